Source: an optimization exercise on an open RTL-to-GDS flow (aim: small area). Production flows keep margins and buffers that such runs may drop.
Function was checked by simulation only, so behaviour that the tests miss may differ from the original.
Runs are listed by start time; runs that overlapped did not see each other's results, and the first one shown may already differ from the original design.
Not every run is shown, and edits may drop behaviour that the tests do not exercise.
No activity file was given, so power comes from the tool's default toggle rates.

`design/flow/design.v`:
```
module pa_clic_int_cond #(
  parameter int INT_NUM     = 128,
  parameter int SYNC_STAGES = 2,
  parameter int FILT_CNT_W  = 3
) (
  input  logic                  forever_cpuclk,
  input  logic                  cpurst,
  input  logic [INT_NUM-1:0]    pad_int_raw,
  input  logic [INT_NUM-1:0]    int_edge_mode,
  input  logic [FILT_CNT_W-1:0] filt_thresh,
  input  logic                  clic_clk_en,
  input  logic                  int_cond_ovf_clr,
  input  logic                  pad_yy_scan_mode,
  output logic [INT_NUM-1:0]    pad_clic_int_vld,
  output logic [INT_NUM-1:0]    int_cond_ovf
);
  logic [INT_NUM-1:0]    sync_q [SYNC_STAGES];
  logic [INT_NUM-1:0]    s;
  logic [INT_NUM-1:0]    f_q;
  logic [INT_NUM-1:0]    f_nxt;
  logic [INT_NUM-1:0]    f_dly_q;
  logic [FILT_CNT_W-1:0] cnt_q   [INT_NUM];
  logic [FILT_CNT_W-1:0] cnt_nxt [INT_NUM];
  logic [INT_NUM-1:0]    pend_q;
  logic [INT_NUM-1:0]    pend_nxt;
  logic [INT_NUM-1:0]    ovf_q;
  logic [INT_NUM-1:0]    ovf_nxt;
  logic [INT_NUM-1:0]    rise;
  logic [INT_NUM-1:0]    hold;
  assign s = sync_q[SYNC_STAGES-1];
  always_ff @(posedge forever_cpuclk) begin
    if (cpurst) begin
      for (int i = 0; i < SYNC_STAGES; i++)
        sync_q[i] <= '0;
    end else begin
      sync_q[0] <= pad_int_raw;
      for (int i = 1; i < SYNC_STAGES; i++)
        sync_q[i] <= sync_q[i-1];
    end
  end
  always_comb begin
    f_nxt = f_q;
    for (int i = 0; i < INT_NUM; i++) begin
      cnt_nxt[i] = cnt_q[i];
      if (s[i] == f_q[i]) begin
        cnt_nxt[i] = '0;
      end else if (cnt_q[i] >= filt_thresh) begin
        f_nxt[i]   = s[i];
        cnt_nxt[i] = '0;
      end else begin
        cnt_nxt[i] = cnt_q[i] + FILT_CNT_W'(1);
      end
    end
  end
  assign rise = f_q & ~f_dly_q;
  assign hold = pend_q & ~{INT_NUM{clic_clk_en}};
  assign pend_nxt = int_edge_mode & (rise | hold);
  assign ovf_nxt  = (int_edge_mode & rise & hold)
                  | (ovf_q & ~{INT_NUM{int_cond_ovf_clr}});
  always_ff @(posedge forever_cpuclk) begin
    if (cpurst) begin
      f_q     <= '0;
      f_dly_q <= '0;
      pend_q  <= '0;
      ovf_q   <= '0;
      for (int i = 0; i < INT_NUM; i++)
        cnt_q[i] <= '0;
    end else begin
      f_q     <= f_nxt;
      f_dly_q <= f_q;
      pend_q  <= pend_nxt;
      ovf_q   <= ovf_nxt;
      for (int i = 0; i < INT_NUM; i++)
        cnt_q[i] <= cnt_nxt[i];
    end
  end
  assign pad_clic_int_vld = pad_yy_scan_mode ? pad_int_raw
                          : (int_edge_mode & pend_q)
                          | (~int_edge_mode & f_q);
  assign int_cond_ovf = ovf_q;
endmodule
```
`design/flow/run.sh`:
```
#!/bin/bash
# synth_recipe.tcl (not shown) runs the flow's synth.tcl, then flattens the netlist and writes it again
# the make line also repeats each setting of config.mk as NAME=value (left out here)
make -C /OpenROAD-flow-scripts/flow DESIGN_CONFIG=/design/flow/config.mk WORK_HOME=/design/flow/orfs CLKGATE_MAP_FILE= SYNTH_SCRIPT=/design/flow/synth_recipe.tcl finish
```
`design/flow/config.mk`:
```
export PLATFORM = sky130hd
export DESIGN_NAME = pa_clic_int_cond
export DESIGN_NICKNAME = pa_clic_int_cond
export VERILOG_FILES = /design/flow/design.v
export SDC_FILE = /design/flow/constraint.sdc
export NUM_CORES = 4
export LEC_CHECK = 0
export CAP_MARGIN = 20
export CORE_MARGIN = 2
export CORE_UTILIZATION = 45
export SLEW_MARGIN = 20
```
`design/flow/constraint.sdc`:
```
create_clock -name core_clock -period 4.0 [get_ports {forever_cpuclk}]
set_input_delay 0.8000 -clock core_clock [delete_from_list [all_inputs] [get_ports {forever_cpuclk}]]
set_output_delay 0.8000 -clock core_clock [all_outputs]
set_load 0.01 [all_outputs]
```
==> out/summary.log, run 1 <==
qor: run.cap_viol_max_count 0
qor: grt.total_global_routing_track_utilization 0.1905
qor: floorplan.boundaryPins 520
qor: grt.grt-busiest-layer met2
qor: clocking.post_cts_buffers 0
qor: clocking.cts-resized-gates 0
qor: worst_setup_path.worst_ep_arrival_time 2500 ps
qor: logic_synthesis.syn-num-nets 5800
qor: worst_setup_path.end_kind primary output
qor: worst_setup_path.worst-r2r-cell-count 5
qor: grt.grt-ovfl-total 0
qor: worst_setup_path.timing.critical_path.required 3200 ps
qor: grt.grt_start_max_net_pins 141
qor: floorplan.row_count 122
qor: finish.area_growth_syn_to_layout 22.87%
qor: routing.post_detailed_route_drc_marker_count 0
qor: finish.finish.net_count 6346
qor: logic_synthesis.synthDominantAreaCellType sky130_fd_sc_hd__dfxtp_1
qor: routing.post_drt_wl_per_cell 15.33 µm
qor: finish.share_of_cells_above_drive_strength_1 0.06681
qor: logic_synthesis.synthXorXnorAreaFrac 0.04471
qor: grt.antenna_violations_before_repair 7
qor: timing.final_max_slew_viol_count 0
qor: logic_synthesis.synth-simple-area-share 0.1704
qor: clocking.worstSkewPairLatency 720 ps
qor: logic_synthesis.synthesized_cell_area 0.05014 mm²
qor: timing.worst_tran_pin_value 1018 ps
qor: logic_synthesis.muxShareOfSynthArea 0.05430
qor: routing.detailedRoute.firstPassIterationCount 5
qor: grt.grt_pass1_vias 34470
qor: timing.setup_repair_after_global_routing_missed_its_margin false
qor: worst_setup_path.path_class input pin to primary output
qor: worst_setup_path.crit_start int_edge_mode[66]
qor: grt.use_met2 0.3056
qor: logic_synthesis.sequential_fraction_of_the_synthesis_area 0.4599
qor: clocking.clock_tree_from_tritoncts done
qor: routing.via_count 35100
qor: worst_setup_path.cp-endpoint pad_clic_int_vld[66]
qor: timing.final.setup_skew 28.11 ps
qor: timing.tns 0 ps
qor: logic_synthesis.yosys.area_share.adder 0.1278
qor: clocking.postCtsHoldBufs 0
qor: logic_synthesis.top_cells_by_area_in_the_synthesized_netlist sky130_fd_sc_hd__dfxtp_1 46%, sky130_fd_sc_hd__ha_1 13%, sky130_fd_sc_hd__nor2b_1 11%, sky130_fd_sc_hd__nor2_1 3.8%, sky130_fd_sc_hd__mux2_2 2.6%
qor: worst_setup_path.slowest_delay 530 ps
qor: timing.final_critical_path_setup_slack 697.5 ps
qor: worst_setup_path.critPathSlowestCell sky130_fd_sc_hd__clkdlybuf4s50_1
qor: worst_setup_path.cp_max_fo 3
qor: placement.dp_slack 656.2 ps
qor: logic_synthesis.yosysWarnings 4
qor: routing.viasPerCell 4.901
qor: worst_setup_path.worstPathCellList clkdlybuf4s50_1, mux2i_1, o21ai_0, clkdlybuf4s50_1
qor: worst_setup_path.worstReg2RegStart cnt_q[74][0]
qor: logic_synthesis.synthesis.instances 5024
qor: pwr.power-per-cell-area 419.7 mW/mm²
qor: clocking.tritoncts.num_buffers 131
qor: clocking.cts_max_path_buffers 3
qor: timing.timing.fmax 302.8 MHz
qor: floorplan.die_x 337.8 µm
qor: worst_setup_path.timing.reg2reg.setup_slack 2470 ps
qor: floorplan.die_height 337.8 µm
qor: routing.totalWireLength 109.8 mm
qor: logic_synthesis.register_bit_total_from_synthesis 1152
qor: logic_synthesis.avgSynthCellArea 9.981 µm²
qor: worst_setup_path.setup.worst_path.start_class input pin
qor: timing.finalCritPeriodShare 0.8256
qor: timing.finalCriticalPeriod 3303 ps
qor: routing.drtAntennaViolNets 0
qor: placement.place.gp.congestion 0.7378
qor: grt.use_met1 0.2587
qor: pwr.power.ir.vdd_worst 0.4097 mV
qor: logic_synthesis.share_of_the_synthesized_area_in_compound_gates_ao_oa_aoi_oai 0.1085
qor: logic_synthesis.synth_largest_type_area_fraction 0.4599
qor: pwr.power.static_leakage 0.02759 µW
qor: min_path.worst_min_delay_path_class flip-flop to flip-flop
qor: floorplan.placeableCoreArea 0.1107 mm²
qor: worst_setup_path.critical_path.reg2reg.endpoint f_q[74]
qor: logic_synthesis.synth.lib_cells_used.distinct 23
qor: placement.dp.final_hpwl 74.76 mm
qor: clocking.htreeDepth 4
qor: grt.grt_first_pass_wirelength 176.9 mm
qor: timing.final-hold-violation-count 0
qor: clocking.worst_setup_hold_path_clk_slew 60 ps
qor: status.outcome complete, no violations
qor: timing.slew-limit-headroom 0.3213
qor: routing.detail_route.iter0.violations 1188
qor: worst_setup_path.cp_common_cell sky130_fd_sc_hd__clkdlybuf4s50_1
qor: floorplan.die_area 0.1141 mm²
qor: timing.setup_viol 0
qor: floorplan.start_util 0.4531
qor: clocking.clock_sink_count 1152
qor: logic_synthesis.largest_family_of_logic_cells_by_synthesized_area simple AND/OR/NAND/NOR gates
qor: grt.groute.layer.met3.usage 0.04119
qor: clocking.clock-root-buffer sky130_fd_sc_hd__clkbuf_16
qor: placement.buffer_ports.inserted 519
## critical path, delay by kind of cell
family / cells / cell delay, ps
mux: 1 / 510
buf+inv: 2 / 1030
compound gates: 1 / 150
## stage by stage
stage                     cells    util  total power (µW)  area [µm²]  hold WS [ps]
final                      7162  0.5567             25860       61610         420.9
after detailed placement   6925  0.5161             13870       57120         421.2
after CTS                  7161  0.5567             26280       61610         426.0
after global placement     6925  0.5161             13840       57120         415.6
after floorplan            5024       -             13000       50150         413.8
after global routing       7161  0.5567             26960       61610         434.1
## kinds of logic after synthesis
group                    count (synthesis)
XOR/XNOR                               256
AO/OA/AOI/OAI                          768
buffers and inverters                  415
adder cells (fa/ha/maj)                512
AND/OR/NAND/NOR                       1665
flip-flops                            1152
multiplexers                           256
## metal layers
layer | up-vias | part of all wire
li1 | 18270 | -
met3 | 142 | 0.047
met1 | 16120 | 0.49
met2 | 559 | 0.44
met5 | - | 0.00057
met4 | 10 | 0.017
## state kept, by name, summed over array words and instances, names as in the netlist
register / flops
cnt_q: 384
f_dly_q: 128
f_q: 128
ovf_q: 128
pend_q: 128
sync_q: 256
## synth_stat cells
cell / count
sky130_fd_sc_hd__dfxtp_1: 1152
sky130_fd_sc_hd__nor2b_1: 856
sky130_fd_sc_hd__ha_1: 512
sky130_fd_sc_hd__nor2_1: 511
sky130_fd_sc_hd__inv_1: 259
sky130_fd_sc_hd__nand2_1: 257
sky130_fd_sc_hd__o21ai_0: 256
sky130_fd_sc_hd__a21oi_1: 129
sky130_fd_sc_hd__mux2i_1: 128
sky130_fd_sc_hd__o2111ai_1: 128
sky130_fd_sc_hd__o211a_1: 128
sky130_fd_sc_hd__xnor2_1: 128
sky130_fd_sc_hd__xor2_1: 128
sky130_fd_sc_hd__a32oi_1: 127
sky130_fd_sc_hd__mux2_2: 114
sky130_fd_sc_hd__buf_2: 93
sky130_fd_sc_hd__clkbuf_1: 43
sky130_fd_sc_hd__and2b_1: 40
sky130_fd_sc_hd__buf_4: 14
sky130_fd_sc_hd__mux2_1: 14
sky130_fd_sc_hd__buf_1: 5
sky130_fd_sc_hd__inv_2: 1
sky130_fd_sc_hd__nand3_1: 1
## layout make-up
type,instances,area (µm²)
fill,9740,49060
multi-input combinational,3457,25360
sequential,1152,23060
timing repair buffer,568,5846
clock buffer,200,4038
tap,1488,1862
inverter,260,993.5
clock inverter,36,452.9
antenna,1,2.502
## worst min path at each step
stage / slack, ps / startpoint / endpoint / depth (start not counted)
final: 420 / sync_q[0][45] / sync_q[1][45] / 1
after global routing: 430 / sync_q[0][45] / sync_q[1][45] / 1
after CTS: 430 / sync_q[0][45] / sync_q[1][45] / 1
after detailed placement: 420 / sync_q[0][0] / sync_q[1][0] / 1
after global placement: 420 / sync_q[0][12] / sync_q[1][12] / 1
after floorplan: 410 / sync_q[0][0] / sync_q[1][0] / 1
## placed cells by master, fill, tap and decap left out, drive strengths merged, types with 20 or more instances in the layout
cell type / instances
dfxtp: 1152
nor2b: 856
clkdlybuf4s50: 515
ha: 512
nor2: 511
inv: 261
nand2: 257
o21ai: 256
clkbuf: 201
a21oi: 129
mux2i: 128
o211a: 128
xor2: 128
o2111ai: 128
xnor2: 128
mux2: 128
a32oi: 127
buf: 52
and2b: 40
clkinv: 20
## where the power goes
group | switching, µW | internal, µW
sequential | 115 | 11700
combinational | 947 | 847
clock | 4670 | 7590
==> run 2: changes to the inputs <==
==> design/flow/design.v (replaced) <==
module pa_clic_int_cond #(
  parameter int INT_NUM     = 128,
  parameter int SYNC_STAGES = 2,
  parameter int FILT_CNT_W  = 3
) (
  input  logic                  forever_cpuclk,
  input  logic                  cpurst,
  input  logic [INT_NUM-1:0]    pad_int_raw,
  input  logic [INT_NUM-1:0]    int_edge_mode,
  input  logic [FILT_CNT_W-1:0] filt_thresh,
  input  logic                  clic_clk_en,
  input  logic                  int_cond_ovf_clr,
  input  logic                  pad_yy_scan_mode,
  output logic [INT_NUM-1:0]    pad_clic_int_vld,
  output logic [INT_NUM-1:0]    int_cond_ovf
);
  logic rst_d1, rst_d2;
  always_ff @(posedge forever_cpuclk) begin
    rst_d1 <= cpurst;
    rst_d2 <= rst_d1;
  end
  wire rf = cpurst | rst_d1 | rst_d2;
  wire nt0 = ~filt_thresh[0];
  wire nt1 = ~filt_thresh[1];
  wire nt2 = ~filt_thresh[2];
  logic [INT_NUM-1:0] a_q, s_q, f_q, fd_q, p_q, o_q;
  logic [INT_NUM-1:0] c0_q, c1_q, c2_q;
  always_ff @(posedge forever_cpuclk) begin
    a_q  <= pad_int_raw;
    s_q  <= a_q;
    fd_q <= f_q;
  end
  for (genvar i = 0; i < INT_NUM; i++) begin : g_line
    wire c0 = c0_q[i];
    wire c1 = c1_q[i];
    wire c2 = c2_q[i];
    wire lo = (c1 & (c0 | nt0)) | (nt1 & (c1 | c0 | nt0));
    wire ge = (c2 & lo) | (nt2 & (c2 | lo));
    wire d  = s_q[i] ^ f_q[i];
    wire g  = ~rf & d & ~ge;
    wire rise = f_q[i] & ~fd_q[i];
    wire hold = p_q[i] & ~clic_clk_en;
    always_ff @(posedge forever_cpuclk) begin
      f_q[i]  <= ~rf & (ge ? s_q[i] : f_q[i]);
      c0_q[i] <= g & ~c0;
      c1_q[i] <= g & ((c1 & ~c0) | (~c1 & c0));
      c2_q[i] <= g & ((c2 & ~c1) | (c2 & ~c0) | (~c2 & c1 & c0));
      p_q[i]  <= ~cpurst & int_edge_mode[i] & (rise | hold);
      o_q[i]  <= ~cpurst & ((int_edge_mode[i] & rise & hold) | (o_q[i] & ~int_cond_ovf_clr));
    end
  end
  assign pad_clic_int_vld = pad_yy_scan_mode ? pad_int_raw
                          : (int_edge_mode & p_q) | (~int_edge_mode & f_q);
  assign int_cond_ovf = o_q;
endmodule
--- a/design/flow/config.mk
+++ b/design/flow/config.mk
@@ -10,2 +10,3 @@
 export CORE_UTILIZATION = 45
+export CTS_BUF_LIST = sky130_fd_sc_hd__clkbuf_4
 export SLEW_MARGIN = 20
==> run 2 against run 1 <==
Net effect:
- global-route usage increased by 0.96 points
- combinational power down 8%
- clock power shrank 16%
- critical path type is now flip-flop to primary output
- worst hold slack got worse by 250 ps
- largest cell class is now registers
- maximum frequency fell by 2.9%
- clock-buffer cell count rose by 265
- highest routed layer unchanged
- non-clock buffer count increased by 3
- critical path depth is the same
- wire length fell by 2.8%
- sequential share of layout area increased by 3.5 points
- cell count up 0.20%
==> out/summary.log, run 2 <==
qor: logic_synthesis.synth_top_cells_by_count 1154 x sky130_fd_sc_hd__dfxtp_1, 818 x sky130_fd_sc_hd__nor2_1, 384 x sky130_fd_sc_hd__inv_1 [was 1152 x sky130_fd_sc_hd__dfxtp_1, 856 x sky130_fd_sc_hd__nor2b_1, 512 x sky130_fd_sc_hd__ha_1]
qor: grt.antenna_violations_before_repair 6 [was 7]
qor: grt.grt_start_max_net_pins 140 [was 141]
qor: worst_setup_path.timing.reg2reg.setup_slack 2160 ps [was 2470 ps]
qor: finish.layout.cells.most_common sky130_fd_sc_hd__dfxtp_1 [unchanged]
qor: worst_setup_path.end_kind primary output [unchanged]
qor: floorplan.die_x 323.6 µm [was 337.8 µm]
qor: timing.final_max_slew_viol_count 0 [unchanged]
qor: finish.final_cell_mix 1154 x sky130_fd_sc_hd__dfxtp_1, 818 x sky130_fd_sc_hd__nor2_1, 514 x sky130_fd_sc_hd__clkdlybuf4s50_1 [was 1152 x sky130_fd_sc_hd__dfxtp_1, 856 x sky130_fd_sc_hd__nor2b_1, 515 x sky130_fd_sc_hd__clkdlybuf4s50_1]
qor: clocking.clock-root-buffer sky130_fd_sc_hd__clkbuf_4 [was sky130_fd_sc_hd__clkbuf_16]
qor: timing.worst_tran_pin_value 984.8 ps [was 1018 ps]
qor: worst_setup_path.cp_top_family buffers and inverters [unchanged]
qor: logic_synthesis.avgSynthCellArea 9.319 µm² [was 9.981 µm²]
qor: finish.postLayoutCoreUtil 0.5553 [was 0.5567]
qor: timing.tns 0 ps [unchanged]
qor: pwr.totalPowerFinal 23720 µW [was 25860 µW]
qor: pwr.power.ir.vdd_worst 0.2325 mV [was 0.4097 mV]
qor: pwr.power.static_leakage 0.02056 µW [was 0.02759 µW]
qor: timing.setup_viol 0 [unchanged]
qor: routing.via_count 35920 [was 35100]
qor: grt.total_global_routing_track_utilization 0.2000 [was 0.1905]
qor: placement.place.gp.congestion 0.7611 [was 0.7378]
qor: run.cap_viol_max_count 0 [unchanged]
qor: logic_synthesis.synthDominantAreaCellType sky130_fd_sc_hd__dfxtp_1 [unchanged]
qor: clocking.htreeDepth 5 [was 4]
qor: worst_setup_path.timing.critical_path.required 3200 ps [about the same]
qor: logic_synthesis.async_sr_flop_fraction 0 [unchanged]
qor: clocking.cts-resized-gates 0 [unchanged]
qor: logic_synthesis.synth_ff_type sky130_fd_sc_hd__dfxtp_1 [unchanged]
qor: grt.grt-ovfl-total 0 [unchanged]
qor: timing.setup_repair_after_global_routing_missed_its_margin false [unchanged]
qor: worst_setup_path.worstPathCellList mux2i_1, buf_4, o21ai_0, clkdlybuf4s50_1 [was clkdlybuf4s50_1, mux2i_1, o21ai_0, clkdlybuf4s50_1]
qor: logic_synthesis.synth.lib_cells_used.distinct 29 [was 23]
qor: logic_synthesis.count_of_flip_flops_with_a_built_in_enable_after_synthesis 0 [unchanged]
qor: placement.dp.final_hpwl 72.05 mm [was 74.76 mm]
qor: worst_setup_path.setup.worst_path.start_class flip-flop [was input pin]
qor: timing.final-hold-violation-count 0 [unchanged]
qor: routing.detailedRoute.firstPassIterationCount 7 [was 5]
qor: finish.finish.net_count 5998 [was 6346]
qor: worst_setup_path.slowest_delay 570 ps [was 530 ps]
qor: finish.share_of_cells_above_drive_strength_1 0.1241 [was 0.06681]
qor: finish.area_growth_syn_to_layout 22.76% [was 22.87%]
qor: logic_synthesis.sequential_fraction_of_the_synthesis_area 0.5027 [was 0.4599]
qor: floorplan.start_util 0.4523 [was 0.4531]
qor: clocking.worst_setup_hold_path_clk_slew 70 ps [was 60 ps]
qor: worst_setup_path.path_class flip-flop to primary output [was input pin to primary output]
qor: worst_setup_path.cp_max_fo 5 [was 3]
qor: logic_synthesis.synthesized_cell_area 0.04595 mm² [was 0.05014 mm²]
qor: routing.viasPerCell 5.005 [was 4.901]
qor: routing.totalWireLength 106.7 mm [was 109.8 mm]
qor: logic_synthesis.syn-num-nets 5323 [was 5800]
qor: floorplan.boundaryPins 520 [unchanged]
qor: floorplan.die_height 323.6 µm [was 337.8 µm]
qor: timing.finalCriticalPeriod 3403 ps [was 3303 ps]
qor: clocking.cts_max_path_buffers 4 [was 3]
qor: grt.grt_pass1_vias 34660 [was 34470]
qor: timing.slew-limit-headroom 0.3435 [was 0.3213]
qor: timing.timing.fmax 293.9 MHz [was 302.8 MHz]
qor: status.outcome complete, no violations [unchanged]
qor: grt.grt_first_pass_wirelength 171.1 mm [was 176.9 mm]
qor: routing.drtAntennaViolNets 0 [unchanged]
qor: logic_synthesis.yosysWarnings 1 [was 4]
qor: routing.post_detailed_route_drc_marker_count 0 [unchanged]
qor: logic_synthesis.top_cells_by_area_in_the_synthesized_netlist sky130_fd_sc_hd__dfxtp_1 50%, sky130_fd_sc_hd__nor2_1 6.7%, sky130_fd_sc_hd__a221oi_2 3.9%, sky130_fd_sc_hd__mux2i_1 3.9%, sky130_fd_sc_hd__a32oi_1 3.9% [was sky130_fd_sc_hd__dfxtp_1 46%, sky130_fd_sc_hd__ha_1 13%, sky130_fd_sc_hd__nor2b_1 11%, sky130_fd_sc_hd__nor2_1 3.8%, sky130_fd_sc_hd__mux2_2 2.6%]
qor: routing.post_drt_wl_per_cell 14.86 µm [was 15.33 µm]
qor: logic_synthesis.synth_most_common_cell sky130_fd_sc_hd__dfxtp_1 [unchanged]
qor: floorplan.row_count 117 [was 122]
qor: worst_setup_path.worst_ep_arrival_time 2600 ps [was 2500 ps]
qor: worst_setup_path.cp_num_buf_inv 2 [unchanged]
qor: logic_synthesis.synthesis.instances 4931 [was 5024]
qor: floorplan.placeableCoreArea 0.1016 mm² [was 0.1107 mm²]
qor: placement.buffer_ports.inserted 519 [unchanged]
qor: placement.dp_slack 781.1 ps [was 656.2 ps]
qor: worst_setup_path.critPathSlowestCell sky130_fd_sc_hd__clkdlybuf4s50_1 [unchanged]
qor: logic_synthesis.synth_largest_type_area_fraction 0.5027 [was 0.4599]
qor: timing.final_critical_path_setup_slack 597.4 ps [was 697.5 ps]
qor: routing.detail_route.iter0.violations 1446 [was 1188]
qor: pwr.power-per-cell-area 420.5 mW/mm² [was 419.7 mW/mm²]
qor: min_path.worst_min_delay_path_class input pin to flip-flop [was flip-flop to flip-flop]
qor: timing.finalCritPeriodShare 0.8506 [was 0.8256]
qor: clocking.clock_sink_count 1154 [was 1152]
qor: clocking.tritoncts.num_buffers 318 [was 131]
qor: clocking.worstSkewPairLatency 1130 ps [was 720 ps]
qor: logic_synthesis.register_bit_total_from_synthesis 1154 [was 1152]
qor: timing.final.setup_skew 62.29 ps [was 28.11 ps]
qor: clocking.clock_tree_from_tritoncts done [unchanged]
qor: floorplan.die_area 0.1047 mm² [was 0.1141 mm²]
[run 2: cell count changes in the layout (fill, tap and decap cells not counted), moves of 129 or more]
| cell | change |
|---|---|
| sky130_fd_sc_hd__clkbuf_16 | -139 |
| sky130_fd_sc_hd__ha_1 | -384 |
| sky130_fd_sc_hd__nor3b_1 | +129 |
| sky130_fd_sc_hd__clkbuf_4 | +465 |
| sky130_fd_sc_hd__nor2b_1 | -600 |
| sky130_fd_sc_hd__nor2_1 | +307 |
[run 2: final cells by class]
class	instances	area, µm²
diodes	5	12.51
inverters	385	1455
clock buffers	465	3491
repair buffers	571	5884
flip-flops and latches	1154	23100
well taps	1368	1712
fillers	9360	45180
clock inverters	52	365.4
multi-input cells	3176	20390
[run 2: final timing paths]
check	from	depth (start not counted)	to
hold / removal	pad_int_raw[63]	1	a_q[63]
setup / recovery	f_q[109]	4	pad_clic_int_vld[109]
setup reg to reg	rst_d1	5	c0_q[15]
hold reg to reg	a_q[22]	0	s_q[22]
[run 2: per-stage QoR]
step                      hold slack (ps)  cell area [µm²]  std cells
after detailed placement            312.1            52500       6649
final                               168.3            56420       7176
after global placement              310.4            52500       6649
after CTS                           3.870            56400       7171
after global routing                27.16            56410       7173
after floorplan                     309.6            45950       4931
[run 2: layer usage]
layer  track usage  vias to the layer above  wire length [µm]
met3       0.05794                      109              6418
li1              -                    18420                 -
met1        0.2575                    16700             50890
met2        0.3233                      684             47910
met4       0.06235                        4              1432
met5             0                        -                23
[run 2: logic make-up (layout without fill, tap and decap cells)]
logic type,Yosys count,count (layout),synth area share
flip-flops,1154,1154,0.5027
other,0,5,0
XOR/XNOR,128,128,0.02440
multiplexers,180,180,0.03921
buffers and inverters,601,1473,0.05375
AND/OR/NAND/NOR,1821,1821,0.1932
adder cells (fa/ha/maj),128,128,0.03485
AO/OA/AOI/OAI,919,919,0.1519
[run 2: where the power goes]
| part | switching [µW] | internal (µW) |
|---|---|---|
| clock network | 4610 | 5650 |
| logic | 921 | 730 |
| registers | 113 | 11700 |
| total | 5640 | 18100 |
[run 2: worst reg2reg max path, cell delays in order, from the launching register on]
cell                      delay [ps]
sky130_fd_sc_hd__dfxtp_1         390
sky130_fd_sc_hd__or3_4           620
sky130_fd_sc_hd__buf_4           430
sky130_fd_sc_hd__nor2_1          100
sky130_fd_sc_hd__o21ai_1         110
sky130_fd_sc_hd__nor2_1           60
[run 2: what timing repair did]
action	4_1_cts	5_1_grt
endpoints found under the hold margin	23	0
setup buffers	0	0
hold buffers	5	0
==> run 3: changes to the inputs <==
--- a/design/flow/config.mk
+++ b/design/flow/config.mk
@@ -10,3 +10,2 @@
 export CORE_UTILIZATION = 45
-export CTS_BUF_LIST = sky130_fd_sc_hd__clkbuf_4
 export SLEW_MARGIN = 20
==> run 3 against run 2 <==
Net effect:
- clock power rose by 11%
- register-to-register slack barely moved
- cell area rose by 0.36%
- first-iteration DRC count fell by 2.4%
- utilization rose by 0.20 points
- sequential power barely moved
- worst hold slack improved by 150 ps
- via count fell by 3.0%
- critical path type is now input pin to primary output
- largest power group unchanged
==> out/summary.log, run 3 <==
qor: logic_synthesis.top_cells_by_area_in_the_synthesized_netlist sky130_fd_sc_hd__dfxtp_1 50%, sky130_fd_sc_hd__nor2_1 6.7%, sky130_fd_sc_hd__a221oi_2 3.9%, sky130_fd_sc_hd__mux2i_1 3.9%, sky130_fd_sc_hd__a32oi_1 3.9% [unchanged]
qor: clocking.post_cts_buffers 0 [unchanged]
qor: worst_setup_path.timing.critical_path.required 3200 ps [about the same]
qor: timing.finalCritPeriodShare 0.8089 [was 0.8506]
qor: logic_synthesis.register_bit_total_from_synthesis 1154 [unchanged]
qor: timing.finalCriticalPeriod 3236 ps [was 3403 ps]
qor: timing.worst_tran_pin_value 985.7 ps [was 984.8 ps]
qor: clocking.cts_max_path_buffers 3 [was 4]
qor: timing.final-hold-violation-count 0 [unchanged]
qor: pwr.power-per-cell-area 438.3 mW/mm² [was 420.5 mW/mm²]
qor: placement.buffer_ports.inserted 519 [unchanged]
qor: grt.grt_pass1_vias 32900 [was 34660]
qor: timing.tns 0 ps [unchanged]
qor: timing.slew-limit-headroom 0.3428 [was 0.3435]
qor: routing.detailedRoute.firstPassIterationCount 6 [was 7]
qor: routing.via_count 34830 [was 35920]
qor: clocking.postCtsHoldBufs 0 [was 5]
qor: logic_synthesis.synthesis.instances 4931 [unchanged]
qor: placement.placed_area 0.05250 mm² [unchanged]
qor: clocking.tritoncts.num_buffers 120 [was 318]
qor: finish.final_cell_mix 1154 x sky130_fd_sc_hd__dfxtp_1, 818 x sky130_fd_sc_hd__nor2_1, 514 x sky130_fd_sc_hd__clkdlybuf4s50_1 [unchanged]
qor: logic_synthesis.synth_most_common_cell sky130_fd_sc_hd__dfxtp_1 [unchanged]
qor: grt.grt-ovfl-total 0 [unchanged]
qor: timing.setup_repair_after_global_routing_missed_its_margin false [unchanged]
qor: logic_synthesis.synth_largest_type_area_fraction 0.5027 [unchanged]
qor: finish.fill_cells 9090 [was 9360]
qor: finish.share_of_cells_above_drive_strength_1 0.07927 [was 0.1241]
qor: run.cap_viol_max_count 0 [unchanged]
qor: worst_setup_path.worst_ep_arrival_time 2440 ps [was 2600 ps]
qor: timing.timing.fmax 309.0 MHz [was 293.9 MHz]
qor: clocking.worst_setup_hold_path_clk_slew 60 ps [was 70 ps]
qor: logic_synthesis.synthesized_cell_area 0.04595 mm² [unchanged]
qor: worst_setup_path.path_class input pin to primary output [was flip-flop to primary output]
qor: clocking.htreeDepth 3 [was 5]
qor: clocking.cts-resized-gates 0 [unchanged]
qor: clocking.worstSkewPairLatency 690 ps [was 1130 ps]
qor: finish.layout.cells.most_common sky130_fd_sc_hd__dfxtp_1 [unchanged]
qor: clocking.clock_tree_from_tritoncts done [unchanged]
qor: floorplan.boundaryPins 520 [unchanged]
qor: logic_synthesis.synthDominantAreaCellType sky130_fd_sc_hd__dfxtp_1 [unchanged]
qor: finish.layout.cell_area.non_filler 0.05662 mm² [was 0.05642 mm²]
qor: floorplan.row_count 117 [unchanged]
qor: placement.dp.final_hpwl 72.05 mm [unchanged]
qor: worst_setup_path.end_kind primary output [unchanged]
qor: finish.finish.net_count 5795 [was 5998]
qor: routing.viasPerCell 5.067 [was 5.005]
qor: worst_setup_path.slowest_delay 560 ps [was 570 ps]
qor: logic_synthesis.syn-num-nets 5323 [unchanged]
qor: min_path.worst_min_delay_path_class flip-flop to flip-flop [was input pin to flip-flop]
qor: logic_synthesis.synth_ff_type sky130_fd_sc_hd__dfxtp_1 [unchanged]
qor: floorplan.start_util 0.4523 [unchanged]
qor: routing.totalWireLength 105.0 mm [was 106.7 mm]
qor: finish.postLayoutCoreUtil 0.5573 [was 0.5553]
qor: clocking.clock-root-buffer sky130_fd_sc_hd__clkbuf_16 [was sky130_fd_sc_hd__clkbuf_4]
qor: logic_synthesis.yosysWarnings 1 [unchanged]
qor: routing.post_detailed_route_drc_marker_count 0 [unchanged]
qor: worst_setup_path.worstPathCellList clkbuf_8, buf_12, nand2_1, o21ai_0, clkdlybuf4s50_1 [was mux2i_1, buf_4, o21ai_0, clkdlybuf4s50_1]
qor: grt.total_global_routing_track_utilization 0.1957 [was 0.2000]
qor: floorplan.placeableCoreArea 0.1016 mm² [unchanged]
qor: worst_setup_path.cp_max_fo 88 [was 5]
qor: logic_synthesis.count_of_flip_flops_with_a_built_in_enable_after_synthesis 0 [unchanged]
qor: grt.grt_first_pass_wirelength 167.7 mm [was 171.1 mm]
qor: worst_setup_path.setup.worst_path.start_class input pin [was flip-flop]
qor: floorplan.die_x 323.6 µm [unchanged]
qor: timing.final_max_slew_viol_count 0 [unchanged]
qor: logic_synthesis.synth_top_cells_by_count 1154 x sky130_fd_sc_hd__dfxtp_1, 818 x sky130_fd_sc_hd__nor2_1, 384 x sky130_fd_sc_hd__inv_1 [unchanged]
qor: placement.place.gp.congestion 0.7611 [unchanged]
qor: logic_synthesis.sequential_fraction_of_the_synthesis_area 0.5027 [unchanged]
qor: status.outcome complete, no violations [unchanged]
qor: timing.final.setup_skew 23.52 ps [was 62.29 ps]
qor: logic_synthesis.avgSynthCellArea 9.319 µm² [unchanged]
qor: floorplan.die_area 0.1047 mm² [unchanged]
qor: floorplan.die_height 323.6 µm [unchanged]
qor: logic_synthesis.synth.lib_cells_used.distinct 29 [unchanged]
qor: routing.post_drt_wl_per_cell 15.27 µm [was 14.86 µm]
qor: worst_setup_path.critPathSlowestCell sky130_fd_sc_hd__clkdlybuf4s50_1 [unchanged]
qor: pwr.power.static_leakage 0.02026 µW [was 0.02056 µW]
qor: routing.drtAntennaViolNets 0 [unchanged]
qor: grt.grt_start_max_net_pins 140 [unchanged]
qor: pwr.power.ir.vdd_worst 0.3490 mV [was 0.2325 mV]
qor: routing.detail_route.iter0.violations 1412 [was 1446]
qor: timing.setup_viol 0 [unchanged]
qor: logic_synthesis.async_sr_flop_fraction 0 [unchanged]
qor: finish.area_growth_syn_to_layout 23.21% [was 22.76%]
qor: clocking.clock_sink_count 1154 [unchanged]
qor: timing.fin_hold_ws 319.5 ps [was 168.3 ps]
qor: grt.antenna_violations_before_repair 10 [was 6]
[run 3: cell counts after synthesis]
Identical to the previous run, type by type.
[run 3: kinds of logic (layout without fill, tap and decap cells)]
logic type,count (synthesis),count (layout),synth area share
compound gates,919,919,0.1519
other cells,0,5,0
buf+inv,601,1170,0.05375
flops,1154,1154,0.5027
mux,180,180,0.03921
simple gates,1821,1821,0.1932
fa+ha+maj,128,128,0.03485
xor+xnor,128,128,0.02440
[run 3: layout make-up]
cell class                 count  area [µm²]  share of cell area
sequential                  1154       23100              0.4080
inverter                     385        1455             0.02570
clock buffer                 179        3647             0.06442
multi-input combinational   3176       20390              0.3602
timing repair buffer         566        5834              0.1030
antenna                        5       12.51           0.0002210
tap                         1368        1712             0.03023
clock inverter                40       462.9            0.008176
[run 3: final timing paths]
kind                         start                   end  slack, ps  cells after the start
hold / removal              a_q[4]                s_q[4]        320                      0
setup / recovery  pad_yy_scan_mode  pad_clic_int_vld[60]        760                      5
setup reg to reg            rst_d1             c0_q[113]       2150                      5
hold reg to reg             a_q[4]                s_q[4]        320                      0
[run 3: through the flow]
stage | total power (µW) | cells | setup slack (ps)
after floorplan | 12960 | 4931 | 1424
after global placement | 13700 | 6649 | 789.4
after detailed placement | 13720 | 6649 | 781.1
after CTS | 25160 | 6868 | 781.6
after global routing | 25810 | 6869 | 660.7
final | 24820 | 6873 | 764.2
[run 3: report_power, final]
part           total [µW]  switching, µW  internal [µW]
Combinational        1650            920            727
Sequential          11800            114          11700
Clock               11400           4520           6840
[run 3: per-layer routing]
| metal | up-vias | GRT usage | wire [µm] |
|---|---|---|---|
| met4 | 6 | 0.04938 | 2070 |
| li1 | 17840 | - | - |
| met3 | 140 | 0.04608 | 5775 |
| met5 | - | 0 | 35 |
| met2 | 562 | 0.3198 | 46750 |
| met1 | 16280 | 0.2602 | 50340 |
[run 3: worst max-delay path: cells and delay by family]
| family | cells | cell delay, ps |
|---|---|---|
| AO/OA/AOI/OAI | 1 | 80 |
| buffers and inverters | 3 | 1350 |
| AND/OR/NAND/NOR | 1 | 80 |
==> run 4: changes to the inputs <==
==> design/flow/flow/run.sh (new file) <==
#!/bin/bash
# Own layout flow: the standard ORFS flow (standard.sh), with
#  - an area-oriented ABC mapping script in place of ORFS's abc_area.script,
#    and no half/full-adder extraction before ABC,
#  - the smallest buffer for the port buffers,
#  - small clock-tree buffers and no dummy clock-tree loads.
# Registers, their names and cell types are the standard synthesis's.
set -euo pipefail
W=$PWD
rm -rf "$W/scripts_mod"
cp -r "$FLOW_HOME/scripts" "$W/scripts_mod"
cp "$W/flow/abc_area.script" "$W/scripts_mod/abc_area.script"
bash "$W/standard.sh" \
  SCRIPTS_DIR="$W/scripts_mod" \
  ABC_AREA=1 \
  ADDER_MAP_FILE= \
  BUFFER_PORTS_ARGS="-buffer_cell sky130_fd_sc_hd__buf_1" \
  CTS_ARGS="-sink_clustering_enable -repair_clock_nets -buf_list sky130_fd_sc_hd__clkbuf_4 -dont_use_dummy_load" \
  finish > "$W/flow_make.log" 2>&1
==> design/flow/flow/abc_area.script (new file) <==
strash
&get -n
&deepsyn -T 30
&put
dch -f
map -a
mfs2
strash
dch -f
map -a
topo
==> design/flow/standard.sh (new file) <==
#!/bin/bash
# synth_recipe.tcl (not shown) runs the flow's synth.tcl, then flattens the netlist and writes it again
# the make line also repeats each setting of config.mk as NAME=value (left out here)
make -C /OpenROAD-flow-scripts/flow DESIGN_CONFIG=/design/flow/config.mk WORK_HOME=/design/flow/orfs CLKGATE_MAP_FILE= SYNTH_SCRIPT=/design/flow/synth_recipe.tcl "${@:-finish}"
removed: design/flow/run.sh
==> run 4 against run 3 <==
Net effect:
- first-iteration DRC count up 12%
- global-route usage up 0.98 points
- clock skew up 53 ps
- flip-flop and latch count unchanged
- utilization down 0.65 points
- register-to-register slack worse by 120 ps
- clock power down 33%
- critical endpoint is now pad_clic_int_vld[37]
==> out/summary.log, run 4 <==
qor: routing.via_count 34790 [was 34830]
qor: logic_synthesis.synthDominantAreaCellType sky130_fd_sc_hd__dfxtp_1 [unchanged]
qor: finish.finish.net_count 6266 [was 5795]
qor: timing.slew-limit-headroom 0.4060 [was 0.3428]
qor: logic_synthesis.synth_most_common_cell sky130_fd_sc_hd__dfxtp_1 [unchanged]
qor: placement.place.gp.congestion 0.7723 [was 0.7611]
qor: pwr.totalPowerFinal 20800 µW [was 24820 µW]
qor: routing.drtAntennaViolNets 0 [unchanged]
qor: pwr.power-per-cell-area 420.9 mW/mm² [was 438.3 mW/mm²]
qor: worst_setup_path.path_class input pin to primary output [unchanged]
qor: routing.totalWireLength 96.12 mm [was 105.0 mm]
qor: worst_setup_path.cp_max_fo 3 [was 88]
qor: finish.finish.cell_count_without_fillers 7185 [was 6873]
qor: worst_setup_path.timing.critical_path.required 3200 ps [about the same]
qor: logic_synthesis.register_bit_total_from_synthesis 1154 [unchanged]
qor: finish.area_growth_syn_to_layout 21.77% [was 23.21%]
qor: logic_synthesis.muxShareOfSynthArea 0 [was 0.03921]
qor: timing.worst_tran_pin_value 890.9 ps [was 985.7 ps]
qor: floorplan.start_util 0.4523 [about the same]
qor: logic_synthesis.share_of_the_synthesized_area_in_compound_gates_ao_oa_aoi_oai 0.1698 [was 0.1519]
qor: floorplan.die_x 304.3 µm [was 323.6 µm]
qor: logic_synthesis.synth.lib_cells_used.distinct 13 [was 29]
qor: worst_setup_path.worst_ep_arrival_time 2470 ps [was 2440 ps]
qor: timing.setup_viol 0 [unchanged]
qor: timing.finalCriticalPeriod 3272 ps [was 3236 ps]
qor: worst_setup_path.critPathSlowestCell sky130_fd_sc_hd__dlygate4sd3_1 [was sky130_fd_sc_hd__clkdlybuf4s50_1]
qor: run.cap_viol_max_count 0 [unchanged]
qor: finish.postLayoutCoreUtil 0.5508 [was 0.5573]
qor: clocking.worstSkewPairLatency 1130 ps [was 690 ps]
qor: grt.grt_start_max_net_pins 135 [was 140]
qor: clocking.clock_sink_count 1154 [unchanged]
qor: worst_setup_path.slowest_delay 580 ps [was 560 ps]
qor: logic_synthesis.largest_family_of_logic_cells_by_synthesized_area compound AO/OA/AOI/OAI gates [was simple AND/OR/NAND/NOR gates]
qor: routing.post_detailed_route_drc_marker_count 0 [unchanged]
qor: timing.final-hold-violation-count 0 [unchanged]
qor: timing.final_max_slew_viol_count 0 [unchanged]
qor: grt.grt_first_pass_wirelength 157.8 mm [was 167.7 mm]
qor: logic_synthesis.synth-simple-area-share 0.1581 [was 0.1932]
qor: logic_synthesis.synthesis.instances 4872 [was 4931]
qor: logic_synthesis.avgSynthCellArea 8.331 µm² [was 9.319 µm²]
qor: logic_synthesis.synth_largest_type_area_fraction 0.5692 [was 0.5027]
qor: placement.number_of_placed_instances_with_taps_included 6604 [was 6649]
qor: logic_synthesis.yosysWarnings 1 [unchanged]
qor: pwr.power.static_leakage 0.01755 µW [was 0.02026 µW]
qor: floorplan.boundaryPins 520 [unchanged]
qor: clocking.clock_tree_from_tritoncts done [unchanged]
qor: logic_synthesis.synth_top_cells_by_count 1154 x sky130_fd_sc_hd__dfxtp_1, 772 x sky130_fd_sc_hd__clkinv_1, 766 x sky130_fd_sc_hd__o21ai_0 [was 1154 x sky130_fd_sc_hd__dfxtp_1, 818 x sky130_fd_sc_hd__nor2_1, 384 x sky130_fd_sc_hd__inv_1]
qor: min_path.worst_min_delay_path_class input pin to flip-flop [was flip-flop to flip-flop]
qor: placement.dp.final_hpwl 64.14 mm [was 72.05 mm]
qor: logic_synthesis.async_sr_flop_fraction 0 [unchanged]
qor: timing.setup_repair_after_global_routing_missed_its_margin false [unchanged]
qor: logic_synthesis.yosys.area_share.adder 0.03157 [was 0.03485]
qor: finish.share_of_cells_above_drive_strength_1 0.08167 [was 0.07927]
qor: pwr.power.ir.vdd_worst 0.2673 mV [was 0.3490 mV]
qor: finish.final_cell_mix 1154 x sky130_fd_sc_hd__dfxtp_1, 770 x sky130_fd_sc_hd__clkinv_1, 766 x sky130_fd_sc_hd__o21ai_0 [was 1154 x sky130_fd_sc_hd__dfxtp_1, 818 x sky130_fd_sc_hd__nor2_1, 514 x sky130_fd_sc_hd__clkdlybuf4s50_1]
qor: grt.grt-ovfl-total 0 [unchanged]
qor: routing.detailedRoute.firstPassIterationCount 5 [was 6]
qor: logic_synthesis.synthXorXnorAreaFrac 0 [was 0.02440]
qor: floorplan.placeableCoreArea 0.08974 mm² [was 0.1016 mm²]
qor: status.outcome complete, no violations [unchanged]
qor: worst_setup_path.end_kind primary output [unchanged]
qor: logic_synthesis.syn-num-nets 5136 [was 5323]
qor: clocking.tritoncts.num_buffers 315 [was 120]
qor: placement.buffer_ports.inserted 519 [unchanged]
qor: logic_synthesis.count_of_flip_flops_with_a_built_in_enable_after_synthesis 0 [unchanged]
qor: routing.viasPerCell 4.842 [was 5.067]
qor: logic_synthesis.sequential_fraction_of_the_synthesis_area 0.5692 [was 0.5027]
qor: finish.layout.cells.most_common sky130_fd_sc_hd__dfxtp_1 [unchanged]
qor: timing.finalCritPeriodShare 0.8179 [was 0.8089]
qor: clocking.clock-root-buffer sky130_fd_sc_hd__clkbuf_4 [was sky130_fd_sc_hd__clkbuf_16]
qor: timing.final.setup_skew 76.85 ps [was 23.52 ps]
qor: timing.timing.fmax 305.7 MHz [was 309.0 MHz]
qor: floorplan.die_height 304.3 µm [was 323.6 µm]
qor: grt.antenna_violations_before_repair 8 [was 10]
qor: floorplan.die_area 0.09261 mm² [was 0.1047 mm²]
qor: clocking.htreeDepth 5 [was 3]
qor: worst_setup_path.worstPathCellList dlygate4sd3_1, buf_1, clkinv_1, o21ai_0, o21ai_0, buf_1 [was clkbuf_8, buf_12, nand2_1, o21ai_0, clkdlybuf4s50_1]
qor: grt.grt_pass1_vias 33960 [was 32900]
qor: grt.total_global_routing_track_utilization 0.2055 [was 0.1957]
qor: routing.post_drt_wl_per_cell 13.38 µm [was 15.27 µm]
qor: routing.detail_route.iter0.violations 1583 [was 1412]
qor: worst_setup_path.setup.worst_path.start_class input pin [unchanged]
qor: clocking.cts_max_path_buffers 4 [was 3]
qor: logic_synthesis.synth_ff_type sky130_fd_sc_hd__dfxtp_1 [unchanged]
qor: logic_synthesis.synthesized_cell_area 0.04059 mm² [was 0.04595 mm²]
qor: logic_synthesis.top_cells_by_area_in_the_synthesized_netlist sky130_fd_sc_hd__dfxtp_1 57%, sky130_fd_sc_hd__o21ai_0 9.4%, sky130_fd_sc_hd__clkinv_1 7.1%, sky130_fd_sc_hd__nor2_1 5.9%, sky130_fd_sc_hd__nand2_1 4.7% [was sky130_fd_sc_hd__dfxtp_1 50%, sky130_fd_sc_hd__nor2_1 6.7%, sky130_fd_sc_hd__a221oi_2 3.9%, sky130_fd_sc_hd__mux2i_1 3.9%, sky130_fd_sc_hd__a32oi_1 3.9%]
qor: clocking.worst_setup_hold_path_clk_slew 50 ps [was 60 ps]
qor: floorplan.row_count 110 [was 117]
## run 4: cell count changes after synthesis, moves of 175 or more
cell                       delta
sky130_fd_sc_hd__a32oi_1    -205
sky130_fd_sc_hd__clkinv_1   +772
sky130_fd_sc_hd__inv_1      -384
sky130_fd_sc_hd__mux2i_1    -180
sky130_fd_sc_hd__nand2_1    +202
sky130_fd_sc_hd__nor2_1     -175
sky130_fd_sc_hd__nor2b_1    -256
sky130_fd_sc_hd__o21ai_0    +587
## run 4: repair_timing
action                    CTS  global route
gates resized for setup     0             0
hold endpoints to repair  384             0
setup buffers               0             0
hold buffers              257             0
## run 4: logic make-up after synthesis
family / Yosys count
AND/OR/NAND/NOR: 1538
flip-flops: 1154
buffers and inverters: 772
AO/OA/AOI/OAI: 1280
adder cells (fa/ha/maj): 128
## run 4: per-stage QoR
stage,hold WS (ps),setup TNS (ps),setup WS [ps],area (µm²)
global route,63.04,0,510.2,49420
global placement,309.8,0,1191,44460
CTS,7.929,0,747.7,49400
finish,151.7,0,728.4,49420
floorplan,309.6,-299780,-748.9,40600
detailed placement,312.1,0,1186,44460
## run 4: cell type report
class / instances / area (µm²)
well taps: 1176 / 1471
diodes: 9 / 22.52
flip-flops and latches: 1154 / 23100
multi-input cells: 2946 / 14610
inverters: 772 / 2903
repair buffers: 813 / 4951
clock buffers: 315 / 2365
fillers: 8420 / 40310
## run 4: worst paths after layout
kind	from	to	slack, ps	cells past startpoint
max reg2reg	rst_d1	c1_q[113]	2030	6
min	clic_clk_en	p_q[42]	150	4
max	int_edge_mode[37]	pad_clic_int_vld[37]	730	6
min reg2reg	a_q[20]	s_q[20]	290	0
## run 4: routing by layer
layer / part of all wire / up-vias / GRT usage
li1: - / 18460 / -
met1: 0.45 / 15460 / 0.2434
met2: 0.48 / 712 / 0.3557
met3: 0.049 / 159 / 0.04812
met4: 0.023 / 2 / 0.08807
met5: 0.00014 / - / 0
## run 4: where the power goes
group | internal [µW] | leakage, µW | switching (µW) | total (µW)
combinational | 535 | 0.00669 | 836 | 1370
clock | 3580 | 0.00145 | 4020 | 7600
sequential | 11700 | 0.00941 | 112 | 11800
## run 4: worst max-delay path: cells and delay by family
family	cells	cell delay, ps
AOI/OAI and AO/OA	2	690
buffers and inverters	4	980
==> run 5: changes to the inputs <==
--- a/design/flow/flow/run.sh
+++ b/design/flow/flow/run.sh
@@ -2,3 +2,3 @@
 # Own layout flow: the standard ORFS flow (standard.sh), with
-#  - an area-oriented ABC mapping script in place of ORFS's abc_area.script,
+#  - an area-oriented ABC mapping script (flow/abc_area.script) in place of ORFS's,
 #    and no half/full-adder extraction before ABC,
@@ -17,3 +17,3 @@
   BUFFER_PORTS_ARGS="-buffer_cell sky130_fd_sc_hd__buf_1" \
-  CTS_ARGS="-sink_clustering_enable -repair_clock_nets -buf_list sky130_fd_sc_hd__clkbuf_4 -dont_use_dummy_load" \
+  CTS_ARGS="-sink_clustering_enable -repair_clock_nets -buf_list sky130_fd_sc_hd__clkbuf_8 -sink_clustering_size 16 -sink_clustering_max_diameter 80 -dont_use_dummy_load" \
   finish > "$W/flow_make.log" 2>&1
==> design/flow/flow/abc_area.script (replaced) <==
strash
dch -f
map -a
mfs2
strash
dch -f
map -a
topo
==> run 5 against run 4 <==
Net effect:
- cell area shrank 8.5%
- global-route usage down 1.2 points
- die area fell by 0.79%
- first-iteration DRC count grew 2.9%
- sequential power about the same
- clock-buffer cell count shrank 233
- synthesized cell count fell by 5.3%
- clock power decreased by about 30%
- utilization decreased by 4.0 points
- register-to-register slack improved by 50 ps
- via count is 7.3% lower
- sequential share of layout area grew 4.3 points
==> out/summary.log, run 5 <==
qor: status.outcome complete, no violations [unchanged]
qor: placement.place.gp.congestion 0.7907 [was 0.7723]
qor: placement.dp_slack 1097 ps [was 1186 ps]
qor: finish.multi_input_comb_area 0.01619 mm² [was 0.01461 mm²]
qor: floorplan.die_height 303.1 µm [was 304.3 µm]
qor: clocking.htreeDepth 3 [was 5]
qor: logic_synthesis.register_bit_total_from_synthesis 1154 [unchanged]
qor: min_path.worst_min_delay_path_class input pin to flip-flop [unchanged]
qor: clocking.worst_setup_hold_path_clk_slew 100 ps [was 50 ps]
qor: logic_synthesis.top_cells_by_area_in_the_synthesized_netlist sky130_fd_sc_hd__dfxtp_1 57%, sky130_fd_sc_hd__nor2_1 8.4%, sky130_fd_sc_hd__o21ai_0 6.4%, sky130_fd_sc_hd__nand2_1 6.0%, sky130_fd_sc_hd__xor2_1 5.6% [was sky130_fd_sc_hd__dfxtp_1 57%, sky130_fd_sc_hd__o21ai_0 9.4%, sky130_fd_sc_hd__clkinv_1 7.1%, sky130_fd_sc_hd__nor2_1 5.9%, sky130_fd_sc_hd__nand2_1 4.7%]
qor: finish.layout.cells.most_common sky130_fd_sc_hd__dfxtp_1 [unchanged]
qor: clocking.worstSkewPairLatency 730 ps [was 1130 ps]
qor: finish.share_of_cells_above_drive_strength_1 0.02287 [was 0.08167]
qor: logic_synthesis.async_sr_flop_fraction 0 [unchanged]
qor: clocking.clock-root-buffer sky130_fd_sc_hd__clkbuf_8 [was sky130_fd_sc_hd__clkbuf_4]
qor: pwr.power.ir.vdd_worst 0.2500 mV [was 0.2673 mV]
qor: placement.buffer_ports.inserted 519 [unchanged]
qor: clocking.clock_tree_from_tritoncts done [unchanged]
qor: floorplan.row_count 109 [was 110]
qor: timing.setup_repair_after_global_routing_missed_its_margin false [unchanged]
qor: worst_setup_path.path_class input pin to primary output [unchanged]
qor: logic_synthesis.count_of_flip_flops_with_a_built_in_enable_after_synthesis 0 [unchanged]
qor: routing.post_detailed_route_drc_marker_count 0 [unchanged]
qor: timing.final.setup_skew 39.72 ps [was 76.85 ps]
qor: logic_synthesis.syn-num-nets 4880 [was 5136]
qor: floorplan.placeableCoreArea 0.08851 mm² [was 0.08974 mm²]
qor: timing.timing.fmax 344.2 MHz [was 305.7 MHz]
qor: worst_setup_path.timing.critical_path.required 3200 ps [about the same]
qor: timing.final_max_slew_viol_count 0 [unchanged]
qor: worst_setup_path.slowest_delay 460 ps [was 580 ps]
qor: worst_setup_path.setup.worst_path.start_class input pin [unchanged]
qor: floorplan.die_x 303.1 µm [was 304.3 µm]
qor: grt.grt-busiest-layer met2 [unchanged]
qor: timing.worst_tran_pin_value 995.0 ps [was 890.9 ps]
qor: finish.seq_area 0.02310 mm² [unchanged]
qor: worst_setup_path.cp_top_family buffers and inverters [unchanged]
qor: grt.grt_first_pass_wirelength 144.7 mm [was 157.8 mm]
qor: worst_setup_path.critPathSlowestCell sky130_fd_sc_hd__o21ai_0 [was sky130_fd_sc_hd__dlygate4sd3_1]
qor: clocking.cts_max_path_buffers 3 [was 4]
qor: timing.finalCritPeriodShare 0.7264 [was 0.8179]
qor: finish.final_cell_mix 1154 x sky130_fd_sc_hd__dfxtp_1, 896 x sky130_fd_sc_hd__nor2_1, 640 x sky130_fd_sc_hd__nand2_1 [was 1154 x sky130_fd_sc_hd__dfxtp_1, 770 x sky130_fd_sc_hd__clkinv_1, 766 x sky130_fd_sc_hd__o21ai_0]
qor: grt.grt_start_max_net_pins 187 [was 135]
qor: grt.grt-ovfl-total 0 [unchanged]
qor: worst_setup_path.worst_ep_arrival_time 2110 ps [was 2470 ps]
qor: finish.area_growth_syn_to_layout 12.31% [was 21.77%]
qor: logic_synthesis.yosysWarnings 1 [unchanged]
qor: logic_synthesis.synthesized_cell_area 0.04026 mm² [was 0.04059 mm²]
qor: routing.viasPerCell 5.027 [was 4.842]
qor: logic_synthesis.synth_largest_type_area_fraction 0.5738 [was 0.5692]
qor: grt.use_met1 0.2574 [was 0.2434]
qor: routing.totalWireLength 91.91 mm [was 96.12 mm]
qor: logic_synthesis.synthesis.instances 4616 [was 4872]
qor: clocking.cts-resized-gates 0 [unchanged]
qor: timing.finalCriticalPeriod 2905 ps [was 3272 ps]
qor: logic_synthesis.synth_ff_type sky130_fd_sc_hd__dfxtp_1 [unchanged]
qor: grt.groute.layer.met3.usage 0.03227 [was 0.04812]
qor: grt.grt_pass1_vias 28900 [was 33960]
qor: finish.fill_cells 8582 [was 8420]
qor: worst_setup_path.worstPathCellList clkbuf_4, buf_12, o21ai_0, buf_1 [was dlygate4sd3_1, buf_1, clkinv_1, o21ai_0, o21ai_0, buf_1]
qor: routing.via_count 32250 [was 34790]
qor: timing.fin_hold_ws 184.7 ps [was 151.7 ps]
qor: timing.setup_viol 0 [unchanged]
qor: logic_synthesis.synth.lib_cells_used.distinct 13 [unchanged]
qor: floorplan.die_area 0.09188 mm² [was 0.09261 mm²]
qor: pwr.power.static_leakage 0.01683 µW [was 0.01755 µW]
qor: clocking.post_cts_buffers 0 [unchanged]
qor: logic_synthesis.synth_most_common_cell sky130_fd_sc_hd__dfxtp_1 [unchanged]
qor: worst_setup_path.end_kind primary output [unchanged]
qor: grt.use_met2 0.3239 [was 0.3557]
qor: finish.postLayoutCoreUtil 0.5109 [was 0.5508]
qor: placement.dp.final_hpwl 61.76 mm [was 64.14 mm]
qor: logic_synthesis.synth_top_cells_by_count 1154 x sky130_fd_sc_hd__dfxtp_1, 896 x sky130_fd_sc_hd__nor2_1, 640 x sky130_fd_sc_hd__nand2_1 [was 1154 x sky130_fd_sc_hd__dfxtp_1, 772 x sky130_fd_sc_hd__clkinv_1, 766 x sky130_fd_sc_hd__o21ai_0]
qor: logic_synthesis.avgSynthCellArea 8.722 µm² [was 8.331 µm²]
qor: grt.antenna_violations_before_repair 6 [was 8]
qor: routing.drtAntennaViolNets 0 [unchanged]
qor: worst_setup_path.cp_num_buf_inv 3 [was 4]
qor: floorplan.start_util 0.4549 [was 0.4523]
qor: clocking.postCtsHoldBufs 0 [was 257]
qor: logic_synthesis.synthDominantAreaCellType sky130_fd_sc_hd__dfxtp_1 [unchanged]
qor: grt.total_global_routing_track_utilization 0.1934 [was 0.2055]
qor: worst_setup_path.cp_max_fo 115 [was 3]
qor: routing.detailedRoute.firstPassIterationCount 5 [unchanged]
qor: logic_synthesis.sequential_fraction_of_the_synthesis_area 0.5738 [was 0.5692]
qor: clocking.clock_sink_count 1154 [unchanged]
qor: timing.slew-limit-headroom 0.3367 [was 0.4060]
qor: timing.final-hold-violation-count 0 [unchanged]
qor: floorplan.boundaryPins 520 [unchanged]
qor: routing.post_drt_wl_per_cell 14.33 µm [was 13.38 µm]
qor: routing.detail_route.iter0.violations 1629 [was 1583]
qor: pwr.power-per-cell-area 403.8 mW/mm² [was 420.9 mW/mm²]
qor: clocking.tritoncts.num_buffers 82 [was 315]
qor: timing.final_critical_path_setup_slack 1095 ps [was 728.4 ps]
qor: run.cap_viol_max_count 0 [unchanged]
qor: finish.finish.net_count 5512 [was 6266]
run 5: worst paths after layout:
check	depth (start not counted)	slack [ps]	startpoint	end
setup / recovery	4	1090	pad_yy_scan_mode	pad_clic_int_vld[86]
hold reg to reg	0	310	a_q[88]	s_q[88]
setup reg to reg	4	2080	rst_d1	c1_q[36]
hold / removal	1	180	pad_int_raw[91]	a_q[91]
run 5: cell families after synthesis:
family	Yosys count	share of synthesized area
flops	1154	0.5738
compound gates	1024	0.1472
xor+xnor	256	0.05569
simple gates	1921	0.1990
buf+inv	261	0.02433
run 5: final cells by class:
type	instances	share of cell area
timing repair buffer	548	0.05147
clock buffer	82	0.02496
multi-input combinational	3201	0.3581
tap	1165	0.03223
inverter	261	0.02216
antenna	4	0.0002214
sequential	1154	0.5109
run 5: metal layers:
metal  wire [µm]  part of all wire
met5          13           0.00014
met4        2238             0.024
met3        4322             0.047
met2       42070              0.46
met1       43260              0.47
run 5: power by group:
group          internal [µW]  total [µW]  leakage [µW]  switching [µW]
clock network           1850        5330      0.000590            3480
registers              11700       11800       0.00941             123
logic                    346        1110       0.00683             761
run 5: per-stage QoR:
stage	instance area, µm²	power [µW]	std cells	setup TNS, ps
floorplan	40280	12620	4616	-329380
global placement	44080	13190	6329	0
detailed placement	44080	13210	6329	0
CTS	45210	18520	6411	0
global route	45210	19090	6413	0
finish	45220	18260	6415	0
==> run 6: changes to the inputs <==
==> design/flow/flow/run.sh (replaced) <==
#!/bin/bash
# Own layout flow. the standard ORFS flow (standard.sh) with:
#  - the logic mapped by hand (flow/gen_netlist.py) instead of by ABC: the
#    netlist keeps the standard synthesis's registers (names and cell type),
#    and Yosys proves it equivalent to the RTL before the layout starts;
#  - the smallest buffer for the port buffers;
#  - clkbuf_8 clock-tree buffers, larger sink clusters, no dummy loads.
# Each tool writes its full output to a log of its own in this folder.
set -euo pipefail
W=$PWD
# 1. the standard synthesis, for its register names
bash "$W/standard.sh" synth > "$W/log_std_synth.log" 2>&1
R="$W/orfs/results/$FLOW_PLATFORM/pa_clic_int_cond/base"
cp "$R/1_2_yosys.v" "$W/std_synth.v"
python3 "$W/flow/gen_netlist.py" "$W/hand.v" > "$W/log_gen.log" 2>&1
regs() { grep -o '^ *sky130_fd_sc_hd__df[a-z0-9_]* \\[^ ]*' "$1" | sed 's/^ *//' | sort; }
regs "$W/std_synth.v" > "$W/regs_std.txt"
regs "$W/hand.v" > "$W/regs_hand.txt"
if ! cmp -s "$W/regs_std.txt" "$W/regs_hand.txt"; then
  echo "register mismatch between standard synthesis and hand netlist" >&2
  diff "$W/regs_std.txt" "$W/regs_hand.txt" | head >&2
  exit 1
fi
yosys -s "$W/flow/equiv.ys" > "$W/log_equiv.log" 2>&1
# 3. the layout of the hand-mapped netlist
rm -rf "$W/orfs"
bash "$W/standard.sh" \
  SYNTH_NETLIST_FILES="$W/hand.v" \
  BUFFER_PORTS_ARGS="-buffer_cell sky130_fd_sc_hd__buf_1" \
  CTS_ARGS="-sink_clustering_enable -repair_clock_nets -buf_list sky130_fd_sc_hd__clkbuf_8 -sink_clustering_size 16 -sink_clustering_max_diameter 80 -dont_use_dummy_load" \
  finish > "$W/log_orfs.log" 2>&1
==> design/flow/flow/equiv.ys (new file) <==
# Proves the hand-mapped netlist (hand.v) equivalent to the RTL (design.v),
# registers paired by name.
read_verilog -sv design.v
prep -flatten -top pa_clic_int_cond
async2sync
dffunmap
splitnets -driver
opt_clean
rename pa_clic_int_cond gold
design -stash gold
read_liberty -ignore_miss_func /OpenROAD-flow-scripts/flow/platforms/sky130hd/lib/sky130_fd_sc_hd__tt_025C_1v80.lib
read_verilog hand.v
hierarchy -top pa_clic_int_cond
flatten
splitnets -driver
opt_clean
rename pa_clic_int_cond gate
design -stash gate
design -copy-from gold -as gold gold
design -copy-from gate -as gate gate
equiv_make gold gate equiv
hierarchy -top equiv
equiv_simple
equiv_induct
equiv_status -assert
==> design/flow/flow/gen_netlist.py (new file) <==
#!/usr/bin/env python3
"""Writes a gate-level netlist (sky130hd cells) of rtl/pa_clic_int_cond.sv.

The registers, their names and cell type are those the standard synthesis
gives the RTL; the logic between them is mapped here by hand, line by line.
usage: gen_netlist.py OUT.v
"""
import sys

N = 128
P = "sky130_fd_sc_hd__"
out = []
cnt = [0]


def cell(typ, pins, name=None):
    cnt[0] += 1
    inst = name if name else f"_h{cnt[0]:05d}_"
    conns = ", ".join(f".{k}({v})" for k, v in pins.items())
    out.append(f"  {P}{typ} {inst} ({conns});")


def ff(reg, d, q):
    cell("dfxtp_1", {"CLK": "forever_cpuclk", "D": d, "Q": q}, name=f"\\{reg}$_DFF_P_ ")


wires = []


def w(name):
    wires.append(name)
    return name


# shared logic
ff("rst_d1", "cpurst", "rst_d1")
ff("rst_d2", "rst_d1", "rst_d2")
w("rst_d1"); w("rst_d2")
rf = w("sh_rf")
cell("or3_1", {"A": "cpurst", "B": "rst_d1", "C": "rst_d2", "X": rf})
nt = []
for b in range(3):
    n = w(f"sh_nt{b}")
    cell("inv_1", {"A": f"filt_thresh[{b}]", "Y": n})
    nt.append(n)
k1 = w("sh_k1")  # ~en & ~rst
cell("nor2_1", {"A": "clic_clk_en", "B": "cpurst", "Y": k1})
k2 = w("sh_k2")  # ~clr & ~rst
cell("nor2_1", {"A": "int_cond_ovf_clr", "B": "cpurst", "Y": k2})

for i in range(N):
    q = {r: w(f"\\{r}[{i}] ") for r in ("a_q", "s_q", "f_q", "fd_q", "c0_q", "c1_q", "c2_q", "p_q")}
    raw, edge = f"pad_int_raw[{i}]", f"int_edge_mode[{i}]"
    vld, o = f"pad_clic_int_vld[{i}]", f"int_cond_ovf[{i}]"
    t = lambda s: w(f"l{i}_{s}")
    s, f, fd, c0, c1, c2, p = (q[k] for k in ("s_q", "f_q", "fd_q", "c0_q", "c1_q", "c2_q", "p_q"))
    # synchroniser and previous level: no logic
    ff(f"a_q[{i}]", raw, q["a_q"])
    ff(f"s_q[{i}]", q["a_q"], s)
    ff(f"fd_q[{i}]", f, fd)
    # c >= filt_thresh: carry chain of c + ~T + 1
    x0, lo, ge = t("x0"), t("lo"), t("ge")
    cell("or2_0", {"A": c0, "B": nt[0], "X": x0})
    cell("maj3_1", {"A": c1, "B": x0, "C": nt[1], "X": lo})
    cell("maj3_1", {"A": c2, "B": lo, "C": nt[2], "X": ge})
    # filtered level
    mx, fn = t("mx"), t("fn")
    cell("mux2i_1", {"A0": f, "A1": s, "S": ge, "Y": mx})
    cell("nor2_1", {"A": rf, "B": mx, "Y": fn})
    ff(f"f_q[{i}]", fn, f)
    # counter: count while s != f and c < T, else clear
    dn, gn = t("dn"), t("gn")
    cell("xnor2_1", {"A": s, "B": f, "Y": dn})
    cell("or3_1", {"A": rf, "B": dn, "C": ge, "X": gn})
    c0n, c1n, c2n, x1, x2 = t("c0n"), t("c1n"), t("c2n"), t("x1"), t("x2")
    cell("nor2_1", {"A": gn, "B": c0, "Y": c0n})
    cell("xnor2_1", {"A": c1, "B": c0, "Y": x1})
    cell("nor2_1", {"A": gn, "B": x1, "Y": c1n})
    cell("a21oi_1", {"A1": c1, "A2": c0, "B1": c2, "Y": x2})
    cell("nor2_1", {"A": gn, "B": x2, "Y": c2n})
    ff(f"c0_q[{i}]", c0n, c0)
    ff(f"c1_q[{i}]", c1n, c1)
    ff(f"c2_q[{i}]", c2n, c2)
    # pending and overflow flags
    zn, yn, pn, wn, on = t("zn"), t("yn"), t("pn"), t("wn"), t("on")
    cell("nand3b_1", {"A_N": fd, "B": edge, "C": f, "Y": zn})   # ~(edge & rise)
    cell("nand3_1", {"A": edge, "B": p, "C": k1, "Y": yn})       # ~(edge & hold & ~rst)
    cell("a21oi_1", {"A1": zn, "A2": yn, "B1": "cpurst", "Y": pn})
    cell("nand2_1", {"A": o, "B": k2, "Y": wn})
    cell("o21ai_0", {"A1": zn, "A2": yn, "B1": wn, "Y": on})
    ff(f"p_q[{i}]", pn, p)
    ff(f"o_q[{i}]", on, o)
    # output: scan bypass, else pending flag (edge mode) or level
    mn = t("mn")
    cell("mux2i_1", {"A0": f, "A1": p, "S": edge, "Y": mn})
    cell("o2bb2ai_1", {"A1_N": raw, "A2_N": "pad_yy_scan_mode", "B1": mn, "B2": "pad_yy_scan_mode", "Y": vld})

hdr = """module pa_clic_int_cond(forever_cpuclk, cpurst, pad_int_raw, int_edge_mode, filt_thresh, clic_clk_en, int_cond_ovf_clr, pad_yy_scan_mode, pad_clic_int_vld, int_cond_ovf);
  input forever_cpuclk;
  input cpurst;
  input [127:0] pad_int_raw;
  input [127:0] int_edge_mode;
  input [2:0] filt_thresh;
  input clic_clk_en;
  input int_cond_ovf_clr;
  input pad_yy_scan_mode;
  output [127:0] pad_clic_int_vld;
  output [127:0] int_cond_ovf;
"""
with open(sys.argv[1], "w") as fh:
    fh.write(hdr)
    for x in wires:
        fh.write(f"  wire {x};\n")
    fh.write("\n".join(out) + "\nendmodule\n")
removed: design/flow/flow/abc_area.script
==> run 6 against run 5 <==
Net effect:
- synthesized cell count is 22% lower
- worst hold slack better by 39 ps
- still clean
- area after synthesis is 2.8% lower
- clock skew is 26 ps higher
- combinational power is 4% lower
- wire length is 10% lower
- global-route usage is 1.2 points lower
- sequential power hardly changed
- highest routed layer unchanged
- non-clock buffer count is 14 higher
- critical endpoint is now pad_clic_int_vld[119]
- sequential share of layout area is 1.1 points higher
- cell count is 16% lower
- worst setup slack better by 48 ps
==> out/summary.log, run 6 <==
qor: status.outcome complete, no violations [unchanged]
qor: logic_synthesis.yosysWarnings 0 [was 1]
qor: clocking.clock_sink_count 1154 [unchanged]
qor: timing.tns 0 ps [unchanged]
qor: worst_setup_path.critPathSlowestCell sky130_fd_sc_hd__clkbuf_4 [was sky130_fd_sc_hd__o21ai_0]
qor: routing.detail_route.iter0.violations 1149 [was 1629]
qor: worst_setup_path.cp_top_family buffers and inverters [unchanged]
qor: routing.detailedRoute.firstPassIterationCount 6 [was 5]
qor: pwr.power.static_leakage 0.01450 µW [was 0.01683 µW]
qor: routing.viasPerCell 4.970 [was 5.027]
qor: worst_setup_path.cp_max_fo 54 [was 115]
qor: pwr.power-per-cell-area 409.4 mW/mm² [was 403.8 mW/mm²]
qor: timing.final-hold-violation-count 0 [unchanged]
qor: logic_synthesis.synthesized_cell_area 0.03914 mm² [was 0.04026 mm²]
qor: finish.finish.net_count 4502 [was 5512]
qor: timing.finalCriticalPeriod 2857 ps [was 2905 ps]
qor: logic_synthesis.synthesis.instances 3592 [was 4616]
qor: grt.antenna_violations_before_repair 9 [was 6]
qor: clocking.post_cts_buffers 0 [unchanged]
qor: pwr.power.ir.vdd_worst 0.2792 mV [was 0.2500 mV]
qor: worst_setup_path.timing.reg2reg.setup_slack 2100 ps [was 2080 ps]
qor: clocking.cts_max_path_buffers 3 [unchanged]
qor: grt.grt_first_pass_wirelength 133.1 mm [was 144.7 mm]
qor: timing.final_max_slew_viol_count 0 [unchanged]
qor: timing.slew-limit-headroom 0.3420 [was 0.3367]
qor: clocking.worstSkewPairLatency 690 ps [was 730 ps]
qor: worst_setup_path.cp_common_cell sky130_fd_sc_hd__buf_12
qor: clocking.htreeDepth 3 [unchanged]
qor: routing.totalWireLength 82.64 mm [was 91.91 mm]
qor: floorplan.boundaryPins 520 [unchanged]
qor: worst_setup_path.cp-endpoint pad_clic_int_vld[119] [was pad_clic_int_vld[86]]
qor: worst_setup_path.slowest_delay 320 ps [was 460 ps]
qor: placement.dp.final_hpwl 56.22 mm [was 61.76 mm]
qor: finish.fill_cells 8127 [was 8582]
qor: worst_setup_path.cp.depth 5 [was 4]
qor: clocking.clock_tree_from_tritoncts done [unchanged]
qor: routing.post_detailed_route_drc_marker_count 0 [unchanged]
qor: floorplan.placeableCoreArea 0.08648 mm² [was 0.08851 mm²]
qor: logic_synthesis.avgSynthCellArea 10.90 µm² [was 8.722 µm²]
qor: timing.final.setup_skew 65.27 ps [was 39.72 ps]
qor: floorplan.die_x 298.9 µm [was 303.1 µm]
qor: worst_setup_path.timing.critical_path.required 3200 ps [about the same]
qor: finish.area_growth_syn_to_layout 13.09% [was 12.31%]
qor: floorplan.row_count 108 [was 109]
qor: timing.finalCritPeriodShare 0.7144 [was 0.7264]
qor: min_path.worst_min_delay_path_class input pin to flip-flop [unchanged]
qor: grt.grt_pass1_vias 25530 [was 28900]
qor: worst_setup_path.cp_num_buf_inv 4 [was 3]
qor: finish.layout.cell_area.non_filler 0.04427 mm² [was 0.04522 mm²]
qor: routing.post_drt_wl_per_cell 15.32 µm [was 14.33 µm]
qor: worst_setup_path.setup.worst_path.start_class input pin [unchanged]
qor: grt.total_global_routing_track_utilization 0.1813 [was 0.1934]
qor: timing.setup_repair_after_global_routing_missed_its_margin false [unchanged]
qor: routing.via_count 26810 [was 32250]
qor: clocking.clock-root-buffer sky130_fd_sc_hd__clkbuf_8 [unchanged]
qor: floorplan.die_height 298.9 µm [was 303.1 µm]
qor: worst_setup_path.worst-r2r-cell-count 4 [unchanged]
qor: finish.final_cell_mix 1154 x sky130_fd_sc_hd__dfxtp_1, 517 x sky130_fd_sc_hd__buf_1, 512 x sky130_fd_sc_hd__nor2_1 [was 1154 x sky130_fd_sc_hd__dfxtp_1, 896 x sky130_fd_sc_hd__nor2_1, 640 x sky130_fd_sc_hd__nand2_1]
qor: floorplan.die_area 0.08936 mm² [was 0.09188 mm²]
qor: pwr.totalPowerFinal 18130 µW [was 18260 µW]
qor: run.cap_viol_max_count 0 [unchanged]
qor: placement.place.gp.congestion 0.7698 [was 0.7907]
qor: worst_setup_path.worstPathCellList clkbuf_4, buf_12, buf_12, o2bb2ai_1, buf_1 [was clkbuf_4, buf_12, o21ai_0, buf_1]
qor: grt.grt-ovfl-total 0 [unchanged]
qor: timing.setup_viol 0 [unchanged]
qor: timing.fin_hold_ws 223.9 ps [was 184.7 ps]
qor: timing.timing.fmax 350.0 MHz [was 344.2 MHz]
qor: placement.buffer_ports.inserted 519 [unchanged]
qor: worst_setup_path.worstReg2RegStart rst_d1 [unchanged]
qor: clocking.worst_setup_hold_path_clk_slew 100 ps [about the same]
qor: clocking.postCtsHoldBufs 0 [unchanged]
qor: worst_setup_path.crit_start pad_yy_scan_mode [unchanged]
qor: finish.share_of_cells_above_drive_strength_1 0.03140 [was 0.02287]
qor: worst_setup_path.critical_path.reg2reg.endpoint c0_q[117] [was c1_q[36]]
qor: logic_synthesis.syn-num-nets 3856 [was 4880]
qor: worst_setup_path.path_class input pin to primary output [unchanged]
qor: worst_setup_path.worst_ep_arrival_time 2060 ps [was 2110 ps]
qor: placement.placed_area 0.04313 mm² [was 0.04408 mm²]
qor: finish.layout.cells.most_common sky130_fd_sc_hd__dfxtp_1 [unchanged]
qor: worst_setup_path.end_kind primary output [unchanged]
qor: timing.worst_tran_pin_value 986.9 ps [was 995.0 ps]
qor: floorplan.start_util 0.4526 [was 0.4549]
qor: clocking.tritoncts.num_buffers 82 [unchanged]
qor: routing.drtAntennaViolNets 0 [unchanged]
qor: grt.grt_start_max_net_pins 129 [was 187]
qor: clocking.cts-resized-gates 0 [unchanged]
[run 6: changes by cell type in the layout (fill, tap and decap cells not counted), sizes merged, moves of 129 or more]
cell	delta
xor2	-256
nand2	-512
xnor2	+256
o21ai	-384
mux2i	+256
clkinv	-256
maj3	+256
or3	+129
nor2	-382
[run 6: per-stage QoR]
stage          std cells  setup WS [ps]    util
3_5_place_dp        5309          799.5  0.4988
2_1_floorplan       3592          76.31       -
3_3_place_gp        5309          788.4  0.4988
6_report            5393           1143  0.5119
5_1_grt             5393           1048  0.5119
4_1_cts             5391           1144  0.5118
[run 6: power by group]
| part | internal, µW | total, µW | switching (µW) |
|---|---|---|---|
| sequential | 11700 | 11800 | 119 |
| combinational | 462 | 1070 | 608 |
| clock | 1850 | 5260 | 3410 |
[run 6: how the worst min path moves through the flow]
stage	from	slack (ps)	end	depth (start not counted)
floorplan	a_q[0]	310	s_q[0]	0
global placement	a_q[35]	310	s_q[35]	0
detailed placement	a_q[14]	310	s_q[14]	0
CTS	pad_int_raw[27]	140	a_q[27]	1
global route	pad_int_raw[27]	150	a_q[27]	1
finish	pad_int_raw[107]	220	a_q[107]	1
[run 6: layer usage]
layer,global-route usage,vias to the layer above,share of wire
met5,0,-,0.00073
met4,0.04381,10,0.019
met3,0.03330,105,0.045
met2,0.3021,433,0.46
met1,0.2437,12450,0.48
li1,-,13810,-
[run 6: cell type report]
type                       instances  area (µm²)  area share
clock buffer                      82        1129     0.02549
antenna                            2       5.005   0.0001131
multi-input combinational       2435       16050      0.3625
tap                             1155        1445     0.03265
inverter                           3       21.27   0.0004805
timing repair buffer             562        2516     0.05684
sequential                      1154       23100      0.5219
==> run 7: changes to the inputs <==
--- a/design/flow/flow/gen_netlist.py
+++ b/design/flow/flow/gen_netlist.py
@@ -60,7 +60,9 @@
     ff(f"fd_q[{i}]", f, fd)
-    # c >= filt_thresh: carry chain of c + ~T + 1
-    x0, lo, ge = t("x0"), t("lo"), t("ge")
-    cell("or2_0", {"A": c0, "B": nt[0], "X": x0})
-    cell("maj3_1", {"A": c1, "B": x0, "C": nt[1], "X": lo})
-    cell("maj3_1", {"A": c2, "B": lo, "C": nt[2], "X": ge})
+    # c >= filt_thresh
+    #   ge = (c2 | ~T2) & ((c2 & ~T2) | (c1 & ~T1) | ((c0 | ~T0) & (c1 | ~T1)))
+    k0, k1n, k2n, ge = t("k0"), t("k1"), t("k2"), t("ge")
+    cell("nor2_1", {"A": c2, "B": nt[2], "Y": k2n})
+    cell("o22ai_1", {"A1": c0, "A2": nt[0], "B1": c1, "B2": nt[1], "Y": k0})
+    cell("a22oi_1", {"A1": c1, "A2": nt[1], "B1": c2, "B2": nt[2], "Y": k1n})
+    cell("a21oi_1", {"A1": k1n, "A2": k0, "B1": k2n, "Y": ge})
     # filtered level
==> run 7 against run 6 <==
Net effect:
- sequential share of layout area increased by 0.66 points
- utilization increased by 0.16 points
- sequential power about the same
- cell count increased by 2.0%
- maximum frequency increased by 2.3%
- clock skew increased by 16 ps
- largest power group unchanged
- non-clock buffer count decreased by 8
- synthesized cell count increased by 3.6%
==> out/summary.log, run 7 <==
qor: status.outcome complete, no violations [unchanged]
qor: clocking.post_cts_buffers 0 [unchanged]
qor: routing.detailedRoute.firstPassIterationCount 7 [was 6]
qor: clocking.postCtsHoldBufs 0 [unchanged]
qor: logic_synthesis.yosysWarnings 0 [unchanged]
qor: grt.antenna_violations_before_repair 6 [was 9]
qor: finish.area_growth_syn_to_layout 13.07% [was 13.09%]
qor: logic_synthesis.synthesized_cell_area 0.03866 mm² [was 0.03914 mm²]
qor: grt.total_global_routing_track_utilization 0.1832 [was 0.1813]
qor: min_path.worst_min_delay_path_class input pin to flip-flop [unchanged]
qor: routing.detail_route.iter0.violations 1267 [was 1149]
qor: clocking.clock-root-buffer sky130_fd_sc_hd__clkbuf_8 [unchanged]
qor: grt.grt-ovfl-total 0 [unchanged]
qor: routing.viasPerCell 5.138 [was 4.970]
qor: worst_setup_path.timing.critical_path.required 3200 ps [about the same]
qor: floorplan.die_area 0.08828 mm² [was 0.08936 mm²]
qor: routing.totalWireLength 83.23 mm [was 82.64 mm]
qor: placement.place.gp.congestion 0.7679 [was 0.7698]
qor: clocking.clock_tree_from_tritoncts done [unchanged]
qor: worst_setup_path.cp.depth 5 [unchanged]
qor: worst_setup_path.setup.worst_path.start_class input pin [unchanged]
qor: clocking.clock_sink_count 1154 [unchanged]
qor: worst_setup_path.worst-r2r-cell-count 4 [unchanged]
qor: clocking.worstSkewPairLatency 720 ps [was 690 ps]
qor: worst_setup_path.worst_ep_arrival_time 1990 ps [was 2060 ps]
qor: timing.final_max_slew_viol_count 0 [unchanged]
qor: logic_synthesis.synthesis.instances 3720 [was 3592]
qor: worst_setup_path.end_kind primary output [unchanged]
qor: floorplan.die_height 297.1 µm [was 298.9 µm]
qor: grt.grt_start_max_net_pins 129 [unchanged]
qor: floorplan.placeableCoreArea 0.08515 mm² [was 0.08648 mm²]
qor: finish.layout.cells.most_common sky130_fd_sc_hd__dfxtp_1 [unchanged]
qor: worst_setup_path.worstPathCellList clkbuf_4, buf_12, buf_12, o2bb2ai_1, buf_1 [unchanged]
qor: pwr.power.static_leakage 0.01416 µW [was 0.01450 µW]
qor: routing.post_detailed_route_drc_marker_count 0 [unchanged]
qor: timing.setup_repair_after_global_routing_missed_its_margin false [unchanged]
qor: clocking.htreeDepth 3 [unchanged]
qor: placement.buffer_ports.inserted 519 [unchanged]
qor: worst_setup_path.timing.reg2reg.setup_slack 2030 ps [was 2100 ps]
qor: worst_setup_path.cp_common_cell sky130_fd_sc_hd__buf_12 [unchanged]
qor: timing.final_critical_path_setup_slack 1208 ps [was 1143 ps]
qor: floorplan.die_x 297.1 µm [was 298.9 µm]
qor: routing.drtAntennaViolNets 0 [unchanged]
qor: run.cap_viol_max_count 0 [unchanged]
qor: finish.share_of_cells_above_drive_strength_1 0.02870 [was 0.03140]
qor: worst_setup_path.slowest_delay 300 ps [was 320 ps]
qor: worst_setup_path.cp_max_fo 46 [was 54]
qor: worst_setup_path.cp-endpoint pad_clic_int_vld[2] [was pad_clic_int_vld[119]]
qor: timing.timing.fmax 358.1 MHz [was 350.0 MHz]
qor: worst_setup_path.critPathSlowestCell sky130_fd_sc_hd__clkbuf_4 [unchanged]
qor: floorplan.row_count 107 [was 108]
qor: routing.post_drt_wl_per_cell 15.12 µm [was 15.32 µm]
qor: finish.finish.net_count 4622 [was 4502]
qor: worst_setup_path.critical_path.reg2reg.endpoint c0_q[46] [was c0_q[117]]
qor: placement.dp.final_hpwl 56.41 mm [was 56.22 mm]
qor: worst_setup_path.cp_num_buf_inv 4 [unchanged]
qor: floorplan.start_util 0.4541 [was 0.4526]
qor: clocking.cts_max_path_buffers 3 [unchanged]
qor: worst_setup_path.worstReg2RegStart rst_d1 [unchanged]
qor: routing.via_count 28280 [was 26810]
qor: timing.final.setup_skew 81.65 ps [was 65.27 ps]
qor: timing.finalCriticalPeriod 2792 ps [was 2857 ps]
qor: timing.finalCritPeriodShare 0.6981 [was 0.7144]
qor: clocking.cts-resized-gates 0 [unchanged]
qor: clocking.tritoncts.num_buffers 82 [unchanged]
qor: worst_setup_path.crit_start pad_yy_scan_mode [unchanged]
qor: finish.final_cell_mix 1154 x sky130_fd_sc_hd__dfxtp_1, 640 x sky130_fd_sc_hd__nor2_1, 517 x sky130_fd_sc_hd__buf_1 [was 1154 x sky130_fd_sc_hd__dfxtp_1, 517 x sky130_fd_sc_hd__buf_1, 512 x sky130_fd_sc_hd__nor2_1]
qor: grt.grt_first_pass_wirelength 134.4 mm [was 133.1 mm]
qor: finish.postLayoutCoreUtil 0.5134 [was 0.5119]
qor: timing.final-hold-violation-count 0 [unchanged]
qor: logic_synthesis.syn-num-nets 3984 [was 3856]
qor: grt.grt_pass1_vias 26300 [was 25530]
qor: floorplan.boundaryPins 520 [unchanged]
qor: timing.worst_tran_pin_value 844.0 ps [was 986.9 ps]
qor: worst_setup_path.cp_top_family buffers and inverters [unchanged]
qor: worst_setup_path.path_class input pin to primary output [unchanged]
qor: timing.slew-limit-headroom 0.4374 [was 0.3420]
qor: timing.fin_hold_ws 208.9 ps [was 223.9 ps]
qor: timing.setup_viol 0 [unchanged]
qor: clocking.worst_setup_hold_path_clk_slew 90 ps [was 100 ps]
qor: pwr.power-per-cell-area 413.8 mW/mm² [was 409.4 mW/mm²]
qor: logic_synthesis.avgSynthCellArea 10.39 µm² [was 10.90 µm²]
qor: pwr.power.ir.vdd_worst 0.2688 mV [was 0.2792 mV]
qor: placement.dp_slack 1203 ps [was 799.5 ps]
==> run 7: cell types whose count changed in the layout (fill, tap and decap cells not counted) <==
cell,before,now
sky130_fd_sc_hd__nor2_1,512,640
sky130_fd_sc_hd__o22ai_1,0,128
sky130_fd_sc_hd__a22oi_1,0,128
sky130_fd_sc_hd__or2_0,128,0
sky130_fd_sc_hd__a21oi_1,256,384
sky130_fd_sc_hd__maj3_1,256,0
sky130_fd_sc_hd__diode_2,2,3
sky130_fd_sc_hd__buf_4,24,16
==> run 7: through the flow <==
| step | area [µm²] | setup TNS [ps] | total power, µW | instances |
|---|---|---|---|---|
| 6_report | 43720 | 0 | 18090 | 5503 |
| 5_1_grt | 43710 | 0 | 18920 | 5502 |
| 3_3_place_gp | 42580 | 0 | 13100 | 5418 |
| 2_1_floorplan | 38680 | -92170 | 12610 | 3720 |
| 3_5_place_dp | 42580 | 0 | 13110 | 5418 |
| 4_1_cts | 43710 | 0 | 18390 | 5500 |
==> run 7: cell type report <==
| type | instances | area (µm²) |
|---|---|---|
| inverter | 3 | 21.27 |
| antenna | 3 | 7.507 |
| timing repair buffer | 554 | 2456 |
| multi-input combinational | 2563 | 15570 |
| fill | 8085 | 41430 |
| clock buffer | 82 | 1129 |
| tap | 1144 | 1431 |
| sequential | 1154 | 23100 |
==> run 7: worst min path at each step <==
| stage | cells past startpoint | slack, ps | start | end |
|---|---|---|---|---|
| final | 1 | 210 | pad_int_raw[83] | a_q[83] |
| after global routing | 1 | 130 | pad_int_raw[83] | a_q[83] |
| after CTS | 1 | 120 | pad_int_raw[11] | a_q[11] |
| after detailed placement | 0 | 310 | a_q[118] | s_q[118] |
| after global placement | 0 | 310 | a_q[0] | s_q[0] |
| after floorplan | 0 | 310 | a_q[0] | s_q[0] |
==> run 7: worst reg2reg max path, delay by kind of cell, from the launching register on <==
kind	cells	cell delay, ps
DFF	1	320
buffers and inverters	1	310
and+or+nand+nor	3	1230
==> run 7: power by group <==
part	switching (µW)	leakage, µW	internal [µW]	total, µW
Combinational	632	0.00416	406	1040
Sequential	121	0.00940	11700	11800
Clock	3410	0.000590	1840	5250
Total	4160	0.0142	13900	18100
==> run 7: layer usage <==
metal	vias to the layer above	part of all wire	GRT usage
met5	-	0.00031	0
met4	4	0.019	0.04461
met3	98	0.050	0.03703
met2	495	0.45	0.2996
met1	13110	0.48	0.2486
li1	14570	-	-
==> run 8: changes to the inputs <==
--- a/design/flow/config.mk
+++ b/design/flow/config.mk
@@ -9,3 +9,3 @@
 export CORE_MARGIN = 2
-export CORE_UTILIZATION = 45
+export CORE_UTILIZATION = 65
 export SLEW_MARGIN = 20
==> run 8 against run 7 <==
Net effect:
- still clean
- flip-flop and latch count unchanged
- worst setup slack worse by 170 ps
- clock skew down 24 ps
- register-to-register slack better by 120 ps
- sequential share of layout area up 0.67 points
- highest routed layer is now met4
==> out/summary.log, run 8 <==
qor: status.outcome complete, no violations [unchanged]
qor: routing.via_count 28600 [was 28280]
qor: routing.detail_route.iter0.violations 1423 [was 1267]
qor: clocking.cts-resized-gates 0 [unchanged]
qor: placement.dp.final_hpwl 54.48 mm [was 56.41 mm]
qor: grt.grt_first_pass_wirelength 127.1 mm [was 134.4 mm]
qor: min_path.worst_hold_startpoint pad_int_raw[54] [was pad_int_raw[83]]
qor: pwr.power.ir.vdd_worst 0.3320 mV [was 0.2688 mV]
qor: logic_synthesis.syn-num-nets 3984 [unchanged]
qor: clocking.worst_setup_hold_path_clk_slew 90 ps [about the same]
qor: floorplan.row_count 89 [was 107]
qor: pwr.cellInternalPower 13920 µW [was 13930 µW]
qor: clocking.htreeDepth 3 [unchanged]
qor: clocking.worstSkewPairLatency 680 ps [was 720 ps]
qor: clocking.tritoncts.num_buffers 82 [unchanged]
qor: routing.detailedRoute.firstPassIterationCount 5 [was 7]
qor: worst_setup_path.worst_ep_arrival_time 2170 ps [was 1990 ps]
qor: pwr.power.share.combinational 0.057 [about the same]
qor: worst_setup_path.path_class input pin to primary output [unchanged]
qor: timing.finalCriticalPeriod 2966 ps [was 2792 ps]
qor: routing.post_detailed_route_drc_marker_count 0 [unchanged]
qor: timing.tns 0 ps [unchanged]
qor: grt.use_met2 0.4264 [was 0.2996]
qor: routing.post_drt_wl_per_cell 15.72 µm [was 15.12 µm]
qor: finish.share_of_cells_above_drive_strength_1 0.02959 [was 0.02870]
qor: timing.setup_repair_after_global_routing_missed_its_margin false [unchanged]
qor: min_path.worst_min_delay_path_class input pin to flip-flop [unchanged]
qor: worst_setup_path.end_kind primary output [unchanged]
qor: finish.postLayoutCoreUtil 0.7329 [was 0.5134]
qor: logic_synthesis.synthesis.instances 3720 [unchanged]
qor: pwr.power-per-cell-area 417.0 mW/mm² [was 413.8 mW/mm²]
qor: finish.finish.net_count 4626 [was 4622]
qor: timing.final.setup_skew 57.58 ps [was 81.65 ps]
qor: placement.buffer_ports.inserted 519 [unchanged]
qor: pwr.netSwitchingPower 4081 µW [was 4161 µW]
qor: finish.layout.cells.most_common sky130_fd_sc_hd__dfxtp_1 [unchanged]
qor: pwr.netSwitchingFraction 0.2266 [was 0.2300]
qor: grt.grt-busiest-layer met2 [unchanged]
qor: timing.slew-limit-headroom 0.3743 [was 0.4374]
qor: finish.layout.cell_area.non_filler 0.04317 mm² [was 0.04372 mm²]
qor: timing.final-hold-violation-count 0 [unchanged]
qor: pwr.sequential_power_share 0.656 [was 0.652]
qor: placement.number_of_placed_instances_with_taps_included 5051 [was 5418]
qor: floorplan.die_height 247.9 µm [was 297.1 µm]
qor: timing.final_max_slew_viol_count 0 [unchanged]
qor: routing.viasPerCell 5.567 [was 5.138]
qor: clocking.post_cts_buffers 0 [unchanged]
qor: floorplan.die_x 247.9 µm [was 297.1 µm]
qor: worst_setup_path.slowest_delay 690 ps [was 300 ps]
qor: min_path.holdPathEnd a_q[54] [was a_q[83]]
qor: worst_setup_path.timing.critical_path.required 3200 ps [about the same]
qor: finish.area_growth_syn_to_layout 11.66% [was 13.07%]
qor: floorplan.boundaryPins 520 [unchanged]
qor: timing.timing.fmax 337.1 MHz [was 358.1 MHz]
qor: worst_setup_path.worstPathCellList clkbuf_4, buf_12, o2bb2ai_1, buf_1 [was clkbuf_4, buf_12, buf_12, o2bb2ai_1, buf_1]
qor: grt.grt_pass1_vias 26130 [was 26300]
qor: min_path.hold_path_cells 1 [unchanged]
qor: logic_synthesis.yosysWarnings 0 [unchanged]
qor: pwr.share_clk_of_total_power 0.287 [was 0.290]
qor: floorplan.placeableCoreArea 0.05891 mm² [was 0.08515 mm²]
qor: finish.finish.cell_count_without_fillers 5137 [was 5503]
qor: logic_synthesis.synthesized_cell_area 0.03866 mm² [unchanged]
qor: logic_synthesis.avgSynthCellArea 10.39 µm² [unchanged]
qor: grt.antenna_violations_before_repair 4 [was 6]
qor: clocking.clock-root-buffer sky130_fd_sc_hd__clkbuf_8 [unchanged]
qor: grt.groute.layer.met3.usage 0.04347 [was 0.03703]
qor: placement.place.gp.congestion 0.7893 [was 0.7679]
qor: floorplan.start_util 0.6563 [was 0.4541]
qor: worst_setup_path.cp_max_fo 58 [was 46]
qor: grt.use_met1 0.3338 [was 0.2486]
qor: timing.worst_tran_pin_value 938.6 ps [was 844.0 ps]
qor: worst_setup_path.worst-r2r-cell-count 4 [unchanged]
qor: routing.drtAntennaViolNets 0 [unchanged]
qor: finish.final_cell_mix 1154 x sky130_fd_sc_hd__dfxtp_1, 640 x sky130_fd_sc_hd__nor2_1, 517 x sky130_fd_sc_hd__buf_1 [unchanged]
qor: clocking.clock_tree_from_tritoncts done [unchanged]
qor: clocking.postCtsHoldBufs 0 [unchanged]
qor: floorplan.die_area 0.06145 mm² [was 0.08828 mm²]
qor: worst_setup_path.timing.reg2reg.setup_slack 2150 ps [was 2030 ps]
qor: worst_setup_path.critical_path.reg2reg.endpoint c0_q[2] [was c0_q[46]]
qor: timing.finalCritPeriodShare 0.7416 [was 0.6981]
qor: clocking.cts_max_path_buffers 3 [unchanged]
qor: grt.grt-ovfl-total 0 [unchanged]
qor: grt.total_global_routing_track_utilization 0.2539 [was 0.1832]
qor: routing.totalWireLength 80.76 mm [was 83.23 mm]
qor: worst_setup_path.critPathSlowestCell sky130_fd_sc_hd__clkbuf_4 [unchanged]
qor: pwr.power.static_leakage 0.01413 µW [was 0.01416 µW]
qor: timing.setup_viol 0 [unchanged]
qor: placement.placed_area 0.04203 mm² [was 0.04258 mm²]
qor: grt.grt_start_max_net_pins 195 [was 129]
qor: clocking.clock_sink_count 1154 [unchanged]
qor: worst_setup_path.worstReg2RegStart rst_d1 [unchanged]
qor: run.cap_viol_max_count 0 [unchanged]
qor: worst_setup_path.setup.worst_path.start_class input pin [unchanged]
-- run 8: cell types whose count changed in the layout (fill, tap and decap cells not counted) --
| cell | before | now |
|---|---|---|
| sky130_fd_sc_hd__buf_12 | 19 | 10 |
| sky130_fd_sc_hd__diode_2 | 3 | 4 |
| sky130_fd_sc_hd__buf_4 | 16 | 29 |
-- run 8: per-layer routing --
metal | up-vias | wire (µm)
li1 | 14590 | -
met1 | 13300 | 36840
met2 | 579 | 37320
met3 | 132 | 4258
met4 | 0 | 2344
met5 | - | 0
-- run 8: area by class of cell --
cell class / count / area (µm²)
diodes: 4 / 10.01
inverters: 3 / 21.27
repair buffers: 558 / 2374
clock buffers: 82 / 1129
flip-flops and latches: 1154 / 23100
well taps: 773 / 967.2
multi-input cells: 2563 / 15570
fillers: 4521 / 15740
-- run 8: worst max-delay path: cells and delay by family --
kind	cells	cell delay [ps]
buf+inv	3	1150
compound gates	1	150
-- run 8: how the worst max path moves through the flow --
stage / start / end / cells after the start
floorplan: filt_thresh[1] / c0_q[0] / 5
detailed placement: pad_yy_scan_mode / pad_clic_int_vld[113] / 4
finish: pad_yy_scan_mode / pad_clic_int_vld[113] / 4
global placement: pad_yy_scan_mode / pad_clic_int_vld[74] / 4
global route: pad_yy_scan_mode / pad_clic_int_vld[113] / 4
CTS: pad_yy_scan_mode / pad_clic_int_vld[113] / 4
-- run 8: power by group through the flow --
stage | combinational, µW | clock [µW] | sequential (µW)
after floorplan | 572 | 0 | 12000
after global placement | 1010 | 0 | 12100
after detailed placement | 1020 | 0 | 12100
after CTS | 1030 | 5330 | 11800
after global routing | 1120 | 5770 | 11800
final | 1030 | 5180 | 11800
-- run 8: through the flow --
| step | hold slack, ps | worst slack, ps | power, µW |
|---|---|---|---|
| 2_1_floorplan | 309.6 | -212.1 | 12610 |
| 5_1_grt | 183.6 | 968.5 | 18730 |
| 3_5_place_dp | 312.1 | 1051 | 13090 |
| 6_report | 229.2 | 1034 | 18000 |
| 3_3_place_gp | 309.5 | 1093 | 13070 |
| 4_1_cts | 178.2 | 1051 | 18160 |
==> run 9: changes to the inputs <==
--- a/design/flow/config.mk
+++ b/design/flow/config.mk
@@ -7,5 +7,5 @@
 export LEC_CHECK = 0
-export CAP_MARGIN = 20
+export CAP_MARGIN = 5
 export CORE_MARGIN = 2
 export CORE_UTILIZATION = 65
-export SLEW_MARGIN = 20
+export SLEW_MARGIN = 5
==> run 9 against run 8 <==
Net effect:
- utilization unchanged
- clock power about the same
- via count unchanged
- flip-flop and latch count did not move
- first-iteration DRC count unchanged
- clock skew unchanged
- global-route usage unchanged
- power did not move
- cell area stayed put
- critical path type unchanged
- critical endpoint unchanged
==> out/summary.log, run 9 <==
qor: placement.dp_slack 1051 ps [unchanged]
qor: floorplan.row_count 89 [unchanged]
qor: timing.finalCritPeriodShare 0.7416 [unchanged]
qor: placement.buffer_ports.inserted 519 [unchanged]
qor: worst_setup_path.timing.critical_path.required 3200 ps [about the same]
qor: grt.antenna_violations_before_repair 4 [unchanged]
qor: floorplan.start_util 0.6563 [unchanged]
qor: pwr.totalPowerFinal 18000 µW [unchanged]
qor: finish.finish.cell_count_without_fillers 5137 [unchanged]
qor: floorplan.die_height 247.9 µm [unchanged]
qor: min_path.worst_min_delay_path_class input pin to flip-flop [unchanged]
qor: clocking.clock_sink_count 1154 [unchanged]
qor: worst_setup_path.critPathSlowestCell sky130_fd_sc_hd__clkbuf_4 [unchanged]
qor: run.cap_viol_max_count 0 [unchanged]
qor: floorplan.die_area 0.06145 mm² [unchanged]
qor: routing.detail_route.iter0.violations 1423 [unchanged]
qor: floorplan.die_x 247.9 µm [unchanged]
qor: floorplan.boundaryPins 520 [unchanged]
qor: logic_synthesis.synthesis.instances 3720 [unchanged]
qor: grt.total_global_routing_track_utilization 0.2539 [unchanged]
qor: timing.setup_repair_after_global_routing_missed_its_margin false [unchanged]
qor: routing.via_count 28600 [unchanged]
qor: logic_synthesis.avgSynthCellArea 10.39 µm² [unchanged]
qor: worst_setup_path.worst_ep_arrival_time 2170 ps [about the same]
qor: routing.detailedRoute.firstPassIterationCount 5 [unchanged]
qor: logic_synthesis.syn-num-nets 3984 [unchanged]
qor: timing.final_critical_path_setup_slack 1034 ps [unchanged]
qor: logic_synthesis.synthesized_cell_area 0.03866 mm² [unchanged]
qor: clocking.clock-root-buffer sky130_fd_sc_hd__clkbuf_8 [unchanged]
qor: timing.final.setup_skew 57.58 ps [unchanged]
qor: placement.dp.final_hpwl 54.48 mm [unchanged]
qor: pwr.power-per-cell-area 417.0 mW/mm² [unchanged]
qor: clocking.worstSkewPairLatency 680 ps [about the same]
qor: worst_setup_path.worstPathCellList clkbuf_4, buf_12, o2bb2ai_1, buf_1 [unchanged]
qor: timing.slew-limit-headroom 0.3743 [unchanged]
qor: worst_setup_path.end_kind primary output [unchanged]
qor: finish.layout.cells.most_common sky130_fd_sc_hd__dfxtp_1 [unchanged]
qor: clocking.cts_max_path_buffers 3 [unchanged]
qor: timing.setup_viol 0 [unchanged]
qor: routing.post_drt_wl_per_cell 15.72 µm [unchanged]
qor: clocking.post_cts_buffers 0 [unchanged]
qor: finish.final_cell_mix 1154 x sky130_fd_sc_hd__dfxtp_1, 640 x sky130_fd_sc_hd__nor2_1, 517 x sky130_fd_sc_hd__buf_1 [unchanged]
qor: finish.finish.net_count 4626 [unchanged]
qor: finish.postLayoutCoreUtil 0.7329 [unchanged]
qor: timing.final_max_slew_viol_count 0 [unchanged]
qor: routing.post_detailed_route_drc_marker_count 0 [unchanged]
qor: clocking.cts-resized-gates 0 [unchanged]
qor: timing.timing.fmax 337.1 MHz [unchanged]
qor: finish.fill_cells 4521 [unchanged]
qor: grt.grt_pass1_vias 26130 [unchanged]
qor: pwr.power.ir.vdd_worst 0.3320 mV [unchanged]
qor: pwr.power.static_leakage 0.01413 µW [unchanged]
qor: grt.grt_first_pass_wirelength 127.1 mm [unchanged]
qor: placement.placed_area 0.04203 mm² [unchanged]
qor: clocking.worst_setup_hold_path_clk_slew 90 ps [about the same]
qor: worst_setup_path.path_class input pin to primary output [unchanged]
qor: floorplan.placeableCoreArea 0.05891 mm² [unchanged]
qor: placement.number_of_placed_instances_with_taps_included 5051 [unchanged]
qor: finish.area_growth_syn_to_layout 11.66% [unchanged]
qor: routing.drtAntennaViolNets 0 [unchanged]
qor: finish.layout.cell_area.non_filler 0.04317 mm² [unchanged]
qor: timing.finalCriticalPeriod 2966 ps [unchanged]
qor: clocking.tritoncts.num_buffers 82 [unchanged]
qor: worst_setup_path.cp_max_fo 58 [unchanged]
qor: status.outcome complete, no violations [unchanged]
qor: grt.grt-ovfl-total 0 [unchanged]
qor: clocking.htreeDepth 3 [unchanged]
qor: worst_setup_path.slowest_delay 690 ps [about the same]
qor: clocking.clock_tree_from_tritoncts done [unchanged]
qor: routing.viasPerCell 5.567 [unchanged]
qor: timing.worst_tran_pin_value 938.6 ps [unchanged]
qor: worst_setup_path.cp_top_family buffers and inverters [unchanged]
qor: finish.share_of_cells_above_drive_strength_1 0.02959 [unchanged]
qor: placement.place.gp.congestion 0.7893 [unchanged]
qor: worst_setup_path.cp_num_buf_inv 3 [unchanged]
qor: clocking.postCtsHoldBufs 0 [unchanged]
qor: worst_setup_path.setup.worst_path.start_class input pin [unchanged]
qor: grt.grt_start_max_net_pins 195 [unchanged]
qor: timing.final-hold-violation-count 0 [unchanged]
qor: logic_synthesis.yosysWarnings 0 [unchanged]
qor: routing.totalWireLength 80.76 mm [unchanged]
[run 9: layout make-up]
cell class / instances / area, µm² / area share
diodes: 4 / 10.01 / 0.0002319
clock buffers: 82 / 1129 / 0.02614
inverters: 3 / 21.27 / 0.0004927
multi-input cells: 2563 / 15570 / 0.3606
flip-flops and latches: 1154 / 23100 / 0.5351
well taps: 773 / 967.2 / 0.02240
repair buffers: 558 / 2374 / 0.05498
[run 9: stage by stage]
step | hold WS [ps] | setup TNS [ps]
after floorplan | 309.6 | -92170
after global placement | 309.5 | 0
after detailed placement | 312.1 | 0
after CTS | 178.2 | 0
after global routing | 183.6 | 0
final | 229.2 | 0
[run 9: path summary, 6_finish.rpt]
path,from,depth (start not counted),endpoint,slack [ps]
worst max-delay path,pad_yy_scan_mode,4,pad_clic_int_vld[113],1030
worst min-delay path,pad_int_raw[54],1,a_q[54],230
worst max register to register,rst_d1,4,c0_q[2],2150
worst min register to register,a_q[16],0,s_q[16],330
[run 9: report_power, final]
group	internal (µW)	switching (µW)
clock network	1850	3330
registers	11700	124
logic	399	627
[run 9: routing by layer]
metal | GRT usage | part of all wire | vias up
met5 | 0 | 0 | -
met4 | 0.08137 | 0.029 | 0
met3 | 0.04347 | 0.053 | 132
met2 | 0.4264 | 0.46 | 579
met1 | 0.3338 | 0.46 | 13300
li1 | - | - | 14590
==> run 10: changes to the inputs <==
--- a/design/flow/flow/run.sh
+++ b/design/flow/flow/run.sh
@@ -29,3 +29,3 @@
   BUFFER_PORTS_ARGS="-buffer_cell sky130_fd_sc_hd__buf_1" \
-  CTS_ARGS="-sink_clustering_enable -repair_clock_nets -buf_list sky130_fd_sc_hd__clkbuf_8 -sink_clustering_size 16 -sink_clustering_max_diameter 80 -dont_use_dummy_load" \
+  CTS_ARGS="-sink_clustering_enable -repair_clock_nets -buf_list sky130_fd_sc_hd__clkbuf_8 -sink_clustering_size 20 -sink_clustering_max_diameter 80 -dont_use_dummy_load" \
   finish > "$W/log_orfs.log" 2>&1
--- a/design/flow/flow/gen_netlist.py
+++ b/design/flow/flow/gen_netlist.py
@@ -60,18 +60,18 @@
     ff(f"fd_q[{i}]", f, fd)
-    # c >= filt_thresh
-    #   ge = (c2 | ~T2) & ((c2 & ~T2) | (c1 & ~T1) | ((c0 | ~T0) & (c1 | ~T1)))
-    k0, k1n, k2n, ge = t("k0"), t("k1"), t("k2"), t("ge")
-    cell("nor2_1", {"A": c2, "B": nt[2], "Y": k2n})
-    cell("o22ai_1", {"A1": c0, "A2": nt[0], "B1": c1, "B2": nt[1], "Y": k0})
-    cell("a22oi_1", {"A1": c1, "A2": nt[1], "B1": c2, "B2": nt[2], "Y": k1n})
-    cell("a21oi_1", {"A1": k1n, "A2": k0, "B1": k2n, "Y": ge})
-    # filtered level
+    # c >= filt_thresh, as its inverse gen:
+    #   ge = (c2 & ~T2) | ((c1 | ~T1) & (c2 | ~T2) & ((c1 & ~T1) | c0 | ~T0))
+    m0, m1, m2, gen = t("m0"), t("m1"), t("m2"), t("gen")
+    cell("a211oi_1", {"A1": c1, "A2": nt[1], "B1": c0, "C1": nt[0], "Y": m0})
+    cell("o22ai_1", {"A1": c1, "A2": nt[1], "B1": c2, "B2": nt[2], "Y": m1})
+    cell("nor2_1", {"A": m1, "B": m0, "Y": m2})
+    cell("a21oi_1", {"A1": c2, "A2": nt[2], "B1": m2, "Y": gen})
+    # filtered level: f' = ~rf & (ge ? s : f)
     mx, fn = t("mx"), t("fn")
-    cell("mux2i_1", {"A0": f, "A1": s, "S": ge, "Y": mx})
+    cell("mux2i_1", {"A0": s, "A1": f, "S": gen, "Y": mx})
     cell("nor2_1", {"A": rf, "B": mx, "Y": fn})
     ff(f"f_q[{i}]", fn, f)
-    # counter: count while s != f and c < T, else clear
-    dn, gn = t("dn"), t("gn")
-    cell("xnor2_1", {"A": s, "B": f, "Y": dn})
-    cell("or3_1", {"A": rf, "B": dn, "C": ge, "X": gn})
+    # counter: count while s != f and c < T, else clear; gn = ~(~rf & (s ^ f) & ~ge)
+    sr, gn = t("sr"), t("gn")
+    cell("a21oi_1", {"A1": s, "A2": f, "B1": rf, "Y": sr})
+    cell("o211ai_1", {"A1": s, "A2": f, "B1": sr, "C1": gen, "Y": gn})
     c0n, c1n, c2n, x1, x2 = t("c0n"), t("c1n"), t("c2n"), t("x1"), t("x2")
--- a/design/flow/config.mk
+++ b/design/flow/config.mk
@@ -7,5 +7,5 @@
 export LEC_CHECK = 0
-export CAP_MARGIN = 5
+export CAP_MARGIN = 20
 export CORE_MARGIN = 2
 export CORE_UTILIZATION = 65
-export SLEW_MARGIN = 5
+export SLEW_MARGIN = 20
==> run 10 against run 9 <==
Net effect:
- critical path type unchanged
- clock power down 8.3%
- die area is 0.81% lower
- via count rose by 1.8%
- largest power group unchanged
- highest routed layer is now met5
- register-to-register slack barely moved
- sequential share of layout area up 0.71 points
- first-iteration DRC count is 4.3% higher
- largest cell class unchanged
- power decreased by 2.3%
- cell area is 1.3% lower
- critical path depth unchanged
- critical endpoint is now pad_clic_int_vld[71]
==> out/summary.log, run 10 <==
qor: worst_setup_path.worst_ep_arrival_time 2100 ps [was 2170 ps]
qor: logic_synthesis.synthesis.instances 3720 [unchanged]
qor: clocking.clock_sink_count 1154 [unchanged]
qor: routing.totalWireLength 81.47 mm [was 80.76 mm]
qor: logic_synthesis.yosysWarnings 0 [unchanged]
qor: min_path.worst_min_delay_path_class input pin to flip-flop [unchanged]
qor: logic_synthesis.synthesized_cell_area 0.03834 mm² [was 0.03866 mm²]
qor: pwr.netSwitchingFraction 0.2277 [was 0.2266]
qor: clocking.tritoncts.num_buffers 67 [was 82]
qor: clocking.post_cts_buffers 0 [unchanged]
qor: grt.grt_pass1_vias 26470 [was 26130]
qor: worst_setup_path.crit_start pad_yy_scan_mode [unchanged]
qor: timing.setup_repair_after_global_routing_missed_its_margin false [unchanged]
qor: routing.detailedRoute.firstPassIterationCount 5 [unchanged]
qor: placement.buffer_ports.inserted 519 [unchanged]
qor: floorplan.die_height 246.9 µm [was 247.9 µm]
qor: floorplan.die_area 0.06095 mm² [was 0.06145 mm²]
qor: worst_setup_path.setup.worst_path.start_class input pin [unchanged]
qor: grt.total_global_routing_track_utilization 0.2584 [was 0.2539]
qor: worst_setup_path.timing.critical_path.required 3200 ps [about the same]
qor: grt.grt_first_pass_wirelength 128.9 mm [was 127.1 mm]
qor: clocking.clock_tree_from_tritoncts done [unchanged]
qor: finish.layout.cell_area.non_filler 0.04261 mm² [was 0.04317 mm²]
qor: clocking.worst_setup_hold_path_clk_slew 110 ps [was 90 ps]
qor: routing.post_detailed_route_drc_marker_count 0 [unchanged]
qor: clocking.worstSkewPairLatency 680 ps [about the same]
qor: pwr.cellInternalPower 13590 µW [was 13920 µW]
qor: routing.post_drt_wl_per_cell 15.93 µm [was 15.72 µm]
qor: floorplan.start_util 0.6533 [was 0.6563]
qor: routing.via_count 29110 [was 28600]
qor: finish.layout.cells.most_common sky130_fd_sc_hd__dfxtp_1 [unchanged]
qor: worst_setup_path.worstReg2RegStart rst_d1 [unchanged]
qor: clocking.cts-resized-gates 0 [unchanged]
qor: clocking.postCtsHoldBufs 0 [unchanged]
qor: timing.finalCriticalPeriod 2903 ps [was 2966 ps]
qor: routing.viasPerCell 5.693 [was 5.567]
qor: clocking.cts_max_path_buffers 3 [unchanged]
qor: grt.grt-ovfl-total 0 [unchanged]
qor: placement.placed_area 0.04168 mm² [was 0.04203 mm²]
qor: placement.place.gp.congestion 0.7833 [was 0.7893]
qor: floorplan.placeableCoreArea 0.05869 mm² [was 0.05891 mm²]
qor: floorplan.die_x 246.9 µm [was 247.9 µm]
qor: pwr.sequential_power_share 0.671 [was 0.656]
qor: timing.final_max_slew_viol_count 0 [unchanged]
qor: timing.final.setup_skew 32.12 ps [was 57.58 ps]
qor: run.cap_viol_max_count 0 [unchanged]
qor: routing.detail_route.iter0.violations 1484 [was 1423]
qor: worst_setup_path.path_class input pin to primary output [unchanged]
qor: finish.area_growth_syn_to_layout 11.12% [was 11.66%]
qor: floorplan.row_count 89 [unchanged]
qor: worst_setup_path.cp_max_fo 77 [was 58]
qor: timing.timing.fmax 344.5 MHz [was 337.1 MHz]
qor: finish.postLayoutCoreUtil 0.7260 [was 0.7329]
qor: clocking.htreeDepth 3 [unchanged]
qor: clocking.clock-root-buffer sky130_fd_sc_hd__clkbuf_8 [unchanged]
qor: finish.final_cell_mix 1154 x sky130_fd_sc_hd__dfxtp_1, 640 x sky130_fd_sc_hd__nor2_1, 517 x sky130_fd_sc_hd__buf_1 [unchanged]
qor: pwr.power-per-cell-area 413.0 mW/mm² [was 417.0 mW/mm²]
qor: pwr.power.ir.vdd_worst 0.3558 mV [was 0.3320 mV]
qor: routing.drtAntennaViolNets 0 [unchanged]
qor: logic_synthesis.syn-num-nets 3984 [unchanged]
qor: timing.finalCritPeriodShare 0.7256 [was 0.7416]
qor: grt.antenna_violations_before_repair 4 [unchanged]
qor: floorplan.boundaryPins 520 [unchanged]
qor: status.outcome complete, no violations [unchanged]
qor: pwr.power.share.combinational 0.058 [was 0.057]
qor: grt.grt_start_max_net_pins 158 [was 195]
qor: worst_setup_path.critical_path.reg2reg.endpoint c0_q[86] [was c0_q[2]]
qor: pwr.share_clk_of_total_power 0.270 [was 0.287]
qor: worst_setup_path.timing.reg2reg.setup_slack 2160 ps [was 2150 ps]
qor: placement.dp.final_hpwl 55.40 mm [was 54.48 mm]
qor: finish.finish.net_count 4603 [was 4626]
qor: worst_setup_path.cp-endpoint pad_clic_int_vld[71] [was pad_clic_int_vld[113]]
qor: timing.setup_viol 0 [unchanged]
qor: worst_setup_path.end_kind primary output [unchanged]
qor: worst_setup_path.worst-r2r-cell-count 5 [was 4]
qor: timing.worst_tran_pin_value 796.5 ps [was 938.6 ps]
qor: pwr.power.static_leakage 0.01494 µW [was 0.01413 µW]
qor: pwr.netSwitchingPower 4006 µW [was 4081 µW]
qor: timing.slew-limit-headroom 0.4690 [was 0.3743]
qor: logic_synthesis.avgSynthCellArea 10.31 µm² [was 10.39 µm²]
qor: finish.fill_cells 4674 [was 4521]
qor: finish.share_of_cells_above_drive_strength_1 0.02444 [was 0.02959]
qor: timing.final-hold-violation-count 0 [unchanged]
## run 10: layout make-up
cell class	instances	area, µm²	share of cell area
Antenna cell	3	7.507	0.0001762
Clock buffer	67	922.1	0.02164
Inverter	3	21.27	0.0004992
Multi-Input combinational cell	2563	15250	0.3579
Sequential cell	1154	23100	0.5422
Tap cell	773	967.2	0.02270
Timing Repair Buffer	550	2338	0.05488
## run 10: routing by layer
layer | global-route usage | share of wire | wire length (µm) | vias to the layer above
li1 | - | - | - | 14840
met1 | 0.3406 | 0.45 | 37060 | 13530
met2 | 0.4338 | 0.47 | 38000 | 600
met3 | 0.04341 | 0.051 | 4180 | 129
met4 | 0.08257 | 0.027 | 2219 | 2
met5 | 0 | 0.00016 | 13 | -
## run 10: critical path: stages
cell,delay [ps]
sky130_fd_sc_hd__clkbuf_4,510
sky130_fd_sc_hd__buf_12,340
sky130_fd_sc_hd__o2bb2ai_1,170
sky130_fd_sc_hd__buf_1,170
## run 10: through the flow
step                setup slack (ps)  total power (µW)  hold WS (ps)  TNS, ps  instances
floorplan                     -383.1             12620         309.6  -148450       3720
detailed placement              1026             13100         312.1        0       5043
global route                    1009             18310         182.5        0       5112
finish                          1097             17600         239.6        0       5113
global placement                1116             13070         309.5        0       5043
CTS                             1119             17770         179.3        0       5110
## run 10: worst min-delay path by stage
stage,cells after the start,endpoint,from
final,1,a_q[17],pad_int_raw[17]
after global routing,1,a_q[17],pad_int_raw[17]
after CTS,1,a_q[17],pad_int_raw[17]
after detailed placement,0,s_q[126],a_q[126]
after global placement,0,s_q[69],a_q[69]
after floorplan,0,s_q[0],a_q[0]
## run 10: power by group through the flow
stage	Clock [µW]	Combinational (µW)	Sequential, µW
2_1_floorplan	0	575	12000
3_3_place_gp	0	1010	12100
3_5_place_dp	0	1020	12100
4_1_cts	4930	1030	11800
5_1_grt	5330	1130	11800
6_report	4750	1030	11800
==> run 11: changes to the inputs <==
--- a/design/flow/flow/run.sh
+++ b/design/flow/flow/run.sh
@@ -29,3 +29,3 @@
   BUFFER_PORTS_ARGS="-buffer_cell sky130_fd_sc_hd__buf_1" \
-  CTS_ARGS="-sink_clustering_enable -repair_clock_nets -buf_list sky130_fd_sc_hd__clkbuf_8 -sink_clustering_size 20 -sink_clustering_max_diameter 80 -dont_use_dummy_load" \
+  CTS_ARGS="-sink_clustering_enable -repair_clock_nets -buf_list sky130_fd_sc_hd__clkbuf_8 -sink_clustering_size 18 -sink_clustering_max_diameter 80 -dont_use_dummy_load" \
   finish > "$W/log_orfs.log" 2>&1
==> run 11 against run 10 <==
Net effect:
- still clean
- area after synthesis stayed put
- first-iteration DRC count fell by 5.1%
- sequential power hardly changed
- worst hold slack worse by 22 ps
- clock-buffer cell count rose by 7
- clock skew grew 30 ps
==> out/summary.log, run 11 <==
qor: status.outcome complete, no violations [unchanged]
qor: grt.grt-ovfl-total 0 [unchanged]
qor: worst_setup_path.worstPathCellList clkbuf_4, buf_12, o2bb2ai_1, buf_1 [unchanged]
qor: clocking.clock_sink_count 1154 [unchanged]
qor: routing.detail_route.iter0.violations 1408 [was 1484]
qor: finish.final_cell_mix 1154 x sky130_fd_sc_hd__dfxtp_1, 640 x sky130_fd_sc_hd__nor2_1, 517 x sky130_fd_sc_hd__buf_1 [unchanged]
qor: worst_setup_path.timing.reg2reg.setup_slack 2180 ps [was 2160 ps]
qor: clocking.htreeDepth 3 [unchanged]
qor: floorplan.placeableCoreArea 0.05869 mm² [unchanged]
qor: worst_setup_path.worst_ep_arrival_time 2100 ps [about the same]
qor: timing.final_max_slew_viol_count 0 [unchanged]
qor: min_path.worst_min_delay_path_class input pin to flip-flop [unchanged]
qor: clocking.clock-root-buffer sky130_fd_sc_hd__clkbuf_8 [unchanged]
qor: pwr.power.ir.vdd_worst 0.3771 mV [was 0.3558 mV]
qor: clocking.worstSkewPairLatency 700 ps [was 680 ps]
qor: timing.finalCritPeriodShare 0.7259 [was 0.7256]
qor: worst_setup_path.crit_start pad_yy_scan_mode [unchanged]
qor: routing.totalWireLength 81.68 mm [was 81.47 mm]
qor: floorplan.die_area 0.06095 mm² [unchanged]
qor: logic_synthesis.synthesis.instances 3720 [unchanged]
qor: worst_setup_path.critical_path.reg2reg.endpoint c2_q[121] [was c0_q[86]]
qor: worst_setup_path.cp_max_fo 77 [unchanged]
qor: min_path.hold_path_cells 1 [unchanged]
qor: finish.layout.cells.most_common sky130_fd_sc_hd__dfxtp_1 [unchanged]
qor: timing.setup_repair_after_global_routing_missed_its_margin false [unchanged]
qor: routing.drtAntennaViolNets 0 [unchanged]
qor: clocking.tritoncts.num_buffers 74 [was 67]
qor: timing.slew-limit-headroom 0.4558 [was 0.4690]
qor: timing.final.setup_skew 61.65 ps [was 32.12 ps]
qor: routing.viasPerCell 5.696 [was 5.693]
qor: routing.post_detailed_route_drc_marker_count 0 [unchanged]
qor: grt.grt_first_pass_wirelength 128.9 mm [about the same]
qor: worst_setup_path.worst-r2r-cell-count 5 [unchanged]
qor: worst_setup_path.path_class input pin to primary output [unchanged]
qor: clocking.worst_setup_hold_path_clk_slew 100 ps [was 110 ps]
qor: clocking.clock_tree_from_tritoncts done [unchanged]
qor: placement.place.gp.congestion 0.7833 [unchanged]
qor: worst_setup_path.end_kind primary output [unchanged]
qor: finish.area_growth_syn_to_layout 11.38% [was 11.12%]
qor: floorplan.row_count 89 [unchanged]
qor: timing.tns 0 ps [unchanged]
qor: timing.setup_viol 0 [unchanged]
qor: floorplan.die_height 246.9 µm [unchanged]
qor: timing.worst_tran_pin_value 816.3 ps [was 796.5 ps]
qor: clocking.postCtsHoldBufs 0 [unchanged]
qor: clocking.cts-resized-gates 0 [unchanged]
qor: logic_synthesis.syn-num-nets 3984 [unchanged]
qor: finish.share_of_cells_above_drive_strength_1 0.02601 [was 0.02444]
qor: run.cap_viol_max_count 0 [unchanged]
qor: timing.fin_hold_ws 218.0 ps [was 239.6 ps]
qor: floorplan.start_util 0.6533 [unchanged]
qor: clocking.cts_max_path_buffers 3 [unchanged]
qor: grt.grt_pass1_vias 26440 [was 26470]
qor: placement.dp_slack 1026 ps [unchanged]
qor: worst_setup_path.slowest_delay 520 ps [was 510 ps]
qor: logic_synthesis.yosysWarnings 0 [unchanged]
qor: grt.total_global_routing_track_utilization 0.2585 [was 0.2584]
qor: grt.antenna_violations_before_repair 4 [unchanged]
qor: finish.postLayoutCoreUtil 0.7277 [was 0.7260]
qor: floorplan.boundaryPins 520 [unchanged]
qor: placement.buffer_ports.inserted 519 [unchanged]
qor: routing.post_drt_wl_per_cell 15.95 µm [was 15.93 µm]
qor: logic_synthesis.avgSynthCellArea 10.31 µm² [unchanged]
qor: grt.grt_start_max_net_pins 158 [unchanged]
qor: placement.dp.final_hpwl 55.40 mm [unchanged]
qor: timing.final-hold-violation-count 0 [unchanged]
qor: worst_setup_path.worstReg2RegStart rst_d1 [unchanged]
qor: routing.via_count 29160 [was 29110]
qor: worst_setup_path.timing.critical_path.required 3200 ps [about the same]
qor: routing.detailedRoute.firstPassIterationCount 5 [unchanged]
qor: pwr.power-per-cell-area 417.0 mW/mm² [was 413.0 mW/mm²]
qor: pwr.power.static_leakage 0.01499 µW [was 0.01494 µW]
qor: logic_synthesis.synthesized_cell_area 0.03834 mm² [unchanged]
qor: floorplan.die_x 246.9 µm [unchanged]
qor: finish.finish.net_count 4610 [was 4603]
qor: worst_setup_path.setup.worst_path.start_class input pin [unchanged]
qor: timing.final_critical_path_setup_slack 1097 ps [about the same]
qor: clocking.post_cts_buffers 0 [unchanged]
qor: worst_setup_path.cp-endpoint pad_clic_int_vld[65] [was pad_clic_int_vld[71]]
qor: timing.finalCriticalPeriod 2903 ps [about the same]
qor: worst_setup_path.critPathSlowestCell sky130_fd_sc_hd__clkbuf_4 [unchanged]
qor: timing.timing.fmax 344.4 MHz [was 344.5 MHz]
run 11: per-stage QoR:
stage / power [µW] / std cells / area (µm²)
2_1_floorplan: 12620 / 3720 / 38360
3_3_place_gp: 13070 / 5043 / 41680
3_5_place_dp: 13100 / 5043 / 41680
4_1_cts: 17960 / 5117 / 42700
5_1_grt: 18500 / 5119 / 42700
6_report: 17810 / 5120 / 42700
run 11: routing by layer:
| layer | share of wire | routed length, µm | up-vias | global-route usage |
|---|---|---|---|---|
| met5 | 0.00016 | 13 | - | 0 |
| met4 | 0.027 | 2172 | 2 | 0.08221 |
| met3 | 0.052 | 4260 | 135 | 0.04613 |
| met2 | 0.46 | 37830 | 610 | 0.4331 |
| met1 | 0.46 | 37400 | 13560 | 0.3399 |
| li1 | - | - | 14860 | - |
run 11: power by group:
group          internal (µW)  switching, µW  total, µW
clock                   1680           3290       4970
sequential             11700            129      11800
combinational            378            651       1030
total                  13700           4070      17800
run 11: worst min-delay path by stage:
stage	from	endpoint	slack (ps)
after floorplan	a_q[0]	s_q[0]	310
after global placement	a_q[69]	s_q[69]	310
after detailed placement	a_q[126]	s_q[126]	310
after CTS	pad_int_raw[17]	a_q[17]	160
after global routing	pad_int_raw[4]	a_q[4]	170
final	pad_int_raw[4]	a_q[4]	220
run 11: final cells by class:
class | count | area (µm²)
antenna | 3 | 7.507
fill | 4696 | 15980
tap | 773 | 967.2
clock buffer | 74 | 1018
inverter | 3 | 21.27
timing repair buffer | 550 | 2338
multi-input combinational | 2563 | 15250
sequential | 1154 | 23100
run 11: critical path, delay by kind of cell:
family | cells | cell delay (ps)
buffers and inverters | 3 | 1050
AO/OA/AOI/OAI | 1 | 160
==> run 12: changes to the inputs <==
--- a/design/flow/flow/run.sh
+++ b/design/flow/flow/run.sh
@@ -6,3 +6,4 @@
 #  - the smallest buffer for the port buffers;
-#  - clkbuf_8 clock-tree buffers, larger sink clusters, no dummy loads.
+#  - clkbuf_8 clock-tree buffers, larger sink clusters, no dummy loads;
+#  - no buffers above buf_4 for ORFS's repair of the shared nets.
 # Each tool writes its full output to a log of its own in this folder.
@@ -24,4 +25,6 @@
 yosys -s "$W/flow/equiv.ys" > "$W/log_equiv.log" 2>&1
-# 3. the layout of the hand-mapped netlist
+# 3. the layout of the hand-mapped netlist; ORFS's repair may not use the
+#    largest buffers (added to the platform's don't-use list)
 rm -rf "$W/orfs"
+export DONT_USE_CELLS="sky130_fd_sc_hd__buf_6 sky130_fd_sc_hd__buf_8 sky130_fd_sc_hd__buf_12 sky130_fd_sc_hd__buf_16 sky130_fd_sc_hd__bufbuf_8 sky130_fd_sc_hd__bufbuf_16 sky130_fd_sc_hd__clkbuf_16"
 bash "$W/standard.sh" \
==> run 12 against run 11 <==
Net effect:
- worst setup slack unchanged
- clock skew is the same
- critical path type unchanged
- worst hold slack stayed put
- critical endpoint unchanged
- synthesized cell count did not move
- first-iteration DRC count unchanged
- largest power group unchanged
- clock-buffer cell count unchanged
==> out/summary.log, run 12 <==
qor: status.outcome complete, no violations [unchanged]
qor: clocking.worst_setup_hold_path_clk_slew 100 ps [about the same]
qor: clocking.clock-root-buffer sky130_fd_sc_hd__clkbuf_8 [unchanged]
qor: clocking.clock_sink_count 1154 [unchanged]
qor: timing.worst_tran_pin_value 816.3 ps [unchanged]
qor: timing.final.setup_skew 61.65 ps [unchanged]
qor: routing.via_count 29160 [unchanged]
qor: clocking.post_cts_buffers 0 [unchanged]
qor: finish.share_of_cells_above_drive_strength_1 0.02601 [unchanged]
qor: run.cap_viol_max_count 0 [unchanged]
qor: grt.total_global_routing_track_utilization 0.2585 [unchanged]
qor: grt.grt_start_max_net_pins 158 [unchanged]
qor: finish.final_cell_mix 1154 x sky130_fd_sc_hd__dfxtp_1, 640 x sky130_fd_sc_hd__nor2_1, 517 x sky130_fd_sc_hd__buf_1 [unchanged]
qor: worst_setup_path.timing.critical_path.required 3200 ps [about the same]
qor: routing.detail_route.iter0.violations 1408 [unchanged]
qor: floorplan.start_util 0.6533 [unchanged]
qor: worst_setup_path.slowest_delay 520 ps [about the same]
qor: clocking.tritoncts.num_buffers 74 [unchanged]
qor: logic_synthesis.yosysWarnings 0 [unchanged]
qor: floorplan.row_count 89 [unchanged]
qor: worst_setup_path.setup.worst_path.start_class input pin [unchanged]
qor: logic_synthesis.syn-num-nets 3984 [unchanged]
qor: routing.detailedRoute.firstPassIterationCount 5 [unchanged]
qor: timing.tns 0 ps [unchanged]
qor: finish.layout.cells.most_common sky130_fd_sc_hd__dfxtp_1 [unchanged]
qor: pwr.power.static_leakage 0.01499 µW [unchanged]
qor: timing.finalCritPeriodShare 0.7259 [unchanged]
qor: finish.postLayoutCoreUtil 0.7277 [unchanged]
qor: routing.viasPerCell 5.696 [unchanged]
qor: worst_setup_path.cp_max_fo 77 [unchanged]
qor: min_path.worst_min_delay_path_class input pin to flip-flop [unchanged]
qor: worst_setup_path.critPathSlowestCell sky130_fd_sc_hd__clkbuf_4 [unchanged]
qor: timing.setup_viol 0 [unchanged]
qor: logic_synthesis.avgSynthCellArea 10.31 µm² [unchanged]
qor: clocking.htreeDepth 3 [unchanged]
qor: routing.post_drt_wl_per_cell 15.95 µm [unchanged]
qor: clocking.clock_tree_from_tritoncts done [unchanged]
qor: timing.timing.fmax 344.4 MHz [unchanged]
qor: worst_setup_path.cp_num_buf_inv 3 [unchanged]
qor: timing.finalCriticalPeriod 2903 ps [unchanged]
qor: placement.place.gp.congestion 0.7833 [unchanged]
qor: grt.antenna_violations_before_repair 4 [unchanged]
qor: routing.drtAntennaViolNets 0 [unchanged]
qor: worst_setup_path.worstPathCellList clkbuf_4, buf_12, o2bb2ai_1, buf_1 [unchanged]
qor: logic_synthesis.synthesized_cell_area 0.03834 mm² [unchanged]
qor: floorplan.die_height 246.9 µm [unchanged]
qor: routing.totalWireLength 81.68 mm [unchanged]
qor: floorplan.boundaryPins 520 [unchanged]
qor: pwr.power-per-cell-area 417.0 mW/mm² [unchanged]
qor: floorplan.placeableCoreArea 0.05869 mm² [unchanged]
qor: timing.final_critical_path_setup_slack 1097 ps [unchanged]
qor: min_path.hold_path_cells 1 [unchanged]
qor: finish.layout.cell_area.non_filler 0.04270 mm² [unchanged]
qor: placement.dp_slack 1026 ps [unchanged]
qor: placement.placed_area 0.04168 mm² [unchanged]
qor: pwr.power.ir.vdd_worst 0.3771 mV [unchanged]
qor: grt.grt-ovfl-total 0 [unchanged]
qor: logic_synthesis.synthesis.instances 3720 [unchanged]
qor: timing.slew-limit-headroom 0.4558 [unchanged]
qor: clocking.postCtsHoldBufs 0 [unchanged]
qor: worst_setup_path.worst-r2r-cell-count 5 [unchanged]
qor: clocking.cts_max_path_buffers 3 [unchanged]
qor: routing.post_detailed_route_drc_marker_count 0 [unchanged]
qor: timing.setup_repair_after_global_routing_missed_its_margin false [unchanged]
qor: grt.grt_first_pass_wirelength 128.9 mm [unchanged]
qor: worst_setup_path.path_class input pin to primary output [unchanged]
qor: finish.finish.net_count 4610 [unchanged]
qor: worst_setup_path.worst_ep_arrival_time 2100 ps [about the same]
qor: placement.dp.final_hpwl 55.40 mm [unchanged]
qor: placement.buffer_ports.inserted 519 [unchanged]
qor: floorplan.die_x 246.9 µm [unchanged]
qor: worst_setup_path.end_kind primary output [unchanged]
qor: floorplan.die_area 0.06095 mm² [unchanged]
qor: grt.grt_pass1_vias 26440 [unchanged]
qor: timing.final_max_slew_viol_count 0 [unchanged]
qor: clocking.cts-resized-gates 0 [unchanged]
qor: worst_setup_path.cp_top_family buffers and inverters [unchanged]
qor: finish.area_growth_syn_to_layout 11.38% [unchanged]
qor: timing.final-hold-violation-count 0 [unchanged]
qor: worst_setup_path.cp.depth 4 [unchanged]
qor: clocking.worstSkewPairLatency 700 ps [about the same]
[run 12: cell counts in the layout (fill, tap and decap cells not counted)]
Identical to the previous run, type by type.
[run 12: cell type report]
class | instances | area, µm²
well taps | 773 | 967.2
fillers | 4696 | 15980
inverters | 3 | 21.27
repair buffers | 550 | 2338
multi-input cells | 2563 | 15250
flip-flops and latches | 1154 | 23100
clock buffers | 74 | 1018
diodes | 3 | 7.507
[run 12: worst paths after layout]
check / startpoint / slack, ps / to
worst max register to register: rst_d1 / 2180 / c2_q[121]
worst max-delay path: pad_yy_scan_mode / 1100 / pad_clic_int_vld[65]
worst min-delay path: pad_int_raw[4] / 220 / a_q[4]
worst min register to register: a_q[70] / 320 / s_q[70]
[run 12: per-layer routing]
layer / vias up / global-route usage / routed length (µm)
met5: - / 0 / 13
li1: 14860 / - / -
met2: 610 / 0.4331 / 37830
met1: 13560 / 0.3399 / 37400
met3: 135 / 0.04613 / 4260
met4: 2 / 0.08221 / 2172
[run 12: power breakdown]
group	total (µW)	internal [µW]	switching [µW]
logic	1030	378	651
clock network	4970	1680	3290
registers	11800	11700	129
total	17800	13700	4070
[run 12: metrics by stage]
step           power [µW]  hold WS, ps  cells
2_1_floorplan       12620        309.6   3720
3_3_place_gp        13070        309.5   5043
3_5_place_dp        13100        312.1   5043
4_1_cts             17960        160.7   5117
5_1_grt             18500        165.7   5119
6_report            17810        218.0   5120
==> run 13: changes to the inputs <==
--- a/design/flow/flow/run.sh
+++ b/design/flow/flow/run.sh
@@ -6,4 +6,3 @@
 #  - the smallest buffer for the port buffers;
-#  - clkbuf_8 clock-tree buffers, larger sink clusters, no dummy loads;
-#  - no buffers above buf_4 for ORFS's repair of the shared nets.
+#  - clkbuf_8 clock-tree buffers, larger sink clusters, no dummy loads.
 # Each tool writes its full output to a log of its own in this folder.
@@ -25,6 +24,4 @@
 yosys -s "$W/flow/equiv.ys" > "$W/log_equiv.log" 2>&1
-# 3. the layout of the hand-mapped netlist; ORFS's repair may not use the
-#    largest buffers (added to the platform's don't-use list)
+# 3. the layout of the hand-mapped netlist
 rm -rf "$W/orfs"
-export DONT_USE_CELLS="sky130_fd_sc_hd__buf_6 sky130_fd_sc_hd__buf_8 sky130_fd_sc_hd__buf_12 sky130_fd_sc_hd__buf_16 sky130_fd_sc_hd__bufbuf_8 sky130_fd_sc_hd__bufbuf_16 sky130_fd_sc_hd__clkbuf_16"
 bash "$W/standard.sh" \
@@ -32,3 +29,3 @@
   BUFFER_PORTS_ARGS="-buffer_cell sky130_fd_sc_hd__buf_1" \
-  CTS_ARGS="-sink_clustering_enable -repair_clock_nets -buf_list sky130_fd_sc_hd__clkbuf_8 -sink_clustering_size 18 -sink_clustering_max_diameter 80 -dont_use_dummy_load" \
+  CTS_ARGS="-sink_clustering_enable -repair_clock_nets -buf_list sky130_fd_sc_hd__clkbuf_8 -sink_clustering_size 20 -sink_clustering_max_diameter 80 -dont_use_dummy_load" \
   finish > "$W/log_orfs.log" 2>&1
--- a/design/flow/flow/gen_netlist.py
+++ b/design/flow/flow/gen_netlist.py
@@ -40,2 +40,5 @@
 cell("or3_1", {"A": "cpurst", "B": "rst_d1", "C": "rst_d2", "X": rf})
+rfn = w("sh_rfn")
+cell("nor3_1", {"A": "cpurst", "B": "rst_d1", "C": "rst_d2", "Y": rfn})
+# threshold bits inverted, forced to 1 (threshold 0, so ge = 1) while rf
 nt = []
@@ -43,3 +46,3 @@
     n = w(f"sh_nt{b}")
-    cell("inv_1", {"A": f"filt_thresh[{b}]", "Y": n})
+    cell("nand2_1", {"A": f"filt_thresh[{b}]", "B": rfn, "Y": n})
     nt.append(n)
@@ -60,3 +63,3 @@
     ff(f"fd_q[{i}]", f, fd)
-    # c >= filt_thresh, as its inverse gen:
+    # ge = rf | (c >= filt_thresh), as its inverse gen:
     #   ge = (c2 & ~T2) | ((c1 | ~T1) & (c2 | ~T2) & ((c1 & ~T1) | c0 | ~T0))
@@ -72,6 +75,6 @@
     ff(f"f_q[{i}]", fn, f)
-    # counter: count while s != f and c < T, else clear; gn = ~(~rf & (s ^ f) & ~ge)
-    sr, gn = t("sr"), t("gn")
-    cell("a21oi_1", {"A1": s, "A2": f, "B1": rf, "Y": sr})
-    cell("o211ai_1", {"A1": s, "A2": f, "B1": sr, "C1": gen, "Y": gn})
+    # counter: count while s != f and c < T, else clear; gn = ~((s ^ f) & ~ge)
+    sf, gn = t("sf"), t("gn")
+    cell("nand2_1", {"A": s, "B": f, "Y": sf})
+    cell("o211ai_1", {"A1": s, "A2": f, "B1": sf, "C1": gen, "Y": gn})
     c0n, c1n, c2n, x1, x2 = t("c0n"), t("c1n"), t("c2n"), t("x1"), t("x2")
==> run 13 against run 12 <==
Net effect:
- still clean on timing, DRC and antenna
- highest routed layer unchanged
- non-clock buffer count down 1
- utilization up 0.59 points
- critical path type unchanged
- die area down 0.40%
- global-route usage about the same
==> out/summary.log, run 13 <==
qor: worst_setup_path.timing.critical_path.required 3200 ps [about the same]
qor: timing.worst_tran_pin_value 783.1 ps [was 816.3 ps]
qor: logic_synthesis.synthesis.instances 3721 [was 3720]
qor: grt.total_global_routing_track_utilization 0.2589 [was 0.2585]
qor: timing.final_max_slew_viol_count 0 [unchanged]
qor: pwr.power.share.combinational 0.064 [was 0.058]
qor: grt.grt-ovfl-total 0 [unchanged]
qor: timing.finalCriticalPeriod 2833 ps [was 2903 ps]
qor: clocking.cts-resized-gates 0 [unchanged]
qor: floorplan.row_count 88 [was 89]
qor: routing.post_drt_wl_per_cell 15.92 µm [was 15.95 µm]
qor: worst_setup_path.path_class input pin to primary output [unchanged]
qor: worst_setup_path.cp.depth 5 [was 4]
qor: status.outcome complete, no violations [unchanged]
qor: worst_setup_path.slowest_delay 300 ps [was 520 ps]
qor: pwr.sequential_power_share 0.671 [was 0.663]
qor: min_path.worst_min_delay_path_class input pin to flip-flop [unchanged]
qor: floorplan.die_x 246.4 µm [was 246.9 µm]
qor: placement.buffer_ports.inserted 519 [unchanged]
qor: worst_setup_path.worstPathCellList clkbuf_4, buf_12, buf_12, o2bb2ai_1, buf_1 [was clkbuf_4, buf_12, o2bb2ai_1, buf_1]
qor: logic_synthesis.synthesized_cell_area 0.03819 mm² [was 0.03834 mm²]
qor: routing.drtAntennaViolNets 0 [unchanged]
qor: finish.share_of_cells_above_drive_strength_1 0.02421 [was 0.02601]
qor: pwr.cellInternalPower 13780 µW [was 13740 µW]
qor: pwr.netSwitchingFraction 0.2305 [was 0.2286]
qor: clocking.tritoncts.num_buffers 67 [was 74]
qor: worst_setup_path.cp_top_family buffers and inverters [unchanged]
qor: finish.final_cell_mix 1154 x sky130_fd_sc_hd__dfxtp_1, 640 x sky130_fd_sc_hd__nor2_1, 517 x sky130_fd_sc_hd__buf_1 [unchanged]
qor: finish.layout.cells.most_common sky130_fd_sc_hd__dfxtp_1 [unchanged]
qor: worst_setup_path.cp_common_cell sky130_fd_sc_hd__buf_12
qor: run.cap_viol_max_count 0 [unchanged]
qor: timing.setup_repair_after_global_routing_missed_its_margin false [unchanged]
qor: clocking.clock_tree_from_tritoncts done [unchanged]
qor: worst_setup_path.timing.reg2reg.setup_slack 1290 ps [was 2180 ps]
qor: worst_setup_path.end_kind primary output [unchanged]
qor: clocking.postCtsHoldBufs 0 [unchanged]
qor: timing.final-hold-violation-count 0 [unchanged]
qor: routing.detail_route.iter0.violations 1561 [was 1408]
qor: floorplan.start_util 0.6594 [was 0.6533]
qor: worst_setup_path.cp_max_fo 52 [was 77]
qor: routing.via_count 28900 [was 29160]
qor: grt.grt_pass1_vias 26030 [was 26440]
qor: timing.timing.fmax 353.0 MHz [was 344.4 MHz]
qor: clocking.clock_sink_count 1154 [unchanged]
qor: finish.finish.net_count 4603 [was 4610]
qor: routing.viasPerCell 5.662 [was 5.696]
qor: finish.area_growth_syn_to_layout 11.26% [was 11.38%]
qor: clocking.htreeDepth 3 [unchanged]
qor: pwr.power.static_leakage 0.01449 µW [was 0.01499 µW]
qor: floorplan.placeableCoreArea 0.05792 mm² [was 0.05869 mm²]
qor: worst_setup_path.critPathSlowestCell sky130_fd_sc_hd__clkbuf_4 [unchanged]
qor: placement.dp.final_hpwl 55.89 mm [was 55.40 mm]
qor: grt.grt_start_max_net_pins 129 [was 158]
qor: worst_setup_path.worstReg2RegStart rst_d1 [unchanged]
qor: worst_setup_path.crit_start pad_yy_scan_mode [unchanged]
qor: worst_setup_path.critical_path.reg2reg.endpoint f_q[21] [was c2_q[121]]
qor: logic_synthesis.yosysWarnings 0 [unchanged]
qor: clocking.post_cts_buffers 0 [unchanged]
qor: routing.detailedRoute.firstPassIterationCount 5 [unchanged]
qor: pwr.netSwitchingPower 4128 µW [was 4070 µW]
qor: floorplan.boundaryPins 520 [unchanged]
qor: timing.final.setup_skew 32.28 ps [was 61.65 ps]
qor: clocking.worst_setup_hold_path_clk_slew 110 ps [was 100 ps]
qor: clocking.clock-root-buffer sky130_fd_sc_hd__clkbuf_8 [unchanged]
qor: timing.tns 0 ps [unchanged]
qor: worst_setup_path.cp-endpoint pad_clic_int_vld[70] [was pad_clic_int_vld[65]]
qor: pwr.power.ir.vdd_worst 0.3511 mV [was 0.3771 mV]
qor: worst_setup_path.worst_ep_arrival_time 2030 ps [was 2100 ps]
qor: grt.antenna_violations_before_repair 4 [unchanged]
qor: clocking.cts_max_path_buffers 3 [unchanged]
qor: clocking.worstSkewPairLatency 670 ps [was 700 ps]
qor: timing.setup_viol 0 [unchanged]
qor: logic_synthesis.avgSynthCellArea 10.26 µm² [was 10.31 µm²]
qor: pwr.power-per-cell-area 421.5 mW/mm² [was 417.0 mW/mm²]
qor: worst_setup_path.worst-r2r-cell-count 9 [was 5]
qor: routing.post_detailed_route_drc_marker_count 0 [unchanged]
qor: worst_setup_path.setup.worst_path.start_class input pin [unchanged]
qor: pwr.share_clk_of_total_power 0.265 [was 0.279]
qor: timing.slew-limit-headroom 0.4767 [was 0.4558]
qor: finish.postLayoutCoreUtil 0.7336 [was 0.7277]
qor: worst_setup_path.cp_num_buf_inv 4 [was 3]
qor: grt.grt_first_pass_wirelength 128.4 mm [was 128.9 mm]
qor: floorplan.die_area 0.06070 mm² [was 0.06095 mm²]
qor: routing.totalWireLength 81.25 mm [was 81.68 mm]
qor: timing.finalCritPeriodShare 0.7083 [was 0.7259]
qor: placement.place.gp.congestion 0.8019 [was 0.7833]
qor: logic_synthesis.syn-num-nets 3985 [was 3984]
qor: floorplan.die_height 246.4 µm [was 246.9 µm]
-- run 13: power by group through the flow --
stage | clock network (µW) | logic [µW] | registers (µW)
3_3_place_gp | 0 | 1120 | 12300
3_5_place_dp | 0 | 1140 | 12300
6_report | 4750 | 1140 | 12000
5_1_grt | 5310 | 1260 | 12100
4_1_cts | 4910 | 1150 | 12000
2_1_floorplan | 0 | 677 | 12200
-- run 13: how the worst min path moves through the flow --
stage | from | end | slack [ps] | cells after the start
after floorplan | a_q[0] | s_q[0] | 310 | 0
after global placement | a_q[83] | s_q[83] | 310 | 0
after detailed placement | a_q[34] | s_q[34] | 310 | 0
after CTS | pad_int_raw[17] | a_q[17] | 180 | 1
after global routing | pad_int_raw[100] | a_q[100] | 200 | 1
final | pad_int_raw[24] | a_q[24] | 240 | 1
-- run 13: final cells by class --
type	count	area, µm²
Fill cell	4480	15430
Timing Repair Buffer	549	2356
Multi-Input combinational cell	2567	15140
Tap cell	765	957.2
Antenna cell	2	5.005
Clock buffer	67	922.1
Sequential cell	1154	23100
-- run 13: routing by layer --
| metal | share of wire | global-route usage | vias to the layer above |
|---|---|---|---|
| li1 | - | - | 14710 |
| met3 | 0.055 | 0.03965 | 105 |
| met2 | 0.47 | 0.4334 | 667 |
| met4 | 0.021 | 0.06219 | 2 |
| met5 | 0.000098 | 0 | - |
| met1 | 0.46 | 0.3532 | 13420 |
-- run 13: metrics by stage --
step	cells	instance area, µm²	hold slack, ps	worst slack [ps]	power [µW]
after global routing	5104	42490	197.3	1104	18630
final	5104	42490	244.7	1167	17910
after CTS	5102	42480	182.2	1181	18060
after floorplan	3721	38210	309.6	268.1	12890
after detailed placement	5035	41560	312.1	856.7	13410
after global placement	5035	41560	309.6	927.2	13380
==> run 14: changes to the inputs <==
--- a/design/flow/flow/run.sh
+++ b/design/flow/flow/run.sh
@@ -24,5 +24,10 @@
 yosys -s "$W/flow/equiv.ys" > "$W/log_equiv.log" 2>&1
-# 3. the layout of the hand-mapped netlist
+# 3. the layout of the hand-mapped netlist; ORFS's repair may not use the
+#    buffers above buf_4 (added to the platform's don't-use list)
 rm -rf "$W/orfs"
+DU=$(sed -n '/^export DONT_USE_CELLS/,/^$/p' "$FLOW_HOME/platforms/$FLOW_PLATFORM/config.mk" | grep -o 'sky130_fd_sc_hd__[a-z0-9_]*' | tr '\n' ' ')
+DU="$DU sky130_fd_sc_hd__buf_6 sky130_fd_sc_hd__buf_8 sky130_fd_sc_hd__buf_12 sky130_fd_sc_hd__buf_16 sky130_fd_sc_hd__bufbuf_8 sky130_fd_sc_hd__bufbuf_16 sky130_fd_sc_hd__clkbuf_16"
+echo "DONT_USE_CELLS: $DU" > "$W/log_dont_use.log"
 bash "$W/standard.sh" \
+  DONT_USE_CELLS="$DU" \
   SYNTH_NETLIST_FILES="$W/hand.v" \
--- a/design/flow/config.mk
+++ b/design/flow/config.mk
@@ -9,3 +9,3 @@
 export CORE_MARGIN = 2
-export CORE_UTILIZATION = 65
+export CORE_UTILIZATION = 75
 export SLEW_MARGIN = 20
==> run 14 against run 13 <==
Net effect:
- worst hold slack got worse by 18 ps
- critical endpoint is now pad_clic_int_vld[73]
- sequential power barely moved
- maximum frequency fell by 7.9%
- still clean
- wire length rose by 4.7%
- worst setup slack got worse by 240 ps
- critical path depth fell by 1
- combinational power barely moved
- synthesized cell count did not move
- sequential share of layout area rose by 0.13 points
==> out/summary.log, run 14 <==
qor: clocking.worstSkewPairLatency 700 ps [was 670 ps]
qor: floorplan.boundaryPins 520 [unchanged]
qor: timing.final.setup_skew 43.47 ps [was 32.28 ps]
qor: status.outcome complete, no violations [unchanged]
qor: clocking.clock-root-buffer sky130_fd_sc_hd__clkbuf_8 [unchanged]
qor: routing.viasPerCell 5.928 [was 5.662]
qor: worst_setup_path.cp_num_buf_inv 3 [was 4]
qor: timing.finalCriticalPeriod 3076 ps [was 2833 ps]
qor: floorplan.start_util 0.7611 [was 0.6594]
qor: timing.timing.fmax 325.1 MHz [was 353.0 MHz]
qor: floorplan.die_x 229.6 µm [was 246.4 µm]
qor: routing.detail_route.iter0.violations 1850 [was 1561]
qor: finish.share_of_cells_above_drive_strength_1 0.02991 [was 0.02421]
qor: placement.dp.final_hpwl 60.21 mm [was 55.89 mm]
qor: worst_setup_path.critPathSlowestCell sky130_fd_sc_hd__clkbuf_4 [unchanged]
qor: timing.setup_repair_after_global_routing_missed_its_margin false [unchanged]
qor: routing.via_count 29950 [was 28900]
qor: finish.seq_area 0.02310 mm² [unchanged]
qor: clocking.htreeDepth 3 [unchanged]
qor: timing.slew-limit-headroom 0.4063 [was 0.4767]
qor: worst_setup_path.worstPathCellList clkbuf_4, buf_4, o2bb2ai_1, buf_1 [was clkbuf_4, buf_12, buf_12, o2bb2ai_1, buf_1]
qor: worst_setup_path.cp_max_fo 55 [was 52]
qor: routing.totalWireLength 85.08 mm [was 81.25 mm]
qor: placement.buffer_ports.inserted 519 [unchanged]
qor: timing.final_max_slew_viol_count 0 [unchanged]
qor: clocking.clock_sink_count 1154 [unchanged]
qor: placement.place.gp.congestion 0.8467 [was 0.8019]
qor: grt.antenna_violations_before_repair 3 [was 4]
qor: floorplan.die_height 229.6 µm [was 246.4 µm]
qor: clocking.cts-resized-gates 0 [unchanged]
qor: worst_setup_path.worst_ep_arrival_time 2280 ps [was 2030 ps]
qor: routing.met3_length 5.070 mm [was 4.429 mm]
qor: logic_synthesis.yosysWarnings 0 [unchanged]
qor: logic_synthesis.avgSynthCellArea 10.26 µm² [unchanged]
qor: worst_setup_path.setup.worst_path.start_class input pin [unchanged]
qor: routing.post_detailed_route_drc_marker_count 0 [unchanged]
qor: pwr.totalPowerFinal 17930 µW [was 17910 µW]
qor: clocking.post_cts_buffers 0 [unchanged]
qor: floorplan.die_area 0.05274 mm² [was 0.06070 mm²]
qor: routing.routedLengthMet1 35.95 mm [was 37.25 mm]
qor: timing.final-hold-violation-count 0 [unchanged]
qor: routing.drtAntennaViolNets 0 [unchanged]
qor: routing.highest-signal-layer met4 [was met5]
qor: clocking.cts_max_path_buffers 3 [unchanged]
qor: finish.layout.cell_area.non_filler 0.04239 mm² [was 0.04249 mm²]
qor: routing.detailedRoute.firstPassIterationCount 6 [was 5]
qor: finish.final_cell_mix 1154 x sky130_fd_sc_hd__dfxtp_1, 640 x sky130_fd_sc_hd__nor2_1, 534 x sky130_fd_sc_hd__buf_1 [was 1154 x sky130_fd_sc_hd__dfxtp_1, 640 x sky130_fd_sc_hd__nor2_1, 517 x sky130_fd_sc_hd__buf_1]
qor: timing.finalCritPeriodShare 0.7691 [was 0.7083]
qor: worst_setup_path.slowest_delay 650 ps [was 300 ps]
qor: pwr.power.ir.vdd_worst 0.4586 mV [was 0.3511 mV]
qor: clocking.worst_setup_hold_path_clk_slew 120 ps [was 110 ps]
qor: placement.placed_area 0.04146 mm² [was 0.04156 mm²]
qor: grt.grt-ovfl-total 0 [unchanged]
qor: logic_synthesis.synthesized_cell_area 0.03819 mm² [unchanged]
qor: run.cap_viol_max_count 0 [unchanged]
qor: min_path.worst_min_delay_path_class input pin to flip-flop [unchanged]
qor: timing.worst_tran_pin_value 890.6 ps [was 783.1 ps]
qor: timing.tns 0 ps [unchanged]
qor: floorplan.row_count 82 [was 88]
qor: logic_synthesis.syn-num-nets 3985 [unchanged]
qor: clocking.clock_tree_from_tritoncts done [unchanged]
qor: worst_setup_path.timing.critical_path.required 3200 ps [about the same]
qor: finish.finish.net_count 4646 [was 4603]
qor: grt.grt_pass1_vias 28290 [was 26030]
qor: floorplan.placeableCoreArea 0.05017 mm² [was 0.05792 mm²]
qor: pwr.power.static_leakage 0.01455 µW [was 0.01449 µW]
qor: finish.area_growth_syn_to_layout 11.00% [was 11.26%]
qor: grt.grt_start_max_net_pins 82 [was 129]
qor: routing.post_drt_wl_per_cell 16.84 µm [was 15.92 µm]
qor: pwr.power-per-cell-area 422.9 mW/mm² [was 421.5 mW/mm²]
qor: worst_setup_path.path_class input pin to primary output [unchanged]
qor: worst_setup_path.cp_top_family buffers and inverters [unchanged]
qor: logic_synthesis.synthesis.instances 3721 [unchanged]
qor: finish.fill_cells 3014 [was 4480]
qor: clocking.postCtsHoldBufs 0 [unchanged]
qor: grt.total_global_routing_track_utilization 0.3141 [was 0.2589]
qor: worst_setup_path.end_kind primary output [unchanged]
qor: finish.layout.cells.most_common sky130_fd_sc_hd__dfxtp_1 [unchanged]
qor: routing.detailed_route_wirelength_on_metal2 40.75 mm [was 37.88 mm]
qor: clocking.tritoncts.num_buffers 67 [unchanged]
qor: timing.setup_viol 0 [unchanged]
qor: finish.multi_input_comb_area 0.01514 mm² [unchanged]
qor: grt.grt_first_pass_wirelength 136.5 mm [was 128.4 mm]
-- run 14: layout make-up --
class | instances | share of cell area
Clock buffer | 67 | 0.02176
Timing Repair Buffer | 592 | 0.05603
Tap cell | 672 | 0.01984
Sequential cell | 1154 | 0.5450
Antenna cell | 1 | 0.00005904
Multi-Input combinational cell | 2567 | 0.3573
-- run 14: power by group --
group          total (µW)  switching (µW)  internal, µW  leakage (µW)
Clock                4740            3210          1530      0.000482
Sequential          12000             240         11800       0.00943
Combinational        1160             697           463       0.00464
Total               17900            4150         13800        0.0145
-- run 14: final timing paths --
kind,startpoint,endpoint,slack (ps),cells past startpoint
hold / removal,pad_int_raw[109],a_q[109],230,1
setup / recovery,pad_yy_scan_mode,pad_clic_int_vld[73],920,4
setup reg to reg,rst_d1,f_q[73],1240,9
hold reg to reg,a_q[82],s_q[82],310,0
-- run 14: metal layers --
| metal | GRT usage | vias up |
|---|---|---|
| li1 | - | 14750 |
| met1 | 0.4041 | 14080 |
| met2 | 0.5282 | 918 |
| met3 | 0.05154 | 207 |
| met4 | 0.1293 | 0 |
| met5 | 0 | - |
-- run 14: metrics by stage --
step / utilization / setup WS [ps] / std cells / hold slack (ps)
after floorplan: - / 268.1 / 3721 / 309.6
after global placement: 0.8264 / 649.9 / 4985 / 310.0
after detailed placement: 0.8264 / 522.2 / 4985 / 312.1
after CTS: 0.8448 / 971.7 / 5052 / 190.4
after global routing: 0.8449 / 841.4 / 5053 / 187.5
final: 0.8449 / 923.6 / 5053 / 226.8

## port drivers added, routing unchanged
No port has a modelled driver above. Below, the same layouts with a new extraction and two added sets of constraints. Step 1 assumes that a clkbuf_16 drives the clock port and a buf_2 every other input. Step 2 also shifts input and output timing later by t, the mid clock arrival at the registers, as if the neighbouring blocks saw the same clock. Three values: no drivers, after step 1, after step 2; two values: the first two.
run | shift t [ns] | setup slack, ns | worst hold slack (ns) | latest minus earliest clock arrival (ns) | worst data-port slew with drivers (ns)
run 1 | 0.779 | 0.697 / 0.639 / 0.639 | 0.421 / 0.421 / 0.421 | 0.039 / 0.038 | 0.12
run 2 | 1.169 | 0.597 / 0.531 / 0.611 | 0.168 / 0.126 / 0.298 | 0.085 / 0.085 | 0.16
run 3 | 0.751 | 0.764 / 0.721 / 0.721 | 0.320 / 0.320 / 0.320 | 0.026 / 0.026 | 0.16
run 4 | 1.153 | 0.728 / 0.663 / 0.663 | 0.152 / 0.114 / 0.294 | 0.095 / 0.094 | 0.13
run 5 | 0.771 | 1.095 / 1.074 / 1.074 | 0.185 / 0.141 / 0.308 | 0.067 / 0.066 | 0.15
run 6 | 0.723 | 1.143 / 1.119 / 0.745 | 0.224 / 0.181 / 0.298 | 0.075 / 0.075 | 0.12
run 7 | 0.740 | 1.208 / 1.185 / 1.185 | 0.209 / 0.167 / 0.301 | 0.085 / 0.085 | 0.13
run 8 | 0.726 | 1.034 / 1.011 / 1.011 | 0.229 / 0.188 / 0.330 | 0.088 / 0.089 | 0.11
run 9 | 0.726 | 1.034 / 1.011 / 1.011 | 0.229 / 0.188 / 0.330 | 0.088 / 0.089 | 0.11
run 10 | 0.729 | 1.097 / 1.074 / 0.998 | 0.240 / 0.200 / 0.323 | 0.035 / 0.036 | 0.09
run 11 | 0.730 | 1.097 / 1.073 / 0.986 | 0.218 / 0.178 / 0.322 | 0.067 / 0.066 | 0.09
run 12 | 0.730 | 1.097 / 1.073 / 0.986 | 0.218 / 0.178 / 0.322 | 0.067 / 0.066 | 0.09
run 13 | 0.717 | 1.167 / 1.111 / 0.659 | 0.245 / 0.205 / 0.324 | 0.045 / 0.044 | 0.10
run 14 | 0.730 | 0.924 / 0.900 / 0.455 | 0.227 / 0.191 / 0.308 | 0.054 / 0.055 | 0.09
After both steps every run listed still meets setup and hold. The setup slack of run 13, which loses most, moves by -0.056 ns with the drivers and by -0.508 ns with both steps.
